Source: an optimization exercise on an open RTL-to-GDS flow (aim: small area). Production flows keep margins and buffers that such runs may drop.
Only simulation tests tie the RTL to the original design; equivalence was not proved.
The runs stand in the order in which they began. Some may have run side by side, so a run need not build on the results above it, and the first need not be the original design.
Some runs may be left out. An edit can pass the tests and still lose a function that they never use.
The flow treats the clock pin as an ideal source, which a real chip does not have.
Power figures rest on the tool's default switching activity, not on a simulated workload.

==> design.v <==
module mini_mips_multicycle #(
  parameter logic [31:0] RESET_PC     = 32'h0000_0000,
  parameter int unsigned ADDR_W       = 32,
  parameter bit          ILLEGAL_HALT = 1'b1
) (
  input  logic              clk,
  input  logic              reset,
  output logic              mem_req,
  output logic              mem_we,
  output logic [ADDR_W-1:0] mem_addr,
  output logic [31:0]       mem_wdata,
  input  logic [31:0]       mem_rdata,
  input  logic              mem_ready,
  output logic [31:0]       pc,
  output logic [31:0]       result,
  output logic              retired,
  output logic              halted
);
  localparam logic [5:0] OP_RTYPE = 6'h00, OP_ADDI = 6'h08, OP_LW  = 6'h23, OP_SW  = 6'h2B;
  localparam logic [5:0] OP_BEQ   = 6'h04, OP_BNE  = 6'h05, OP_J   = 6'h02, OP_JAL = 6'h03;
  localparam logic [5:0] FN_ADD = 6'h20, FN_SUB = 6'h22, FN_AND = 6'h24, FN_OR = 6'h25;
  localparam logic [5:0] FN_SLT = 6'h2A, FN_SLL = 6'h00, FN_JR  = 6'h08;
  typedef enum logic [2:0] {S_FETCH, S_DECODE, S_EXEC, S_MEM, S_WB, S_HALT} state_t;
  state_t      r_state, w_state_nxt;
  logic [31:0] r_pc, r_ir, r_a, r_b, r_alu_out, r_mdr, r_target, r_result;
  logic [31:0] r_rf [32];
  logic [5:0]  w_op, w_funct;
  logic [4:0]  w_rs, w_rt, w_rd, w_shamt;
  logic [31:0] w_sext, w_pc4, w_jtarget, w_alu, w_wb_val;
  logic [4:0]  w_wb_dst;
  logic        w_is_rtype, w_is_alu_r, w_is_jr, w_is_addi, w_is_lw, w_is_sw;
  logic        w_is_beq, w_is_bne, w_is_j, w_is_jal, w_legal;
  assign w_op      = r_ir[31:26];
  assign w_rs      = r_ir[25:21];
  assign w_rt      = r_ir[20:16];
  assign w_rd      = r_ir[15:11];
  assign w_shamt   = r_ir[10:6];
  assign w_funct   = r_ir[5:0];
  assign w_sext    = {{16{r_ir[15]}}, r_ir[15:0]};
  assign w_pc4     = r_pc + 32'd4;
  assign w_jtarget = {r_pc[31:28], r_ir[25:0], 2'b00};
  assign w_is_rtype = (w_op == OP_RTYPE);
  assign w_is_alu_r = w_is_rtype && (w_funct == FN_ADD || w_funct == FN_SUB || w_funct == FN_AND ||
                                     w_funct == FN_OR  || w_funct == FN_SLT || w_funct == FN_SLL);
  assign w_is_jr    = w_is_rtype && (w_funct == FN_JR);
  assign w_is_addi  = (w_op == OP_ADDI);
  assign w_is_lw    = (w_op == OP_LW);
  assign w_is_sw    = (w_op == OP_SW);
  assign w_is_beq   = (w_op == OP_BEQ);
  assign w_is_bne   = (w_op == OP_BNE);
  assign w_is_j     = (w_op == OP_J);
  assign w_is_jal   = (w_op == OP_JAL);
  assign w_legal    = w_is_alu_r | w_is_jr | w_is_addi | w_is_lw | w_is_sw |
                      w_is_beq | w_is_bne | w_is_j | w_is_jal;
  assign w_wb_dst = w_is_rtype ? w_rd : w_rt;
  assign w_wb_val = w_is_lw ? r_mdr : r_alu_out;
  always_comb begin
    w_alu = r_a + w_sext;
    if (w_is_rtype) begin
      case (w_funct)
        FN_ADD:  w_alu = r_a + r_b;
        FN_SUB:  w_alu = r_a - r_b;
        FN_AND:  w_alu = r_a & r_b;
        FN_OR:   w_alu = r_a | r_b;
        FN_SLT:  w_alu = {31'd0, ($signed(r_a) < $signed(r_b))};
        FN_SLL:  w_alu = r_b << w_shamt;
        default: w_alu = r_a + r_b;
      endcase
    end
  end
  always_comb begin
    w_state_nxt = r_state;
    mem_req     = 1'b0;
    mem_we      = 1'b0;
    mem_addr    = '0;
    mem_wdata   = 32'd0;
    retired     = 1'b0;
    unique case (r_state)
      S_FETCH: begin
        mem_req  = 1'b1;
        mem_addr = r_pc[ADDR_W-1:0];
        if (mem_ready) w_state_nxt = S_DECODE;
      end
      S_DECODE: begin
        if (!w_legal && ILLEGAL_HALT) w_state_nxt = S_HALT;
        else                          w_state_nxt = S_EXEC;
      end
      S_EXEC: begin
        if (w_is_alu_r || w_is_addi)  w_state_nxt = S_WB;
        else if (w_is_lw || w_is_sw)  w_state_nxt = S_MEM;
        else begin
          retired     = 1'b1;
          w_state_nxt = S_FETCH;
        end
      end
      S_MEM: begin
        mem_req   = 1'b1;
        mem_addr  = r_alu_out[ADDR_W-1:0];
        mem_we    = w_is_sw;
        mem_wdata = w_is_sw ? r_b : 32'd0;
        if (mem_ready) begin
          retired     = w_is_sw;
          w_state_nxt = w_is_sw ? S_FETCH : S_WB;
        end
      end
      S_WB: begin
        retired     = 1'b1;
        w_state_nxt = S_FETCH;
      end
      S_HALT:  w_state_nxt = S_HALT;
      default: w_state_nxt = S_FETCH;
    endcase
    if (reset) begin
      mem_req   = 1'b0;
      mem_we    = 1'b0;
      mem_addr  = '0;
      mem_wdata = 32'd0;
      retired   = 1'b0;
    end
  end
  always_ff @(posedge clk) begin
    if (reset) begin
      r_state   <= S_FETCH;
      r_pc      <= RESET_PC;
      r_ir      <= 32'd0;
      r_a       <= 32'd0;
      r_b       <= 32'd0;
      r_alu_out <= 32'd0;
      r_mdr     <= 32'd0;
      r_target  <= 32'd0;
      r_result  <= 32'd0;
      for (int i = 0; i < 32; i++) r_rf[i] <= 32'd0;
    end else begin
      r_state <= w_state_nxt;
      case (r_state)
        S_FETCH: if (mem_ready) r_ir <= mem_rdata;
        S_DECODE: begin
          r_a      <= (w_rs == 5'd0) ? 32'd0 : r_rf[w_rs];
          r_b      <= (w_rt == 5'd0) ? 32'd0 : r_rf[w_rt];
          r_target <= w_pc4 + {w_sext[29:0], 2'b00};
        end
        S_EXEC: begin
          if (w_is_alu_r || w_is_addi || w_is_lw || w_is_sw) r_alu_out <= w_alu;
          else if (w_is_beq) r_pc <= (r_a == r_b) ? r_target : w_pc4;
          else if (w_is_bne) r_pc <= (r_a != r_b) ? r_target : w_pc4;
          else if (w_is_j)   r_pc <= w_jtarget;
          else if (w_is_jal) begin
            r_pc      <= w_jtarget;
            r_rf[31]  <= w_pc4;
            r_result  <= w_pc4;
          end
          else if (w_is_jr)  r_pc <= r_a;
          else               r_pc <= w_pc4;   
        end
        S_MEM: begin
          if (mem_ready) begin
            if (w_is_sw) r_pc  <= w_pc4;
            else         r_mdr <= mem_rdata;
          end
        end
        S_WB: begin
          r_pc <= w_pc4;
          if (w_wb_dst != 5'd0) begin
            r_rf[w_wb_dst] <= w_wb_val;
            r_result       <= w_wb_val;
          end
        end
        default: ;
      endcase
    end
  end
  assign pc     = r_pc;
  assign result = r_result;
  assign halted = (r_state == S_HALT);
endmodule
==> run.sh <==
#!/bin/bash
# synth_recipe.tcl (not shown) runs the flow's synth.tcl, then flattens the netlist and writes it again
# the make line also repeats each setting of config.mk as NAME=value (left out here)
make -C /OpenROAD-flow-scripts/flow DESIGN_CONFIG=/design/flow/config.mk WORK_HOME=/design/flow/orfs CLKGATE_MAP_FILE= SYNTH_SCRIPT=/design/flow/synth_recipe.tcl finish
==> config.mk <==
export PLATFORM = sky130hd
export DESIGN_NAME = mini_mips_multicycle
export DESIGN_NICKNAME = mini_mips_multicycle
export VERILOG_FILES = /design/flow/design.v
export SDC_FILE = /design/flow/constraint.sdc
export NUM_CORES = 4
export LEC_CHECK = 0
export CAP_MARGIN = 20
export CORE_MARGIN = 2
export CORE_UTILIZATION = 40
export SLEW_MARGIN = 20
==> constraint.sdc <==
create_clock -name core_clock -period 10.0 [get_ports {clk}]
set_input_delay 2.0000 -clock core_clock [delete_from_list [all_inputs] [get_ports {clk}]]
set_output_delay 2.0000 -clock core_clock [all_outputs]
set_load 0.01 [all_outputs]
==> run_results.csv, run 1 <==
group,metric,value,unit
status,outcome,"complete, no violations",
worst_setup_path,end_kind,"output pin",
yosys,synthCells,6194,
pwr,leakagePower,26.3,nW
final_layout,regArea,0.0362,sq mm
timing,fin_skew,0.0527,ns
run,cap_violations,0,
global_route,grt_pass1_wl,405,mm
yosys,ys_seq_area_share,49.2,%
final_layout,area_delta_synth_final,12.1,%
floorplan,rows,157,
timing,slew_viol_final,0,
worst_setup_path,critPathRequiredTime,8.00,ns
floorplan,initial_utilization,40.2,%
yosys,ys.warnings.count,1,
yosys,syn_area,0.0734,sq mm
route,drtIter0Drc,9114,
cts,postCtsSetupBuffers,0,
timing,tns,0,ns
yosys,synthFlopType,"edfxtp_1",
cts,cts_max_level,4,
worst_setup_path,crit_type,"in -> out",
cts,cts_hold_buf,0,
worst_setup_path,startpoint,"mem_ready",
cts,cts_sinks,1293,
floorplan,die_x,432,um
timing,rsz0062_at_grt,"false",
global_route,grt_pass1_vias,52516,
timing,period_share,59.5,%
timing,min_period,5.95,ns
cts,cts_buffers,146,
pwr,p_per_area,188,mW/mm^2
worst_setup_path,rr_startpoint,"r_pc[2]$_SDFFE_PP0P_",
route,wl_per_cell,33.9,um
cts,clk_pin_slew,0.06,ns
timing,fmax,168,MHz
floorplan,ioPinCount,167,
worst_hold_path,hp-start,"r_target[0]$_SDFFE_PP0P_",
final_layout,final_common_cell,"nor2_1",
route,avgViaCountPerCell,6.57,
worst_setup_path,crit_arrival,3.95,ns
route,drt-total-wl,292,mm
floorplan,core,0.183,sq mm
final_layout,final_cell_mix,"nor2_1 (1406), edfxtp_1 (1024), mux4_2 (660), a21oi_1 (379), nand2_1 (338)",
global_route,grt_max_degree,153,
placement,gp_congestion,1.03,
global_route,track_usage,30.7,%
floorplan,dieArea,0.187,sq mm
route,via_count,56596,
final_layout,fillers,16465,
cts,cts_resized,0,
timing,hold_viol_final,0,
yosys,avgSynthCellArea,11.8,sq um
yosys,ys_types,99,
cts,cts_root_buf,"clkbuf_16",
route,ant_nets,0,
placement,hpwl,202,mm
timing,finalSetupViolations,0,
pwr,total_power,0.0155,W
global_route,antenna_found_initial,12,
final_layout,multi_input_area,0.0353,sq mm
placement,port_buffers,166,
final_layout,final_nets,6296,
global_route,grt-ovfl-total,0,
final_layout,drive_gt1_share,18.5,%
cts,cts_tree,"done",
yosys,synth_edf_count,1024,
worst_setup_path,critPathMaxFanout,15,
cts,clock_latency,0.82,ns
timing,worstMarginPinSlew,1.21,ns
route,drcViolationCount,0,
worst_hold_path,holdCritPathClass,"reg -> reg",
floorplan,die_h,432,um
yosys,ys_seq_elements,1293,
pwr,peakVddDrop,158,uV
route,dr.pass1.iters,9,
cts,cts_max_path_buffers,3,
timing,maxSlewHeadroom,19.5,%
worst_setup_path,cp-start-kind,"input pin",
yosys,ys_async_sr_fraction,0,%
-- through the flow --
stage | cell area (sq um) | hold WS (ns) | setup WS (ns) | instances | utilization, %
4_1_cts | 82300 | 0.458 | 4.08 | 8600 | 45.0
5_1_grt | 82300 | 0.482 | 3.95 | 8600 | 45.0
2_1_floorplan | 73500 | 0.431 | 5.01 | 6225 | -
3_5_place_dp | 77600 | 0.450 | 4.08 | 8337 | 42.5
6_report | 82300 | 0.459 | 4.05 | 8609 | 45.1
3_3_place_gp | 77600 | 0.442 | 4.07 | 8337 | 42.5
-- synth_stat cells (19+ instances only) --
cell,count,share of area [%]
xnor2_1,48,0.57
nand2b_1,20,0.17
o21bai_1,23,0.24
a211oi_1,94,0.96
clkbuf_1,447,2.3
inv_1,132,0.68
nor2b_1,22,0.19
o211ai_1,25,0.26
a21o_1,32,0.33
dfxtp_1,269,7.3
a21oi_1,380,2.6
nor4_1,48,0.41
edfxtp_1,1024,42
a221oi_1,32,0.38
nand2_1,396,2.0
o21ai_0,142,0.97
buf_2,25,0.17
nor2_1,1409,7.2
o21a_1,21,0.21
ha_1,157,2.7
o22ai_1,36,0.31
nand3_1,47,0.32
a31oi_1,19,0.16
nand4_1,23,0.20
a22oi_1,41,0.42
mux2i_1,132,1.8
o21ai_1,23,0.16
o221ai_1,23,0.27
and3_1,19,0.16
xor2_1,30,0.36
nor3_1,72,0.49
mux4_2,660,20
buf_1,78,0.40
-- final timing paths --
check | slack [ns] | endpoint | depth (start not counted)
worst min register to register | 0.46 | r_target[0]$_SDFFE_PP0P_ | 2
worst max-delay path | 4.05 | retired | 7
worst max register to register | 4.48 | r_target[25]$_SDFFE_PP0P_ | 17
worst min-delay path | 0.46 | r_target[0]$_SDFFE_PP0P_ | 2
-- critical path, cell delays in order --
cell             delay [ns]
clkdlybuf4s50_1        0.64
nand2_1                0.09
o22ai_1                0.19
a31oi_1                0.13
buf_4                  0.25
nor2_1                 0.10
clkdlybuf4s50_1        0.54
-- area by class of cell --
| type | instances | area share [%] |
|---|---|---|
| multi-input combinational | 4236 | 42.9 |
| timing repair buffer | 289 | 3.25 |
| antenna | 9 | 0.0274 |
| clock inverter | 70 | 0.825 |
| clock buffer | 193 | 4.82 |
| sequential | 1293 | 43.9 |
| tap | 2385 | 3.63 |
| inverter | 134 | 0.611 |
-- flip-flops by register name (all words and copies together), names as in the netlist, named ones only --
signal and cells:
r_ir 32, r_b 32, r_a 32, r_mdr 32
r_pc 32, r_result 32, r_state 3, r_alu_out 32
r_target 32, r_rf 1024
-- power breakdown --
part,internal [W],switching [W],total [W],leakage (nW)
Combinational,0.00136,0.00249,0.00385,11.2
Clock,0.00293,0.00236,0.00530,2.27
Sequential,0.00602,0.000324,0.00635,12.7
-- kinds of logic (layout without fill, tap and decap cells) --
| kind of cell | count (synthesis) | count (layout) | share of synthesized area [%] |
|---|---|---|---|
| AOI/OAI and AO/OA | 1024 | 1024 | 8.91 |
| xor gates and xnor gates | 78 | 78 | 0.931 |
| adders and majority gates | 161 | 161 | 2.79 |
| buffers and inverters | 696 | 686 | 3.73 |
| DFF | 1293 | 1293 | 49.2 |
| muxes | 811 | 811 | 22.5 |
| other | 1 | 41 | 0.00511 |
| and+or+nand+nor | 2130 | 2130 | 11.9 |
-- layer usage --
metal  vias to the layer above  part of all wire (%)  GRT usage [%]
li1                      23166                     -              -
met1                     28914                    37           41.3
met5                         -                 0.018          0.156
met3                       651                    13           9.78
met2                      3859                    43           43.7
met4                         6                   6.9           17.4
==> run 2: changes to the inputs <==
==> design.v (replaced) <==
module mini_mips_multicycle #(
  parameter logic [31:0] RESET_PC     = 32'h0000_0000,
  parameter int unsigned ADDR_W       = 32,
  parameter bit          ILLEGAL_HALT = 1'b1
) (
  input  logic              clk,
  input  logic              reset,
  output logic              mem_req,
  output logic              mem_we,
  output logic [ADDR_W-1:0] mem_addr,
  output logic [31:0]       mem_wdata,
  input  logic [31:0]       mem_rdata,
  input  logic              mem_ready,
  output logic [31:0]       pc,
  output logic [31:0]       result,
  output logic              retired,
  output logic              halted
);
  localparam logic [2:0] S_FETCH = 3'd0, S_WAIT = 3'd1, S_EXEC = 3'd2, S_MEM = 3'd3,
                         S_WAIT2 = 3'd4, S_POST = 3'd5, S_HALT = 3'd6;
  logic [2:0]  r_state;
  logic [4:0]  r_cnt;
  logic [31:0] r_ar, r_dr, r_ir, r_t;
  logic [4:0]  r_last;       
  logic        r_wb;         
  logic        r_clr;        
  logic        r_cm;         
  logic        r_cp;         
  logic        r_neq;        
  logic [5:0] op, fn;
  logic [4:0] rs, rt, rd, sh;
  assign op = r_ir[31:26];
  assign fn = r_ir[5:0];
  assign rs = r_ir[25:21];
  assign rt = r_ir[20:16];
  assign rd = r_ir[15:11];
  assign sh = r_ir[10:6];
  logic rtype, f_add, f_sub, f_and, f_or, f_slt, f_sll, f_jr;
  logic i_addi, i_lw, i_sw, i_beq, i_bne, i_j, i_jal, i_br, i_alu, legal;
  assign rtype  = (op == 6'h00);
  assign f_add  = rtype && fn == 6'h20;
  assign f_sub  = rtype && fn == 6'h22;
  assign f_and  = rtype && fn == 6'h24;
  assign f_or   = rtype && fn == 6'h25;
  assign f_slt  = rtype && fn == 6'h2A;
  assign f_sll  = rtype && fn == 6'h00;
  assign f_jr   = rtype && fn == 6'h08;
  assign i_addi = (op == 6'h08);
  assign i_lw   = (op == 6'h23);
  assign i_sw   = (op == 6'h2B);
  assign i_beq  = (op == 6'h04);
  assign i_bne  = (op == 6'h05);
  assign i_j    = (op == 6'h02);
  assign i_jal  = (op == 6'h03);
  assign i_br   = i_beq | i_bne;
  assign i_alu  = f_add | f_sub | f_and | f_or | f_slt | f_sll | i_addi;
  assign legal  = i_alu | f_jr | i_lw | i_sw | i_br | i_j | i_jal;
  logic [4:0] dst;
  logic       dst_nz;
  assign dst    = rtype ? rd : rt;
  assign dst_nz = (dst != 5'd0);
  logic ph0, ph31;
  assign ph0  = (r_cnt == 5'd0);
  assign ph31 = (r_cnt == 5'd31);
  logic exec, post;
  assign exec = (r_state == S_EXEC);
  assign post = (r_state == S_POST);
  logic [4:0]  sel_a;
  logic [31:1] ring_out;
  logic        a, b, wbit;
  assign sel_a = post ? r_last : rs;
  assign wbit  = r_clr ? 1'b0 : r_dr[0];
  genvar g;
  generate
    for (g = 1; g < 32; g++) begin : g_rf
      logic [31:0] r_ring;
      logic        we;
      assign we = r_clr | (r_wb && r_last == g[4:0]);
      always_ff @(posedge clk) r_ring <= {we ? wbit : r_ring[0], r_ring[31:1]};
      assign ring_out[g] = r_ring[0];
    end
  endgenerate
  assign a = (sel_a == 5'd0) ? 1'b0 : ring_out[sel_a];
  assign b = (rt == 5'd0)    ? 1'b0 : ring_out[rt];
  logic       shift2;
  logic [4:0] k;
  logic [4:0] idx;
  logic       imm_bit;
  assign shift2  = i_br | i_j | i_jal;
  assign k       = shift2 ? r_cnt - 5'd2 : r_cnt;
  assign idx     = (i_j | i_jal) ? k : ((k > 5'd15) ? 5'd15 : k);
  assign imm_bit = (shift2 && r_cnt < 5'd2) ? 1'b0 : r_ir[idx];
  logic pcb, inc, pc4, cp_n;
  assign pcb  = r_ar[0];
  assign inc  = (r_cnt == 5'd2) | r_cp;
  assign pc4  = pcb ^ inc;
  assign cp_n = pcb & inc & ~ph31;
  logic x, y, cin, sum, cout, subm;
  assign subm = f_sub | f_slt;
  assign x    = i_br ? pc4 : a;
  assign y    = (i_addi | i_lw | i_sw | i_br) ? imm_bit : (b ^ subm);
  assign cin  = ph0 ? subm : r_cm;
  assign sum  = x ^ y ^ cin;
  assign cout = (x & y) | (x & cin) | (y & cin);
  logic neq_any, taken, lt;
  assign neq_any = (~ph0 & r_neq) | (a ^ b);
  assign taken   = i_beq ? ~neq_any : neq_any;
  assign lt      = (a ^ b) ? a : sum;
  logic [5:0] csum;
  logic       sll_go;
  assign csum   = {1'b0, r_cnt} + {1'b0, sh};
  assign sll_go = ~csum[5];
  logic alu_res;
  always_comb begin
    alu_res = sum;
    if (f_and) alu_res = a & b;
    if (f_or)  alu_res = a | b;
    if (f_slt) alu_res = 1'b0;
    if (f_sll) alu_res = b;
  end
  logic ar_shift, ar_par, ain;
  logic dr_shift, dr_load, dr_zero, din, dr0_set;
  logic t_wr, tin;
  logic retire_c, set_wb;
  logic [2:0] state_n;
  always_comb begin
    ar_shift = 1'b0; ar_par = 1'b0; ain = 1'b0;
    dr_shift = 1'b0; dr_load = 1'b0; dr_zero = 1'b0; din = 1'b0; dr0_set = 1'b0;
    t_wr = 1'b0; tin = 1'b0;
    retire_c = 1'b0; set_wb = 1'b0;
    mem_req = 1'b0; mem_we = 1'b0;
    state_n = r_state;
    if (r_wb) begin
      dr_shift = 1'b1;
      din      = r_dr[0];
    end
    case (r_state)
      S_FETCH: begin
        mem_req = 1'b1;
        if (mem_ready) state_n = ph31 ? S_EXEC : S_WAIT;
      end
      S_WAIT: begin
        if (!legal) begin
          if (!r_wb) state_n = S_HALT;
        end else if (ph31) state_n = S_EXEC;
      end
      S_EXEC: begin
        if (!legal) state_n = S_HALT;
        ar_shift = legal;
        if (i_alu) begin
          ain = pc4;
          if (dst_nz) begin
            dr_shift = ~f_sll | sll_go;
            din      = alu_res;
            dr_zero  = f_sll & ph0;
            dr0_set  = f_slt & ph31 & lt;
          end
        end
        if (f_jr) ain = a;
        if (i_j | i_jal) ain = (r_cnt < 5'd2) ? 1'b0 : (r_cnt < 5'd28) ? imm_bit : pcb;
        if (i_jal) begin
          dr_shift = 1'b1;
          din      = pc4;
        end
        if (i_br) begin
          ain  = pc4;
          t_wr = 1'b1;
          tin  = sum;
          ar_par = ph31 & taken;
        end
        if (i_lw | i_sw) begin
          ain  = sum;
          t_wr = 1'b1;
          tin  = pc4;
        end
        if (i_sw) begin
          dr_shift = 1'b1;
          din      = b;
        end
        if (ph31 && legal) begin
          if (i_lw | i_sw) state_n = S_MEM;
          else begin
            retire_c = 1'b1;
            state_n  = S_FETCH;
            set_wb   = (i_alu & dst_nz) | i_jal;
          end
        end
      end
      S_MEM: begin
        mem_req = 1'b1;
        mem_we  = i_sw;
        if (mem_ready) begin
          dr_load = i_lw & (rt != 5'd0);
          if (ph31) begin
            state_n = S_POST;
            set_wb  = i_lw & (rt != 5'd0);
          end else state_n = S_WAIT2;
        end
      end
      S_WAIT2: begin
        if (ph31) begin
          state_n = S_POST;
          set_wb  = i_lw & (rt != 5'd0);
        end
      end
      S_POST: begin
        ar_shift = 1'b1;
        ain      = r_t[0];
        if (i_sw) begin
          dr_shift = 1'b1;
          din      = a;
        end
        if (ph31) begin
          retire_c = 1'b1;
          state_n  = S_FETCH;
        end
      end
      S_HALT: ;
      default: state_n = S_FETCH;
    endcase
    if (reset) begin
      mem_req  = 1'b0;
      mem_we   = 1'b0;
      retire_c = 1'b0;
      state_n  = S_FETCH;
    end
  end
  always_ff @(posedge clk) begin
    r_cnt  <= reset ? 5'd0 : r_cnt + 5'd1;
    r_cp   <= cp_n;
    r_cm   <= cout;
    r_neq  <= neq_any;
    r_state <= state_n;
    r_clr  <= reset | (r_clr & ~ph31);
    r_wb   <= reset ? 1'b0 : (ph31 ? set_wb : r_wb);
    if (reset) r_last <= 5'd0;
    else if (set_wb) r_last <= i_jal ? 5'd31 : dst;
    if (r_state == S_FETCH && mem_ready) r_ir <= mem_rdata;
    r_t <= {t_wr ? tin : r_t[0], r_t[31:1]};
    if (reset)         r_ar <= RESET_PC;
    else if (ar_par)   r_ar <= {tin, r_t[31:1]};
    else if (ar_shift) r_ar <= {ain, r_ar[31:1]};
    if (reset)         r_dr <= 32'd0;
    else if (dr_load)  r_dr <= mem_rdata;
    else if (dr_shift) r_dr <= {din, dr_zero ? 31'd0 : {r_dr[31:2], r_dr[1] | dr0_set}};
  end
  assign mem_addr  = r_ar[ADDR_W-1:0];
  assign mem_wdata = r_dr;
  assign pc        = r_ar;
  assign result    = r_dr;
  assign retired   = retire_c;
  assign halted    = (r_state == S_HALT);
endmodule
==> run 2 against run 1 <==
Effect of this change:
- sequential power down 25%
- sequential cell count down 155
- synthesized cell count down 68%
- register-to-register slack worse by 0.86 ns
- die area down 60%
- final cell count down 63%
- worst setup slack worse by 0.43 ns
- core utilization up 3.0 points
- non-clock buffer count down 112
- cell area down 58%
- combinational power down 83%
- clock power down 29%
- largest power group unchanged
==> run_results.csv, run 2 <==
group,metric,value,unit
route,top_layer_used,"met4",
yosys,ys.warnings.count,1,
global_route,grt_pass1_vias,13758,
yosys,post_synth_main_area_contributors,"dfxtp_1 (77%), edfxtp_1 (3.3%), buf_4 (1.8%)",
cts,cts_max_level,3,
cts,clock_latency,0.65,ns
worst_setup_path,end_kind,"register",
global_route,track_usage,13.1,%
route,via_count,14257,
final_layout,final_nets,2189,
cts,cts_tree,"done",
yosys,synth_top_cell_area_share,76.6,%
cts,cts_sinks,1138,
pwr,total_power,0.00922,W
cts,cts_hold_buf,0,
final_layout,drive_gt1_share,10.8,%
floorplan,die_h,273,um
yosys,synthFlopType,"dfxtp_1",
yosys,ys_types,84,
global_route,grt_max_degree,65,
final_layout,antenna_cells,0,
yosys,synth_common_cells,"dfxtp_1 (1106), nor2_1 (112), nand2_1 (73)",
run,cap_violations,0,
route,wl_met3,2.21,mm
worst_setup_path,critPathRequiredTime,10.47,ns
timing,min_period,6.38,ns
floorplan,ioPinCount,167,
timing,slew_viol_final,0,
cts,clk_pin_slew,0.06,ns
yosys,avgSynthCellArea,14.5,sq um
timing,fmax,157,MHz
worst_setup_path,crit_arrival,6.85,ns
pwr,p_per_area,268,mW/mm^2
floorplan,core,0.0715,sq mm
floorplan,rows,98,
yosys,synth.most_common_cell,"dfxtp_1",
final_layout,fin_cells,3166,
yosys,synthCells,1999,
timing,hold_viol_final,0,
worst_hold_path,holdCritPathClass,"reg -> reg",
worst_setup_path,critPathMaxFanout,64,
cts,cts_root_buf,"clkbuf_16",
final_layout,area_delta_synth_final,18.9,%
placement,gp_congestion,0.849,
pwr,peakVddDrop,178,uV
placement,dp.cells,2986,
route,ant_nets,0,
placement,port_buffers,166,
final_layout,final_common_cell,"dfxtp_1",
global_route,antenna_found_initial,1,
timing,tns,0,ns
final_layout,utilization,48.1,%
timing,worstMarginPinSlew,1.00,ns
final_layout,fillers,6111,
route,routedLengthMet1,23.8,mm
placement,hpwl,31.2,mm
route,drt-total-wl,49.0,mm
route,met2_length,21.3,mm
floorplan,initial_utilization,40.4,%
timing,fin_skew,0.0365,ns
yosys,ys_async_sr_fraction,0,%
yosys,ys_seq_area_share,79.9,%
yosys,syn_area,0.0289,sq mm
final_layout,top_register,"g_rf.r_ring",
timing,rsz0062_at_grt,"false",
timing,maxSlewHeadroom,33.3,%
cts,cts_resized,0,
cts,cts_max_path_buffers,3,
global_route,grt-ovfl-total,0,
timing,finalSetupViolations,0,
yosys,ys_seq_elements,1138,
final_layout,final_cell_mix,"dfxtp_1 (1106), clkdlybuf4s50_1 (165), nor2_1 (112), clkbuf_16 (101), nand2_1 (73)",
route,avgViaCountPerCell,4.50,
yosys,synth_edf_count,32,
route,dr.pass1.iters,5,
floorplan,die_x,273,um
timing,period_share,63.8,%
status,outcome,"complete, no violations",
route,drtIter0Drc,778,
final_layout,largest_reg_flops,992,
global_route,grt_pass1_wl,77.0,mm
worst_setup_path,cp-start-kind,"register",
cts,cts_buffers,99,
worst_setup_path,crit_type,"reg -> reg",
floorplan,dieArea,0.0745,sq mm
route,drcViolationCount,0,
yosys,yosysTopAreaCell,"dfxtp_1",
cts,postCtsSetupBuffers,0,
pwr,leakagePower,12.8,nW
route,wl_per_cell,15.5,um
[run 2: cell count changes after synthesis, sizes merged, moves of 81 or more]
cell / before / now
a21oi: 383 / 56
clkbuf: 454 / 42
dfxtp: 269 / 1106
edfxtp: 1024 / 32
ha: 157 / 16
inv: 134 / 22
mux2i: 132 / 51
mux4: 668 / 13
nand2: 396 / 73
nor2: 1412 / 113
o21ai: 166 / 35
[run 2: area by class of cell]
class	count	area (sq um)	share of cell area [%]
timing repair buffer	177	1740	5.07
tap	950	1190	3.46
clock inverter	33	467	1.36
multi-input combinational	699	4920	14.3
sequential	1138	23100	67.2
clock buffer	147	2880	8.38
inverter	22	87.6	0.255
[run 2: logic make-up after synthesis]
kind of cell	Yosys count	synth area share [%]
AO/OA/AOI/OAI	268	7.08
XOR/XNOR	14	0.424
adder cells (fa/ha/maj)	17	0.762
buffers and inverters	162	3.18
flip-flops	1138	79.9
multiplexers	72	3.12
AND/OR/NAND/NOR	328	5.54
[run 2: critical path, cell delays in order (launching register included)]
cell       delay [ns]
dfxtp_1          0.63
nand3b_4         0.24
mux2_4           0.43
inv_6            0.12
ha_1             0.37
nand2b_1         0.12
a21oi_1          0.28
nor2_2           0.15
a2111oi_0        0.44
nor4_1           0.14
o32ai_2          0.59
ha_1             0.35
inv_1            0.08
o21ai_1          0.09
xor2_1           0.20
nor3_4           0.12
buf_4            0.49
a211o_2          0.86
nor3b_1          0.10
nor3_1           0.24
a311oi_1         0.11
[run 2: path summary, 6_finish.rpt]
path,startpoint,to,slack (ns),cells after the start
worst max register to register,r_state[0]$_SDFFE_PP0P_,r_ar[31]$_SDFFE_PP0P_,3.62,20
worst min register to register,g_rf[20].r_ring[26]$_DFF_P_,g_rf[20].r_ring[25]$_DFF_P_,0.30,0
worst max-delay path,r_state[0]$_SDFFE_PP0P_,r_ar[31]$_SDFFE_PP0P_,3.62,20
worst min-delay path,g_rf[20].r_ring[26]$_DFF_P_,g_rf[20].r_ring[25]$_DFF_P_,0.30,0
[run 2: through the flow]
stage / hold slack [ns] / area (sq um) / worst slack (ns)
6_report: 0.299 / 34400 / 3.62
5_1_grt: 0.295 / 34400 / 2.86
4_1_cts: 0.299 / 34400 / 3.62
3_5_place_dp: 0.312 / 31000 / 3.66
3_3_place_gp: 0.309 / 31000 / 3.75
2_1_floorplan: 0.310 / 28900 / 5.29
[run 2: power by group]
group	switching, W	leakage, nW	internal [W]	total, W
Sequential	0.000129	9.21	0.00465	0.00478
Clock	0.00159	1.62	0.00219	0.00378
Combinational	0.000360	1.99	0.000311	0.000671
Total	0.00207	12.8	0.00715	0.00922
[run 2: metal layers]
metal  track usage (%)  vias up
met5                 0        -
met4              5.97        0
met3              2.87      124
met2              19.7      313
met1              18.2     6822
li1                  -     6998
==> run 3: changes to the inputs <==
--- a/config.mk
+++ b/config.mk
@@ -7,5 +7,8 @@
 export LEC_CHECK = 0
 export CAP_MARGIN = 20
 export CORE_MARGIN = 2
-export CORE_UTILIZATION = 40
+export CORE_UTILIZATION = 60
+export CTS_BUF_LIST = sky130_fd_sc_hd__clkbuf_16
+export CTS_CLUSTER_DIAMETER = 60
+export CTS_CLUSTER_SIZE = 30
 export SLEW_MARGIN = 20
==> run 3 against run 2 <==
Effect of this change:
- still clean on timing, DRC and antenna
- combinational power down 1%
- register-to-register slack better by 0.08 ns
- total power decreased by 16%
- sequential share of layout area is 4.8 points higher
- maximum frequency is 1.3% higher
- critical endpoint unchanged
- largest cell class unchanged
==> run_results.csv, run 3 <==
group,metric,value,unit
status,outcome,"complete, no violations",
placement,gp_congestion,0.861,
floorplan,die_h,224,um
yosys,synthCells,1999,
cts,cts_buffers,49,
pwr,p_per_area,242,mW/mm^2
final_layout,final_cell_mix,"dfxtp_1 (1105), clkdlybuf4s50_1 (165), nor2_1 (112), nand2_1 (73), a21oi_1 (56)",
worst_setup_path,critPathMaxStageDelay,0.85,ns
pwr,leakagePower,11.9,nW
pwr,p_comb_share,8.5,%
worst_setup_path,reg2reg_depth,20,
pwr,switching_share,24.0,%
worst_setup_path,end_kind,"register",
global_route,track_usage,20.1,%
yosys,synth_edf_count,32,
worst_setup_path,cp-start-kind,"register",
yosys,avgSynthCellArea,14.5,sq um
final_layout,final_nets,2136,
final_layout,top_register,"g_rf.r_ring",
yosys,ys_seq_area_share,79.9,%
floorplan,core,0.0476,sq mm
worst_hold_path,hp-start,"g_rf[2].r_ring[16]$_DFF_P_",
cts,clock_latency,0.63,ns
worst_setup_path,cp_common_cell,"ha_1",
worst_setup_path,worstPathCellList,"nand3b_4 > mux2_4 > inv_6 > ha_1 > nand2b_1 > a21oi_1 > nor2_2 > a2111oi_0 > nor4_1 > o32ai_2 > ha_1 > inv_1 > o21ai_1 > xor2_1 > nor3_4 > buf_4 > a211o_2 > nor3b_1 > nor3_1 > a311oi_1",
route,drcViolationCount,0,
yosys,synth.most_common_cell,"dfxtp_1",
yosys,ys.warnings.count,1,
yosys,synthFlopType,"dfxtp_1",
timing,fin_skew,0.0367,ns
floorplan,dieArea,0.0500,sq mm
route,via_count,13918,
final_layout,area_delta_synth_final,11.0,%
cts,cts_tree,"done",
worst_setup_path,critPathSlowestCell,"a211o_2",
timing,min_period,6.30,ns
global_route,grt_pass1_wl,78.1,mm
final_layout,largest_reg_flops,992,
pwr,clock_power_share,29.9,%
cts,cts_max_path_buffers,3,
final_layout,utilization,67.4,%
placement,port_buffers,166,
timing,tns,0,ns
cts,cts_max_level,2,
final_layout,fin_cells,2712,
timing,hold_viol_final,0,
floorplan,ioPinCount,167,
route,avgViaCountPerCell,5.13,
worst_setup_path,cpLargestDelayFamily,"compound AO/OA/AOI/OAI gates",
yosys,synth_top_cell_area_share,76.6,%
pwr,power_switching,0.00186,W
final_layout,drive_gt1_share,7.30,%
timing,finalSetupViolations,0,
cts,cts_hold_buf,0,
worst_hold_path,holdCritPathClass,"reg -> reg",
yosys,ys_seq_elements,1138,
global_route,antenna_found_initial,0,
timing,maxSlewHeadroom,26.3,%
route,ant_nets,0,
timing,worstMarginPinSlew,1.11,ns
pwr,peakVddDrop,208,uV
placement,dp.cells,2648,
worst_setup_path,critPathMaxFanout,64,
worst_setup_path,crit_arrival,6.73,ns
route,drtIter0Drc,960,
cts,clk_pin_slew,0.10,ns
cts,cts_root_buf,"clkbuf_16",
worst_setup_path,reg2reg_to,"r_ar[31]$_SDFFE_PP0P_",
cts,cts_resized,0,
final_layout,antenna_cells,0,
yosys,synth_common_cells,"dfxtp_1 (1106), nor2_1 (112), nand2_1 (73)",
global_route,grt-ovfl-total,0,
yosys,ys_types,84,
worst_setup_path,critPathRequiredTime,10.44,ns
timing,fmax,159,MHz
pwr,internal-power,0.00590,W
cts,postCtsSetupBuffers,0,
yosys,syn_area,0.0289,sq mm
floorplan,initial_utilization,60.7,%
worst_hold_path,whs_endpoint,"g_rf[2].r_ring[15]$_DFF_P_",
global_route,grt_max_degree,84,
run,cap_violations,0,
timing,rsz0062_at_grt,"false",
worst_setup_path,crit_buf_inv,3,
worst_setup_path,worst-path-stages,20,
cts,cts_sinks,1138,
worst_setup_path,r2r_slack,3.70,ns
yosys,ys_async_sr_fraction,0,%
route,wl_per_cell,18.3,um
yosys,post_synth_main_area_contributors,"dfxtp_1 (77%), edfxtp_1 (3.3%), buf_4 (1.8%)",
route,dr.pass1.iters,5,
final_layout,final_common_cell,"dfxtp_1",
timing,slew_viol_final,0,
yosys,yosysTopAreaCell,"dfxtp_1",
worst_setup_path,crit_type,"reg -> reg",
global_route,grt_pass1_vias,13733,
pwr,seqPwrFrac,61.5,%
final_layout,fillers,3232,
floorplan,rows,80,
timing,period_share,63.0,%
floorplan,die_x,224,um
worst_setup_path,rr_startpoint,"r_state[0]$_SDFFE_PP0P_",
route,drt-total-wl,49.6,mm
worst_hold_path,min_path_cells,0,
placement,hpwl,30.6,mm
==> run 3: cell counts after synthesis <==
No cell type changed its count.
==> run 3: area by class of cell <==
type                            count  area (sq um)  area share, %
Multi-Input combinational cell    699          4920           15.3
Timing Repair Buffer              174          1720           5.36
Sequential cell                  1138         23100           72.0
Inverter                           22          87.6          0.273
Clock inverter                     15           274          0.854
Clock buffer                       49          1230           3.82
Tap cell                          615           769           2.40
==> run 3: worst max path at each step <==
stage | start | slack [ns] | endpoint
floorplan | reset | 5.29 | mem_we
global placement | r_state[0]$_SDFFE_PP0P_ | 3.83 | r_ar[31]$_SDFFE_PP0P_
detailed placement | r_state[0]$_SDFFE_PP0P_ | 3.69 | r_ar[31]$_SDFFE_PP0P_
CTS | r_state[0]$_SDFFE_PP0P_ | 3.66 | r_ar[31]$_SDFFE_PP0P_
global route | r_state[0]$_SDFFE_PP0P_ | 3.00 | r_ar[31]$_SDFFE_PP0P_
finish | r_state[0]$_SDFFE_PP0P_ | 3.70 | r_ar[31]$_SDFFE_PP0P_
==> run 3: layer usage <==
layer	routed length (um)	GRT usage, %	vias up
met2	23100	32.7	309
met5	0	0	-
met3	1930	3.13	94
met1	23200	27.9	6701
li1	-	-	6814
met4	1380	6.24	0
==> run 3: logic make-up (layout without fill, tap and decap cells) <==
| logic type | after synthesis | after routing | synth area share (%) |
|---|---|---|---|
| xor+xnor | 14 | 14 | 0.424 |
| fa+ha+maj | 17 | 17 | 0.762 |
| flops | 1138 | 1138 | 79.9 |
| buf+inv | 162 | 260 | 3.18 |
| compound gates | 268 | 268 | 7.08 |
| mux | 72 | 72 | 3.12 |
| simple gates | 328 | 328 | 5.54 |
==> run 3: metrics by stage <==
| step | instance area [sq um] | hold WS (ns) | total power, W | setup WS [ns] |
|---|---|---|---|---|
| 6_report | 32100 | 0.324 | 0.00775 | 3.70 |
| 5_1_grt | 32100 | 0.324 | 0.00804 | 3.00 |
| 4_1_cts | 32100 | 0.324 | 0.00782 | 3.66 |
| 3_5_place_dp | 30600 | 0.312 | 0.00553 | 3.69 |
| 3_3_place_gp | 30600 | 0.310 | 0.00552 | 3.83 |
| 2_1_floorplan | 28900 | 0.310 | 0.00529 | 5.29 |
==> run 3: power by group through the flow <==
stage               sequential, W  clock (W)  combinational [W]
detailed placement        0.00487          0           0.000659
floorplan                 0.00482          0           0.000472
global route              0.00479    0.00253           0.000722
finish                    0.00477    0.00232           0.000662
global placement          0.00487          0           0.000648
CTS                       0.00477    0.00239           0.000663
==> run 3: worst reg2reg max path: cells and delay by family (launching register included) <==
family	cells	cell delay (ns)
buf+inv	3	0.68
mux	1	0.44
compound gates	6	2.33
xor+xnor	1	0.21
simple gates	7	1.10
flops	1	0.65
fa+ha+maj	2	0.71
==> run 4: changes to the inputs <==
--- a/config.mk
+++ b/config.mk
@@ -8,7 +8,7 @@
 export CAP_MARGIN = 20
 export CORE_MARGIN = 2
 export CORE_UTILIZATION = 60
-export CTS_BUF_LIST = sky130_fd_sc_hd__clkbuf_16
-export CTS_CLUSTER_DIAMETER = 60
-export CTS_CLUSTER_SIZE = 30
+export CTS_BUF_LIST = sky130_fd_sc_hd__clkbuf_8
+export CTS_CLUSTER_DIAMETER = 50
+export CTS_CLUSTER_SIZE = 20
 export SLEW_MARGIN = 20
==> run 4 against run 3 <==
Effect of this change:
- clock skew grew 0.015 ns
- largest cell class unchanged
- non-clock buffer count is the same
- global-route usage shrank 1.1 points
- wire length shrank 5.2%
- register-to-register slack is essentially flat
==> run_results.csv, run 4 <==
group,metric,value,unit
status,outcome,"complete, no violations",
timing,period_share,62.9,%
cts,cts_resized,0,
timing,finalSetupViolations,0,
global_route,grt_pass1_vias,13556,
timing,hold_viol_final,0,
timing,fmax,159,MHz
worst_setup_path,end_kind,"register",
worst_hold_path,hp-start,"g_rf[10].r_ring[22]$_DFF_P_",
worst_setup_path,r2r_slack,3.71,ns
global_route,grt_pass1_wl,74.1,mm
yosys,synthFlopType,"dfxtp_1",
yosys,syn_area,0.0289,sq mm
cts,cts_buffers,72,
pwr,internal-power,0.00566,W
yosys,post_synth_main_area_contributors,"dfxtp_1 (77%), edfxtp_1 (3.3%), buf_4 (1.8%)",
cts,cts_root_buf,"clkbuf_8",
pwr,clock_power_share,27.0,%
timing,tns,0,ns
final_layout,final_nets,2159,
run,cap_violations,0,
cts,cts_hold_buf,0,
cts,clk_pin_slew,0.11,ns
global_route,antenna_found_initial,1,
route,drcViolationCount,0,
pwr,p_comb_share,8.9,%
floorplan,die_x,224,um
worst_setup_path,cp-start-kind,"register",
cts,cts_sinks,1138,
final_layout,final_cell_mix,"dfxtp_1 (1105), clkdlybuf4s50_1 (165), nor2_1 (112), nand2_1 (73), clkbuf_8 (73)",
pwr,peakVddDrop,185,uV
global_route,grt_max_degree,84,
route,drtIter0Drc,940,
route,ant_nets,0,
timing,rsz0062_at_grt,"false",
worst_setup_path,reg2reg_to,"r_ar[31]$_SDFFE_PP0P_",
cts,cts_tree,"done",
worst_setup_path,rr_startpoint,"r_state[0]$_SDFFE_PP0P_",
yosys,ys_seq_elements,1138,
pwr,seqPwrFrac,64.1,%
global_route,track_usage,19.0,%
yosys,synth_top_cell_area_share,76.6,%
worst_setup_path,crit_type,"reg -> reg",
floorplan,dieArea,0.0500,sq mm
yosys,synth_edf_count,32,
timing,min_period,6.29,ns
final_layout,antenna_cells,0,
final_layout,area_delta_synth_final,10.0,%
pwr,p_per_area,234,mW/mm^2
cts,cts_max_path_buffers,3,
yosys,synth_common_cells,"dfxtp_1 (1106), nor2_1 (112), nand2_1 (73)",
timing,hold_slack,0.316,ns
yosys,ys_types,84,
route,drt-total-wl,47.1,mm
yosys,synthCells,1999,
pwr,power_switching,0.00178,W
floorplan,die_h,224,um
route,avgViaCountPerCell,5.09,
timing,worstMarginPinSlew,1.10,ns
worst_hold_path,holdCritPathClass,"reg -> reg",
worst_setup_path,critPathRequiredTime,10.52,ns
route,wl_per_cell,17.2,um
floorplan,ioPinCount,167,
timing,fin_skew,0.0522,ns
worst_hold_path,min_path_cells,0,
route,via_count,13948,
worst_setup_path,critPathMaxFanout,64,
yosys,ys_seq_area_share,79.9,%
final_layout,top_register,"g_rf.r_ring",
final_layout,fillers,3329,
cts,cts_max_level,3,
pwr,leakagePower,11.8,nW
cts,clock_latency,0.69,ns
placement,port_buffers,166,
route,dr.pass1.iters,5,
yosys,ys.warnings.count,1,
final_layout,utilization,66.8,%
worst_setup_path,reg2reg_depth,20,
worst_hold_path,whs_endpoint,"g_rf[10].r_ring[21]$_DFF_P_",
cts,postCtsSetupBuffers,0,
floorplan,core,0.0476,sq mm
timing,maxSlewHeadroom,26.7,%
yosys,synth.most_common_cell,"dfxtp_1",
pwr,switching_share,24.0,%
floorplan,rows,80,
yosys,ys_async_sr_fraction,0,%
final_layout,final_common_cell,"dfxtp_1",
global_route,grt-ovfl-total,0,
placement,hpwl,30.6,mm
timing,slew_viol_final,0,
final_layout,drive_gt1_share,8.42,%
worst_setup_path,crit_arrival,6.82,ns
yosys,avgSynthCellArea,14.5,sq um
placement,gp_congestion,0.861,
floorplan,initial_utilization,60.7,%
yosys,yosysTopAreaCell,"dfxtp_1",
final_layout,largest_reg_flops,992,
==> run 4: cell counts after synthesis <==
No cell type changed its count.
==> run 4: stage by stage <==
stage | total power (W) | setup WS [ns] | instance area (sq um) | instances
final | 0.00744 | 3.71 | 31800 | 2742
after global routing | 0.00774 | 2.99 | 31800 | 2742
after floorplan | 0.00529 | 5.29 | 28900 | 1999
after CTS | 0.00752 | 3.65 | 31800 | 2742
after detailed placement | 0.00553 | 3.69 | 30600 | 2648
after global placement | 0.00552 | 3.83 | 30600 | 2648
==> run 4: routing by layer <==
metal / wire length, um / global-route usage (%) / part of all wire [%]
met4: 1430 / 7.10 / 3.0
met3: 2060 / 3.73 / 4.4
met2: 21200 / 29.7 / 45
met5: 0 / 0 / 0
met1: 22400 / 26.5 / 48
==> run 4: layout make-up <==
type	count	area [sq um]	area share, %
sequential	1138	23100	72.6
multi-input combinational	699	4920	15.5
timing repair buffer	174	1720	5.40
clock buffer	73	1000	3.16
tap	615	769	2.42
clock inverter	21	206	0.649
inverter	22	87.6	0.275
==> run 4: worst max path at each step <==
| stage | start | end | slack, ns |
|---|---|---|---|
| 2_1_floorplan | reset | mem_we | 5.29 |
| 3_3_place_gp | r_state[0]$_SDFFE_PP0P_ | r_ar[31]$_SDFFE_PP0P_ | 3.83 |
| 3_5_place_dp | r_state[0]$_SDFFE_PP0P_ | r_ar[31]$_SDFFE_PP0P_ | 3.69 |
| 4_1_cts | r_state[0]$_SDFFE_PP0P_ | r_ar[31]$_SDFFE_PP0P_ | 3.65 |
| 5_1_grt | r_state[0]$_SDFFE_PP0P_ | r_ar[31]$_SDFFE_PP0P_ | 2.99 |
| 6_report | r_state[0]$_SDFFE_PP0P_ | r_ar[31]$_SDFFE_PP0P_ | 3.71 |
==> run 4: cell families after synthesis <==
| kind of cell | Yosys count | share of synthesized area, % |
|---|---|---|
| AOI/OAI and AO/OA | 268 | 7.08 |
| adders and majority gates | 17 | 0.762 |
| muxes | 72 | 3.12 |
| DFF | 1138 | 79.9 |
| buffers and inverters | 162 | 3.18 |
| xor gates and xnor gates | 14 | 0.424 |
| and+or+nand+nor | 328 | 5.54 |
==> run 4: power groups by stage <==
stage | clock [W] | combinational (W) | sequential [W]
global route | 0.00223 | 0.000722 | 0.00479
CTS | 0.00209 | 0.000662 | 0.00477
floorplan | 0 | 0.000472 | 0.00482
global placement | 0 | 0.000648 | 0.00487
detailed placement | 0 | 0.000659 | 0.00487
finish | 0.00201 | 0.000661 | 0.00477
==> run 4: critical path: stages, from the launching register on <==
cell and delay [ns]:
dfxtp_1 0.66, nand3b_4 0.25, mux2_4 0.44, inv_6 0.13, ha_1 0.36, nand2b_1 0.12
a21oi_1 0.29, nor2_2 0.14, a2111oi_0 0.44, nor4_1 0.13, o32ai_2 0.54, ha_1 0.34
inv_1 0.07, o21ai_1 0.09, xor2_1 0.21, nor3_4 0.12, buf_4 0.48, a211o_2 0.86
nor3b_1 0.11, nor3_1 0.22, a311oi_1 0.11
==> run 5: changes to the inputs <==
--- a/config.mk
+++ b/config.mk
@@ -8,7 +8,7 @@
 export CAP_MARGIN = 20
 export CORE_MARGIN = 2
 export CORE_UTILIZATION = 60
-export CTS_BUF_LIST = sky130_fd_sc_hd__clkbuf_8
+export CTS_BUF_LIST = sky130_fd_sc_hd__clkbuf_16
 export CTS_CLUSTER_DIAMETER = 50
-export CTS_CLUSTER_SIZE = 20
+export CTS_CLUSTER_SIZE = 38
 export SLEW_MARGIN = 20
==> run 5 against run 4 <==
Effect of this change:
- highest routed layer unchanged
- largest power group unchanged
- maximum frequency fell by 0.58%
- worst hold slack got worse by 0.0060 ns
- count of clock-buffer cells in the layout down 19
- critical path depth did not move
- sequential cell count unchanged
- global-route usage up 1.5 points
- synthesized cell count unchanged
- cell area rose by 2.2%
- still clean on timing, DRC and antenna
- worst setup slack got worse by 0.037 ns
- core utilization rose by 1.5 points
- sequential power is essentially flat
==> run_results.csv, run 5 <==
group,metric,value,unit
timing,period_share,63.3,%
worst_setup_path,end_kind,"register",
final_layout,drive_gt1_share,8.58,%
timing,maxSlewHeadroom,25.9,%
yosys,ys_types,84,
yosys,syn_area,0.0289,sq mm
timing,fmax,158,MHz
pwr,p_per_area,248,mW/mm^2
placement,pre_cts_slack,3.69,ns
yosys,synth_comb_area_leader,"compound AO/OA/AOI/OAI gates",
worst_setup_path,rr_startpoint,"r_state[0]$_SDFFE_PP0P_",
pwr,power_switching,0.00197,W
worst_setup_path,reg2reg_to,"r_ar[31]$_SDFFE_PP0P_",
route,drtIter0Drc,938,
worst_setup_path,reg2reg_depth,20,
timing,slew_viol_final,0,
yosys,synthAdderAreaFrac,0.762,%
global_route,antenna_found_initial,2,
final_layout,final_common_cell,"dfxtp_1",
timing,setup_ws,3.67,ns
floorplan,rows,80,
timing,tns,0,ns
worst_setup_path,critPathSlowestCell,"a211o_2",
floorplan,die_h,224,um
final_layout,area_delta_synth_final,12.4,%
placement,dp.cells,2648,
yosys,synthCells,1999,
route,ant_nets,0,
pwr,peakVddDrop,212,uV
route,dr.pass1.iters,5,
final_layout,top_register,"g_rf.r_ring",
worst_setup_path,worstPathCellList,"nand3b_4 > mux2_4 > inv_6 > ha_1 > nand2b_1 > a21oi_1 > nor2_2 > a2111oi_0 > nor4_1 > o32ai_2 > ha_1 > inv_1 > o21ai_1 > xor2_1 > nor3_4 > buf_4 > a211o_2 > nor3b_1 > nor3_1 > a311oi_1",
placement,gp_congestion,0.861,
worst_setup_path,critPathMaxFanout,64,
yosys,yosysTopAreaCell,"dfxtp_1",
cts,postCtsSetupBuffers,0,
yosys,synth_common_cells,"dfxtp_1 (1106), nor2_1 (112), nand2_1 (73)",
worst_setup_path,critPathCapture,"r_ar[31]$_SDFFE_PP0P_",
route,drt-total-wl,50.6,mm
worst_setup_path,critPathMaxStageDelay,0.85,ns
global_route,track_usage,20.6,%
yosys,synthMuxAreaShare,3.12,%
route,via_count,14023,
yosys,ys_seq_area_share,79.9,%
pwr,p_comb_share,8.2,%
global_route,grt_pass1_vias,14002,
yosys,ys_seq_elements,1138,
cts,cts_sinks,1138,
timing,hold_viol_final,0,
worst_setup_path,startpoint,"r_state[0]$_SDFFE_PP0P_",
yosys,ys.warnings.count,1,
placement,hpwl,30.6,mm
timing,finalSetupViolations,0,
timing,rsz0062_at_grt,"false",
floorplan,dieArea,0.0500,sq mm
status,outcome,"complete, no violations",
final_layout,fillers,3128,
worst_hold_path,holdCritPathClass,"reg -> reg",
floorplan,ioPinCount,167,
yosys,synth_edf_count,32,
route,avgViaCountPerCell,5.10,
route,wl_per_cell,18.4,um
placement,post_dp_cell_area,0.0306,sq mm
cts,cts_tree,"done",
timing,min_period,6.33,ns
placement,port_buffers,166,
timing,fin_skew,0.0512,ns
pwr,switching_share,24.4,%
pwr,leakagePower,12.1,nW
yosys,avgSynthCellArea,14.5,sq um
pwr,seqPwrFrac,59.1,%
cts,clock_latency,0.65,ns
worst_setup_path,cp-start-kind,"register",
cts,cts_resized,0,
final_layout,final_cell_mix,"dfxtp_1 (1105), clkdlybuf4s50_1 (165), nor2_1 (112), nand2_1 (73), a21oi_1 (56)",
floorplan,initial_utilization,60.7,%
final_layout,final_nets,2141,
cts,cts_buffers,54,
final_layout,design_area,0.0325,sq mm
yosys,synth_top_cell_area_share,76.6,%
yosys,ys_async_sr_fraction,0,%
yosys,synthFlopType,"dfxtp_1",
floorplan,core,0.0476,sq mm
global_route,grt-ovfl-total,0,
pwr,clock_power_share,32.7,%
yosys,synth_compound_area_share,7.08,%
final_layout,largest_reg_flops,992,
yosys,synth.most_common_cell,"dfxtp_1",
cts,cts_max_level,2,
final_layout,fin_cells,2749,
cts,clk_pin_slew,0.11,ns
cts,cts_max_path_buffers,3,
cts,cts_root_buf,"clkbuf_16",
timing,worstMarginPinSlew,1.11,ns
yosys,yosys.area_share.xor_xnor,0.424,%
worst_setup_path,crit_type,"reg -> reg",
worst_setup_path,crit_arrival,6.77,ns
worst_setup_path,critPathRequiredTime,10.44,ns
yosys,post_synth_main_area_contributors,"dfxtp_1 (77%), edfxtp_1 (3.3%), buf_4 (1.8%)",
global_route,grt_pass1_wl,79.9,mm
yosys,yosys.area_share.simple,5.54,%
worst_setup_path,r2r_slack,3.67,ns
cts,cts_hold_buf,0,
final_layout,antenna_cells,0,
route,drcViolationCount,0,
run,cap_violations,0,
floorplan,die_x,224,um
worst_setup_path,cp_common_cell,"ha_1",
global_route,grt_max_degree,84,
pwr,internal-power,0.00610,W
-- run 5: cell type report --
| cell class | instances | area [sq um] | share of cell area (%) |
|---|---|---|---|
| flip-flops and latches | 1138 | 23100 | 71.1 |
| clock inverters | 47 | 562 | 1.73 |
| multi-input cells | 699 | 4920 | 15.1 |
| inverters | 22 | 87.6 | 0.269 |
| well taps | 615 | 769 | 2.37 |
| clock buffers | 54 | 1350 | 4.16 |
| repair buffers | 174 | 1720 | 5.29 |
-- run 5: critical path: cells and delay by family (launching register included) --
| family | cells | cell delay (ns) |
|---|---|---|
| fa+ha+maj | 2 | 0.69 |
| mux | 1 | 0.44 |
| xor+xnor | 1 | 0.21 |
| simple gates | 7 | 1.09 |
| flops | 1 | 0.66 |
| buf+inv | 3 | 0.69 |
| compound gates | 6 | 2.31 |
-- run 5: kinds of logic after synthesis --
| family | after synthesis |
|---|---|
| AOI/OAI and AO/OA | 268 |
| buffers and inverters | 162 |
| xor gates and xnor gates | 14 |
| and+or+nand+nor | 328 |
| adders and majority gates | 17 |
| DFF | 1138 |
| muxes | 72 |
-- run 5: power groups by stage --
stage | Sequential (W) | Clock [W] | Combinational (W)
floorplan | 0.00482 | 0 | 0.000472
global placement | 0.00487 | 0 | 0.000648
detailed placement | 0.00487 | 0 | 0.000659
CTS | 0.00477 | 0.00271 | 0.000663
global route | 0.00479 | 0.00285 | 0.000722
finish | 0.00477 | 0.00264 | 0.000660
-- run 5: worst min path at each step --
stage	start	end	slack (ns)	depth (start not counted)
after floorplan	g_rf[10].r_ring[1]$_DFF_P_	g_rf[10].r_ring[0]$_DFF_P_	0.31	0
after global placement	g_rf[30].r_ring[13]$_DFF_P_	g_rf[30].r_ring[12]$_DFF_P_	0.31	0
after detailed placement	g_rf[12].r_ring[23]$_DFF_P_	g_rf[12].r_ring[22]$_DFF_P_	0.31	0
after CTS	g_rf[30].r_ring[9]$_DFF_P_	g_rf[30].r_ring[8]$_DFF_P_	0.31	0
after global routing	g_rf[30].r_ring[9]$_DFF_P_	g_rf[30].r_ring[8]$_DFF_P_	0.31	0
final	g_rf[30].r_ring[9]$_DFF_P_	g_rf[30].r_ring[8]$_DFF_P_	0.31	0
-- run 5: through the flow --
step	total power [W]	hold slack, ns	util (%)
global placement	0.00552	0.310	64.2
floorplan	0.00529	0.310	-
global route	0.00836	0.313	68.2
detailed placement	0.00553	0.312	64.2
finish	0.00808	0.310	68.2
CTS	0.00814	0.307	68.2
-- run 5: metal layers --
metal  GRT usage [%]  vias up  wire, um
met5               0        -         0
met4            7.14        0      1410
met3            2.88       94      1930
met2            33.5      306     23900
met1            28.4     6759     23300
li1                -     6864         -
==> run 6: changes to the inputs <==
--- a/design.v
+++ b/design.v
@@ -23,6 +23,7 @@
   logic [31:0] r_ar, r_dr, r_ir, r_t;
   logic [4:0]  r_last;       
   logic        r_wb;         
+  logic        r_pend;       
   logic        r_clr;        
   logic        r_cm;         
   logic        r_cp;         
@@ -66,16 +67,23 @@
   assign exec = (r_state == S_EXEC);
   assign post = (r_state == S_POST);
   logic [4:0]  sel_a;
+  logic        ir_bit;
   logic [31:1] ring_out;
   logic        a, b, wbit;
   assign sel_a = post ? r_last : rs;
-  assign wbit  = r_clr ? 1'b0 : r_dr[0];
+  assign wbit  = r_clr ? 1'b0 : post ? ir_bit : r_dr[0];
+  logic [3:0] we_hi;
+  logic [7:0] we_lo;
+  always_comb begin
+    for (int i = 0; i < 4; i++) we_hi[i] = r_clr | (r_wb && r_last[4:3] == i[1:0]);
+    for (int i = 0; i < 8; i++) we_lo[i] = r_clr | (r_last[2:0] == i[2:0]);
+  end
   genvar g;
   generate
     for (g = 1; g < 32; g++) begin : g_rf
       logic [31:0] r_ring;
       logic        we;
-      assign we = r_clr | (r_wb && r_last == g[4:0]);
+      assign we = we_hi[g / 8] & we_lo[g % 8];
       always_ff @(posedge clk) r_ring <= {we ? wbit : r_ring[0], r_ring[31:1]};
       assign ring_out[g] = r_ring[0];
     end
@@ -88,8 +96,9 @@
   logic       imm_bit;
   assign shift2  = i_br | i_j | i_jal;
   assign k       = shift2 ? r_cnt - 5'd2 : r_cnt;
-  assign idx     = (i_j | i_jal) ? k : ((k > 5'd15) ? 5'd15 : k);
-  assign imm_bit = (shift2 && r_cnt < 5'd2) ? 1'b0 : r_ir[idx];
+  assign idx     = post ? r_cnt : (i_j | i_jal) ? k : ((k > 5'd15) ? 5'd15 : k);
+  assign ir_bit  = r_ir[idx];
+  assign imm_bit = (shift2 && r_cnt < 5'd2) ? 1'b0 : ir_bit;
   logic pcb, inc, pc4, cp_n;
   assign pcb  = r_ar[0];
   assign inc  = (r_cnt == 5'd2) | r_cp;
@@ -119,24 +128,25 @@
     if (f_sll) alu_res = b;
   end
   logic ar_shift, ar_par, ain;
-  logic dr_shift, dr_load, dr_zero, din, dr0_set;
+  logic dr_shift, ir_load, dr_zero, din, dr0_set, set_pend;
   logic t_wr, tin;
   logic retire_c, set_wb;
   logic [2:0] state_n;
   always_comb begin
     ar_shift = 1'b0; ar_par = 1'b0; ain = 1'b0;
-    dr_shift = 1'b0; dr_load = 1'b0; dr_zero = 1'b0; din = 1'b0; dr0_set = 1'b0;
+    dr_shift = 1'b0; ir_load = 1'b0; dr_zero = 1'b0; din = 1'b0; dr0_set = 1'b0; set_pend = 1'b0;
     t_wr = 1'b0; tin = 1'b0;
     retire_c = 1'b0; set_wb = 1'b0;
     mem_req = 1'b0; mem_we = 1'b0;
     state_n = r_state;
     if (r_wb) begin
       dr_shift = 1'b1;
-      din      = r_dr[0];
+      din      = wbit;
     end
     case (r_state)
       S_FETCH: begin
         mem_req = 1'b1;
+        ir_load = mem_ready;
         if (mem_ready) state_n = ph31 ? S_EXEC : S_WAIT;
       end
       S_WAIT: begin
@@ -190,23 +200,18 @@
         mem_req = 1'b1;
         mem_we  = i_sw;
         if (mem_ready) begin
-          dr_load = i_lw & (rt != 5'd0);
-          if (ph31) begin
-            state_n = S_POST;
-            set_wb  = i_lw & (rt != 5'd0);
-          end else state_n = S_WAIT2;
+          ir_load  = i_lw;
+          set_pend = i_lw & (rt != 5'd0);
+          state_n  = ph31 ? S_POST : S_WAIT2;
         end
       end
       S_WAIT2: begin
-        if (ph31) begin
-          state_n = S_POST;
-          set_wb  = i_lw & (rt != 5'd0);
-        end
+        if (ph31) state_n = S_POST;
       end
       S_POST: begin
         ar_shift = 1'b1;
         ain      = r_t[0];
-        if (i_sw) begin
+        if (!r_wb) begin
           dr_shift = 1'b1;
           din      = a;
         end
@@ -232,17 +237,19 @@
     r_neq  <= neq_any;
     r_state <= state_n;
     r_clr  <= reset | (r_clr & ~ph31);
-    r_wb   <= reset ? 1'b0 : (ph31 ? set_wb : r_wb);
+    r_wb   <= reset ? 1'b0 : (ph31 ? (set_wb | set_pend | r_pend) : r_wb);
+    r_pend <= ~reset & ~ph31 & (set_pend | r_pend);
     if (reset) r_last <= 5'd0;
-    else if (set_wb) r_last <= i_jal ? 5'd31 : dst;
-    if (r_state == S_FETCH && mem_ready) r_ir <= mem_rdata;
+    else if (set_wb | set_pend) r_last <= i_jal ? 5'd31 : dst;
+    if (ir_load) r_ir <= mem_rdata;
     r_t <= {t_wr ? tin : r_t[0], r_t[31:1]};
     if (reset)         r_ar <= RESET_PC;
     else if (ar_par)   r_ar <= {tin, r_t[31:1]};
     else if (ar_shift) r_ar <= {ain, r_ar[31:1]};
-    if (reset)         r_dr <= 32'd0;
-    else if (dr_load)  r_dr <= mem_rdata;
-    else if (dr_shift) r_dr <= {din, dr_zero ? 31'd0 : {r_dr[31:2], r_dr[1] | dr0_set}};
+    if (reset | dr_zero) r_dr[30:0] <= 31'd0;
+    else if (dr_shift)   r_dr[30:0] <= {r_dr[31:2], r_dr[1] | dr0_set};
+    if (reset)           r_dr[31] <= 1'b0;
+    else if (dr_shift)   r_dr[31] <= din;
   end
   assign mem_addr  = r_ar[ADDR_W-1:0];
   assign mem_wdata = r_dr;
==> flow/run.sh (new file) <==
#!/bin/bash
# Standard layout (standard.sh, standard synthesis unchanged), with two changes:
# the port buffers use the smallest buffer cell, and CTS inserts no dummy loads.
export BUFFER_PORTS_ARGS="-buffer_cell sky130_fd_sc_hd__buf_1"
export CTS_ARGS="-sink_clustering_enable -repair_clock_nets -sink_clustering_size 20 -sink_clustering_max_diameter 50 -buf_list sky130_fd_sc_hd__clkbuf_8 -dont_use_dummy_load"
bash standard.sh > standard.log 2>&1
==> standard.sh (new file) <==
#!/bin/bash
# synth_recipe.tcl (not shown) runs the flow's synth.tcl, then flattens the netlist and writes it again
# the make line also repeats each setting of config.mk as NAME=value (left out here)
make -C /OpenROAD-flow-scripts/flow DESIGN_CONFIG=/design/flow/config.mk WORK_HOME=/design/flow/orfs CLKGATE_MAP_FILE= SYNTH_SCRIPT=/design/flow/synth_recipe.tcl "${@:-finish}"
--- a/config.mk
+++ b/config.mk
@@ -5,10 +5,11 @@
 export SDC_FILE = /design/flow/constraint.sdc
 export NUM_CORES = 4
 export LEC_CHECK = 0
+export ABC_AREA = 1
 export CAP_MARGIN = 20
 export CORE_MARGIN = 2
 export CORE_UTILIZATION = 60
-export CTS_BUF_LIST = sky130_fd_sc_hd__clkbuf_16
+export CTS_BUF_LIST = sky130_fd_sc_hd__clkbuf_8
 export CTS_CLUSTER_DIAMETER = 50
-export CTS_CLUSTER_SIZE = 38
+export CTS_CLUSTER_SIZE = 20
 export SLEW_MARGIN = 20
removed: run.sh
==> run 6 against run 5 <==
Effect of this change:
- count of clock-buffer cells in the layout is 19 higher
- worst hold slack worse by 0.0089 ns
- non-clock buffer count is 2 higher
- wire length is 12% lower
- synthesized cell count is 3.5% higher
- core utilization is 3.6 points lower
- critical path depth is 15 lower
- total power is 9.5% lower
- highest routed layer unchanged
- sequential power is 1% lower
- worst setup slack better by 1.0 ns
- register-to-register slack better by 1.1 ns
==> run_results.csv, run 6 <==
group,metric,value,unit
pwr,peakVddDrop,220,uV
yosys,syn_area,0.0282,sq mm
worst_setup_path,reg2reg_to,"r_ar[8]$_SDFFE_PP0P_",
global_route,grt_pass1_vias,12807,
route,via_count,13812,
worst_setup_path,worstPathCellList,"buf_1 > buf_4 > inv_1 > o21a_1 > buf_1",
placement,gp_congestion,0.843,
timing,finalSetupViolations,0,
yosys,avgSynthCellArea,13.6,sq um
cts,cts_max_level,3,
floorplan,die_x,221,um
final_layout,final_common_cell,"dfxtp_1",
placement,pre_cts_slack,4.68,ns
worst_hold_path,hp-start,"g_rf[4].r_ring[3]$_DFF_P_",
timing,hold_viol_final,0,
cts,cts_hold_buf,0,
cts,cts_tree,"done",
yosys,synth_edf_count,32,
worst_setup_path,cp-start-kind,"input pin",
route,wl_per_cell,15.9,um
worst_setup_path,critPathSlowestCell,"inv_1",
floorplan,dieArea,0.0487,sq mm
cts,postCtsSetupBuffers,0,
yosys,synthFlopType,"dfxtp_1",
yosys,ys.warnings.count,1,
timing,min_period,5.33,ns
worst_hold_path,whs_endpoint,"g_rf[4].r_ring[2]$_DFF_P_",
final_layout,final_nets,2263,
yosys,synthCells,2069,
yosys,post_synth_main_area_contributors,"dfxtp_1 (79%), edfxtp_1 (3.4%), nand2_1 (2.8%)",
pwr,leakagePower,11.7,nW
timing,slew_viol_final,0,
floorplan,rows,79,
yosys,ys_seq_area_share,82.1,%
final_layout,drive_gt1_share,6.93,%
route,ant_nets,0,
yosys,synth_top_cell_area_share,78.7,%
yosys,yosys.area_share.xor_xnor,0.333,%
route,drcViolationCount,0,
worst_hold_path,min_path_cells,0,
worst_setup_path,critPathRequiredTime,8.00,ns
cts,cts_sinks,1139,
cts,cts_root_buf,"clkbuf_8",
timing,fmax,188,MHz
yosys,synthAdderAreaFrac,0.826,%
floorplan,die_h,221,um
final_layout,area_delta_synth_final,6.54,%
route,drtIter0Drc,949,
timing,maxSlewHeadroom,34.3,%
cts,cts_resized,0,
final_layout,largest_reg_flops,992,
placement,hpwl,28.7,mm
timing,period_share,53.3,%
yosys,yosysTopAreaCell,"dfxtp_1",
yosys,yosys.area_share.simple,6.97,%
worst_setup_path,crit_type,"in -> out",
timing,worstMarginPinSlew,0.977,ns
yosys,ys_async_sr_fraction,0,%
cts,cts_max_path_buffers,3,
worst_setup_path,cp_common_cell,"buf_1",
global_route,grt_pass1_wl,68.8,mm
global_route,grt-ovfl-total,0,
yosys,ys_seq_elements,1139,
cts,clock_latency,0.68,ns
yosys,synth_compound_area_share,5.88,%
yosys,synth_comb_area_leader,"simple AND/OR/NAND/NOR gates",
worst_setup_path,r2r_slack,4.80,ns
pwr,p_per_area,244,mW/mm^2
timing,fin_skew,0.106,ns
worst_setup_path,reg2reg_depth,20,
yosys,synth_common_cells,"dfxtp_1 (1107), nand2_1 (207), a21oi_1 (107)",
floorplan,initial_utilization,60.6,%
worst_hold_path,holdCritPathClass,"reg -> reg",
global_route,grt_max_degree,35,
global_route,antenna_found_initial,0,
timing,setup_ws,4.67,ns
yosys,synth.most_common_cell,"dfxtp_1",
final_layout,final_cell_mix,"dfxtp_1 (1107), nand2_1 (207), buf_1 (166), a21oi_1 (106), inv_1 (85)",
timing,tns,0,ns
yosys,ys_types,58,
run,cap_violations,0,
floorplan,ioPinCount,167,
route,dr.pass1.iters,8,
route,drt-total-wl,44.7,mm
worst_setup_path,rr_startpoint,"r_state[2]$_SDFFE_PP0P_",
yosys,synthMuxAreaShare,0,%
worst_setup_path,crit_arrival,3.33,ns
global_route,track_usage,18.4,%
cts,clk_pin_slew,0.11,ns
placement,port_buffers,166,
status,outcome,"complete, no violations",
worst_setup_path,critPathMaxStageDelay,0.59,ns
worst_setup_path,end_kind,"output pin",
cts,cts_buffers,73,
floorplan,core,0.0465,sq mm
timing,rsz0062_at_grt,"false",
route,avgViaCountPerCell,4.90,
final_layout,top_register,"g_rf.r_ring",
worst_setup_path,critPathMaxFanout,34,
==> run 6: cell count changes after synthesis, sizes merged, moves of 34 or more <==
| cell | delta |
|---|---|
| nand2 | +148 |
| inv | +77 |
| a211oi | -65 |
| a21oi | +56 |
| nand3 | +52 |
| mux2i | -51 |
| a31oi | +34 |
==> run 6: worst max path at each step <==
stage,start,end,depth (start not counted)
after floorplan,reset,retired,5
after global placement,reset,retired,5
after detailed placement,reset,retired,5
after CTS,reset,retired,5
after global routing,r_ir[16]$_DFFE_PP_,r_ar[28]$_SDFFE_PP0P_,15
final,reset,retired,5
==> run 6: layout make-up <==
class	instances	area, sq um
antenna	3	7.51
tap	607	759
clock buffer	73	1000
sequential	1139	23100
fill	3533	16400
timing repair buffer	176	718
multi-input combinational	721	4030
inverter	99	372
==> run 6: worst max-delay path, delay by kind of cell <==
family	cells	cell delay, ns
AOI/OAI and AO/OA	1	0.24
buffers and inverters	4	1.05
==> run 6: cell families after synthesis <==
group | after synthesis
DFF | 1139
xor gates and xnor gates | 9
and+or+nand+nor | 423
adders and majority gates | 18
buffers and inverters | 209
AOI/OAI and AO/OA | 271
==> run 6: report_power, final <==
part / leakage (nW) / internal [W] / switching, W
registers: 9.22 / 0.00463 / 0.0000876
logic: 1.95 / 0.000225 / 0.000490
clock network: 0.525 / 0.000660 / 0.00121
total: 11.7 / 0.00552 / 0.00179
==> run 6: routing by layer <==
metal / global-route usage (%) / vias to the layer above / share of wire [%]
met5: 0 / - / 0
met2: 26.9 / 369 / 42
met1: 26.8 / 6435 / 50
li1: - / 6898 / -
met3: 3.77 / 110 / 5.0
met4: 7.84 / 0 / 3.5
==> run 6: stage by stage <==
stage | util, % | total power, W | area [sq um] | std cells | hold slack (ns)
3_3_place_gp | 62.3 | 0.00551 | 28900 | 2740 | 0.310
6_report | 64.6 | 0.00731 | 30000 | 2818 | 0.301
5_1_grt | 64.6 | 0.00764 | 30000 | 2815 | 0.298
4_1_cts | 64.5 | 0.00737 | 29900 | 2814 | 0.294
3_5_place_dp | 62.3 | 0.00552 | 28900 | 2741 | 0.312
2_1_floorplan | - | 0.00534 | 28200 | 2069 | 0.310
==> run 7: changes to the inputs <==
==> flow/run.sh (replaced) <==
#!/bin/bash
# Standard layout (standard.sh, standard synthesis unchanged), with two changes:
# the port buffers use the smallest buffer cell, and CTS inserts no dummy loads.
export BUFFER_PORTS_ARGS="-buffer_cell sky130_fd_sc_hd__buf_1"
export CTS_ARGS="-sink_clustering_enable -repair_clock_nets -sink_clustering_size 10 -sink_clustering_max_diameter 35 -buf_list sky130_fd_sc_hd__clkbuf_4 -dont_use_dummy_load"
bash standard.sh > standard.log 2>&1
==> run 7 against run 6 <==
Effect of this change:
- still clean
- via count is 2.6% higher
- worst setup slack worse by 0.092 ns
- worst hold slack worse by 0.034 ns
- clock power hardly changed
- synthesized cell count stayed put
- die area stayed put
- largest cell class unchanged
==> run_results.csv, run 7 <==
group,metric,value,unit
route,via_count,14168,
timing,min_period,5.42,ns
pwr,total_power,0.00733,W
run,cap_violations,0,
timing,setup_ws,4.58,ns
yosys,synth.most_common_cell,"dfxtp_1",
yosys,ys_seq_elements,1139,
worst_setup_path,rr_startpoint,"r_state[2]$_SDFFE_PP0P_",
route,wl_per_cell,15.6,um
yosys,synth_top_cell_area_share,78.7,%
yosys,avgSynthCellArea,13.6,sq um
final_layout,fin_cells,2888,
worst_setup_path,critPathRequiredTime,8.00,ns
yosys,ys_types,58,
timing,worstMarginPinSlew,1.03,ns
worst_setup_path,critPathMaxFanout,9,
timing,hold_viol_final,0,
cts,cts_tree,"done",
worst_setup_path,crit_type,"reg -> out",
global_route,antenna_found_initial,3,
timing,finalSetupViolations,0,
route,drtIter0Drc,858,
yosys,syn_area,0.0282,sq mm
final_layout,drive_gt1_share,9.67,%
yosys,ys.warnings.count,1,
worst_setup_path,startpoint,"r_ir[27]$_DFFE_PP_",
cts,cts_sinks,1139,
yosys,synth_common_cells,"dfxtp_1 (1107), nand2_1 (207), a21oi_1 (107)",
floorplan,dieArea,0.0487,sq mm
timing,period_share,54.2,%
worst_setup_path,critPathMaxStageDelay,0.56,ns
global_route,track_usage,19.0,%
yosys,yosysTopAreaCell,"dfxtp_1",
worst_setup_path,critPathSlowestCell,"edfxtp_1",
final_layout,largest_reg_flops,992,
cts,cts_max_level,4,
route,drcViolationCount,0,
worst_setup_path,end_kind,"output pin",
placement,gp_congestion,0.843,
floorplan,ioPinCount,167,
final_layout,final_cell_mix,"dfxtp_1 (1107), nand2_1 (207), buf_1 (166), clkbuf_4 (140), a21oi_1 (106)",
placement,dp.cells,2741,
global_route,grt_pass1_vias,13404,
worst_setup_path,worstPathCellList,"nor2_2 > nand3_4 > inv_2 > nand3_1 > nand4_1 > inv_1 > nand2_1 > inv_1 > nor3_2 > o21a_1 > buf_1",
yosys,synthFlopType,"dfxtp_1",
cts,postCtsSetupBuffers,0,
timing,fin_skew,0.103,ns
route,ant_nets,0,
pwr,leakagePower,11.8,nW
floorplan,die_h,221,um
floorplan,die_x,221,um
worst_setup_path,cp-start-kind,"register",
route,drt-total-wl,45.1,mm
cts,cts_root_buf,"clkbuf_4",
worst_setup_path,cp_common_cell,"inv_1",
global_route,grt-ovfl-total,0,
yosys,post_synth_main_area_contributors,"dfxtp_1 (79%), edfxtp_1 (3.4%), nand2_1 (2.8%)",
yosys,ys_seq_area_share,82.1,%
yosys,synthCells,2069,
placement,pre_cts_slack,4.68,ns
timing,hold_slack,0.267,ns
cts,clock_latency,0.97,ns
pwr,p_per_area,244,mW/mm^2
status,outcome,"complete, no violations",
final_layout,final_common_cell,"dfxtp_1",
floorplan,core,0.0465,sq mm
final_layout,top_register,"g_rf.r_ring",
cts,cts_max_path_buffers,3,
global_route,grt_pass1_wl,70.2,mm
timing,rsz0062_at_grt,"false",
worst_hold_path,holdCritPathClass,"reg -> reg",
timing,maxSlewHeadroom,30.9,%
route,dr.pass1.iters,5,
route,avgViaCountPerCell,4.91,
yosys,synth_edf_count,32,
global_route,grt_max_degree,35,
pwr,peakVddDrop,163,uV
cts,cts_buffers,140,
worst_setup_path,crit_arrival,3.42,ns
yosys,ys_async_sr_fraction,0,%
final_layout,final_nets,2330,
placement,hpwl,28.7,mm
cts,cts_resized,0,
final_layout,area_delta_synth_final,6.73,%
floorplan,rows,79,
timing,fmax,185,MHz
worst_hold_path,hp-start,"g_rf[4].r_ring[3]$_DFF_P_",
placement,port_buffers,166,
timing,tns,0,ns
floorplan,initial_utilization,60.6,%
cts,cts_hold_buf,0,
timing,slew_viol_final,0,
cts,clk_pin_slew,0.10,ns
==> run 7: final cells by class <==
type	count	area [sq um]
Timing Repair Buffer	176	718
Clock buffer	140	1050
Sequential cell	1139	23100
Inverter	99	372
Multi-Input combinational cell	721	4030
Fill cell	3560	16400
Antenna cell	6	15.0
Tap cell	607	759
==> run 7: where the power goes <==
group	internal [W]	leakage [nW]	switching [W]	total (W)
Combinational	0.000225	1.95	0.000488	0.000712
Clock	0.000646	0.644	0.00125	0.00189
Sequential	0.00463	9.22	0.0000869	0.00472
Total	0.00550	11.8	0.00182	0.00733
==> run 7: through the flow <==
| step | util, % | instance area [sq um] |
|---|---|---|
| after CTS | 64.6 | 30000 |
| after detailed placement | 62.3 | 28900 |
| after floorplan | - | 28200 |
| after global placement | 62.3 | 28900 |
| after global routing | 64.7 | 30100 |
| final | 64.7 | 30100 |
==> run 7: path summary, 6_finish.rpt <==
path	end	slack [ns]	cells after the start
worst max-delay path	retired	4.58	11
worst min-delay path	g_rf[4].r_ring[2]$_DFF_P_	0.27	0
worst max register to register	r_ar[15]$_SDFFE_PP0P_	4.83	20
worst min register to register	g_rf[4].r_ring[2]$_DFF_P_	0.27	0
==> run 7: cell families (layout without fill, tap and decap cells) <==
| kind of cell | count (synthesis) | in the layout | synth area share (%) |
|---|---|---|---|
| flops | 1139 | 1139 | 82.1 |
| xor+xnor | 9 | 9 | 0.333 |
| fa+ha+maj | 18 | 18 | 0.826 |
| compound gates | 271 | 271 | 5.88 |
| other cells | 0 | 6 | 0 |
| simple gates | 423 | 423 | 6.97 |
| buf+inv | 209 | 415 | 3.90 |
==> run 7: critical path, delay by kind of cell, from the launching register on <==
kind,cells,cell delay [ns]
AND/OR/NAND/NOR,6,1.30
AO/OA/AOI/OAI,1,0.16
buffers and inverters,4,0.48
flip-flops,1,0.56
==> run 7: routing by layer <==
metal  track usage [%]  vias up  wire (um)
met4              9.20        0       1230
met2              27.5      411      19200
li1                  -     7089          -
met1              26.6     6560      22200
met5                 0        -          0
met3              5.07      108       2470
==> run 8: changes to the inputs <==
==> flow/run.sh (replaced) <==
#!/bin/bash
# Standard layout (standard.sh, standard synthesis unchanged), with two changes:
# the port buffers use the smallest buffer cell, and CTS inserts no dummy loads.
export BUFFER_PORTS_ARGS="-buffer_cell sky130_fd_sc_hd__buf_1"
export CTS_ARGS="-sink_clustering_enable -repair_clock_nets -sink_clustering_size 12 -sink_clustering_max_diameter 30 -buf_list sky130_fd_sc_hd__clkbuf_4 -dont_use_dummy_load"
bash standard.sh > standard.log 2>&1
==> run 8 against run 7 <==
Effect of this change:
- core utilization hardly changed
- worst hold slack improved by 0.0092 ns
- still clean on timing, DRC and antenna
- register-to-register slack got worse by 0.05 ns
- global-route usage is essentially flat
- clock power barely moved
- total power fell by 0.11%
- via count grew 0.48%
- wire length fell by 0.45%
- sequential power about the same
- non-clock buffer count unchanged
- final cell count barely moved
- cell area hardly changed
==> run_results.csv, run 8 <==
group,metric,value,unit
cts,cts_max_level,4,
placement,port_buffers,166,
global_route,grt_pass1_wl,70.3,mm
pwr,p_per_area,243,mW/mm^2
timing,fmax,185,MHz
yosys,yosysTopAreaCell,"dfxtp_1",
floorplan,die_h,221,um
yosys,ys_seq_area_share,82.1,%
final_layout,largest_reg_flops,992,
worst_setup_path,critPathMaxFanout,9,
worst_setup_path,reg2reg_to,"r_ar[15]$_SDFFE_PP0P_",
cts,cts_buffers,140,
global_route,antenna_found_initial,2,
yosys,synthCells,2069,
route,via_count,14236,
floorplan,ioPinCount,167,
route,ant_nets,0,
worst_setup_path,reg2reg_depth,20,
cts,cts_tree,"done",
floorplan,die_x,221,um
route,drcViolationCount,0,
cts,clock_latency,0.94,ns
cts,cts_resized,0,
timing,tns,0,ns
route,avgViaCountPerCell,4.93,
global_route,grt_pass1_vias,13527,
floorplan,dieArea,0.0487,sq mm
floorplan,rows,79,
timing,worstMarginPinSlew,0.986,ns
yosys,synth.most_common_cell,"dfxtp_1",
timing,period_share,54.1,%
cts,cts_hold_buf,0,
yosys,synth_top_cell_area_share,78.7,%
route,wl_per_cell,15.5,um
cts,cts_sinks,1139,
timing,min_period,5.41,ns
cts,cts_max_path_buffers,3,
worst_hold_path,min_path_cells,0,
yosys,ys_async_sr_fraction,0,%
final_layout,top_register,"g_rf.r_ring",
global_route,grt_max_degree,35,
worst_setup_path,crit_type,"reg -> out",
yosys,ys_seq_elements,1139,
cts,clk_pin_slew,0.10,ns
final_layout,drive_gt1_share,9.67,%
timing,slew_viol_final,0,
cts,postCtsSetupBuffers,0,
worst_setup_path,rr_startpoint,"r_state[2]$_SDFFE_PP0P_",
placement,hpwl,28.7,mm
final_layout,final_nets,2330,
global_route,grt-ovfl-total,0,
yosys,ys_types,58,
final_layout,final_common_cell,"dfxtp_1",
worst_setup_path,cp-start-kind,"register",
final_layout,fin_cells,2886,
yosys,post_synth_main_area_contributors,"dfxtp_1 (79%), edfxtp_1 (3.4%), nand2_1 (2.8%)",
final_layout,area_delta_synth_final,6.72,%
route,drt-total-wl,44.9,mm
yosys,ys.warnings.count,1,
route,drtIter0Drc,871,
status,outcome,"complete, no violations",
floorplan,core,0.0465,sq mm
worst_setup_path,crit_arrival,3.41,ns
placement,dp.cells,2741,
yosys,syn_area,0.0282,sq mm
run,cap_violations,0,
floorplan,initial_utilization,60.6,%
yosys,synth_common_cells,"dfxtp_1 (1107), nand2_1 (207), a21oi_1 (107)",
worst_setup_path,r2r_slack,4.78,ns
timing,rsz0062_at_grt,"false",
global_route,track_usage,19.0,%
worst_setup_path,critPathRequiredTime,8.00,ns
yosys,synthFlopType,"dfxtp_1",
pwr,peakVddDrop,171,uV
timing,finalSetupViolations,0,
pwr,leakagePower,11.8,nW
worst_hold_path,whs_endpoint,"g_rf[4].r_ring[15]$_DFF_P_",
timing,fin_skew,0.115,ns
timing,hold_viol_final,0,
yosys,avgSynthCellArea,13.6,sq um
final_layout,final_cell_mix,"dfxtp_1 (1107), nand2_1 (207), buf_1 (166), clkbuf_4 (140), a21oi_1 (106)",
timing,maxSlewHeadroom,33.7,%
cts,cts_root_buf,"clkbuf_4",
final_layout,utilization,64.7,%
worst_hold_path,hp-start,"g_rf[4].r_ring[16]$_DFF_P_",
route,dr.pass1.iters,5,
yosys,synth_edf_count,32,
placement,gp_congestion,0.843,
worst_setup_path,end_kind,"output pin",
worst_hold_path,holdCritPathClass,"reg -> reg",
pwr,total_power,0.00732,W
[run 8: through the flow]
stage               hold WS [ns]  setup slack [ns]  cell area [sq um]
floorplan                  0.310              5.12              28200
finish                     0.276              4.59              30100
global route               0.271              4.20              30100
global placement           0.310              4.71              28900
CTS                        0.276              4.41              30000
detailed placement         0.312              4.68              28900
[run 8: metal layers]
metal  wire length, um  track usage [%]
met1             21700             26.4
met2             19000             27.2
met3              2630             5.64
met4              1510             9.58
met5                 0                0
[run 8: layout make-up]
type / instances / area [sq um]
Antenna cell: 4 / 10.0
Clock buffer: 140 / 1050
Fill cell: 3556 / 16400
Inverter: 99 / 372
Multi-Input combinational cell: 721 / 4030
Sequential cell: 1139 / 23100
Tap cell: 607 / 759
Timing Repair Buffer: 176 / 718
[run 8: logic make-up (layout without fill, tap and decap cells)]
family	count (synthesis)	in the layout	share of synthesized area (%)
AND/OR/NAND/NOR	423	423	6.97
adder cells (fa/ha/maj)	18	18	0.826
other	0	4	0
flip-flops	1139	1139	82.1
AO/OA/AOI/OAI	271	271	5.88
buffers and inverters	209	415	3.90
XOR/XNOR	9	9	0.333
[run 8: where the power goes]
group | switching, W | internal (W)
registers | 0.0000868 | 0.00463
logic | 0.000487 | 0.000224
clock network | 0.00124 | 0.000646
[run 8: how the worst max path moves through the flow]
| stage | start | endpoint | slack, ns | cells after the start |
|---|---|---|---|---|
| detailed placement | reset | retired | 4.68 | 5 |
| floorplan | reset | retired | 5.12 | 5 |
| global route | r_ir[27]$_DFFE_PP_ | retired | 4.20 | 11 |
| CTS | r_ir[27]$_DFFE_PP_ | retired | 4.41 | 11 |
| global placement | reset | retired | 4.71 | 5 |
| finish | r_ir[27]$_DFFE_PP_ | retired | 4.59 | 11 |
[run 8: worst max-delay path: stages, from the launching register on]
cell	delay (ns)
edfxtp_1	0.55
nor2_2	0.24
nand3_4	0.16
inv_2	0.16
nand3_1	0.22
nand4_1	0.31
inv_1	0.07
nand2_1	0.18
inv_1	0.09
nor3_2	0.18
o21a_1	0.16
buf_1	0.15
==> run 9: changes to the inputs <==
==> flow/run.sh (replaced) <==
#!/bin/bash
# Standard layout (standard.sh) with these changes:
#  - synthesis is ORFS's own script, but its area ABC script (ABC_AREA=1) is replaced by an
#    area-recovery mapping (strash; dch; amap; topo). Only combinational mapping changes: the
#    flip-flops, their names and cell types are those of the standard synthesis.
#  - the port buffers use the smallest buffer cell (every port still gets one);
#  - CTS uses small clkbuf_4 clusters and inserts no dummy loads.
set -euo pipefail
rm -rf scripts_area
cp -r "$FLOW_HOME/scripts" scripts_area
printf 'strash\ndch\namap\ntopo\n' > scripts_area/abc_area.script
export SCRIPTS_DIR="$PWD/scripts_area"
export BUFFER_PORTS_ARGS="-buffer_cell sky130_fd_sc_hd__buf_1"
export CTS_ARGS="-sink_clustering_enable -repair_clock_nets -sink_clustering_size 10 -sink_clustering_max_diameter 35 -buf_list sky130_fd_sc_hd__clkbuf_4 -dont_use_dummy_load"
bash standard.sh > standard.log 2>&1
--- a/config.mk
+++ b/config.mk
@@ -9,7 +9,7 @@
 export CAP_MARGIN = 20
 export CORE_MARGIN = 2
 export CORE_UTILIZATION = 60
-export CTS_BUF_LIST = sky130_fd_sc_hd__clkbuf_8
-export CTS_CLUSTER_DIAMETER = 50
-export CTS_CLUSTER_SIZE = 20
+export CTS_BUF_LIST = sky130_fd_sc_hd__clkbuf_4
+export CTS_CLUSTER_DIAMETER = 35
+export CTS_CLUSTER_SIZE = 10
 export SLEW_MARGIN = 20
==> run 9 against run 8 <==
Effect of this change:
- largest cell class unchanged
- clock power about the same
- critical endpoint is now r_dr[31]$_SDFFE_PP0P_
- clock skew up 0.010 ns
- sequential share of layout area up 2.0 points
- synthesized cell count down 12%
- still clean on timing, DRC and antenna
==> run_results.csv, run 9 <==
group,metric,value,unit
status,outcome,"complete, no violations",
final_layout,final_cell_mix,"dfxtp_1 (1107), buf_1 (165), nor2_1 (149), clkbuf_4 (141), clkinv_1 (63)",
cts,cts_sinks,1139,
cts,cts_hold_buf,0,
placement,hpwl,28.4,mm
pwr,seqPwrFrac,65.1,%
floorplan,initial_utilization,60.3,%
floorplan,die_x,217,um
global_route,grt_pass1_vias,13149,
worst_setup_path,critPathSlowestCell,"nor2_1",
pwr,power_switching,0.00177,W
global_route,antenna_found_initial,4,
final_layout,drive_gt1_share,7.66,%
worst_setup_path,cp-start-kind,"register",
yosys,synthFlopType,"dfxtp_1",
pwr,p_comb_share,9.0,%
yosys,syn_area,0.0272,sq mm
yosys,synth.most_common_cell,"dfxtp_1",
worst_setup_path,rr_startpoint,"r_ir[31]$_DFFE_PP_",
global_route,grt.busiest_layer,"met2",
pwr,leakagePower,11.3,nW
global_route,track_usage,19.2,%
final_layout,top_register,"g_rf.r_ring",
global_route,grt-ovfl-total,0,
cts,cts_max_level,4,
global_route,grt_pass1_wl,69.1,mm
worst_setup_path,reg2reg_to,"r_dr[31]$_SDFFE_PP0P_",
cts,cts_root_buf,"clkbuf_4",
worst_setup_path,r2r_slack,2.79,ns
yosys,ys.warnings.count,1,
pwr,clock_power_share,25.9,%
floorplan,dieArea,0.0471,sq mm
cts,cts_resized,0,
yosys,synth_common_cells,"dfxtp_1 (1107), nor2_1 (149), buf_4 (65)",
yosys,synth_top_cell_area_share,81.5,%
timing,hold_slack,0.271,ns
global_route,met1_usage,25.4,%
yosys,ys_seq_elements,1139,
yosys,avgSynthCellArea,15.0,sq um
floorplan,core,0.0451,sq mm
cts,cts_max_path_buffers,3,
pwr,internal-power,0.00553,W
worst_setup_path,critPathCapture,"r_dr[31]$_SDFFE_PP0P_",
floorplan,die_h,217,um
cts,cts_buffers,141,
final_layout,multi_input_area,0.00340,sq mm
yosys,yosysTopAreaCell,"dfxtp_1",
timing,fin_skew,0.126,ns
worst_hold_path,holdCritPathClass,"reg -> reg",
timing,period_share,72.1,%
timing,finalSetupViolations,0,
worst_setup_path,crit_type,"reg -> reg",
route,drtIter0Drc,840,
yosys,post_synth_main_area_contributors,"dfxtp_1 (81%), edfxtp_1 (3.5%), nor2_1 (2.1%)",
cts,clk_pin_slew,0.09,ns
timing,hold_viol_final,0,
final_layout,final_common_cell,"dfxtp_1",
placement,gp_congestion,0.838,
final_layout,final_nets,2119,
timing,tns,0,ns
final_layout,fillers,3317,
global_route,grt_util_met3,5.59,%
timing,slew_viol_final,0,
route,dr.pass1.iters,6,
pwr,peakVddDrop,182,uV
worst_setup_path,reg2reg_depth,32,
floorplan,rows,78,
cts,postCtsSetupBuffers,0,
final_layout,largest_reg_flops,992,
route,wl_per_cell,16.4,um
pwr,switching_share,24.2,%
placement,port_buffers,166,
timing,rsz0062_at_grt,"false",
cts,cts_tree,"done",
run,cap_violations,0,
final_layout,area_delta_synth_final,7.64,%
yosys,synthCells,1812,
timing,min_period,7.21,ns
yosys,ys_async_sr_fraction,0,%
route,via_count,13431,
worst_setup_path,crit_arrival,7.96,ns
yosys,synth_edf_count,32,
timing,maxSlewHeadroom,24.7,%
timing,fmax,139,MHz
global_route,use_met2,28.2,%
final_layout,regArea,0.0231,sq mm
placement,dp.cells,2523,
timing,worstMarginPinSlew,1.13,ns
global_route,grt_max_degree,50,
worst_setup_path,startpoint,"r_ir[31]$_DFFE_PP_",
route,avgViaCountPerCell,5.03,
worst_setup_path,end_kind,"register",
cts,clock_latency,0.94,ns
floorplan,ioPinCount,167,
yosys,ys_types,42,
final_layout,fin_cells,2668,
route,drcViolationCount,0,
worst_setup_path,critPathRequiredTime,10.74,ns
route,drt-total-wl,43.8,mm
worst_setup_path,critPathMaxStageDelay,0.77,ns
route,ant_nets,0,
pwr,p_per_area,249,mW/mm^2
worst_setup_path,cp_common_cell,"nor2_1",
worst_setup_path,critPathMaxFanout,17,
yosys,ys_seq_area_share,85.0,%
-- run 9: changes by cell type after synthesis, moves of 16 or more --
cell	change
a21oi_1	-45
inv_1	-85
a221oi_1	+25
clkinv_1	+63
nand2_1	-174
o21ai_0	-20
nand3_1	-60
o22ai_1	+19
o221a_1	+31
nor2_1	+74
clkbuf_1	-22
a31oi_1	-16
-- run 9: logic make-up after synthesis --
| kind of cell | synth area share [%] |
|---|---|
| simple gates | 3.86 |
| fa+ha+maj | 0.856 |
| buf+inv | 2.66 |
| flops | 85.0 |
| compound gates | 7.62 |
-- run 9: cell type report --
type	instances	share of cell area, %
timing repair buffer	176	2.39
sequential	1139	79.0
inverter	63	0.808
tap	600	2.56
clock buffer	141	3.61
antenna	4	0.0342
multi-input combinational	545	11.6
-- run 9: how the worst min path moves through the flow --
stage / start / end / slack, ns / depth (start not counted)
after floorplan: g_rf[10].r_ring[1]$_DFF_P_ / g_rf[10].r_ring[0]$_DFF_P_ / 0.31 / 0
after global placement: g_rf[19].r_ring[14]$_DFF_P_ / g_rf[19].r_ring[13]$_DFF_P_ / 0.31 / 0
after detailed placement: g_rf[11].r_ring[27]$_DFF_P_ / g_rf[11].r_ring[26]$_DFF_P_ / 0.31 / 0
after CTS: g_rf[14].r_ring[30]$_DFF_P_ / g_rf[14].r_ring[29]$_DFF_P_ / 0.27 / 0
after global routing: g_rf[7].r_ring[23]$_DFF_P_ / g_rf[7].r_ring[22]$_DFF_P_ / 0.28 / 0
final: g_rf[7].r_ring[23]$_DFF_P_ / g_rf[7].r_ring[22]$_DFF_P_ / 0.27 / 0
-- run 9: worst max-delay path, delay by kind of cell, from the launching register on --
| kind | cells | cell delay, ns |
|---|---|---|
| fa+ha+maj | 1 | 0.57 |
| flops | 1 | 0.41 |
| compound gates | 17 | 2.61 |
| simple gates | 12 | 2.70 |
| buf+inv | 2 | 0.80 |
-- run 9: through the flow --
stage | power [W] | setup slack (ns) | cell area [sq um] | utilization (%)
final | 0.00730 | 2.79 | 29300 | 64.9
after CTS | 0.00740 | 2.87 | 29300 | 64.9
after global placement | 0.00551 | 3.05 | 28200 | 62.6
after floorplan | 0.00532 | 1.94 | 27200 | -
after detailed placement | 0.00551 | 2.98 | 28200 | 62.6
after global routing | 0.00769 | 1.95 | 29300 | 64.9
-- run 9: metal layers --
metal  share of wire (%)  vias up
li1                    -     6616
met3                 5.8      113
met2                  44      401
met4                 3.9        2
met1                  46     6299
met5               0.030        -
-- run 9: power by group through the flow --
stage | sequential, W | combinational, W | clock, W
3_5_place_dp | 0.00486 | 0.000656 | 0
2_1_floorplan | 0.00484 | 0.000481 | 0
6_report | 0.00475 | 0.000661 | 0.00189
3_3_place_gp | 0.00485 | 0.000654 | 0
5_1_grt | 0.00477 | 0.000741 | 0.00218
4_1_cts | 0.00475 | 0.000660 | 0.00199
==> run 10: changes to the inputs <==
--- a/flow/run.sh
+++ b/flow/run.sh
@@ -11,5 +11,5 @@
 printf 'strash\ndch\namap\ntopo\n' > scripts_area/abc_area.script
 export SCRIPTS_DIR="$PWD/scripts_area"
 export BUFFER_PORTS_ARGS="-buffer_cell sky130_fd_sc_hd__buf_1"
-export CTS_ARGS="-sink_clustering_enable -repair_clock_nets -sink_clustering_size 10 -sink_clustering_max_diameter 35 -buf_list sky130_fd_sc_hd__clkbuf_4 -dont_use_dummy_load"
+export CTS_ARGS="-sink_clustering_enable -repair_clock_nets -sink_clustering_size 16 -sink_clustering_max_diameter 40 -buf_list {sky130_fd_sc_hd__clkbuf_4 sky130_fd_sc_hd__clkbuf_8} -dont_use_dummy_load"
 bash standard.sh > standard.log 2>&1
==> run 10 against run 9 <==
Effect of this change:
- die area is the same
- first-iteration DRC count up 1.4%
- critical path type unchanged
- register-to-register slack better by 0.13 ns
- wire length decreased by 0.28%
- critical path depth did not move
- final cell count is 1.6% lower
- sequential cell count did not move
- global-route usage shrank 0.40 points
- core utilization increased by 0.67 points
- still clean
- synthesized cell count unchanged
==> run_results.csv, run 10 <==
group,metric,value,unit
final_layout,multi_input_area,0.00340,sq mm
yosys,syn_area,0.0272,sq mm
final_layout,drive_gt1_share,5.74,%
timing,worstMarginPinSlew,1.13,ns
worst_setup_path,crit_arrival,7.62,ns
route,via_count,13184,
floorplan,ioPinCount,167,
timing,tns,0,ns
yosys,synth_common_cells,"dfxtp_1 (1107), nor2_1 (149), buf_4 (65)",
worst_hold_path,holdCritPathClass,"reg -> reg",
worst_setup_path,r2r_slack,2.92,ns
yosys,post_synth_main_area_contributors,"dfxtp_1 (81%), edfxtp_1 (3.5%), nor2_1 (2.1%)",
cts,cts_root_buf,"clkbuf_8",
route,drtIter0Drc,852,
worst_hold_path,min_path_cells,0,
cts,postCtsSetupBuffers,0,
global_route,grt_pass1_vias,12777,
placement,post_dp_cell_area,0.0282,sq mm
worst_setup_path,end_kind,"register",
cts,cts_sinks,1139,
status,outcome,"complete, no violations",
placement,hpwl,28.4,mm
worst_setup_path,cp-start-kind,"register",
worst_setup_path,cp_common_cell,"nor2_1",
final_layout,final_nets,2077,
yosys,synthCells,1812,
timing,rsz0062_at_grt,"false",
global_route,grt_pass1_wl,68.6,mm
cts,cts_max_path_buffers,3,
pwr,p_per_area,255,mW/mm^2
timing,maxSlewHeadroom,24.2,%
cts,cts_buffers,99,
run,cap_violations,0,
global_route,grt-ovfl-total,0,
final_layout,final_cell_mix,"dfxtp_1 (1107), buf_1 (165), nor2_1 (149), clkbuf_8 (99), clkinv_1 (63)",
worst_setup_path,reg2reg_depth,32,
floorplan,core,0.0451,sq mm
placement,pre_cts_slack,2.98,ns
final_layout,final_common_cell,"dfxtp_1",
yosys,yosysTopAreaCell,"dfxtp_1",
worst_setup_path,reg2reg_to,"r_dr[31]$_SDFFE_PP0P_",
worst_setup_path,critPathMaxFanout,17,
yosys,ys_types,42,
placement,gp_congestion,0.838,
placement,port_buffers,166,
yosys,ys.warnings.count,1,
cts,clock_latency,0.70,ns
cts,cts_hold_buf,0,
worst_setup_path,crit_type,"reg -> reg",
yosys,synth_edf_count,32,
floorplan,die_x,217,um
yosys,avgSynthCellArea,15.0,sq um
yosys,ys_seq_elements,1139,
timing,hold_viol_final,0,
cts,cts_resized,0,
pwr,total_power,0.00755,W
route,drt-total-wl,43.6,mm
final_layout,fillers,3250,
global_route,antenna_found_initial,3,
final_layout,area_delta_synth_final,8.75,%
final_layout,regArea,0.0231,sq mm
pwr,leakagePower,11.3,nW
worst_hold_path,whs_endpoint,"g_rf[11].r_ring[18]$_DFF_P_",
final_layout,fin_cells,2625,
cts,cts_tree,"done",
placement,dp.cells,2523,
route,wl_per_cell,16.6,um
route,dr.pass1.iters,5,
floorplan,dieArea,0.0471,sq mm
final_layout,largest_reg_flops,992,
timing,min_period,7.08,ns
floorplan,die_h,217,um
worst_setup_path,cpLargestDelayFamily,"simple AND/OR/NAND/NOR gates",
pwr,peakVddDrop,222,uV
cts,clk_pin_slew,0.09,ns
final_layout,top_register,"g_rf.r_ring",
yosys,synthFlopType,"dfxtp_1",
route,avgViaCountPerCell,5.02,
global_route,track_usage,18.8,%
floorplan,rows,78,
worst_hold_path,hp-start,"g_rf[11].r_ring[19]$_DFF_P_",
timing,fin_skew,0.107,ns
yosys,ys_seq_area_share,85.0,%
cts,cts_max_level,3,
worst_setup_path,crit_buf_inv,2,
worst_setup_path,critPathRequiredTime,10.53,ns
yosys,ys_async_sr_fraction,0,%
worst_setup_path,critPathSlowestCell,"nor2_1",
timing,finalSetupViolations,0,
worst_setup_path,critPathMaxStageDelay,0.77,ns
route,ant_nets,0,
yosys,synth.most_common_cell,"dfxtp_1",
worst_setup_path,rr_startpoint,"r_ir[31]$_DFFE_PP_",
route,drcViolationCount,0,
timing,slew_viol_final,0,
floorplan,initial_utilization,60.3,%
timing,setup_ws,2.92,ns
timing,period_share,70.8,%
timing,fmax,141,MHz
yosys,synth_top_cell_area_share,81.5,%
final_layout,design_area,0.0296,sq mm
global_route,grt_max_degree,50,
[run 10: cell count changes in the layout (fill, tap and decap cells not counted)]
| cell | change |
|---|---|
| clkbuf_4 | -141 |
| clkbuf_8 | +99 |
| diode_2 | -1 |
[run 10: cell families after synthesis]
family                     after synthesis  synth area share (%)
AOI/OAI and AO/OA                      280                  7.62
adders and majority gates               18                 0.856
buffers and inverters                  128                  2.66
DFF                                   1139                  85.0
and+or+nand+nor                        247                  3.86
[run 10: worst max path at each step]
stage,from,endpoint,slack (ns),depth (start not counted)
floorplan,r_state[2]$_SDFFE_PP0P_,r_ar[11]$_SDFFE_PP0P_,1.94,22
CTS,r_ir[31]$_DFFE_PP_,r_dr[31]$_SDFFE_PP0P_,2.96,33
finish,r_ir[31]$_DFFE_PP_,r_dr[31]$_SDFFE_PP0P_,2.92,32
global route,r_ir[31]$_DFFE_PP_,r_dr[31]$_SDFFE_PP0P_,2.07,32
detailed placement,r_ir[31]$_DFFE_PP_,r_dr[31]$_SDFFE_PP0P_,2.98,32
global placement,r_ir[31]$_DFFE_PP_,r_dr[31]$_SDFFE_PP0P_,3.05,33
[run 10: power breakdown]
| part | switching, W | internal, W | total [W] | leakage, nW |
|---|---|---|---|---|
| registers | 0.000100 | 0.00465 | 0.00475 | 9.22 |
| logic | 0.000429 | 0.000231 | 0.000660 | 1.40 |
| clock network | 0.00126 | 0.000880 | 0.00214 | 0.712 |
[run 10: metrics by stage]
stage | utilization, % | hold WS [ns]
3_3_place_gp | 62.6 | 0.310
4_1_cts | 65.6 | 0.277
6_report | 65.6 | 0.281
2_1_floorplan | - | 0.310
3_5_place_dp | 62.6 | 0.312
5_1_grt | 65.6 | 0.283
[run 10: area by class of cell]
class	count	share of cell area [%]
flip-flops and latches	1139	78.2
inverters	63	0.799
multi-input cells	545	11.5
repair buffers	176	2.36
diodes	3	0.0254
clock buffers	99	4.61
well taps	600	2.54
[run 10: layer usage]
layer,GRT usage [%],vias up,part of all wire [%]
li1,-,6495,-
met2,28.4,346,44
met5,0,-,0.030
met3,4.88,113,4.7
met1,25.8,6228,48
met4,8.42,2,3.9
[run 10: worst reg2reg max path: cells and delay by family (launching register included)]
kind                       cells  cell delay (ns)
AOI/OAI and AO/OA             17             2.56
adders and majority gates      1             0.57
buffers and inverters          2             0.78
DFF                            1             0.40
and+or+nand+nor               12             2.70
==> run 11: changes to the inputs <==
--- a/flow/run.sh
+++ b/flow/run.sh
@@ -11,5 +11,5 @@
 printf 'strash\ndch\namap\ntopo\n' > scripts_area/abc_area.script
 export SCRIPTS_DIR="$PWD/scripts_area"
 export BUFFER_PORTS_ARGS="-buffer_cell sky130_fd_sc_hd__buf_1"
-export CTS_ARGS="-sink_clustering_enable -repair_clock_nets -sink_clustering_size 16 -sink_clustering_max_diameter 40 -buf_list {sky130_fd_sc_hd__clkbuf_4 sky130_fd_sc_hd__clkbuf_8} -dont_use_dummy_load"
+export CTS_ARGS="-sink_clustering_enable -repair_clock_nets -buf_list sky130_fd_sc_hd__clkbuf_4 -dont_use_dummy_load"
 bash standard.sh > standard.log 2>&1
==> run 11 against run 10 <==
Effect of this change:
- non-clock buffer count unchanged
- still clean
- critical endpoint unchanged
- worst hold slack worse by 0.0099 ns
- sequential share of layout area down 1.8 points
- worst setup slack worse by 0.062 ns
- clock power up 24%
- sequential power about the same
==> run_results.csv, run 11 <==
group,metric,value,unit
placement,gp_congestion,0.838,
route,drcViolationCount,0,
yosys,syn_area,0.0272,sq mm
cts,cts_max_path_buffers,4,
yosys,synth_edf_count,32,
cts,clock_latency,1.07,ns
floorplan,initial_utilization,60.3,%
route,avgViaCountPerCell,5.03,
status,outcome,"complete, no violations",
yosys,ys_seq_area_share,85.0,%
yosys,synthFlopType,"dfxtp_1",
placement,post_dp_cell_area,0.0282,sq mm
worst_setup_path,critPathSlowestCell,"nor2_1",
yosys,synth.most_common_cell,"dfxtp_1",
global_route,grt_max_degree,50,
worst_setup_path,cp_common_cell,"nor2_1",
worst_hold_path,holdCritPathClass,"reg -> reg",
timing,period_share,71.5,%
global_route,track_usage,19.9,%
yosys,avgSynthCellArea,15.0,sq um
pwr,p_per_area,266,mW/mm^2
timing,hold_viol_final,0,
worst_setup_path,end_kind,"register",
yosys,ys_seq_elements,1139,
floorplan,dieArea,0.0471,sq mm
cts,cts_max_level,5,
floorplan,ioPinCount,167,
floorplan,die_h,217,um
timing,fmax,140,MHz
global_route,antenna_found_initial,3,
final_layout,area_delta_synth_final,11.4,%
pwr,peakVddDrop,175,uV
cts,postCtsSetupBuffers,0,
global_route,grt_pass1_wl,72.0,mm
cts,cts_resized,0,
worst_setup_path,crit_arrival,8.09,ns
global_route,grt_pass1_vias,14362,
yosys,ys_types,42,
yosys,ys.warnings.count,1,
route,drtIter0Drc,836,
route,drt-total-wl,44.9,mm
worst_setup_path,critPathMaxFanout,17,
cts,cts_tree,"done",
yosys,synthCells,1812,
timing,worstMarginPinSlew,1.14,ns
cts,cts_sinks,1139,
timing,tns,0,ns
final_layout,multi_input_area,0.00340,sq mm
yosys,post_synth_main_area_contributors,"dfxtp_1 (81%), edfxtp_1 (3.5%), nor2_1 (2.1%)",
final_layout,final_common_cell,"dfxtp_1",
final_layout,largest_reg_flops,992,
yosys,ys_async_sr_fraction,0,%
yosys,synth_common_cells,"dfxtp_1 (1107), nor2_1 (149), buf_4 (65)",
placement,port_buffers,166,
cts,cts_hold_buf,0,
run,cap_violations,0,
worst_setup_path,reg2reg_depth,32,
cts,clk_pin_slew,0.06,ns
final_layout,drive_gt1_share,13.2,%
worst_setup_path,cp-start-kind,"register",
timing,min_period,7.15,ns
final_layout,final_cell_mix,"dfxtp_1 (1107), clkbuf_4 (274), buf_1 (165), nor2_1 (149), clkinv_1 (63)",
floorplan,core,0.0451,sq mm
worst_setup_path,crit_type,"reg -> reg",
route,wl_per_cell,16.0,um
yosys,synth_top_cell_area_share,81.5,%
yosys,yosysTopAreaCell,"dfxtp_1",
global_route,grt-ovfl-total,0,
route,ant_nets,0,
floorplan,die_x,217,um
route,via_count,14115,
timing,slew_viol_final,0,
final_layout,utilization,67.2,%
final_layout,design_area,0.0303,sq mm
timing,finalSetupViolations,0,
final_layout,fillers,3271,
cts,cts_buffers,274,
final_layout,regArea,0.0231,sq mm
worst_hold_path,min_path_cells,0,
route,dr.pass1.iters,6,
worst_setup_path,critPathMaxStageDelay,0.77,ns
final_layout,final_nets,2252,
pwr,leakagePower,11.9,nW
timing,fin_skew,0.111,ns
floorplan,rows,78,
final_layout,top_register,"g_rf.r_ring",
cts,cts_root_buf,"clkbuf_4",
worst_setup_path,critPathRequiredTime,10.94,ns
timing,rsz0062_at_grt,"false",
timing,maxSlewHeadroom,23.8,%
placement,hpwl,28.4,mm
run 11: cell counts after synthesis:
No cell type changed its count.
run 11: per-layer routing:
metal | up-vias | share of wire (%) | track usage, %
li1 | 6927 | - | -
met1 | 6629 | 46 | 25.2
met2 | 442 | 46 | 29.5
met3 | 117 | 5.1 | 6.36
met4 | 0 | 3.5 | 13.1
met5 | - | 0 | 0
run 11: logic make-up (layout without fill, tap and decap cells):
family / after synthesis / count (layout) / synth area share [%]
and+or+nand+nor: 247 / 247 / 3.86
DFF: 1139 / 1139 / 85.0
adders and majority gates: 18 / 18 / 0.856
buffers and inverters: 128 / 513 / 2.66
AOI/OAI and AO/OA: 280 / 280 / 7.62
other: 0 / 9 / 0
run 11: final cells by class:
type	count	share of cell area (%)
Antenna cell	9	0.0743
Clock buffer	274	6.79
Inverter	63	0.781
Multi-Input combinational cell	545	11.2
Sequential cell	1139	76.3
Tap cell	600	2.48
Timing Repair Buffer	176	2.31
run 11: power breakdown:
group	switching, W	leakage, nW	internal, W
combinational	0.000428	1.40	0.000231
clock	0.00140	1.26	0.00125
sequential	0.0000999	9.22	0.00466
total	0.00193	11.9	0.00614
run 11: worst paths after layout:
check                               from  slack (ns)                           to
min reg2reg  g_rf[23].r_ring[29]$_DFF_P_        0.27  g_rf[23].r_ring[28]$_DFF_P_
max reg2reg           r_ir[31]$_DFFE_PP_        2.85        r_dr[31]$_SDFFE_PP0P_
max                   r_ir[31]$_DFFE_PP_        2.85        r_dr[31]$_SDFFE_PP0P_
min          g_rf[23].r_ring[29]$_DFF_P_        0.27  g_rf[23].r_ring[28]$_DFF_P_
run 11: worst max-delay path: cells and delay by family (launching register included):
family	cells	cell delay (ns)
compound gates	17	2.57
fa+ha+maj	1	0.57
buf+inv	2	0.79
flops	1	0.41
simple gates	12	2.70
run 11: per-stage QoR:
stage / std cells / hold WS, ns / worst slack [ns] / total power [W]
after floorplan: 1812 / 0.310 / 1.94 / 0.00532
final: 2806 / 0.271 / 2.85 / 0.00807
after detailed placement: 2523 / 0.312 / 2.98 / 0.00551
after global routing: 2804 / 0.273 / 2.04 / 0.00852
after CTS: 2797 / 0.271 / 2.94 / 0.00821
after global placement: 2523 / 0.310 / 3.05 / 0.00551
==> run 12: changes to the inputs <==
==> flow/run.sh (replaced) <==
#!/bin/bash
set -euo pipefail
rm -rf scripts_area
cp -r "$FLOW_HOME/scripts" scripts_area
printf 'strash\ndch\namap\ntopo\n' > scripts_area/abc_area.script
export SCRIPTS_DIR="$PWD/scripts_area"
export BUFFER_PORTS_ARGS="-buffer_cell sky130_fd_sc_hd__buf_1"
export CTS_ARGS="-sink_clustering_enable -repair_clock_nets -sink_clustering_size 14 -sink_clustering_max_diameter 45 -buf_list sky130_fd_sc_hd__clkbuf_4 -dont_use_dummy_load"
export POST_CTS_TCL="$PWD/flow/post_cts.tcl"
export CLK_UPSIZE_FANOUT=12
bash standard.sh > standard.log 2>&1
==> flow/post_cts.tcl (new file) <==
# Upsize the leaf clock buffers that drive many flip-flops, so each flip-flop's clock pin keeps
# a fast edge; then legalize the placement again.
set n 0
foreach inst [get_cells *] {
  if {[get_property $inst ref_name] ne "sky130_fd_sc_hd__clkbuf_4"} { continue }
  set opin [get_pins -of_objects $inst -filter "direction == output"]
  set net [get_nets -of_objects $opin]
  set fo [llength [get_pins -of_objects $net -filter "direction == input"]]
  if {$fo >= $::env(CLK_UPSIZE_FANOUT)} {
    replace_cell $inst sky130_fd_sc_hd__clkbuf_8
    incr n
  }
}
puts "post_cts: upsized $n leaf clock buffers"
detailed_placement
check_placement -verbose
==> run 12 against run 11 <==
Effect of this change:
- still clean
- core utilization down 1.9 points
- register-to-register slack better by 0.07 ns
- cell area down 2.8%
- critical path depth unchanged
- combinational power about the same
- maximum frequency up 0.92%
- largest cell class unchanged
- largest power group unchanged
==> run_results.csv, run 12 <==
group,metric,value,unit
status,outcome,"complete, no violations",
timing,slew_viol_final,0,
placement,port_buffers,166,
final_layout,top_register,"g_rf.r_ring",
timing,fin_skew,0.108,ns
yosys,synthCells,1812,
final_layout,utilization,65.3,%
yosys,ys_types,42,
route,avgViaCountPerCell,5.03,
yosys,synth.most_common_cell,"dfxtp_1",
worst_setup_path,cp-start-kind,"register",
timing,min_period,7.08,ns
final_layout,fin_cells,2621,
worst_setup_path,cpLargestDelayFamily,"simple AND/OR/NAND/NOR gates",
floorplan,rows,78,
worst_setup_path,crit_buf_inv,2,
route,drtIter0Drc,922,
floorplan,initial_utilization,60.3,%
timing,finalSetupViolations,0,
yosys,syn_area,0.0272,sq mm
worst_setup_path,end_kind,"register",
placement,post_dp_cell_area,0.0282,sq mm
global_route,grt_pass1_vias,12803,
route,dr.pass1.iters,6,
global_route,antenna_found_initial,2,
worst_setup_path,critPathMaxFanout,17,
route,ant_nets,0,
route,via_count,13189,
placement,pre_cts_slack,2.98,ns
timing,tns,0,ns
pwr,p_per_area,252,mW/mm^2
timing,period_share,70.8,%
yosys,ys_seq_area_share,85.0,%
worst_hold_path,holdCritPathClass,"reg -> reg",
worst_setup_path,critPathRequiredTime,10.79,ns
cts,cts_tree,"done",
global_route,grt-ovfl-total,0,
worst_setup_path,cp_common_cell,"nor2_1",
placement,dp.cells,2523,
yosys,synth_top_cell_area_share,81.5,%
final_layout,area_delta_synth_final,8.23,%
timing,fmax,141,MHz
final_layout,drive_gt1_share,5.55,%
run,cap_violations,0,
yosys,synth_edf_count,32,
floorplan,core,0.0451,sq mm
timing,hold_viol_final,0,
floorplan,die_x,217,um
global_route,grt_pass1_wl,68.4,mm
yosys,yosysTopAreaCell,"dfxtp_1",
cts,cts_sinks,1139,
cts,clock_latency,0.88,ns
pwr,peakVddDrop,190,uV
floorplan,dieArea,0.0471,sq mm
placement,hpwl,28.4,mm
global_route,track_usage,18.8,%
floorplan,die_h,217,um
yosys,avgSynthCellArea,15.0,sq um
route,drt-total-wl,43.6,mm
final_layout,final_cell_mix,"dfxtp_1 (1107), buf_1 (165), nor2_1 (149), clkbuf_8 (81), clkinv_1 (63)",
yosys,ys_async_sr_fraction,0,%
cts,clk_pin_slew,0.11,ns
final_layout,largest_reg_flops,992,
final_layout,final_common_cell,"dfxtp_1",
yosys,ys_seq_elements,1139,
pwr,leakagePower,11.3,nW
final_layout,design_area,0.0294,sq mm
route,drcViolationCount,0,
yosys,synth_common_cells,"dfxtp_1 (1107), nor2_1 (149), buf_4 (65)",
final_layout,final_nets,2073,
worst_setup_path,crit_arrival,7.87,ns
placement,gp_congestion,0.838,
yosys,ys.warnings.count,1,
timing,setup_ws,2.92,ns
timing,rsz0062_at_grt,"false",
yosys,synthFlopType,"dfxtp_1",
global_route,grt_max_degree,50,
route,wl_per_cell,16.6,um
worst_setup_path,critPathSlowestCell,"nor2_1",
worst_setup_path,critPathMaxStageDelay,0.77,ns
floorplan,ioPinCount,167,
timing,maxSlewHeadroom,22.3,%
timing,worstMarginPinSlew,1.16,ns
yosys,post_synth_main_area_contributors,"dfxtp_1 (81%), edfxtp_1 (3.5%), nor2_1 (2.1%)",
worst_setup_path,crit_type,"reg -> reg",
run 12: metal layers:
metal / share of wire (%) / GRT usage (%) / vias up
li1: - / - / 6487
met1: 47 / 25.6 / 6212
met2: 45 / 29.1 / 399
met3: 5.2 / 4.08 / 91
met4: 2.9 / 8.17 / 0
met5: 0 / 0 / -
run 12: layout make-up:
class / count / area [sq um]
Tap cell: 600 / 751
Fill cell: 3278 / 15600
Inverter: 63 / 236
Multi-Input combinational cell: 545 / 3400
Clock buffer: 95 / 1220
Antenna cell: 3 / 7.51
Timing Repair Buffer: 176 / 699
Sequential cell: 1139 / 23100
run 12: path summary, 6_finish.rpt:
kind | from | slack (ns) | depth (start not counted) | to
max reg2reg | r_ir[30]$_DFFE_PP_ | 2.92 | 32 | r_dr[31]$_SDFFE_PP0P_
min reg2reg | g_rf[3].r_ring[28]$_DFF_P_ | 0.23 | 0 | g_rf[3].r_ring[27]$_DFF_P_
min | g_rf[3].r_ring[28]$_DFF_P_ | 0.23 | 0 | g_rf[3].r_ring[27]$_DFF_P_
max | r_ir[30]$_DFFE_PP_ | 2.92 | 32 | r_dr[31]$_SDFFE_PP0P_
run 12: power breakdown:
part | internal (W) | switching [W]
logic | 0.000231 | 0.000428
registers | 0.00465 | 0.000100
clock network | 0.000785 | 0.00124
run 12: stage by stage:
step | power [W] | hold WS [ns]
floorplan | 0.00532 | 0.310
global placement | 0.00551 | 0.310
detailed placement | 0.00551 | 0.312
global route | 0.00778 | 0.227
finish | 0.00743 | 0.228
run 12: logic make-up after synthesis:
family / Yosys count / share of synthesized area, %
buf+inv: 128 / 2.66
simple gates: 247 / 3.86
fa+ha+maj: 18 / 0.856
flops: 1139 / 85.0
compound gates: 280 / 7.62
==> run 13: changes to the inputs <==
==> flow/run.sh (replaced) <==
#!/bin/bash
# Standard layout (standard.sh) with these changes:
#  - synthesis is ORFS's own script, but its area ABC script (ABC_AREA=1) is replaced by an
#    area-recovery mapping (strash; dch; amap; topo). Only combinational mapping changes: the
#    flip-flops, their names and cell types are those of the standard synthesis.
#  - the port buffers use the smallest buffer cell (every port still gets one);
#  - CTS uses small clkbuf_4 clusters and inserts no dummy loads.
set -euo pipefail
rm -rf scripts_area
cp -r "$FLOW_HOME/scripts" scripts_area
printf 'strash\ndch\namap\ntopo\n' > scripts_area/abc_area.script
export SCRIPTS_DIR="$PWD/scripts_area"
export BUFFER_PORTS_ARGS="-buffer_cell sky130_fd_sc_hd__buf_1"
export CTS_ARGS="-sink_clustering_enable -repair_clock_nets -sink_clustering_size 24 -sink_clustering_max_diameter 45 -buf_list sky130_fd_sc_hd__clkbuf_8 -dont_use_dummy_load"
bash standard.sh > standard.log 2>&1
removed: flow/post_cts.tcl
==> run 13 against run 12 <==
Effect of this change:
- sequential power about the same
- non-clock buffer count did not move
- critical endpoint unchanged
- register-to-register slack better by 0.04 ns
- combinational power hardly changed
- first-iteration DRC count is 6.9% higher
- via count down 0.74%
- area after synthesis did not move
- maximum frequency increased by 0.59%
- critical path type unchanged
- sequential cell count stayed put
- die area did not move
- count of clock-buffer cells in the layout shrank 18
- still clean on timing, DRC and antenna
==> run_results.csv, run 13 <==
group,metric,value,unit
pwr,switching_share,23.8,%
worst_setup_path,crit_arrival,7.59,ns
final_layout,largest_reg_flops,992,
worst_hold_path,hp-start,"g_rf[17].r_ring[22]$_DFF_P_",
timing,fmax,142,MHz
cts,cts_tree,"done",
timing,slew_viol_final,0,
cts,cts_sinks,1139,
timing,hold_viol_final,0,
worst_setup_path,r2r_slack,2.96,ns
floorplan,initial_utilization,60.3,%
pwr,internal-power,0.00558,W
yosys,ys_seq_elements,1139,
yosys,synthCells,1812,
placement,gp_congestion,0.838,
worst_hold_path,whs_endpoint,"g_rf[17].r_ring[21]$_DFF_P_",
route,via_count,13091,
worst_setup_path,critPathMaxStageDelay,0.76,ns
pwr,leakagePower,11.2,nW
yosys,synth_common_cells,"dfxtp_1 (1107), nor2_1 (149), buf_4 (65)",
worst_setup_path,cp-start-kind,"register",
yosys,synth_top_cell_area_share,81.5,%
status,outcome,"complete, no violations",
cts,cts_hold_buf,0,
placement,dp.cells,2523,
route,drtIter0Drc,986,
yosys,ys_seq_area_share,85.0,%
yosys,ys_async_sr_fraction,0,%
route,wl_per_cell,16.6,um
route,avgViaCountPerCell,5.03,
global_route,grt_pass1_vias,12548,
placement,hpwl,28.4,mm
timing,min_period,7.04,ns
worst_setup_path,critPathRequiredTime,10.55,ns
yosys,synth_edf_count,32,
global_route,grt_max_degree,50,
yosys,synth.most_common_cell,"dfxtp_1",
run,cap_violations,0,
worst_hold_path,min_path_cells,0,
global_route,antenna_found_initial,1,
cts,cts_buffers,77,
worst_setup_path,cp_common_cell,"nor2_1",
worst_setup_path,crit_type,"reg -> reg",
final_layout,final_cell_mix,"dfxtp_1 (1107), buf_1 (165), nor2_1 (149), clkbuf_8 (77), clkinv_1 (63)",
pwr,p_per_area,250,mW/mm^2
worst_setup_path,end_kind,"register",
yosys,syn_area,0.0272,sq mm
worst_setup_path,reg2reg_depth,32,
floorplan,core,0.0451,sq mm
cts,cts_resized,0,
placement,port_buffers,166,
worst_setup_path,critPathSlowestCell,"nor2_1",
final_layout,final_nets,2055,
pwr,clock_power_share,26.0,%
yosys,ys.warnings.count,1,
pwr,power_switching,0.00174,W
final_layout,area_delta_synth_final,7.63,%
floorplan,rows,78,
worst_setup_path,critPathMaxFanout,17,
timing,period_share,70.4,%
floorplan,die_x,217,um
floorplan,dieArea,0.0471,sq mm
final_layout,final_common_cell,"dfxtp_1",
cts,cts_max_level,3,
worst_setup_path,rr_startpoint,"r_ir[31]$_DFFE_PP_",
cts,clock_latency,0.68,ns
final_layout,drive_gt1_share,4.70,%
final_layout,design_area,0.0293,sq mm
timing,rsz0062_at_grt,"false",
placement,post_dp_cell_area,0.0282,sq mm
cts,clk_pin_slew,0.12,ns
pwr,p_comb_share,9.0,%
timing,finalSetupViolations,0,
yosys,synthFlopType,"dfxtp_1",
pwr,seqPwrFrac,65.0,%
timing,maxSlewHeadroom,24.6,%
global_route,grt-ovfl-total,0,
cts,cts_max_path_buffers,3,
route,drt-total-wl,43.1,mm
cts,postCtsSetupBuffers,0,
worst_hold_path,holdCritPathClass,"reg -> reg",
final_layout,top_register,"g_rf.r_ring",
floorplan,ioPinCount,167,
timing,fin_skew,0.100,ns
yosys,avgSynthCellArea,15.0,sq um
final_layout,fin_cells,2602,
final_layout,utilization,64.9,%
route,drcViolationCount,0,
route,ant_nets,0,
yosys,post_synth_main_area_contributors,"dfxtp_1 (81%), edfxtp_1 (3.5%), nor2_1 (2.1%)",
timing,worstMarginPinSlew,1.13,ns
global_route,grt_pass1_wl,67.6,mm
route,dr.pass1.iters,6,
worst_setup_path,reg2reg_to,"r_dr[31]$_SDFFE_PP0P_",
yosys,ys_types,42,
yosys,yosysTopAreaCell,"dfxtp_1",
cts,cts_root_buf,"clkbuf_8",
floorplan,die_h,217,um
pwr,peakVddDrop,221,uV
global_route,track_usage,18.5,%
timing,tns,0,ns
run 13: logic make-up (layout without fill, tap and decap cells):
kind of cell / Yosys count / count (layout) / share of synthesized area, %
AO/OA/AOI/OAI: 280 / 280 / 7.62
adder cells (fa/ha/maj): 18 / 18 / 0.856
buffers and inverters: 128 / 316 / 2.66
flip-flops: 1139 / 1139 / 85.0
other: 0 / 2 / 0
AND/OR/NAND/NOR: 247 / 247 / 3.86
run 13: area by class of cell:
type | count | area (sq um)
sequential | 1139 | 23100
fill | 3290 | 15800
multi-input combinational | 545 | 3400
clock buffer | 77 | 1060
tap | 600 | 751
timing repair buffer | 176 | 699
inverter | 63 | 236
antenna | 2 | 5.00
run 13: power groups by stage:
stage / clock (W) / combinational, W / sequential (W)
6_report: 0.00190 / 0.000660 / 0.00475
4_1_cts: 0.00199 / 0.000659 / 0.00475
3_3_place_gp: 0 / 0.000654 / 0.00485
2_1_floorplan: 0 / 0.000481 / 0.00484
3_5_place_dp: 0 / 0.000656 / 0.00486
5_1_grt: 0.00214 / 0.000741 / 0.00477
run 13: worst max-delay path by stage:
stage | cells past startpoint | end | startpoint | slack (ns)
after floorplan | 22 | r_ar[11]$_SDFFE_PP0P_ | r_state[2]$_SDFFE_PP0P_ | 1.94
after global placement | 33 | r_dr[31]$_SDFFE_PP0P_ | r_ir[31]$_DFFE_PP_ | 3.05
after detailed placement | 32 | r_dr[31]$_SDFFE_PP0P_ | r_ir[31]$_DFFE_PP_ | 2.98
after CTS | 32 | r_dr[31]$_SDFFE_PP0P_ | r_ir[31]$_DFFE_PP_ | 2.99
after global routing | 32 | r_dr[31]$_SDFFE_PP0P_ | r_ir[31]$_DFFE_PP_ | 2.10
final | 32 | r_dr[31]$_SDFFE_PP0P_ | r_ir[31]$_DFFE_PP_ | 2.96
run 13: through the flow:
stage / setup WS [ns] / total power (W) / hold WS [ns]
after global routing: 2.10 / 0.00765 / 0.255
after detailed placement: 2.98 / 0.00551 / 0.312
after floorplan: 1.94 / 0.00532 / 0.310
after global placement: 3.05 / 0.00551 / 0.310
after CTS: 2.99 / 0.00740 / 0.264
final: 2.96 / 0.00732 / 0.259
run 13: worst max-delay path: cells and delay by family (launching register included):
family / cells / cell delay, ns
AO/OA/AOI/OAI: 17 / 2.55
adder cells (fa/ha/maj): 1 / 0.57
buffers and inverters: 2 / 0.77
flip-flops: 1 / 0.41
AND/OR/NAND/NOR: 12 / 2.71
run 13: per-layer routing:
metal  share of wire (%)  vias up  track usage [%]  routed length, um
met5                   0        -                0                  0
met4                 3.6        0             7.83               1560
met3                 5.3       99             4.28               2280
met2                  44      370             28.2              18900
met1                  47     6181             25.6              20400
li1                    -     6441                -                  -
==> run 14: changes to the inputs <==
--- a/flow/run.sh
+++ b/flow/run.sh
@@ -11,5 +11,5 @@
 printf 'strash\ndch\namap\ntopo\n' > scripts_area/abc_area.script
 export SCRIPTS_DIR="$PWD/scripts_area"
 export BUFFER_PORTS_ARGS="-buffer_cell sky130_fd_sc_hd__buf_1"
-export CTS_ARGS="-sink_clustering_enable -repair_clock_nets -sink_clustering_size 24 -sink_clustering_max_diameter 45 -buf_list sky130_fd_sc_hd__clkbuf_8 -dont_use_dummy_load"
+export CTS_ARGS="-sink_clustering_enable -repair_clock_nets -sink_clustering_size 20 -sink_clustering_max_diameter 50 -buf_list sky130_fd_sc_hd__clkbuf_8 -dont_use_dummy_load"
 bash standard.sh > standard.log 2>&1
==> run 14 against run 13 <==
Effect of this change:
- still clean
- register-to-register slack lost 0.03 ns
- sequential cell count is the same
- critical path depth is the same
- sequential share of layout area grew 0.15 points
- count of clock-buffer cells in the layout shrank 4
- critical endpoint unchanged
- largest cell class unchanged
==> run_results.csv, run 14 <==
group,metric,value,unit
yosys,ys_seq_elements,1139,
yosys,ys_async_sr_fraction,0,%
floorplan,initial_utilization,60.3,%
route,avgViaCountPerCell,5.03,
timing,worstMarginPinSlew,1.15,ns
yosys,synthCells,1812,
timing,period_share,70.7,%
timing,tns,0,ns
floorplan,dieArea,0.0471,sq mm
timing,fmax,141,MHz
worst_setup_path,critPathMaxFanout,17,
final_layout,top_register,"g_rf.r_ring",
global_route,grt_max_degree,50,
cts,clock_latency,0.68,ns
route,ant_nets,0,
final_layout,final_nets,2051,
timing,min_period,7.07,ns
worst_setup_path,startpoint,"r_ir[30]$_DFFE_PP_",
worst_hold_path,hp-start,"g_rf[17].r_ring[20]$_DFF_P_",
timing,slew_viol_final,0,
placement,port_buffers,166,
worst_setup_path,cp_common_cell,"nor2_1",
worst_setup_path,critPathRequiredTime,10.57,ns
yosys,synth_edf_count,32,
floorplan,die_x,217,um
worst_setup_path,crit_arrival,7.65,ns
placement,gp_congestion,0.838,
pwr,peakVddDrop,187,uV
final_layout,largest_reg_flops,992,
worst_setup_path,crit_buf_inv,2,
yosys,synth_common_cells,"dfxtp_1 (1107), nor2_1 (149), buf_4 (65)",
worst_setup_path,critPathMaxStageDelay,0.77,ns
yosys,ys_types,42,
worst_setup_path,end_kind,"register",
final_layout,fillers,3292,
yosys,synthFlopType,"dfxtp_1",
cts,clk_pin_slew,0.10,ns
global_route,track_usage,18.6,%
placement,hpwl,28.4,mm
timing,fin_skew,0.102,ns
timing,hold_slack,0.259,ns
worst_setup_path,cp-start-kind,"register",
pwr,p_per_area,249,mW/mm^2
yosys,post_synth_main_area_contributors,"dfxtp_1 (81%), edfxtp_1 (3.5%), nor2_1 (2.1%)",
global_route,grt_pass1_vias,12467,
run,cap_violations,0,
route,drt-total-wl,43.2,mm
final_layout,final_common_cell,"dfxtp_1",
yosys,synth.most_common_cell,"dfxtp_1",
cts,cts_max_path_buffers,3,
worst_hold_path,holdCritPathClass,"reg -> reg",
worst_setup_path,critPathSlowestCell,"nor2_1",
route,via_count,13073,
floorplan,ioPinCount,167,
cts,cts_hold_buf,0,
global_route,grt-ovfl-total,0,
worst_setup_path,rr_startpoint,"r_ir[30]$_DFFE_PP_",
final_layout,drive_gt1_share,4.51,%
cts,cts_root_buf,"clkbuf_8",
route,drtIter0Drc,916,
yosys,ys_seq_area_share,85.0,%
yosys,synth_top_cell_area_share,81.5,%
worst_setup_path,cpLargestDelayFamily,"simple AND/OR/NAND/NOR gates",
timing,maxSlewHeadroom,23.1,%
status,outcome,"complete, no violations",
final_layout,final_cell_mix,"dfxtp_1 (1107), buf_1 (165), nor2_1 (149), clkbuf_8 (73), clkinv_1 (63)",
timing,hold_viol_final,0,
yosys,syn_area,0.0272,sq mm
worst_setup_path,crit_type,"reg -> reg",
cts,cts_max_level,3,
global_route,grt_pass1_wl,67.7,mm
final_layout,area_delta_synth_final,7.43,%
timing,finalSetupViolations,0,
pwr,leakagePower,11.1,nW
route,drcViolationCount,0,
cts,cts_buffers,73,
route,wl_per_cell,16.6,um
route,dr.pass1.iters,6,
cts,cts_resized,0,
floorplan,die_h,217,um
cts,cts_sinks,1139,
yosys,yosysTopAreaCell,"dfxtp_1",
floorplan,core,0.0451,sq mm
cts,postCtsSetupBuffers,0,
yosys,avgSynthCellArea,15.0,sq um
cts,cts_tree,"done",
global_route,antenna_found_initial,2,
yosys,ys.warnings.count,1,
timing,rsz0062_at_grt,"false",
floorplan,rows,78,
run 14: cell count changes in the layout (fill, tap and decap cells not counted):
cell | previous run | this run
clkbuf_8 | 77 | 73
run 14: cells by family after synthesis:
family / Yosys count / synth area share (%)
compound gates: 280 / 7.62
simple gates: 247 / 3.86
flops: 1139 / 85.0
buf+inv: 128 / 2.66
fa+ha+maj: 18 / 0.856
run 14: report_power, final:
| group | internal, W | total (W) | leakage [nW] | switching, W |
|---|---|---|---|---|
| Sequential | 0.00465 | 0.00475 | 9.22 | 0.000101 |
| Clock | 0.000660 | 0.00187 | 0.525 | 0.00121 |
| Combinational | 0.000231 | 0.000659 | 1.40 | 0.000428 |
run 14: metal layers:
metal,global-route usage [%],part of all wire [%],wire (um)
met5,0,0.030,13
met4,8.58,4.2,1800
met3,4.61,5.2,2240
met2,28.0,43,18700
met1,25.6,47,20500
run 14: per-stage QoR:
stage               cell area, sq um  cells  total power, W  util (%)  setup slack, ns
floorplan                      27200   1812         0.00532         -             1.94
global placement               28200   2523         0.00551      62.6             3.05
detailed placement             28200   2523         0.00551      62.6             2.98
CTS                            29200   2596         0.00736      64.8             3.02
global route                   29200   2596         0.00762      64.8             2.12
finish                         29200   2598         0.00728      64.8             2.93
run 14: layout make-up:
cell class	instances	area, sq um	share of cell area (%)
Antenna cell	2	5.00	0.0171
Clock buffer	73	1000	3.44
Inverter	63	236	0.809
Timing Repair Buffer	176	699	2.39
Multi-Input combinational cell	545	3400	11.7
Tap cell	600	751	2.57
Sequential cell	1139	23100	79.1
run 14: final timing paths:
kind | end | slack, ns | cells past startpoint
max reg2reg | r_dr[31]$_SDFFE_PP0P_ | 2.93 | 32
min reg2reg | g_rf[17].r_ring[19]$_DFF_P_ | 0.26 | 0
min | g_rf[17].r_ring[19]$_DFF_P_ | 0.26 | 0
max | r_dr[31]$_SDFFE_PP0P_ | 2.93 | 32
==> run 15: changes to the inputs <==
--- a/flow/run.sh
+++ b/flow/run.sh
@@ -4,7 +4,7 @@
 #    area-recovery mapping (strash; dch; amap; topo). Only combinational mapping changes: the
 #    flip-flops, their names and cell types are those of the standard synthesis.
 #  - the port buffers use the smallest buffer cell (every port still gets one);
-#  - CTS uses small clkbuf_4 clusters and inserts no dummy loads.
+#  - CTS uses clkbuf_8 clusters of up to 20 flip-flops and inserts no dummy loads.
 set -euo pipefail
 rm -rf scripts_area
 cp -r "$FLOW_HOME/scripts" scripts_area
--- a/config.mk
+++ b/config.mk
@@ -9,7 +9,7 @@
 export CAP_MARGIN = 20
 export CORE_MARGIN = 2
 export CORE_UTILIZATION = 60
-export CTS_BUF_LIST = sky130_fd_sc_hd__clkbuf_4
-export CTS_CLUSTER_DIAMETER = 35
-export CTS_CLUSTER_SIZE = 10
+export CTS_BUF_LIST = sky130_fd_sc_hd__clkbuf_8
+export CTS_CLUSTER_DIAMETER = 50
+export CTS_CLUSTER_SIZE = 20
 export SLEW_MARGIN = 20
==> run 15 against run 14 <==
Effect of this change:
- worst hold slack stayed put
- non-clock buffer count stayed put
- synthesized cell count stayed put
- critical path depth stayed put
- maximum frequency stayed put
- cell area unchanged
- still clean
- final cell count unchanged
==> run_results.csv, run 15 <==
group,metric,value,unit
cts,cts_root_buf,"clkbuf_8",
pwr,p_per_area,249,mW/mm^2
cts,clk_pin_slew,0.10,ns
worst_setup_path,crit_arrival,7.65,ns
pwr,peakVddDrop,187,uV
yosys,avgSynthCellArea,15.0,sq um
global_route,track_usage,18.6,%
yosys,ys_types,42,
global_route,grt_pass1_wl,67.7,mm
timing,period_share,70.7,%
timing,worstMarginPinSlew,1.15,ns
final_layout,top_register,"g_rf.r_ring",
floorplan,die_x,217,um
cts,cts_tree,"done",
global_route,grt-ovfl-total,0,
worst_setup_path,cp-start-kind,"register",
global_route,grt_pass1_vias,12467,
timing,hold_slack,0.259,ns
yosys,yosysTopAreaCell,"dfxtp_1",
final_layout,regArea,0.0231,sq mm
cts,clock_latency,0.68,ns
worst_setup_path,cp_common_cell,"nor2_1",
placement,port_buffers,166,
worst_setup_path,critPathRequiredTime,10.57,ns
route,via_count,13073,
worst_setup_path,crit_type,"reg -> reg",
final_layout,area_delta_synth_final,7.43,%
timing,rsz0062_at_grt,"false",
timing,slew_viol_final,0,
timing,fin_skew,0.102,ns
yosys,synth_top_cell_area_share,81.5,%
route,dr.pass1.iters,6,
final_layout,fillers,3292,
timing,maxSlewHeadroom,23.1,%
final_layout,drive_gt1_share,4.51,%
run,cap_violations,0,
cts,cts_buffers,73,
yosys,yosys.area_share.xor_xnor,0,%
final_layout,final_cell_mix,"dfxtp_1 (1107), buf_1 (165), nor2_1 (149), clkbuf_8 (73), clkinv_1 (63)",
timing,fmax,141,MHz
timing,hold_viol_final,0,
floorplan,initial_utilization,60.3,%
global_route,antenna_found_initial,2,
worst_setup_path,critPathMaxFanout,17,
yosys,ys_seq_area_share,85.0,%
route,drcViolationCount,0,
worst_setup_path,critPathMaxStageDelay,0.77,ns
worst_setup_path,critPathSlowestCell,"nor2_1",
yosys,synthAdderAreaFrac,0.856,%
route,drtIter0Drc,916,
yosys,ys_async_sr_fraction,0,%
yosys,synth.most_common_cell,"dfxtp_1",
route,wl_per_cell,16.6,um
cts,postCtsSetupBuffers,0,
yosys,post_synth_main_area_contributors,"dfxtp_1 (81%), edfxtp_1 (3.5%), nor2_1 (2.1%)",
cts,cts_resized,0,
yosys,synthCells,1812,
final_layout,multi_input_area,0.00340,sq mm
timing,finalSetupViolations,0,
floorplan,rows,78,
route,avgViaCountPerCell,5.03,
yosys,synth_common_cells,"dfxtp_1 (1107), nor2_1 (149), buf_4 (65)",
yosys,ys.warnings.count,1,
timing,tns,0,ns
floorplan,ioPinCount,167,
route,ant_nets,0,
final_layout,final_common_cell,"dfxtp_1",
placement,hpwl,28.4,mm
placement,gp_congestion,0.838,
yosys,synthFlopType,"dfxtp_1",
yosys,synth_edf_count,32,
worst_setup_path,end_kind,"register",
status,outcome,"complete, no violations",
cts,cts_sinks,1139,
cts,cts_max_path_buffers,3,
yosys,synth_comb_area_leader,"compound AO/OA/AOI/OAI gates",
final_layout,largest_reg_flops,992,
cts,cts_hold_buf,0,
cts,cts_max_level,3,
pwr,leakagePower,11.1,nW
yosys,syn_area,0.0272,sq mm
final_layout,utilization,64.8,%
timing,min_period,7.07,ns
floorplan,dieArea,0.0471,sq mm
yosys,synthMuxAreaShare,0,%
worst_hold_path,holdCritPathClass,"reg -> reg",
yosys,ys_seq_elements,1139,
final_layout,final_nets,2051,
worst_setup_path,r2r_slack,2.93,ns
floorplan,die_h,217,um
yosys,yosys.area_share.simple,3.86,%
yosys,synth_compound_area_share,7.62,%
floorplan,core,0.0451,sq mm
route,drt-total-wl,43.2,mm
global_route,grt_max_degree,50,
[run 15: cell counts in the layout (fill, tap and decap cells not counted)]
No cell type changed its count.
[run 15: cells by family after synthesis]
| kind of cell | Yosys count |
|---|---|
| AND/OR/NAND/NOR | 247 |
| AO/OA/AOI/OAI | 280 |
| buffers and inverters | 128 |
| flip-flops | 1139 |
| adder cells (fa/ha/maj) | 18 |
[run 15: worst paths after layout]
| path | end | startpoint | cells after the start |
|---|---|---|---|
| setup / recovery | r_dr[31]$_SDFFE_PP0P_ | r_ir[30]$_DFFE_PP_ | 32 |
| setup reg to reg | r_dr[31]$_SDFFE_PP0P_ | r_ir[30]$_DFFE_PP_ | 32 |
| hold reg to reg | g_rf[17].r_ring[19]$_DFF_P_ | g_rf[17].r_ring[20]$_DFF_P_ | 0 |
| hold / removal | g_rf[17].r_ring[19]$_DFF_P_ | g_rf[17].r_ring[20]$_DFF_P_ | 0 |
[run 15: power by group]
| part | switching (W) | leakage, nW | internal [W] |
|---|---|---|---|
| clock network | 0.00121 | 0.525 | 0.000660 |
| logic | 0.000428 | 1.40 | 0.000231 |
| registers | 0.000101 | 9.22 | 0.00465 |
| total | 0.00174 | 11.1 | 0.00554 |
[run 15: area by class of cell]
cell class	instances	share of cell area, %
Antenna cell	2	0.0171
Clock buffer	73	3.44
Inverter	63	0.809
Multi-Input combinational cell	545	11.7
Sequential cell	1139	79.1
Tap cell	600	2.57
Timing Repair Buffer	176	2.39
[run 15: critical path: cells and delay by family (launching register included)]
| family | cells | cell delay, ns |
|---|---|---|
| buf+inv | 2 | 0.79 |
| flops | 1 | 0.41 |
| compound gates | 17 | 2.57 |
| simple gates | 12 | 2.68 |
| fa+ha+maj | 1 | 0.57 |
[run 15: layer usage]
metal	GRT usage, %	up-vias	routed length [um]
met5	0	-	13
met4	8.58	2	1800
met3	4.61	119	2240
met2	28.0	373	18700
met1	25.6	6149	20500
li1	-	6430	-
[run 15: stage by stage]
stage | cells | area (sq um) | total power (W) | setup slack, ns
floorplan | 1812 | 27200 | 0.00532 | 1.94
global placement | 2523 | 28200 | 0.00551 | 3.05
detailed placement | 2523 | 28200 | 0.00551 | 2.98
CTS | 2596 | 29200 | 0.00736 | 3.02
global route | 2596 | 29200 | 0.00762 | 2.12
finish | 2598 | 29200 | 0.00728 | 2.93
==> run 16: changes to the inputs <==
--- a/config.mk
+++ b/config.mk
@@ -12,4 +12,6 @@
 export CTS_BUF_LIST = sky130_fd_sc_hd__clkbuf_8
 export CTS_CLUSTER_DIAMETER = 50
 export CTS_CLUSTER_SIZE = 20
+export GPL_ROUTABILITY_DRIVEN = 0
+export GPL_TIMING_DRIVEN = 0
 export SLEW_MARGIN = 20
==> run 16 against run 15 <==
Effect of this change:
- largest cell class unchanged
- largest power group unchanged
- die area stayed put
- cell area is 1.9% higher
- count of clock-buffer cells in the layout is 1 lower
- first-iteration DRC count is 34% higher
- critical path type unchanged
- clock skew is 0.0041 ns lower
- highest routed layer unchanged
- still clean on timing, DRC and antenna
- wire length is 4.2% lower
- sequential cell count stayed put
- core utilization is 1.3 points higher
- maximum frequency is 9.0% lower
==> run_results.csv, run 16 <==
group,metric,value,unit
global_route,antenna_found_initial,3,
route,drt-total-wl,41.4,mm
yosys,ys_seq_elements,1139,
route,drcViolationCount,0,
pwr,switching_share,23.8,%
global_route,grt_pass1_wl,65.5,mm
status,outcome,"complete, no violations",
pwr,total_power,0.00732,W
global_route,grt_max_degree,36,
timing,maxSlewHeadroom,32.6,%
worst_setup_path,end_kind,"register",
floorplan,rows,78,
floorplan,die_h,217,um
timing,fin_skew,0.0984,ns
yosys,synthFlopType,"dfxtp_1",
worst_setup_path,reg2reg_depth,22,
pwr,leakagePower,11.5,nW
final_layout,area_delta_synth_final,9.51,%
timing,finalSetupViolations,0,
pwr,seqPwrFrac,64.9,%
pwr,p_comb_share,9.9,%
final_layout,largest_reg_flops,992,
placement,dp.cells,2585,
cts,cts_sinks,1139,
yosys,synth_edf_count,32,
timing,worstMarginPinSlew,1.01,ns
yosys,ys.warnings.count,1,
worst_setup_path,critPathRequiredTime,10.50,ns
cts,cts_buffers,72,
timing,hold_viol_final,0,
yosys,post_synth_main_area_contributors,"dfxtp_1 (81%), edfxtp_1 (3.5%), nor2_1 (2.1%)",
worst_setup_path,cp-start-kind,"register",
cts,clk_pin_slew,0.10,ns
worst_hold_path,min_path_cells,0,
cts,cts_tree,"done",
timing,min_period,7.77,ns
placement,pre_cts_slack,1.97,ns
global_route,grt_pass1_vias,12669,
yosys,yosysTopAreaCell,"dfxtp_1",
cts,cts_max_path_buffers,3,
pwr,p_per_area,246,mW/mm^2
final_layout,final_nets,2112,
route,via_count,13514,
placement,hpwl,27.0,mm
cts,cts_root_buf,"clkbuf_8",
cts,cts_resized,0,
yosys,synth.most_common_cell,"dfxtp_1",
worst_setup_path,crit_arrival,8.27,ns
pwr,peakVddDrop,210,uV
cts,clock_latency,0.67,ns
route,dr.pass1.iters,5,
worst_hold_path,holdCritPathClass,"reg -> reg",
route,ant_nets,0,
timing,slew_viol_final,0,
yosys,synthCells,1812,
run,cap_violations,0,
yosys,syn_area,0.0272,sq mm
pwr,clock_power_share,25.3,%
route,drtIter0Drc,1230,
global_route,track_usage,17.7,%
floorplan,initial_utilization,60.3,%
floorplan,die_x,217,um
pwr,power_switching,0.00174,W
pwr,internal-power,0.00558,W
placement,port_buffers,166,
global_route,grt-ovfl-total,0,
cts,postCtsSetupBuffers,0,
floorplan,ioPinCount,167,
yosys,ys_seq_area_share,85.0,%
cts,cts_hold_buf,0,
yosys,avgSynthCellArea,15.0,sq um
floorplan,core,0.0451,sq mm
yosys,ys_async_sr_fraction,0,%
route,wl_per_cell,15.6,um
final_layout,final_common_cell,"dfxtp_1",
timing,fmax,129,MHz
worst_setup_path,critPathMaxFanout,18,
final_layout,fin_cells,2661,
worst_setup_path,crit_type,"reg -> reg",
route,avgViaCountPerCell,5.08,
timing,rsz0062_at_grt,"false",
final_layout,final_cell_mix,"dfxtp_1 (1107), buf_1 (165), nor2_1 (147), clkbuf_8 (72), buf_4 (65)",
floorplan,dieArea,0.0471,sq mm
yosys,synth_common_cells,"dfxtp_1 (1107), nor2_1 (149), buf_4 (65)",
cts,cts_max_level,3,
final_layout,drive_gt1_share,7.49,%
yosys,ys_types,42,
timing,setup_ws,2.23,ns
yosys,synth_top_cell_area_share,81.5,%
timing,period_share,77.7,%
final_layout,top_register,"g_rf.r_ring",
-- run 16: layout make-up --
type | count | area [sq um]
Sequential cell | 1139 | 23100
Antenna cell | 4 | 10.0
Tap cell | 600 | 751
Timing Repair Buffer | 173 | 752
Clock buffer | 72 | 991
Fill cell | 3322 | 15300
Multi-Input combinational cell | 545 | 3440
Inverter | 63 | 236
Buffer | 65 | 488
-- run 16: critical path: stages (launching register included) --
cell,delay [ns]
dfxtp_1,0.47
clkinv_1,0.19
nor2_2,0.60
clkinv_1,0.63
o22ai_2,0.77
ha_1,0.31
nor2_1,0.06
a21oi_1,0.36
clkinv_1,0.28
and3_1,0.22
a311oi_1,0.19
nor2_1,0.08
nor3_1,0.18
a21oi_1,0.07
a31oi_1,0.31
clkinv_1,0.27
ha_1,0.40
a21oi_1,0.18
clkinv_1,0.19
a211oi_4,0.66
clkinv_1,0.65
a221oi_1,0.46
nor3_1,0.09
-- run 16: final timing paths --
kind | startpoint | end | slack (ns)
worst max-delay path | r_state[2]$_SDFFE_PP0P_ | r_ar[17]$_SDFFE_PP0P_ | 2.23
worst min-delay path | g_rf[7].r_ring[19]$_DFF_P_ | g_rf[7].r_ring[18]$_DFF_P_ | 0.29
worst max register to register | r_state[2]$_SDFFE_PP0P_ | r_ar[17]$_SDFFE_PP0P_ | 2.23
worst min register to register | g_rf[7].r_ring[19]$_DFF_P_ | g_rf[7].r_ring[18]$_DFF_P_ | 0.29
-- run 16: stage by stage --
stage               cell area [sq um]  TNS (ns)  hold WS (ns)  util [%]
detailed placement              28800         0         0.312      63.8
global route                    29800         0         0.285      66.0
finish                          29800         0         0.288      66.1
CTS                             29800         0         0.279      66.0
global placement                28600    -23.64         0.310      63.4
floorplan                       27200         0         0.310         -
-- run 16: cell families after synthesis --
group | Yosys count | synth area share, %
fa+ha+maj | 18 | 0.856
simple gates | 247 | 3.86
compound gates | 280 | 7.62
buf+inv | 128 | 2.66
flops | 1139 | 85.0
-- run 16: power groups by stage --
stage / sequential [W] / combinational [W] / clock, W
finish: 0.00475 / 0.000721 / 0.00185
global route: 0.00476 / 0.000786 / 0.00210
CTS: 0.00475 / 0.000709 / 0.00193
global placement: 0.00485 / 0.000658 / 0
detailed placement: 0.00485 / 0.000705 / 0
floorplan: 0.00484 / 0.000481 / 0
-- run 16: layer usage --
metal | wire, um | vias to the layer above | GRT usage [%]
li1 | - | 6566 | -
met1 | 19900 | 6390 | 24.9
met2 | 17600 | 431 | 26.1
met3 | 2180 | 125 | 4.19
met4 | 1670 | 2 | 8.22
met5 | 14 | - | 0

static timing again, ports no longer ideal:
The results above use ideal ports. As a check the final layouts listed here were re-extracted and re-timed, cells and wires unchanged. Step 1 (the two cells are an assumption about what drives the block):
set clk [get_ports {clk}]
set_driving_cell -lib_cell sky130_fd_sc_hd__clkbuf_16 $clk
set_driving_cell -lib_cell sky130_fd_sc_hd__buf_2 [delete_from_list [all_inputs] $clk]
Step 2 times the ports against the registers' clock, not the clock port: input delays grow and output delays shrink by t, the midpoint of the rising clock arrivals with the driver on. Slacks: ideal / step 1 / step 2; pairs: ideal / step 1.
| run | t (ns) | setup slack, ns | worst hold slack (ns) | latest minus earliest clock arrival (ns) | worst register clock-pin slew, ns |
|---|---|---|---|---|---|
| run 1 | 0.884 | 4.050 / 3.996 / 3.996 | 0.459 / 0.459 / 0.459 | 0.055 / 0.054 | 0.06 / 0.06 |
| run 2 | 0.696 | 3.622 / 3.622 / 3.622 | 0.299 / 0.299 / 0.299 | 0.037 / 0.037 | 0.07 / 0.07 |
| run 3 | 0.669 | 3.704 / 3.704 / 3.704 | 0.324 / 0.324 / 0.324 | 0.037 / 0.037 | 0.12 / 0.12 |
| run 4 | 0.716 | 3.706 / 3.706 / 3.706 | 0.316 / 0.316 / 0.316 | 0.052 / 0.053 | 0.11 / 0.11 |
| run 5 | 0.683 | 3.670 / 3.669 / 3.669 | 0.310 / 0.310 / 0.310 | 0.055 / 0.055 | 0.12 / 0.12 |
| run 6 | 0.679 | 4.672 / 4.652 / 4.652 | 0.301 / 0.301 / 0.301 | 0.107 / 0.107 | 0.11 / 0.11 |
| run 7 | 0.976 | 4.580 / 4.527 / 4.633 | 0.267 / 0.267 / 0.267 | 0.104 / 0.105 | 0.10 / 0.10 |
| run 8 | 0.937 | 4.588 / 4.538 / 4.655 | 0.276 / 0.276 / 0.276 | 0.128 / 0.128 | 0.12 / 0.12 |
| run 9 | 0.933 | 2.787 / 2.787 / 2.787 | 0.271 / 0.271 / 0.271 | 0.132 / 0.132 | 0.10 / 0.10 |
| run 10 | 0.703 | 2.915 / 2.915 / 2.915 | 0.281 / 0.281 / 0.281 | 0.109 / 0.109 | 0.09 / 0.09 |
| run 11 | 1.060 | 2.853 / 2.853 / 2.853 | 0.271 / 0.271 / 0.271 | 0.111 / 0.111 | 0.07 / 0.07 |
| run 12 | 0.867 | 2.918 / 2.918 / 2.918 | 0.228 / 0.228 / 0.228 | 0.116 / 0.115 | 0.11 / 0.11 |
| run 13 | 0.683 | 2.959 / 2.959 / 2.959 | 0.259 / 0.259 / 0.259 | 0.100 / 0.100 | 0.12 / 0.12 |
| run 14 | 0.688 | 2.928 / 2.928 / 2.928 | 0.259 / 0.259 / 0.259 | 0.103 / 0.103 | 0.11 / 0.11 |
| run 15 | 0.688 | 2.928 / 2.928 / 2.928 | 0.259 / 0.259 / 0.259 | 0.103 / 0.103 | 0.11 / 0.11 |
| run 16 | 0.677 | 2.231 / 2.231 / 2.231 | 0.288 / 0.288 / 0.288 | 0.100 / 0.100 | 0.11 / 0.11 |
After both steps every run listed still meets setup and hold. For run 1, which loses most, drivers alone change the setup slack by -0.054 ns; drivers and shift together by -0.054 ns.
